Context: an optimization exercise on an open-source flow, tuned for a short achievable clock period and few clock cycles per item. The choices shown serve that exercise and are no tape-out recipe. RTL that was checked went through simulation tests only; none was proved equivalent to the original. Runs are listed by start time; runs that overlapped did not see each other's results, and the first one shown may already differ from the original design. Some runs may be left out. An edit can pass the tests and still lose a function that they never use. For runs 2 and 3, only the layout was checked, not whether the RTL still works. Power is estimated from default activity; no workload was simulated.

--- flow/design.v ---
package wsrt_pkg;
  localparam int MAX_WINDOW_DEF = 32;
  localparam int SEQ_W      = 32;
  localparam int SEGB_W     = 14;
  localparam int HDR_W      = 8;
  localparam int WIN_W      = 6;
  localparam int SACK_CNT_W = 6;
  localparam int LEN_W      = 14;
  localparam int KIND_W     = 2;
  localparam int CFG_IDX_W  = 3;
  localparam int CFG_DATA_W = 32;
  localparam int SACKED_W   = SACK_CNT_W + SEGB_W;
  localparam int CNT_W      = 6;
  localparam logic [KIND_W-1:0] KIND_START = 2'd0;
  localparam logic [KIND_W-1:0] KIND_ACK   = 2'd1;
  localparam logic [KIND_W-1:0] KIND_TICK  = 2'd2;
  localparam logic RES_SEG  = 1'b0;
  localparam logic RES_DONE = 1'b1;
  localparam logic [CFG_IDX_W-1:0] CFG_SEGMENT_BYTES = 3'd0;
  localparam logic [CFG_IDX_W-1:0] CFG_HEADER_BYTES  = 3'd1;
  localparam logic [CFG_IDX_W-1:0] CFG_FLOW_BYTES    = 3'd2;
  localparam logic [CFG_IDX_W-1:0] CFG_START_WINDOW  = 3'd3;
  localparam logic [CFG_IDX_W-1:0] CFG_WINDOW_LIMIT  = 3'd4;
  localparam logic [CFG_IDX_W-1:0] CFG_RETX_TICKS    = 3'd5;
  localparam logic [CFG_IDX_W-1:0] CFG_PRIORITY_MODE = 3'd6;
  localparam logic [SEGB_W-1:0] RST_SEGMENT_BYTES = 14'd1460;
  localparam logic [HDR_W-1:0]  RST_HEADER_BYTES  = 8'd40;
  localparam logic [SEQ_W-1:0]  RST_FLOW_BYTES    = 32'd1460;
  localparam logic [WIN_W-1:0]  RST_START_WINDOW  = 6'd1;
  localparam logic [WIN_W-1:0]  RST_WINDOW_LIMIT  = 6'd32;
  localparam logic [SEQ_W-1:0]  RST_RETX_TICKS    = 32'd1000;
  localparam logic [CNT_W-1:0] SEG_CAP = 6'd63;
  localparam logic [LEN_W-1:0] LEN_MAX = 14'h3FFF;
  typedef struct packed {
    logic latch;
    logic clear;
    logic ack_upd;
    logic timeout;
    logic tick_dec;
    logic setup1;
    logic setup2;
    logic gen;
    logic emit_seg;
    logic rearm;
    logic emit_done;
  } cmd_t;
  typedef struct packed {
    logic [KIND_W-1:0] kind;
    logic              flow_done;
    logic              armed;
    logic              left_le1;
    logic              new_ack;
    logic              cond;
    logic              stage_v;
    logic              done_pend;
    logic              out_free;
  } stat_t;
endpackage
module wsrt_ctrl (
  input  logic           clk,
  input  logic           rst_n,
  input  logic           in_tvalid,
  output logic           in_tready,
  input  wsrt_pkg::stat_t stat,
  output wsrt_pkg::cmd_t  cmd
);
  localparam logic [2:0] S_IDLE     = 3'd0;
  localparam logic [2:0] S_DISPATCH = 3'd1;
  localparam logic [2:0] S_SETUP1   = 3'd2;
  localparam logic [2:0] S_SETUP2   = 3'd3;
  localparam logic [2:0] S_CHECK    = 3'd4;
  localparam logic [2:0] S_GEN      = 3'd5;
  localparam logic [2:0] S_POST     = 3'd6;
  localparam logic [2:0] S_DONE     = 3'd7;
  logic [2:0] state_r;
  logic [2:0] state_nxt;
  assign in_tready = (state_r == S_IDLE);
  always_comb begin
    cmd       = '0;
    state_nxt = state_r;
    unique case (state_r)
      S_IDLE: begin
        if (in_tvalid) begin
          cmd.latch = 1'b1;
          state_nxt = S_DISPATCH;
        end
      end
      S_DISPATCH: begin
        case (stat.kind)
          wsrt_pkg::KIND_START: begin
            cmd.clear = 1'b1;
            state_nxt = S_SETUP1;
          end
          wsrt_pkg::KIND_ACK: begin
            if (stat.flow_done) begin
              state_nxt = S_IDLE;
            end else begin
              cmd.ack_upd = 1'b1;
              state_nxt   = stat.new_ack ? S_SETUP1 : S_POST;
            end
          end
          wsrt_pkg::KIND_TICK: begin
            if (!stat.armed) begin
              state_nxt = S_IDLE;
            end else if (stat.left_le1) begin
              cmd.timeout = 1'b1;
              state_nxt   = S_SETUP1;
            end else begin
              cmd.tick_dec = 1'b1;
              state_nxt    = S_IDLE;
            end
          end
          default: state_nxt = S_IDLE;
        endcase
      end
      S_SETUP1: begin
        cmd.setup1 = 1'b1;
        state_nxt  = S_SETUP2;
      end
      S_SETUP2: begin
        cmd.setup2 = 1'b1;
        state_nxt  = S_CHECK;
      end
      S_CHECK: begin
        if (!stat.stage_v || stat.out_free) begin
          cmd.emit_seg = stat.stage_v;
          state_nxt    = stat.cond ? S_GEN : S_POST;
        end
      end
      S_GEN: begin
        cmd.gen   = 1'b1;
        state_nxt = S_CHECK;
      end
      S_POST: begin
        cmd.rearm = 1'b1;
        state_nxt = stat.done_pend ? S_DONE : S_IDLE;
      end
      S_DONE: begin
        if (stat.out_free) begin
          cmd.emit_done = 1'b1;
          state_nxt     = S_IDLE;
        end
      end
      default: state_nxt = S_IDLE;
    endcase
  end
  always_ff @(posedge clk) begin
    if (!rst_n) begin
      state_r <= S_IDLE;
    end else begin
      state_r <= state_nxt;
    end
  end
endmodule
module wsrt_dp #(
  parameter int MAX_WINDOW = wsrt_pkg::MAX_WINDOW_DEF
) (
  input  logic                             clk,
  input  logic                             rst_n,
  input  wsrt_pkg::cmd_t                   cmd,
  output wsrt_pkg::stat_t                  stat,
  input  logic [wsrt_pkg::KIND_W-1:0]      in_kind,
  input  logic [wsrt_pkg::SEQ_W-1:0]       in_ack_seq,
  input  logic [wsrt_pkg::SACK_CNT_W-1:0]  in_sack_count,
  input  logic                             cfg_valid,
  output logic                             cfg_ready,
  input  logic [wsrt_pkg::CFG_IDX_W-1:0]   cfg_index,
  input  logic [wsrt_pkg::CFG_DATA_W-1:0]  cfg_data,
  output logic                             out_valid,
  input  logic                             out_ready,
  output logic                             out_kind,
  output logic [wsrt_pkg::SEQ_W-1:0]       out_seq,
  output logic [wsrt_pkg::LEN_W-1:0]       out_len,
  output logic [wsrt_pkg::SEQ_W-1:0]       out_prio,
  output logic                             out_last
);
  localparam int SEQ_W    = wsrt_pkg::SEQ_W;
  localparam int SEGB_W   = wsrt_pkg::SEGB_W;
  localparam int WIN_W    = wsrt_pkg::WIN_W;
  localparam int SACKED_W = wsrt_pkg::SACKED_W;
  localparam int CNT_W    = wsrt_pkg::CNT_W;
  localparam int LEN_W    = wsrt_pkg::LEN_W;
  localparam int CW_W     = $clog2(MAX_WINDOW + 1);
  localparam int PROD_W   = CW_W + SEGB_W;
  localparam logic [WIN_W-1:0] MAXW = WIN_W'(MAX_WINDOW);
  logic [SEGB_W-1:0]        seg_bytes_r;
  logic [wsrt_pkg::HDR_W-1:0] hdr_r;
  logic [SEQ_W-1:0]         flow_r;
  logic [WIN_W-1:0]         start_win_r;
  logic [WIN_W-1:0]         win_lim_r;
  logic [SEQ_W-1:0]         retx_r;
  logic                     prio_mode_r;
  logic [wsrt_pkg::KIND_W-1:0]     kind_r;
  logic [SEQ_W-1:0]                ack_r;
  logic [wsrt_pkg::SACK_CNT_W-1:0] sacks_r;
  logic [SEQ_W-1:0]    next_seq_r;
  logic [SEQ_W-1:0]    oldest_r;
  logic [CW_W-1:0]     cong_r;
  logic [SACKED_W-1:0] sacked_r;
  logic                armed_r;
  logic [SEQ_W-1:0]    left_r;
  logic                done_r;
  logic                new_r;
  logic                done_pend_r;
  logic [PROD_W-1:0]   prod_r;
  logic [SEQ_W-1:0]    prio_r;
  logic [SEQ_W:0]      limit_r;
  logic [CNT_W-1:0]    sent_r;
  logic                stage_v_r;
  logic [SEQ_W-1:0]    stage_seq_r;
  logic [LEN_W-1:0]    stage_len_r;
  logic                out_valid_r;
  logic                out_kind_r;
  logic [SEQ_W-1:0]    out_seq_r;
  logic [LEN_W-1:0]    out_len_r;
  logic [SEQ_W-1:0]    out_prio_r;
  logic                out_last_r;
  logic [SEGB_W-1:0]   mss;
  logic [WIN_W-1:0]    start_cl;
  logic [WIN_W-1:0]    lim_cl;
  logic [CW_W:0]       cong_inc;
  logic [CW_W-1:0]     cong_nxt;
  logic [SACKED_W-1:0] sacked_nxt;
  logic                new_ack;
  logic [SEQ_W:0]      seq_sum;
  logic                cond;
  logic                over;
  logic [SEQ_W-1:0]    tail;
  logic [SEGB_W-1:0]   pay_len;
  logic [LEN_W:0]      len_full;
  logic [LEN_W-1:0]    seg_len_nxt;
  logic [SEQ_W-1:0]    seq_nxt;
  logic [SEQ_W:0]      used;
  logic [SEQ_W-1:0]    prio_nxt;
  logic [SEQ_W:0]      limit_nxt;
  logic                arm_ok;
  logic                out_free;
  logic                rearm_go;
  assign cfg_ready = 1'b1;
  assign mss      = (seg_bytes_r == '0) ? SEGB_W'(1) : seg_bytes_r;
  assign start_cl = (start_win_r < MAXW) ? start_win_r : MAXW;
  assign lim_cl   = (win_lim_r < MAXW) ? win_lim_r : MAXW;
  assign cong_inc = {1'b0, cong_r} + (CW_W+1)'(1);
  assign cong_nxt = (cong_inc > {1'b0, CW_W'(lim_cl)}) ? CW_W'(lim_cl) : cong_inc[CW_W-1:0];
  assign sacked_nxt = SACKED_W'(sacks_r) * SACKED_W'(mss);
  assign new_ack    = ack_r > oldest_r;
  assign arm_ok     = oldest_r < flow_r;
  assign seq_sum = {1'b0, next_seq_r} + (SEQ_W+1)'(mss);
  assign cond    = (sent_r < wsrt_pkg::SEG_CAP) && (seq_sum <= limit_r) && (next_seq_r < flow_r);
  assign over    = seq_sum > {1'b0, flow_r};
  assign tail    = flow_r - next_seq_r;
  assign pay_len = over ? tail[SEGB_W-1:0] : mss;
  assign len_full = (LEN_W+1)'(pay_len) + (LEN_W+1)'(hdr_r);
  assign seg_len_nxt = (len_full > (LEN_W+1)'(wsrt_pkg::LEN_MAX)) ? wsrt_pkg::LEN_MAX
                                                                  : len_full[LEN_W-1:0];
  assign seq_nxt = over ? flow_r : seq_sum[SEQ_W-1:0];
  assign used      = {1'b0, oldest_r} + (SEQ_W+1)'(sacked_r);
  assign prio_nxt  = prio_mode_r ? SEQ_W'(1)
                   : (({1'b0, flow_r} > used) ? (flow_r - used[SEQ_W-1:0]) : '0);
  assign limit_nxt = {1'b0, oldest_r} + (SEQ_W+1)'(prod_r) + (SEQ_W+1)'(sacked_r);
  assign out_free = !out_valid_r || out_ready;
  assign rearm_go = (kind_r == wsrt_pkg::KIND_TICK) || (new_r && armed_r);
  assign stat.kind      = kind_r;
  assign stat.flow_done = done_r;
  assign stat.armed     = armed_r;
  assign stat.left_le1  = (left_r <= SEQ_W'(1));
  assign stat.new_ack   = new_ack;
  assign stat.cond      = cond;
  assign stat.stage_v   = stage_v_r;
  assign stat.done_pend = done_pend_r;
  assign stat.out_free  = out_free;
  always_ff @(posedge clk) begin
    if (!rst_n) begin
      seg_bytes_r <= wsrt_pkg::RST_SEGMENT_BYTES;
      hdr_r       <= wsrt_pkg::RST_HEADER_BYTES;
      flow_r      <= wsrt_pkg::RST_FLOW_BYTES;
      start_win_r <= wsrt_pkg::RST_START_WINDOW;
      win_lim_r   <= wsrt_pkg::RST_WINDOW_LIMIT;
      retx_r      <= wsrt_pkg::RST_RETX_TICKS;
      prio_mode_r <= 1'b0;
    end else if (cfg_valid) begin
      unique case (cfg_index)
        wsrt_pkg::CFG_SEGMENT_BYTES: seg_bytes_r <= cfg_data[SEGB_W-1:0];
        wsrt_pkg::CFG_HEADER_BYTES:  hdr_r       <= cfg_data[wsrt_pkg::HDR_W-1:0];
        wsrt_pkg::CFG_FLOW_BYTES:    flow_r      <= cfg_data[SEQ_W-1:0];
        wsrt_pkg::CFG_START_WINDOW:  start_win_r <= cfg_data[WIN_W-1:0];
        wsrt_pkg::CFG_WINDOW_LIMIT:  win_lim_r   <= cfg_data[WIN_W-1:0];
        wsrt_pkg::CFG_RETX_TICKS:    retx_r      <= cfg_data[SEQ_W-1:0];
        wsrt_pkg::CFG_PRIORITY_MODE: prio_mode_r <= cfg_data[0];
        default: ;
      endcase
    end
  end
  always_ff @(posedge clk) begin
    if (!rst_n) begin
      next_seq_r  <= '0;
      oldest_r    <= '0;
      cong_r      <= CW_W'(wsrt_pkg::RST_START_WINDOW < MAXW ? wsrt_pkg::RST_START_WINDOW
                                                             : MAXW);
      sacked_r    <= '0;
      armed_r     <= 1'b0;
      left_r      <= '0;
      done_r      <= 1'b0;
      new_r       <= 1'b0;
      done_pend_r <= 1'b0;
      sent_r      <= '0;
      stage_v_r   <= 1'b0;
      out_valid_r <= 1'b0;
    end else begin
      if (cmd.latch) begin
        kind_r      <= in_kind;
        ack_r       <= in_ack_seq;
        sacks_r     <= in_sack_count;
        new_r       <= 1'b0;
        done_pend_r <= 1'b0;
      end
      if (cmd.clear) begin
        next_seq_r <= '0;
        oldest_r   <= '0;
        cong_r     <= CW_W'(start_cl);
        sacked_r   <= '0;
        armed_r    <= 1'b0;
        left_r     <= '0;
        done_r     <= 1'b0;
      end
      if (cmd.ack_upd) begin
        sacked_r    <= sacked_nxt;
        new_r       <= new_ack;
        done_pend_r <= (ack_r == flow_r);
        if (next_seq_r < ack_r) begin
          next_seq_r <= ack_r;
        end
        if (new_ack) begin
          oldest_r <= ack_r;
          cong_r   <= cong_nxt;
        end
      end
      if (cmd.timeout) begin
        armed_r    <= 1'b0;
        left_r     <= '0;
        next_seq_r <= oldest_r;
        cong_r     <= CW_W'(1);
      end
      if (cmd.tick_dec) begin
        left_r <= left_r - SEQ_W'(1);
      end
      if (cmd.setup1) begin
        prod_r <= PROD_W'(cong_r) * PROD_W'(mss);
        prio_r <= prio_nxt;
      end
      if (cmd.setup2) begin
        limit_r   <= limit_nxt;
        sent_r    <= '0;
        stage_v_r <= 1'b0;
      end
      if (cmd.gen) begin
        stage_seq_r <= next_seq_r;
        stage_len_r <= seg_len_nxt;
        stage_v_r   <= 1'b1;
        next_seq_r  <= seq_nxt;
        sent_r      <= sent_r + CNT_W'(1);
        if (!armed_r && arm_ok) begin
          armed_r <= 1'b1;
          left_r  <= retx_r;
        end
      end
      if (cmd.rearm && rearm_go) begin
        armed_r <= arm_ok;
        left_r  <= arm_ok ? retx_r : '0;
      end
      if (cmd.emit_seg) begin
        stage_v_r   <= 1'b0;
        out_valid_r <= 1'b1;
        out_kind_r  <= wsrt_pkg::RES_SEG;
        out_seq_r   <= stage_seq_r;
        out_len_r   <= stage_len_r;
        out_prio_r  <= prio_r;
        out_last_r  <= !cond && !done_pend_r;
      end else if (cmd.emit_done) begin
        done_r      <= 1'b1;
        out_valid_r <= 1'b1;
        out_kind_r  <= wsrt_pkg::RES_DONE;
        out_seq_r   <= '0;
        out_len_r   <= '0;
        out_prio_r  <= '0;
        out_last_r  <= 1'b1;
      end else if (out_ready) begin
        out_valid_r <= 1'b0;
      end
    end
  end
  assign out_valid = out_valid_r;
  assign out_kind  = out_kind_r;
  assign out_seq   = out_seq_r;
  assign out_len   = out_len_r;
  assign out_prio  = out_prio_r;
  assign out_last  = out_last_r;
endmodule
module window_sender_with_retx_timer_core #(
  parameter int MAX_WINDOW = wsrt_pkg::MAX_WINDOW_DEF
) (
  input  logic        clk,
  input  logic        rst_n,
  input  logic        in_tvalid,
  output logic        in_tready,
  input  logic [39:0] in_tdata,    
  input  logic [1:0]  in_tuser,    
  output logic        out_tvalid,
  input  logic        out_tready,
  output logic [79:0] out_tdata,   
  output logic [0:0]  out_tuser,   
  output logic        out_tlast,
  input  logic                              cfg_valid,
  output logic                              cfg_ready,
  input  logic [wsrt_pkg::CFG_IDX_W-1:0]    cfg_index,
  input  logic [wsrt_pkg::CFG_DATA_W-1:0]   cfg_data
);
  wsrt_pkg::cmd_t  cmd;
  wsrt_pkg::stat_t stat;
  logic                         res_kind;
  logic [wsrt_pkg::SEQ_W-1:0]   res_seq;
  logic [wsrt_pkg::LEN_W-1:0]   res_len;
  logic [wsrt_pkg::SEQ_W-1:0]   res_prio;
  wsrt_ctrl u_ctrl (
    .clk       (clk),
    .rst_n     (rst_n),
    .in_tvalid (in_tvalid),
    .in_tready (in_tready),
    .stat      (stat),
    .cmd       (cmd)
  );
  wsrt_dp #(
    .MAX_WINDOW (MAX_WINDOW)
  ) u_dp (
    .clk           (clk),
    .rst_n         (rst_n),
    .cmd           (cmd),
    .stat          (stat),
    .in_kind       (in_tuser),
    .in_ack_seq    (in_tdata[31:0]),
    .in_sack_count (in_tdata[37:32]),
    .cfg_valid     (cfg_valid),
    .cfg_ready     (cfg_ready),
    .cfg_index     (cfg_index),
    .cfg_data      (cfg_data),
    .out_valid     (out_tvalid),
    .out_ready     (out_tready),
    .out_kind      (res_kind),
    .out_seq       (res_seq),
    .out_len       (res_len),
    .out_prio      (res_prio),
    .out_last      (out_tlast)
  );
  assign out_tdata = {2'b00, res_prio, res_len, res_seq};
  assign out_tuser = res_kind;
endmodule
--- flow/run.sh ---
#!/bin/bash
# synth_recipe.tcl (not shown) runs the flow's synth.tcl, then flattens the netlist and writes it again
# the make line also repeats each setting of config.mk as NAME=value (left out here)
make -C /OpenROAD-flow-scripts/flow DESIGN_CONFIG=/design/flow/config.mk WORK_HOME=/design/flow/orfs CLKGATE_MAP_FILE= SYNTH_SCRIPT=/design/flow/synth_recipe.tcl finish
--- flow/config.mk ---
export PLATFORM = sky130hd
export DESIGN_NAME = window_sender_with_retx_timer_core
export DESIGN_NICKNAME = window_sender_with_retx_timer_core
export VERILOG_FILES = /design/flow/design.v
export SDC_FILE = /design/flow/constraint.sdc
export NUM_CORES = 4
export LEC_CHECK = 0
export CAP_MARGIN = 20
export CORE_MARGIN = 2
export CORE_UTILIZATION = 40
export SLEW_MARGIN = 20
--- flow/constraint.sdc ---
create_clock -name core_clock -period 9.0 [get_ports {clk}]
set_input_delay 1.8000 -clock core_clock [delete_from_list [all_inputs] [get_ports {clk}]]
set_output_delay 1.8000 -clock core_clock [all_outputs]
set_load 0.01 [all_outputs]
==> results of run 1 <==
==> cells by family after synthesis <==
group / Yosys count / synth area share [%]
AO/OA/AOI/OAI: 819 / 15.4
XOR/XNOR: 177 / 4.39
adder cells (fa/ha/maj): 488 / 19.9
buffers and inverters: 480 / 5.22
flip-flops: 487 / 34.7
multiplexers: 71 / 2.11
other: 2 / 0.0213
AND/OR/NAND/NOR: 1328 / 18.2
==> cell usage in the layout, fill, tap and decap left out, types with 65 or more instances in the layout <==
master and n:
nand2_1 477, ha_1 364, inv_1 304, edfxtp_1 251, dfxtp_1 236, nor2_1 198
o21ai_0 186, nand3_1 178, a21oi_1 174, clkdlybuf4s50_1 160, and2_1 131, xnor2_1 129
fa_1 124, nor3_1 73, a21boi_0 65
==> registers in the layout (all words and copies together), names as in the netlist, 20 cells and up <==
name              flops
u_dp.oldest_r        32
u_dp.prio_r          32
u_dp.ack_r           32
u_dp.prod_r          20
u_dp.flow_r          32
u_dp.out_prio_r      32
u_dp.sacked_r        20
u_dp.limit_r         33
u_dp.next_seq_r      32
u_dp.out_seq_r       32
u_dp.left_r          32
u_dp.retx_r          32
u_dp.stage_seq_r     32
==> power groups by stage <==
stage                     Clock [mW]  Sequential, mW  Combinational (mW)
final                           2.45            2.45                1.13
after global routing            2.59            2.45                1.26
after global placement             0            2.49                1.11
after detailed placement           0            2.49                1.12
after floorplan                    0            2.46               0.825
after CTS                       2.51            2.44                1.13
==> critical path: cells and delay by family, from the launching register on <==
family          cells  cell delay [ns]
compound gates     15             3.51
fa+ha+maj           4             1.28
flops               1             0.30
buf+inv             4             0.72
mux                 1             0.39
simple gates        6             1.63
xor+xnor            1             0.30
==> final cells by class <==
type / count / share of cell area (%)
repair buffers: 220 / 5.11
clock inverters: 36 / 1.06
multi-input cells: 2886 / 53.0
inverters: 308 / 2.88
clock buffers: 74 / 3.82
well taps: 1155 / 3.60
flip-flops and latches: 487 / 30.5
==> path summary, 6_finish.rpt <==
path	from	end	cells past startpoint
max reg2reg	u_dp.seg_bytes_r[7]$_SDFFE_PN1P_	u_dp.stage_len_r[9]$_SDFFCE_PN1P_	31
min	u_dp.retx_r[31]$_SDFFE_PN0P_	u_dp.retx_r[31]$_SDFFE_PN0P_	2
max	u_dp.seg_bytes_r[7]$_SDFFE_PN1P_	u_dp.stage_len_r[9]$_SDFFCE_PN1P_	31
min reg2reg	u_dp.retx_r[31]$_SDFFE_PN0P_	u_dp.retx_r[31]$_SDFFE_PN0P_	2
==> metrics by stage <==
stage / instance area [µm²] / hold slack [ns] / instances / power (mW)
after detailed placement: 38200 / 0.456 / 5056 / 3.61
after global routing: 40100 / 0.489 / 5166 / 6.30
after global placement: 38200 / 0.453 / 5056 / 3.60
final: 40100 / 0.460 / 5166 / 6.03
after floorplan: 35300 / 0.436 / 3853 / 3.28
after CTS: 40100 / 0.464 / 5166 / 6.08
==> routing by layer <==
| layer | GRT usage, % | share of wire [%] | vias to the layer above | routed length, µm |
|---|---|---|---|---|
| li1 | - | - | 13900 | - |
| met1 | 33.3 | 46 | 13700 | 49400 |
| met2 | 36.3 | 44 | 905 | 46900 |
| met3 | 3.89 | 7.4 | 162 | 8010 |
| met4 | 7.32 | 3.1 | 4 | 3310 |
| met5 | 0.212 | 0.033 | - | 36 |
==> results.txt, run 1 <==
The worst setup margin came out at 0.707 ns. The clock share of power came out at 40.7%. STA classifies the critical path startpoint as a register. The number of gates resized after CTS came out at 0. The worst stage delay on the critical path is 0.49 ns. The number of distinct library cells after synthesis is 85. Counting instances in the post-synthesis netlist gives the leading cell types as nand2_1, ha_1, inv_1. The first global-routing pass estimated 162000 µm of wire.

The clock-pin slew reported for the worst setup and hold paths after clock tree synthesis is 0.06 ns. The number of fillers in the final layout is 8385. The share of Yosys cell area claimed by the top area cell type came out at 21.3%. The global router's overall resource usage is 23.4%. Timing analysis after detailed placement gives a worst setup slack of 0.772 ns. The power per cell area came out at 150 nW/µm². Routability-driven placement finished with a final weighted congestion of 0.949. The design internal power is 4.29 mW. The total congestion overflow after global routing came out at 0. The area taken by flip-flops and latches is 12300 µm². The average wire length per cell after detail routing came out at 20.8 µm. The leakage power summed over all cells came out at 16.3 nW. The number of enable flip-flop cells after synthesis is 251. The count of antenna-violating nets left after detailed routing is 0. The part of the power in combinational logic came out at 18.7%. The clock latency on the worst-skew pair came out at 0.65 ns. The net switching power came out at 1.73 mW. Sequential cells account for 40.6% of the total power. The clock skew came out at 0.0209 ns. The H-tree generated during clock tree synthesis spans 2 levels. The actual slew at the worst max-slew pin is 0.983 ns. The utilization of the core after routing is 46.1%.

The proportion of layout cells with a drive suffix above 1 is 5.31%. The synthesized area divided by synthesized cell count is 9.17 µm². The minimum period implied by the final worst setup slack is 8.29 ns. The number of core rows came out at 108. The number of DRC markers in iteration 0 came out at 2498.

The area used by multi-input combinational logic is 21300 µm². The maximum number of pins on one net before global-route repair came out at 81. TritonCTS built the clock tree.

The total vias in the final route came out at 28.7k. For the final routed database, the setup TNS stands at 0 ns. The area added between synthesis and finish came out at 13.7%. Synthesis produced a netlist whose cell count is 3852.

The path type of the worst min-delay path is reg -> reg. In this run the worst path has a maximum fanout of 8. The post-DP HPWL came out at 84000 µm. After detailed routing, the number of remaining DRC violations is 0. The routed wire length came out at 108000 µm. The overall die area came out at 90700 µm². The maximum buffer depth of the clock tree is 3. The detail-routed via count per cell is 5.55. The post-CTS setup buffer count is 0. Yosys attributes the largest share of cell area to edfxtp_1, dfxtp_1, ha_1. The height of the die is 301 µm. The netlist area before placement is 35300 µm². The number of max-slew violations in the final report came to 0. STA classifies the critical path endpoint as a register. The area of the placeable core is 87200 µm².

The number of buffers inserted during clock tree synthesis came out at 58. The number of ports placed on the die boundary came out at 167. The switching portion of total power came out at 28.8%. The number of antenna violations at the first check in global routing came out at 3. The total number of clock tree sinks came out at 487. The first TritonRoute pass finished after 6 iterations. Input and output buffers added on the ports amount to 161. The setup violation total in the final timing report is 0. The required arrival time at the worst endpoint is 9.50 ns. The number of global-route vias before repair came to 27.3k.

The total inserted antenna cells came out at 0. Setup repair after global routing left no endpoint under its margin. In the synthesized netlist the async set-or-reset flop fraction comes to 0%. In this run, post-CTS hold repair placed 0 buffers. nand2_1 is the most common cell in the netlist. The peak clock frequency supported by timing is 121 MHz. The data arrival time at the worst-slack endpoint came out at 8.79 ns.

IR analysis of the VDD net gives a maximum drop of 0.153 mV. The sequential share of the synthesized area is 34.7%. The largest total area in the synthesized netlist belongs to edfxtp_1. The flow ran to the end and the layout has no timing, DRC or antenna violations.

The final number of hold-violating endpoints came out at 0. The part of the cycle the worst path needs came out at 92.1%. The effective utilization at floorplan is 40.5%.

Across the run, the number of max-cap violations was 0. The slowest stage cell on the critical path is nor4_1. The tightest slew margin relative to the limit is 33.9%. The count of yosys warnings during synthesis is 2. The dominant register cell in the synthesized netlist is edfxtp_1. The number of nets in the finished design came out at 4531. Clock tree synthesis selected as its root buffer the cell clkbuf_16. In this run the horizontal extent of the chip is 301 µm. The post-synthesis register bit count is 487. The setup slack on the worst flop-to-flop path is 0.71 ns. The cell that appears most often on the critical path is ha_1. The critical path is of the reg -> reg type.
Testbench counts, summed over its fixed seeds: cycles 18,737, items 2,304.
==> run 2, diff against run 1 <==
==> flow/design.v (replaced) <==
package wsrt_pkg;
  localparam int SEQ_W      = 32;
  localparam int SEGB_W     = 14;
  localparam int HDR_W      = 8;
  localparam int WIN_W      = 6;
  localparam int SACK_CNT_W = 6;
  localparam int LEN_W      = 14;
  localparam int KIND_W     = 2;
  localparam int CFG_IDX_W  = 3;
  localparam int CFG_DATA_W = 32;
  localparam int SACKED_W   = SACK_CNT_W + SEGB_W;
  localparam int CNT_W      = 6;
  localparam int SW         = 35;
  localparam logic [KIND_W-1:0] KIND_START = 2'd0;
  localparam logic [KIND_W-1:0] KIND_ACK   = 2'd1;
  localparam logic [KIND_W-1:0] KIND_TICK  = 2'd2;
  localparam logic RES_SEG  = 1'b0;
  localparam logic RES_DONE = 1'b1;
  localparam logic [CFG_IDX_W-1:0] CFG_SEGMENT_BYTES = 3'd0;
  localparam logic [CFG_IDX_W-1:0] CFG_HEADER_BYTES  = 3'd1;
  localparam logic [CFG_IDX_W-1:0] CFG_FLOW_BYTES    = 3'd2;
  localparam logic [CFG_IDX_W-1:0] CFG_START_WINDOW  = 3'd3;
  localparam logic [CFG_IDX_W-1:0] CFG_WINDOW_LIMIT  = 3'd4;
  localparam logic [CFG_IDX_W-1:0] CFG_RETX_TICKS    = 3'd5;
  localparam logic [CFG_IDX_W-1:0] CFG_PRIORITY_MODE = 3'd6;
  localparam logic [SEGB_W-1:0] RST_SEGMENT_BYTES = 14'd1460;
  localparam logic [HDR_W-1:0]  RST_HEADER_BYTES  = 8'd40;
  localparam logic [SEQ_W-1:0]  RST_FLOW_BYTES    = 32'd1460;
  localparam logic [WIN_W-1:0]  RST_START_WINDOW  = 6'd1;
  localparam logic [WIN_W-1:0]  RST_WINDOW_LIMIT  = 6'd32;
  localparam logic [SEQ_W-1:0]  RST_RETX_TICKS    = 32'd1000;
  localparam logic [WIN_W-1:0]  MAXW              = 6'd32;
  localparam logic [CNT_W-1:0] SEG_CAP = 6'd63;
  localparam logic [LEN_W-1:0] LEN_MAX = 14'h3FFF;
  typedef struct packed {
    logic              noloop;      
    logic              force_a;     
    logic              done_pend;   
    logic              tmr_unk;     
    logic              altf;        
    logic              agtf;        
    logic              fapos;       
    logic [SEQ_W-1:0]  a;
    logic [SW-1:0]     am;          
    logic [SW-1:0]     ra;          
    logic [SW-1:0]     ram;         
    logic [SW-1:0]     fa;          
    logic [SW-1:0]     fam;         
    logic [SW-1:0]     fam1;        
    logic [SW-1:0]     lm;          
    logic [SW-1:0]     lmm;         
    logic [SW-1:0]     lmmm;        
    logic [SW-1:0]     flm;         
    logic [SW-1:0]     flm1;        
    logic [SEQ_W-1:0]  flow;
    logic [SEGB_W-1:0] mss;
    logic [HDR_W-1:0]  hdr;
    logic [LEN_W-1:0]  msslen;      
    logic [SEQ_W-1:0]  prio;
  } run_t;
endpackage
module wsrt_ctrl #(
  parameter int QN = 4
) (
  input  logic                             clk,
  input  logic                             rst_n,
  input  logic                             in_tvalid,
  output logic                             in_tready,
  input  logic [wsrt_pkg::KIND_W-1:0]      in_kind,
  input  logic [wsrt_pkg::SEQ_W-1:0]       in_ack_seq,
  input  logic [wsrt_pkg::SACK_CNT_W-1:0]  in_sack_count,
  input  logic                             cfg_valid,
  output logic                             cfg_ready,
  input  logic [wsrt_pkg::CFG_IDX_W-1:0]   cfg_index,
  input  logic [wsrt_pkg::CFG_DATA_W-1:0]  cfg_data,
  output logic                             run_v,
  output wsrt_pkg::run_t                   run,
  input  logic                             run_pop,
  input  logic                             tmr_set,
  input  logic                             tmr_armed
);
  localparam int SEQ_W      = wsrt_pkg::SEQ_W;
  localparam int SEGB_W     = wsrt_pkg::SEGB_W;
  localparam int HDR_W      = wsrt_pkg::HDR_W;
  localparam int WIN_W      = wsrt_pkg::WIN_W;
  localparam int SACK_CNT_W = wsrt_pkg::SACK_CNT_W;
  localparam int LEN_W      = wsrt_pkg::LEN_W;
  localparam int KIND_W     = wsrt_pkg::KIND_W;
  localparam int SACKED_W   = wsrt_pkg::SACKED_W;
  localparam int CNT_W      = wsrt_pkg::CNT_W;
  localparam int SW         = wsrt_pkg::SW;
  localparam logic [LEN_W-1:0] LEN_MAX = wsrt_pkg::LEN_MAX;
  localparam logic [CNT_W-1:0] SEG_CAP = wsrt_pkg::SEG_CAP;
  localparam int QC_W = $clog2(QN + 1);
  logic [SEGB_W-1:0] c_mss;        
  logic [HDR_W-1:0]  c_hdr;
  logic [SEQ_W-1:0]  c_flow;
  logic [WIN_W-1:0]  c_startcl;    
  logic [WIN_W-1:0]  c_limcl;      
  logic [SEQ_W-1:0]  c_retx;
  logic              c_prio;
  logic [LEN_W-1:0]  c_msslen;     
  assign cfg_ready = 1'b1;
  always_ff @(posedge clk) begin
    if (!rst_n) begin
      c_mss     <= wsrt_pkg::RST_SEGMENT_BYTES;
      c_hdr     <= wsrt_pkg::RST_HEADER_BYTES;
      c_flow    <= wsrt_pkg::RST_FLOW_BYTES;
      c_startcl <= wsrt_pkg::RST_START_WINDOW;
      c_limcl   <= wsrt_pkg::RST_WINDOW_LIMIT;
      c_retx    <= wsrt_pkg::RST_RETX_TICKS;
      c_prio    <= 1'b0;
    end else if (cfg_valid) begin
      unique case (cfg_index)
        wsrt_pkg::CFG_SEGMENT_BYTES: c_mss <= (cfg_data[SEGB_W-1:0] == '0) ? SEGB_W'(1)
                                                                  : cfg_data[SEGB_W-1:0];
        wsrt_pkg::CFG_HEADER_BYTES:  c_hdr <= cfg_data[HDR_W-1:0];
        wsrt_pkg::CFG_FLOW_BYTES:    c_flow <= cfg_data[SEQ_W-1:0];
        wsrt_pkg::CFG_START_WINDOW:  c_startcl <= (cfg_data[WIN_W-1:0] < wsrt_pkg::MAXW) ? cfg_data[WIN_W-1:0] : wsrt_pkg::MAXW;
        wsrt_pkg::CFG_WINDOW_LIMIT:  c_limcl <= (cfg_data[WIN_W-1:0] < wsrt_pkg::MAXW) ? cfg_data[WIN_W-1:0] : wsrt_pkg::MAXW;
        wsrt_pkg::CFG_RETX_TICKS:    c_retx <= cfg_data[SEQ_W-1:0];
        wsrt_pkg::CFG_PRIORITY_MODE: c_prio <= cfg_data[0];
        default: ;
      endcase
    end
  end
  logic [LEN_W:0] msslen_full;
  assign msslen_full = (LEN_W+1)'(c_mss) + (LEN_W+1)'(c_hdr);
  always_ff @(posedge clk) begin
    c_msslen <= (msslen_full > (LEN_W+1)'(LEN_MAX)) ? LEN_MAX : msslen_full[LEN_W-1:0];
  end
  logic                  iv;
  logic [KIND_W-1:0]     ik;
  logic [SEQ_W-1:0]      ia;
  logic [SACK_CNT_W-1:0] is_;
  logic                  can_r;     
  logic                  a_go;
  assign a_go      = iv && can_r;
  assign in_tready = !iv || can_r;
  always_ff @(posedge clk) begin
    if (!rst_n) begin
      iv <= 1'b0;
    end else if (in_tready) begin
      iv <= in_tvalid;
    end
  end
  always_ff @(posedge clk) begin
    if (in_tready) begin
      ik  <= in_kind;
      ia  <= in_ack_seq;
      is_ <= in_sack_count;
    end
  end
  logic [SEQ_W-1:0]    oldest;
  logic [WIN_W-1:0]    cwnd;
  logic [SACKED_W-1:0] sacked;
  logic                armed;
  logic [SEQ_W-1:0]    left;
  logic                done;
  logic                tmr_unk;
  logic [QC_W-1:0]     inflight;
  logic                is_new;
  logic [WIN_W:0]      cw_inc;
  logic [WIN_W-1:0]    cw_nxt;
  logic [SACKED_W-1:0] sk_nxt;
  logic                le1;
  assign is_new = ia > oldest;
  assign cw_inc = {1'b0, cwnd} + (WIN_W+1)'(1);
  assign cw_nxt = (cw_inc > {1'b0, c_limcl}) ? c_limcl : cw_inc[WIN_W-1:0];
  assign sk_nxt = SACKED_W'(is_) * SACKED_W'(c_mss);
  assign le1    = (left[SEQ_W-1:1] == '0);
  logic                push;
  logic                p_noloop, p_force, p_done, p_tmr;
  logic [SEQ_W-1:0]    p_a;
  logic [WIN_W-1:0]    p_cw;
  logic [SACKED_W-1:0] p_sk;
  always_comb begin
    push     = 1'b0;
    p_noloop = 1'b0;
    p_force  = 1'b0;
    p_done   = 1'b0;
    p_tmr    = 1'b0;
    p_a      = ia;
    p_cw     = cw_nxt;
    p_sk     = sk_nxt;
    if (a_go) begin
      unique case (ik)
        wsrt_pkg::KIND_START: begin
          push    = 1'b1;
          p_force = 1'b1;
          p_a     = '0;
          p_cw    = c_startcl;
          p_sk    = '0;
        end
        wsrt_pkg::KIND_ACK: begin
          if (!done) begin
            if (is_new) begin
              push   = 1'b1;
              p_done = (ia == c_flow);
              p_tmr  = !armed && (ia < c_flow);
            end else if (ia == c_flow) begin
              push     = 1'b1;
              p_noloop = 1'b1;
              p_done   = 1'b1;
              p_a      = '0;
            end
          end
        end
        wsrt_pkg::KIND_TICK: begin
          if (armed && le1) begin
            push    = 1'b1;
            p_force = 1'b1;
            p_a     = oldest;
            p_cw    = WIN_W'(1);
            p_sk    = sacked;
          end
        end
        default: ;
      endcase
    end
  end
  logic [QC_W-1:0] inflight_nxt;
  logic            tmr_unk_nxt;
  assign inflight_nxt = inflight + QC_W'(push) - QC_W'(run_pop);
  assign tmr_unk_nxt  = tmr_set ? 1'b0 : (tmr_unk || p_tmr);
  always_ff @(posedge clk) begin
    if (!rst_n) begin
      oldest   <= '0;
      cwnd     <= WIN_W'(1);
      sacked   <= '0;
      armed    <= 1'b0;
      left     <= '0;
      done     <= 1'b0;
      tmr_unk  <= 1'b0;
      inflight <= '0;
      can_r    <= 1'b1;
    end else begin
      inflight <= inflight_nxt;
      tmr_unk  <= tmr_unk_nxt;
      can_r    <= (inflight_nxt < QC_W'(QN)) && !tmr_unk_nxt;
      if (tmr_set) begin
        armed <= tmr_armed;
        left  <= c_retx;
      end
      if (a_go) begin
        unique case (ik)
          wsrt_pkg::KIND_START: begin
            oldest <= '0;
            cwnd   <= c_startcl;
            sacked <= '0;
            done   <= 1'b0;
            armed  <= (c_startcl != '0) && (c_flow != '0);
            left   <= c_retx;
          end
          wsrt_pkg::KIND_ACK: begin
            if (!done) begin
              sacked <= sk_nxt;
              if (is_new) begin
                oldest <= ia;
                cwnd   <= cw_nxt;
                if (ia == c_flow) done <= 1'b1;
                if (armed) begin
                  armed <= (ia < c_flow);
                  left  <= c_retx;
                end
              end else if (ia == c_flow) begin
                done <= 1'b1;
              end
            end
          end
          wsrt_pkg::KIND_TICK: begin
            if (armed) begin
              if (le1) begin
                armed <= (oldest < c_flow);
                left  <= c_retx;
                cwnd  <= WIN_W'(1);
              end else begin
                left <= left - SEQ_W'(1);
              end
            end
          end
          default: ;
        endcase
      end
    end
  end
  logic                d1_v, d1_noloop, d1_force, d1_done, d1_tmr, d1_prio;
  logic [SEQ_W-1:0]    d1_a, d1_flow;
  logic [WIN_W-1:0]    d1_cw;
  logic [SACKED_W-1:0] d1_sk;
  logic [SEGB_W-1:0]   d1_mss;
  logic [HDR_W-1:0]    d1_hdr;
  logic [LEN_W-1:0]    d1_msslen;
  always_ff @(posedge clk) begin
    if (!rst_n) d1_v <= 1'b0;
    else        d1_v <= push;
  end
  always_ff @(posedge clk) begin
    d1_noloop <= p_noloop;
    d1_force  <= p_force;
    d1_done   <= p_done;
    d1_tmr    <= p_tmr;
    d1_a      <= p_a;
    d1_cw     <= p_cw;
    d1_sk     <= p_sk;
    d1_flow   <= c_flow;
    d1_mss    <= c_mss;
    d1_hdr    <= c_hdr;
    d1_msslen <= c_msslen;
    d1_prio   <= c_prio;
  end
  logic                d2_v, d2_noloop, d2_force, d2_done, d2_tmr, d2_prio;
  logic                d2_agtf, d2_altf;
  logic [SEQ_W-1:0]    d2_a, d2_flow;
  logic [SEGB_W-1:0]   d2_mss;
  logic [HDR_W-1:0]    d2_hdr;
  logic [LEN_W-1:0]    d2_msslen;
  logic [SW-1:0]       d2_cwm, d2_skm1, d2_skm2, d2_skm3, d2_am, d2_fa, d2_flm, d2_flm1;
  logic [SEQ_W:0]      d2_u;
  logic [SW-1:0] e_a, e_flow, e_mss, e_sk;
  assign e_a    = SW'(d1_a);
  assign e_flow = SW'(d1_flow);
  assign e_mss  = SW'(d1_mss);
  assign e_sk   = SW'(d1_sk);
  always_ff @(posedge clk) begin
    if (!rst_n) d2_v <= 1'b0;
    else        d2_v <= d1_v;
  end
  always_ff @(posedge clk) begin
    d2_noloop <= d1_noloop;
    d2_force  <= d1_force;
    d2_done   <= d1_done;
    d2_tmr    <= d1_tmr;
    d2_prio   <= d1_prio;
    d2_a      <= d1_a;
    d2_flow   <= d1_flow;
    d2_mss    <= d1_mss;
    d2_hdr    <= d1_hdr;
    d2_msslen <= d1_msslen;
    d2_agtf   <= d1_a > d1_flow;
    d2_altf   <= d1_a < d1_flow;
    d2_cwm    <= SW'(SACKED_W'(d1_cw) * SACKED_W'(d1_mss));
    d2_skm1   <= e_sk - e_mss;
    d2_skm2   <= e_sk - (e_mss << 1);
    d2_skm3   <= e_sk - (e_mss << 1) - e_mss;
    d2_am     <= e_a - e_mss;
    d2_fa     <= e_flow - e_a;
    d2_flm    <= e_flow - e_mss;
    d2_flm1   <= e_flow - e_mss - SW'(1);
    d2_u      <= {1'b0, d1_a} + (SEQ_W+1)'(d1_sk);
  end
  wsrt_pkg::run_t nr;
  logic [SW-1:0] e2_a;
  assign e2_a = SW'(d2_a);
  always_comb begin
    nr.noloop    = d2_noloop;
    nr.force_a   = d2_force;
    nr.done_pend = d2_done;
    nr.tmr_unk   = d2_tmr;
    nr.altf      = d2_altf;
    nr.agtf      = d2_agtf;
    nr.fapos     = !d2_fa[SW-1] && (d2_fa != '0);
    nr.a         = d2_a;
    nr.am        = d2_am;
    nr.ra        = d2_cwm + d2_skm1;
    nr.ram       = d2_cwm + d2_skm2;
    nr.fa        = d2_fa;
    nr.fam       = d2_fa - SW'(d2_mss);
    nr.fam1      = d2_fa - SW'(d2_mss) - SW'(1);
    nr.lm        = e2_a + d2_cwm + d2_skm1;
    nr.lmm       = e2_a + d2_cwm + d2_skm2;
    nr.lmmm      = e2_a + d2_cwm + d2_skm3;
    nr.flm       = d2_flm;
    nr.flm1      = d2_flm1;
    nr.flow      = d2_flow;
    nr.mss       = d2_mss;
    nr.hdr       = d2_hdr;
    nr.msslen    = d2_msslen;
    nr.prio      = d2_prio ? SEQ_W'(1)
                 : (({1'b0, d2_flow} > d2_u) ? (d2_flow - d2_u[SEQ_W-1:0]) : '0);
  end
  wsrt_pkg::run_t            q [QN];
  logic [QC_W-1:0] qn;
  always_ff @(posedge clk) begin
    if (!rst_n) begin
      qn <= '0;
    end else begin
      qn <= qn + QC_W'(d2_v) - QC_W'(run_pop);
    end
  end
  always_ff @(posedge clk) begin
    for (int i = 0; i < QN; i++) begin
      if (run_pop) begin
        if (d2_v && (QC_W'(i) == qn - QC_W'(1))) q[i] <= nr;
        else if (i < QN - 1)                     q[i] <= q[i+1];
      end else begin
        if (d2_v && (QC_W'(i) == qn))            q[i] <= nr;
      end
    end
  end
  assign run_v = (qn != '0);
  assign run   = q[0];
endmodule
module wsrt_dp (
  input  logic                          clk,
  input  logic                          rst_n,
  input  logic                          run_v,
  input  wsrt_pkg::run_t                run,
  output logic                          run_pop,
  output logic                          tmr_set,
  output logic                          tmr_armed,
  output logic                          out_valid,
  input  logic                          out_ready,
  output logic                          out_kind,
  output logic [wsrt_pkg::SEQ_W-1:0]    out_seq,
  output logic [wsrt_pkg::LEN_W-1:0]    out_len,
  output logic [wsrt_pkg::SEQ_W-1:0]    out_prio,
  output logic                          out_last
);
  localparam int SEQ_W      = wsrt_pkg::SEQ_W;
  localparam int SEGB_W     = wsrt_pkg::SEGB_W;
  localparam int HDR_W      = wsrt_pkg::HDR_W;
  localparam int WIN_W      = wsrt_pkg::WIN_W;
  localparam int SACK_CNT_W = wsrt_pkg::SACK_CNT_W;
  localparam int LEN_W      = wsrt_pkg::LEN_W;
  localparam int KIND_W     = wsrt_pkg::KIND_W;
  localparam int SACKED_W   = wsrt_pkg::SACKED_W;
  localparam int CNT_W      = wsrt_pkg::CNT_W;
  localparam int SW         = wsrt_pkg::SW;
  localparam logic [LEN_W-1:0] LEN_MAX = wsrt_pkg::LEN_MAX;
  localparam logic [CNT_W-1:0] SEG_CAP = wsrt_pkg::SEG_CAP;
  logic              go;         
  logic              done_go;    
  logic [SEQ_W-1:0]  nxt;
  logic [SW-1:0]     f, fm, fm1, r, rm;
  logic [CNT_W-1:0]  sent;
  logic [SEGB_W-1:0] b_mss;
  logic [SEQ_W-1:0]  b_flow;
  logic [HDR_W-1:0]  b_hdr;
  logic [LEN_W-1:0]  b_msslen;
  logic [SEQ_W-1:0]  b_prio;
  logic              b_done;
  logic              out_valid_r;
  logic              out_kind_r;
  logic [SEQ_W-1:0]  out_seq_r;
  logic [LEN_W-1:0]  out_len_r;
  logic [SEQ_W-1:0]  out_prio_r;
  logic              out_last_r;
  logic          en;
  logic          over, more, free;
  logic [SW-1:0] e_nxt, e_mss;
  logic [SEQ_W-1:0] nxt_inc;
  logic [SW-1:0] fm_s, fm1_s, rm_s;
  logic [LEN_W:0] tail_full;
  logic [LEN_W-1:0] seg_len;
  assign en    = !out_valid_r || out_ready;
  assign e_nxt = SW'(nxt);
  assign e_mss = SW'(b_mss);
  assign over  = fm[SW-1];
  assign more  = go && !rm[SW-1] && !fm1[SW-1] && (sent != (SEG_CAP - CNT_W'(1)));
  assign free  = go ? (!more && !b_done) : 1'b1;
  assign nxt_inc = nxt + SEQ_W'(b_mss);
  assign fm_s    = fm - e_mss;
  assign fm1_s   = fm1 - e_mss;
  assign rm_s    = rm - e_mss;
  assign tail_full = (LEN_W+1)'(f[LEN_W-1:0]) + (LEN_W+1)'(b_hdr);
  assign seg_len   = !over ? b_msslen
                   : (tail_full > (LEN_W+1)'(LEN_MAX)) ? LEN_MAX : tail_full[LEN_W-1:0];
  logic          a_gt;
  logic          ho;
  logic [SW-1:0] d_lm, d_lmm, d_lmmm, d_fl, d_flm, d_flm1, d_am;
  logic [SEQ_W:0] d_a;
  logic [SEQ_W-1:0] h_nxt;
  logic [SW-1:0] h_f, h_fm, h_fm1, h_r, h_rm;
  logic          h_fpos, h_go;
  assign d_lm   = run.lm   - e_nxt;
  assign d_lmm  = run.lmm  - e_nxt;
  assign d_lmmm = run.lmmm - e_nxt;
  assign d_fl   = SW'(run.flow) - e_nxt;
  assign d_flm  = run.flm  - e_nxt;
  assign d_flm1 = run.flm1 - e_nxt;
  assign d_am   = e_nxt - run.am;            
  assign d_a    = {1'b0, nxt} - {1'b0, run.a};  
  assign a_gt = run.force_a || (go ? (over ? run.agtf : d_am[SW-1]) : d_a[SEQ_W]);
  assign ho   = en && run_v && free;
  always_comb begin
    if (a_gt) begin
      h_nxt  = run.a;
      h_f    = run.fa;
      h_fm   = run.fam;
      h_fm1  = run.fam1;
      h_r    = run.ra;
      h_rm   = run.ram;
      h_fpos = run.fapos;
    end else if (go) begin
      h_nxt  = over ? b_flow : nxt_inc;
      h_f    = fm;
      h_fm   = fm_s;
      h_fm1  = fm1_s;
      h_r    = d_lmm;
      h_rm   = d_lmmm;
      h_fpos = !over && !fm1[SW-1];
    end else begin
      h_nxt  = nxt;
      h_f    = d_fl;
      h_fm   = d_flm;
      h_fm1  = d_flm1;
      h_r    = d_lm;
      h_rm   = d_lmm;
      h_fpos = !d_fl[SW-1] && (d_fl != '0);
    end
    h_go = !run.noloop && !h_r[SW-1] && h_fpos;
  end
  assign run_pop   = ho;
  assign tmr_set   = ho && run.tmr_unk;
  assign tmr_armed = h_go && run.altf;
  always_ff @(posedge clk) begin
    if (!rst_n) begin
      go      <= 1'b0;
      done_go <= 1'b0;
      nxt     <= '0;
    end else if (en) begin
      if (go && more) begin
        nxt  <= nxt_inc;
        f    <= fm;
        fm   <= fm_s;
        fm1  <= fm1_s;
        r    <= rm;
        rm   <= rm_s;
        sent <= sent + CNT_W'(1);
      end else if (ho) begin
        go       <= h_go;
        done_go  <= !h_go && run.done_pend;
        nxt      <= h_nxt;
        f        <= h_f;
        fm       <= h_fm;
        fm1      <= h_fm1;
        r        <= h_r;
        rm       <= h_rm;
        sent     <= '0;
        b_mss    <= run.mss;
        b_flow   <= run.flow;
        b_hdr    <= run.hdr;
        b_msslen <= run.msslen;
        b_prio   <= run.prio;
        b_done   <= run.done_pend;
      end else begin
        go      <= 1'b0;
        done_go <= go && b_done;
        if (go) nxt <= over ? b_flow : nxt_inc;
      end
    end
  end
  always_ff @(posedge clk) begin
    if (!rst_n) begin
      out_valid_r <= 1'b0;
    end else if (en) begin
      out_valid_r <= go || done_go;
    end
  end
  always_ff @(posedge clk) begin
    if (en) begin
      if (go) begin
        out_kind_r <= wsrt_pkg::RES_SEG;
        out_seq_r  <= nxt;
        out_len_r  <= seg_len;
        out_prio_r <= b_prio;
        out_last_r <= !more && !b_done;
      end else if (done_go) begin
        out_kind_r <= wsrt_pkg::RES_DONE;
        out_seq_r  <= '0;
        out_len_r  <= '0;
        out_prio_r <= '0;
        out_last_r <= 1'b1;
      end
    end
  end
  assign out_valid = out_valid_r;
  assign out_kind  = out_kind_r;
  assign out_seq   = out_seq_r;
  assign out_len   = out_len_r;
  assign out_prio  = out_prio_r;
  assign out_last  = out_last_r;
endmodule
module window_sender_with_retx_timer_core (
  input  logic        clk,
  input  logic        rst_n,
  input  logic        in_tvalid,
  output logic        in_tready,
  input  logic [39:0] in_tdata,    
  input  logic [1:0]  in_tuser,    
  output logic        out_tvalid,
  input  logic        out_tready,
  output logic [79:0] out_tdata,   
  output logic [0:0]  out_tuser,   
  output logic        out_tlast,
  input  logic                              cfg_valid,
  output logic                              cfg_ready,
  input  logic [wsrt_pkg::CFG_IDX_W-1:0]    cfg_index,
  input  logic [wsrt_pkg::CFG_DATA_W-1:0]   cfg_data
);
  wsrt_pkg::run_t run;
  logic           run_v;
  logic           run_pop;
  logic           tmr_set;
  logic           tmr_armed;
  logic                         res_kind;
  logic [wsrt_pkg::SEQ_W-1:0]   res_seq;
  logic [wsrt_pkg::LEN_W-1:0]   res_len;
  logic [wsrt_pkg::SEQ_W-1:0]   res_prio;
  wsrt_ctrl u_ctrl (
    .clk           (clk),
    .rst_n         (rst_n),
    .in_tvalid     (in_tvalid),
    .in_tready     (in_tready),
    .in_kind       (in_tuser),
    .in_ack_seq    (in_tdata[31:0]),
    .in_sack_count (in_tdata[37:32]),
    .cfg_valid     (cfg_valid),
    .cfg_ready     (cfg_ready),
    .cfg_index     (cfg_index),
    .cfg_data      (cfg_data),
    .run_v         (run_v),
    .run           (run),
    .run_pop       (run_pop),
    .tmr_set       (tmr_set),
    .tmr_armed     (tmr_armed)
  );
  wsrt_dp u_dp (
    .clk       (clk),
    .rst_n     (rst_n),
    .run_v     (run_v),
    .run       (run),
    .run_pop   (run_pop),
    .tmr_set   (tmr_set),
    .tmr_armed (tmr_armed),
    .out_valid (out_tvalid),
    .out_ready (out_tready),
    .out_kind  (res_kind),
    .out_seq   (res_seq),
    .out_len   (res_len),
    .out_prio  (res_prio),
    .out_last  (out_tlast)
  );
  assign out_tdata = {2'b00, res_prio, res_len, res_seq};
  assign out_tuser = res_kind;
endmodule
--- a/flow/config.mk
+++ b/flow/config.mk
@@ -7,2 +7,3 @@
 export LEC_CHECK = 0
+export ABC_CLOCK_PERIOD_IN_PS = 3500
 export CAP_MARGIN = 20
@@ -10,2 +11,4 @@
 export CORE_UTILIZATION = 40
+export SETUP_SLACK_MARGIN = 5
 export SLEW_MARGIN = 20
+export TNS_END_PERCENT = 100
==> run 2 against run 1 <==
Against the previous run: still clean; fmax rose by 96%; sequential power fell by 14%; sequential share of layout area rose by 3.2 points; highest routed layer is now met4.
==> results.txt, run 2 <==
The flow ran to the end and the layout has no timing, DRC or antenna violations. Counting flops and latches in the post-synthesis netlist gives 388. The leakage power summed over all cells is 10.2 nW. TritonCTS built the clock tree. The number of DRC markers in iteration 0 came out at 1275. The worst register-to-register path ends at u_ctrl.sacked[19]$_SDFFE_PN0P_. The peak clock frequency supported by timing is 237 MHz.

Setup violations remaining at the end of the flow were counted as 0. The commonest cells after synthesis are dfxtp_1, nand2_1, inv_1. The synthesized netlist contains 75 unique library cells.

The share of Yosys cell area claimed by the top area cell type came out at 31.8%. Using the TritonRoute via totals, the vias-per-cell ratio works out to 5.40. The first-pass GRT wire length came out at 90100 µm. The repair_antennas step left the layout with diodes totalling 0. The floorplan die width is 234 µm.

The overall die area came out at 54600 µm². The number of antenna violations at the first check in global routing is 0. The count of yosys warnings during synthesis is 2.

Clock latency on the worst-skew pair, taken at its later pin, is 0.60 ns. The critical path is of the reg -> reg type. The required arrival time at the worst endpoint came out at 9.44 ns.

After synthesis, the cell types taking the most area are dfxtp_1, ha_1, edfxtp_1. The clock-pin slew reported for the worst setup and hold paths after clock tree synthesis came out at 0.06 ns. The root buffer cell chosen for the clock tree is clkbuf_16. Setup repair after global routing could not meet its margin everywhere. STA classifies the critical path endpoint as a register. The number of global-route vias before repair was 16.4k. The largest driver fanout on the critical path came out at 7.

Counting the buffers created by CTS gives 44. The synthesized area divided by synthesized cell count is 9.07 µm². The floorplan has 84 rows. Among all flip-flop cells after synthesis, the most frequent one is dfxtp_1. The part of the cycle the worst path needs came out at 46.9%. For the worst flop-to-flop path, the logic depth is 17.

The number of enable flip-flop cells after synthesis is 53. For the final routed database, the setup TNS stands at 0 ns. The final number of hold-violating endpoints came out at 0.

The synthesized instance count is 2329. The iteration count of the initial detailed-routing pass came out at 6. The congestion estimate from routability-driven global placement came to 0.865.

Along the worst hold path, the cell count comes to 0. The finished layout holds 3126 standard cells, fillers aside. The path type of the worst min-delay path is reg -> reg. The netlist area before placement came out at 21100 µm². After detailed routing, the average wire length per cell comes to 18.5 µm.

Summing all non-filler instances in the final layout gives an area of 24600 µm². The global router's overall resource usage is 21.0%. The number of fillers in the final layout is 4996. The clock tree synthesis step divided the H-tree into 2 levels. Among all cell types in the netlist, the one instantiated most often is dfxtp_1. The power per cell area came out at 267 nW/µm². u_ctrl.d2_u holds more flip-flops than any other register. The design draws 6.56 mW.

The endpoint with the worst hold slack is u_ctrl.d2_flow[24]$_DFF_P_. The total number of clock tree sinks is 388. The largest total area in the synthesized netlist belongs to dfxtp_1. The placement-stage cell area came out at 22300 µm². The number of flip-flops in the largest register came out at 33. The launch instance of the worst min-delay path is u_ctrl.d1_flow[24]$_DFF_P_.

Max-cap violations in this run came to 0. The detail route stage leaves a number of antenna-violating nets equal to 0. The most common library cell in the layout ignoring fill and taps is dfxtp_1. The number of max-slew violations in the final report was 0.

The top cell types in the final layout, fill and taps aside, are dfxtp_1, nand2_1, inv_1. The smallest clock period supported by the final layout is computed as 4.22 ns. The height of the die came out at 234 µm. Clock skew on the completed layout was measured at 0.0295 ns. The share of flip-flops with an asynchronous set or reset after synthesis is 0%. The sequential share of the synthesized area is 39.3%. The area added between synthesis and finish came out at 16.3%. The DRC violation count after routing is 0. The number of nets in the finished design came out at 2722. The proportion of layout cells with a drive suffix above 1 is 9.80%. The maximum buffer depth of the clock tree is 3. Measured against its own limit, the worst slew margin works out to 31.0%. The effective utilization at floorplan came out at 40.3%. The startpoint type of the worst setup path is a register. VDD sags by at most 0.179 mV. The total vias in the final route came out at 16.9k. The count of buffers from port buffering is 83. The routed wire length came out at 58000 µm. The total congestion overflow after global routing came out at 0. The maximum number of pins on one net before global-route repair came out at 98. The number of ports placed on the die boundary is 167. The setup slack on the worst flop-to-flop path is 4.78 ns.

The startpoint identified for the worst register-to-register timing path is u_ctrl.is_[0]$_DFFE_PP_. The area of the placeable core is 52300 µm². The HPWL after detailed placement is 40800 µm. Data arrives at the worst endpoint at 4.66 ns. The actual slew at the worst max-slew pin came out at 1.02 ns. The count of placed standard cells including taps came out at 3009.
run 2: changes by cell type in the layout (fill, tap and decap cells not counted), sizes merged, moves of 45 or more:
cell,before,now
nand3,179,57
edfxtp,251,53
nand2,477,246
dfxtp,236,335
ha,364,186
inv,307,198
nor2,201,107
fa,124,52
o21ai,191,105
conb,3,81
a21boi,65,1
xnor2,129,36
clkdlybuf4s50,160,82
and2,133,88
run 2: worst max-delay path by stage:
stage,from,end,cells past startpoint
2_1_floorplan,u_ctrl.is_[5]$_DFFE_PP_,u_ctrl.sacked[18]$_SDFFE_PN0P_,16
3_3_place_gp,out_tready,u_ctrl.can_r$_SDFF_PN1_,12
3_5_place_dp,u_ctrl.is_[0]$_DFFE_PP_,u_ctrl.sacked[18]$_SDFFE_PN0P_,15
4_1_cts,u_ctrl.is_[0]$_DFFE_PP_,u_ctrl.sacked[17]$_SDFFE_PN0P_,17
5_1_grt,u_ctrl.is_[0]$_DFFE_PP_,u_ctrl.sacked[19]$_SDFFE_PN0P_,18
6_report,u_ctrl.is_[0]$_DFFE_PP_,u_ctrl.sacked[19]$_SDFFE_PN0P_,17
run 2: area by class of cell:
cell class / count / area (µm²) / area share [%]
repair buffers: 137 / 1280 / 5.23
clock buffers: 61 / 1310 / 5.33
multi-input cells: 1637 / 11900 / 48.3
well taps: 688 / 861 / 3.50
flip-flops and latches: 388 / 8300 / 33.8
inverters: 194 / 731 / 2.97
clock inverters: 21 / 214 / 0.871
run 2: critical path, stage by stage (launching register included):
cell and delay (ns):
edfxtp_1 0.49, buf_6 0.19, and2_4 0.16, fa_1 0.49, fa_1 0.49, inv_1 0.05
fa_1 0.49, inv_2 0.05, ha_4 0.23, a21oi_1 0.23, o211ai_1 0.21, a211oi_4 0.27
buf_4 0.17, nor3_4 0.04, o21ai_1 0.14, nand3b_1 0.12, a22oi_1 0.18, nor2_1 0.07
run 2: repair_timing:
item / 4_1_cts / 5_1_grt
hold buffers: 0 / 0
resized for setup: 74 / 36
setup buffers: 24 / 10
pin swaps: 58 / 35
cloned: 0 / 0
setup endpoints to repair: 23 / 24
endpoints found under the hold margin: 0 / 0
run 2: logic make-up after synthesis:
| logic type | synth area share [%] |
|---|---|
| flops | 39.3 |
| fa+ha+maj | 15.9 |
| simple gates | 17.0 |
| mux | 0.302 |
| xor+xnor | 1.95 |
| buf+inv | 8.46 |
| compound gates | 17.0 |
| other cells | 0.0356 |
run 2: layer usage:
metal  part of all wire [%]  global-route usage, %  vias to the layer above  wire length [µm]
met4                    2.4                   6.13                        0              1410
met3                    4.9                   3.45                       83              2830
met2                     47                   34.7                      435             27400
li1                       -                      -                     8167                 -
met5                      0                      0                        -                 0
met1                     45                   28.3                     8189             26400
run 2: power breakdown:
part / switching [mW] / internal (mW) / leakage [nW]
Sequential: 0.136 / 1.98 / 3.29
Combinational: 1.44 / 1.14 / 6.13
Clock: 0.761 / 1.11 / 0.755
Total: 2.33 / 4.23 / 10.2
run 2: through the flow:
stage | utilization, % | hold WS, ns | worst slack [ns]
final | 46.9 | 0.321 | 4.78
after floorplan | - | 0.310 | 4.99
after detailed placement | 42.6 | 0.312 | 4.46
after CTS | 46.4 | 0.320 | 4.80
after global routing | 46.9 | 0.324 | 4.63
after global placement | 42.6 | 0.312 | 4.50
==> run 3, diff against run 2 <==
--- a/flow/design.v
+++ b/flow/design.v
@@ -61,5 +61,3 @@
 endpackage
-module wsrt_ctrl #(
-  parameter int QN = 4
-) (
+module wsrt_ctrl (
   input  logic                             clk,
@@ -93,2 +91,3 @@
   localparam logic [CNT_W-1:0] SEG_CAP = wsrt_pkg::SEG_CAP;
+  localparam int QN   = 4;
   localparam int QC_W = $clog2(QN + 1);
@@ -381,4 +380,6 @@
   end
-  wsrt_pkg::run_t            q [QN];
+  wsrt_pkg::run_t  q0, q1, q2, q3;
   logic [QC_W-1:0] qn;
+  logic [QC_W-1:0] wi;      
+  assign wi = qn - QC_W'(run_pop);
   always_ff @(posedge clk) begin
@@ -391,13 +392,12 @@
   always_ff @(posedge clk) begin
-    for (int i = 0; i < QN; i++) begin
-      if (run_pop) begin
-        if (d2_v && (QC_W'(i) == qn - QC_W'(1))) q[i] <= nr;
-        else if (i < QN - 1)                     q[i] <= q[i+1];
-      end else begin
-        if (d2_v && (QC_W'(i) == qn))            q[i] <= nr;
-      end
-    end
+    if (d2_v && wi == QC_W'(0))  q0 <= nr;
+    else if (run_pop)            q0 <= q1;
+    if (d2_v && wi == QC_W'(1))  q1 <= nr;
+    else if (run_pop)            q1 <= q2;
+    if (d2_v && wi == QC_W'(2))  q2 <= nr;
+    else if (run_pop)            q2 <= q3;
+    if (d2_v && wi == QC_W'(3))  q3 <= nr;
   end
   assign run_v = (qn != '0);
-  assign run   = q[0];
+  assign run   = q0;
 endmodule
==> run 3 against run 2 <==
Against the previous run: now fails the layout checks on slew limit; largest cell class is now registers; non-clock buffer count rose by 868; total power grew to 11 times the previous value; final cell count rose to 6.7 times the previous value; core utilization is 2.3 points higher; area after synthesis increased to 7.0 times the previous value; largest power group unchanged; critical path type unchanged; sequential share of layout area rose by 11 points.
==> results.txt, run 3 <==
The flow ran to the end, but the layout failed its checks. The checks that failed: slew limit. At the worst endpoint, the arrival time is 6.57 ns.

The worst reg-to-reg path cell count is 29. The dominant cell by count in the synthesized netlist is nand2_1. The maximum buffer depth of the clock tree is 4. The tightest slew margin relative to the limit is -1.84%. The endpoint identified for the worst register-to-register timing path is u_ctrl.q0[274]$_DFFE_PP_. Among all stages on the critical path, the largest delay is contributed by dfxtp_4. The setup violation total in the final timing report is 0.

The DRC violation count after routing is 0. The number of nets in the finished design came out at 16.6k. During placement, the flow inserted port buffers numbering 161. The number of enable flip-flop cells after synthesis is 2202. The endpoint with the worst hold slack is u_ctrl.d2_hdr[1]$_DFF_P_. After technology mapping, the gate count stands at 14.8k. Counting flops and latches in the post-synthesis netlist gives 2954. The H-tree depth reported by CTS is 5. In the layout the commonest cells are nand2_1, edfxtp_1, ha_1. The average wire length per cell after detail routing is 25.8 µm. The clock skew is 0.107 ns. The post-DP HPWL is 348000 µm. The share of Yosys cell area claimed by the top area cell type came out at 44.4%.

The number of clock buffers added by TritonCTS is 329. Summing internal, switching and leakage power gives 74.7 mW. The sequential share of the synthesized area is 54.6%. The placer congestion estimate came out at 0.943. Summing all non-filler instances in the final layout gives an area of 182000 µm². The count of antenna-violating nets left after detailed routing came out at 0.

The number of fillers in the final layout came out at 33.1k. The clock latency on the worst-skew pair is 0.99 ns. The height of the die came out at 614 µm. For the worst setup path, the data required time is 9.66 ns. The critical path is of the reg -> reg type. The most numerous cell type found on the critical path is a21oi_2.

The startpoint of the most critical register-to-register path is u_ctrl.d2_a[0]$_DFF_P_. Cells with a size suffix above 1 make up 15.8% of the layout. The synthesized area divided by synthesized cell count is 10.1 µm².

Setup repair after global routing could not meet its margin everywhere. The leakage power summed over all cells came out at 74.4 nW. The power per cell area came out at 410 nW/µm². The utilization of the core after routing came out at 49.3%. After synthesis, the cell types taking the most area are edfxtp_1, nand2_1, dfxtp_1. The cell sitting at the root of the clock tree is a clkbuf_16. The setup slack on the worst flop-to-flop path is 3.09 ns. For this run, global-route usage on met2 was measured as 42.1%. STA classifies the critical path endpoint as a register. Entering global routing, the biggest net connects 137 pins. The worst setup path is launched from a register.

After clock tree synthesis, the clock-pin slew on the worst setup and hold paths is 0.06 ns. The number of distinct library cells after synthesis is 102. The area of the placeable core came out at 370000 µm². The worst path meets setup with 3.09 ns of slack.

The worst stage delay on the critical path is 0.36 ns. The number of global-route vias before repair is 108k. The most common library cell in the layout ignoring fill and taps is nand2_1. The routed wire length is 536000 µm. Timing analysis after detailed placement gives a worst setup slack of 2.03 ns. In the global route stage, met1 resource usage came out at 36.8%. The worst hold path begins at u_ctrl.d1_hdr[1]$_DFF_P_. The number of antenna violations at the first check in global routing is 56. The detailed router placed 118k vias in this run. The area added between synthesis and finish is 22.5%. For this run, the leading register cell type out of synthesis is edfxtp_1. The global router's overall resource usage is 27.4%. Once the floorplan was initialized, standard cells occupied 40.2% of the core. At the pin with the least slew margin, the transition time is 1.53 ns. The detail-routed via count per cell is 5.66.

The count of yosys warnings during synthesis is 2. The number of core rows came out at 223. The cell accounting for the most synthesized area is edfxtp_1. The first-pass GRT wire length came out at 756000 µm.

The setup total negative slack is 0 ns. Of all nets on the critical path, the largest fanout is 4. The total congestion overflow after global routing is 0.

After global routing, the most crowded layer is met2. The path type of the worst min-delay path is reg -> reg. The CTS tree is done. The number of stages on the worst hold path is 0.

Ranked by instance count, the synthesized netlist is headed by nand2_1, edfxtp_1, ha_1. The number of ports placed on the die boundary is 167. For this run, asynchronously set or reset flops after synthesis account for 0%. The placed instances occupy a cell area of 157000 µm². The first routing iteration left 14.1k violations.

The maximum resistive drop on vdd is 0.338 mV. The first TritonRoute pass finished after 7 iterations. The part of the cycle the worst path needs came out at 65.6%. The max-cap check violation count is 0. The minimum period implied by the final worst setup slack came out at 5.91 ns. The clock drives 2954 sinks. The netlist area before placement is 149000 µm². The die covers 377000 µm². In this run the horizontal extent of the chip is 614 µm. The final number of hold-violating endpoints came to 0.

The peak clock frequency supported by timing came out at 169 MHz. The number of max-slew violations in the final report is 26. The met3 track demand over resource in global routing came out at 5.07%.
[run 3: where the power goes]
part / leakage [nW] / internal, mW / switching, mW
clock network: 5.44 / 8.17 / 5.88
registers: 27.6 / 21.8 / 2.90
logic: 41.4 / 13.9 / 22.0
total: 74.4 / 43.8 / 30.8
[run 3: what timing repair did]
action,CTS,global route
endpoints found under the setup margin,3711,1547
cloned,37,7
pin swaps,310,405
setup buffers,397,196
hold buffers,0,0
resized for setup,1178,623
[run 3: kinds of logic (layout without fill, tap and decap cells)]
logic type	count (synthesis)	in the layout	synth area share, %
AO/OA/AOI/OAI	2780	2782	11.8
XOR/XNOR	675	675	3.98
flip-flops	2954	2954	54.6
adder cells (fa/ha/maj)	949	949	8.61
other	2	22	0.00505
AND/OR/NAND/NOR	6085	6098	17.3
multiplexers	96	96	0.678
buffers and inverters	1230	2274	3.12
[run 3: layer usage]
| metal | vias up | wire (µm) | share of wire [%] |
|---|---|---|---|
| met5 | - | 166 | 0.031 |
| met4 | 24 | 32800 | 6.1 |
| met3 | 1219 | 53100 | 9.9 |
| met2 | 5754 | 237000 | 44 |
| met1 | 57200 | 214000 | 40 |
| li1 | 53500 | - | - |
[run 3: worst max-delay path by stage]
stage / from / endpoint / slack, ns
after floorplan: out_tready / u_ctrl.q3[0]$_DFFE_PP_ / -9.01
after global placement: u_ctrl.d2_a[0]$_DFF_P_ / u_ctrl.q2[273]$_DFFE_PP_ / 2.01
after detailed placement: u_ctrl.d2_a[0]$_DFF_P_ / u_ctrl.q0[273]$_DFFE_PP_ / 2.03
after CTS: u_ctrl.d2_a[0]$_DFF_P_ / u_ctrl.q1[203]$_DFFE_PP_ / 2.99
after global routing: u_ctrl.d2_a[0]$_DFF_P_ / u_ctrl.q0[274]$_DFFE_PP_ / 2.93
final: u_ctrl.d2_a[0]$_DFF_P_ / u_ctrl.q0[274]$_DFFE_PP_ / 3.09
[run 3: through the flow]
stage                     hold slack [ns]  instances
after floorplan                     0.310      14800
after global placement              0.311      19500
after detailed placement            0.312      19500
after CTS                           0.313      20600
after global routing                0.322      20800
final                               0.311      20800
[run 3: critical path: cells and delay by family (launching register included)]
family	cells	cell delay, ns
buffers and inverters	3	0.49
AOI/OAI and AO/OA	13	2.75
xor gates and xnor gates	2	0.29
muxes	1	0.28
adders and majority gates	3	0.77
and+or+nand+nor	7	0.68
DFF	1	0.36
[run 3: area by class of cell]
class | count | area (µm²) | area share, %
Antenna cell | 19 | 47.5 | 0.0261
Clock inverter | 167 | 2090 | 1.14
Tap cell | 4950 | 6190 | 3.40
Timing Repair Buffer | 1005 | 10500 | 5.76
Multi-Input combinational cell | 10600 | 70300 | 38.6
Inverter | 656 | 2640 | 1.45
Sequential cell | 2954 | 81400 | 44.7
Clock buffer | 446 | 9090 | 4.99
==> run 4, diff against run 3 <==
--- a/flow/design.v
+++ b/flow/design.v
@@ -42,2 +42,3 @@
     logic              fapos;       
+    logic              goa;         
     logic [SEQ_W-1:0]  a;
@@ -60,2 +61,3 @@
   } run_t;
+  localparam int RUN_W = 8 + 3 * SEQ_W + 11 * SW + SEGB_W + HDR_W + LEN_W;
 endpackage
@@ -91,3 +93,3 @@
   localparam logic [CNT_W-1:0] SEG_CAP = wsrt_pkg::SEG_CAP;
-  localparam int QN   = 4;
+  localparam int QN   = 5;
   localparam int QC_W = $clog2(QN + 1);
@@ -125,2 +127,3 @@
   end
+  logic [SW-1:0] c_nm1, c_nm2, c_nm3, c_nm1m1, c_fl2, c_flm, c_flm1;
   logic [LEN_W:0] msslen_full;
@@ -129,2 +132,9 @@
     c_msslen <= (msslen_full > (LEN_W+1)'(LEN_MAX)) ? LEN_MAX : msslen_full[LEN_W-1:0];
+    c_nm1    <= '0 - SW'(c_mss);
+    c_nm2    <= '0 - (SW'(c_mss) << 1);
+    c_nm3    <= '0 - (SW'(c_mss) << 1) - SW'(c_mss);
+    c_nm1m1  <= ~(SW'(c_mss));
+    c_fl2    <= SW'(c_flow) + SW'(2);
+    c_flm    <= SW'(c_flow) - SW'(c_mss);
+    c_flm1   <= SW'(c_flow) + ~(SW'(c_mss));
   end
@@ -135,10 +145,16 @@
   logic                  can_r;     
+  logic                  rdy_r;     
   logic                  a_go;
+  logic                  iv_nxt;
+  logic                  can_nxt;
   assign a_go      = iv && can_r;
-  assign in_tready = !iv || can_r;
+  assign in_tready = rdy_r;
+  assign iv_nxt    = rdy_r ? in_tvalid : iv;
   always_ff @(posedge clk) begin
     if (!rst_n) begin
-      iv <= 1'b0;
-    end else if (in_tready) begin
-      iv <= in_tvalid;
+      iv    <= 1'b0;
+      rdy_r <= 1'b1;
+    end else begin
+      iv    <= iv_nxt;
+      rdy_r <= !iv_nxt || can_nxt;
     end
@@ -146,3 +162,3 @@
   always_ff @(posedge clk) begin
-    if (in_tready) begin
+    if (rdy_r) begin
       ik  <= in_kind;
@@ -154,3 +170,4 @@
   logic [WIN_W-1:0]    cwnd;
-  logic [SACKED_W-1:0] sacked;
+  logic [SACK_CNT_W-1:0] sk_cnt;    
+  logic [SEGB_W-1:0]     sk_mss;
   logic                armed;
@@ -163,3 +180,2 @@
   logic [WIN_W-1:0]    cw_nxt;
-  logic [SACKED_W-1:0] sk_nxt;
   logic                le1;
@@ -168,3 +184,2 @@
   assign cw_nxt = (cw_inc > {1'b0, c_limcl}) ? c_limcl : cw_inc[WIN_W-1:0];
-  assign sk_nxt = SACKED_W'(is_) * SACKED_W'(c_mss);
   assign le1    = (left[SEQ_W-1:1] == '0);
@@ -174,3 +189,4 @@
   logic [WIN_W-1:0]    p_cw;
-  logic [SACKED_W-1:0] p_sk;
+  logic [SACK_CNT_W-1:0] p_skc;
+  logic [SEGB_W-1:0]     p_skm;
   always_comb begin
@@ -183,3 +199,4 @@
     p_cw     = cw_nxt;
-    p_sk     = sk_nxt;
+    p_skc    = is_;
+    p_skm    = c_mss;
     if (a_go) begin
@@ -191,3 +208,3 @@
           p_cw    = c_startcl;
-          p_sk    = '0;
+          p_skc   = '0;
         end
@@ -213,3 +230,4 @@
             p_cw    = WIN_W'(1);
-            p_sk    = sacked;
+            p_skc   = sk_cnt;
+            p_skm   = sk_mss;
           end
@@ -224,2 +242,3 @@
   assign tmr_unk_nxt  = tmr_set ? 1'b0 : (tmr_unk || p_tmr);
+  assign can_nxt      = (inflight_nxt < QC_W'(QN)) && !tmr_unk_nxt;
   always_ff @(posedge clk) begin
@@ -228,3 +247,4 @@
       cwnd     <= WIN_W'(1);
-      sacked   <= '0;
+      sk_cnt   <= '0;
+      sk_mss   <= '0;
       armed    <= 1'b0;
@@ -238,3 +258,3 @@
       tmr_unk  <= tmr_unk_nxt;
-      can_r    <= (inflight_nxt < QC_W'(QN)) && !tmr_unk_nxt;
+      can_r    <= can_nxt;
       if (tmr_set) begin
@@ -248,3 +268,3 @@
             cwnd   <= c_startcl;
-            sacked <= '0;
+            sk_cnt <= '0;
             done   <= 1'b0;
@@ -255,3 +275,4 @@
             if (!done) begin
-              sacked <= sk_nxt;
+              sk_cnt <= is_;
+              sk_mss <= c_mss;
               if (is_new) begin
@@ -285,9 +306,11 @@
   end
-  logic                d1_v, d1_noloop, d1_force, d1_done, d1_tmr, d1_prio;
-  logic [SEQ_W-1:0]    d1_a, d1_flow;
-  logic [WIN_W-1:0]    d1_cw;
-  logic [SACKED_W-1:0] d1_sk;
-  logic [SEGB_W-1:0]   d1_mss;
-  logic [HDR_W-1:0]    d1_hdr;
-  logic [LEN_W-1:0]    d1_msslen;
+  logic                  d1_v, d1_noloop, d1_force, d1_done, d1_tmr, d1_prio;
+  logic [SEQ_W-1:0]      d1_a, d1_flow;
+  logic [WIN_W-1:0]      d1_cw;
+  logic [SACK_CNT_W-1:0] d1_skc;
+  logic [SEGB_W-1:0]     d1_skm;
+  logic [SEGB_W-1:0]     d1_mss;
+  logic [HDR_W-1:0]      d1_hdr;
+  logic [LEN_W-1:0]      d1_msslen;
+  logic [SW-1:0]         d1_nm1, d1_nm2, d1_nm3, d1_nm1m1, d1_fl2, d1_flm, d1_flm1;
   always_ff @(posedge clk) begin
@@ -303,3 +326,4 @@
     d1_cw     <= p_cw;
-    d1_sk     <= p_sk;
+    d1_skc    <= p_skc;
+    d1_skm    <= p_skm;
     d1_flow   <= c_flow;
@@ -308,4 +332,58 @@
     d1_msslen <= c_msslen;
+    d1_nm1    <= c_nm1;
+    d1_nm2    <= c_nm2;
+    d1_nm3    <= c_nm3;
+    d1_nm1m1  <= c_nm1m1;
+    d1_fl2    <= c_fl2;
+    d1_flm    <= c_flm;
+    d1_flm1   <= c_flm1;
     d1_prio   <= c_prio;
   end
+  function automatic logic [SW-1:0] csa_s(input logic [SW-1:0] x, input logic [SW-1:0] y,
+                                          input logic [SW-1:0] z);
+    csa_s = x ^ y ^ z;
+  endfunction
+  function automatic logic [SW-1:0] csa_c(input logic [SW-1:0] x, input logic [SW-1:0] y,
+                                          input logic [SW-1:0] z);
+    csa_c = ((x & y) | (x & z) | (y & z)) << 1;
+  endfunction
+  logic [SW-1:0] e_a, e_flow, e_mss;
+  logic [SW-1:0] pc [6];    
+  logic [SW-1:0] ps [6];    
+  assign e_a    = SW'(d1_a);
+  assign e_flow = SW'(d1_flow);
+  assign e_mss  = SW'(d1_mss);
+  always_comb begin
+    for (int i = 0; i < 6; i++) begin
+      pc[i] = d1_cw[i]  ? (SW'(d1_mss) << i) : '0;
+      ps[i] = d1_skc[i] ? (SW'(d1_skm) << i) : '0;
+    end
+  end
+  logic [SW-1:0] t_s0, t_c0, t_s1, t_c1, t_s2, t_c2, t_s3, t_c3, t_s4, t_c4, t_s5, t_c5;
+  logic [SW-1:0] t_s6, t_c6, t_s7, t_c7, t_s8, t_c8, t_s9, t_c9;
+  logic [SW-1:0] a_s4, a_c4, a_s5, a_c5, a_s6, a_c6, a_s7, a_c7, a_s8, a_c8, a_s9, a_c9;
+  logic [SW-1:0] a_s10, a_c10;
+  logic [SW-1:0] u_s0, u_c0, u_s1, u_c1, u_s2, u_c2, u_s3, u_c3, u_s4, u_c4;
+  always_comb begin
+    t_s0 = csa_s(pc[0], pc[1], pc[2]);  t_c0 = csa_c(pc[0], pc[1], pc[2]);
+    t_s1 = csa_s(pc[3], pc[4], pc[5]);  t_c1 = csa_c(pc[3], pc[4], pc[5]);
+    t_s2 = csa_s(ps[0], ps[1], ps[2]);  t_c2 = csa_c(ps[0], ps[1], ps[2]);
+    t_s3 = csa_s(ps[3], ps[4], ps[5]);  t_c3 = csa_c(ps[3], ps[4], ps[5]);
+    t_s4 = csa_s(t_s0, t_c0, t_s1);     t_c4 = csa_c(t_s0, t_c0, t_s1);
+    t_s5 = csa_s(t_c1, t_s2, t_c2);     t_c5 = csa_c(t_c1, t_s2, t_c2);
+    t_s6 = csa_s(t_s4, t_c4, t_s5);     t_c6 = csa_c(t_s4, t_c4, t_s5);
+    t_s7 = csa_s(t_c5, t_s3, t_c3);     t_c7 = csa_c(t_c5, t_s3, t_c3);
+    t_s8 = csa_s(t_s6, t_c6, t_s7);     t_c8 = csa_c(t_s6, t_c6, t_s7);
+    t_s9 = csa_s(t_s8, t_c8, t_c7);     t_c9 = csa_c(t_s8, t_c8, t_c7);
+    a_s4 = csa_s(t_s0, t_c0, t_s1);     a_c4 = csa_c(t_s0, t_c0, t_s1);
+    a_s5 = csa_s(t_c1, t_s2, t_c2);     a_c5 = csa_c(t_c1, t_s2, t_c2);
+    a_s6 = csa_s(t_s3, t_c3, e_a);      a_c6 = csa_c(t_s3, t_c3, e_a);
+    a_s7 = csa_s(a_s4, a_c4, a_s5);     a_c7 = csa_c(a_s4, a_c4, a_s5);
+    a_s8 = csa_s(a_c5, a_s6, a_c6);     a_c8 = csa_c(a_c5, a_s6, a_c6);
+    a_s9 = csa_s(a_s7, a_c7, a_s8);     a_c9 = csa_c(a_s7, a_c7, a_s8);
+    a_s10 = csa_s(a_s9, a_c9, a_c8);    a_c10 = csa_c(a_s9, a_c9, a_c8);
+    u_s0 = csa_s(t_s2, t_c2, t_s3);     u_c0 = csa_c(t_s2, t_c2, t_s3);
+    u_s1 = csa_s(t_c3, e_a, u_s0);      u_c1 = csa_c(t_c3, e_a, u_s0);
+    u_s2 = csa_s(u_c0, u_s1, u_c1);     u_c2 = csa_c(u_c0, u_s1, u_c1);
+  end
   logic                d2_v, d2_noloop, d2_force, d2_done, d2_tmr, d2_prio;
@@ -316,9 +394,5 @@
   logic [LEN_W-1:0]    d2_msslen;
-  logic [SW-1:0]       d2_cwm, d2_skm1, d2_skm2, d2_skm3, d2_am, d2_fa, d2_flm, d2_flm1;
-  logic [SEQ_W:0]      d2_u;
-  logic [SW-1:0] e_a, e_flow, e_mss, e_sk;
-  assign e_a    = SW'(d1_a);
-  assign e_flow = SW'(d1_flow);
-  assign e_mss  = SW'(d1_mss);
-  assign e_sk   = SW'(d1_sk);
+  logic [SW-1:0]       d2_ts, d2_tc, d2_as, d2_ac, d2_us, d2_uc;
+  logic [SW-1:0]       d2_nm1, d2_nm2, d2_nm3, d2_nm1m1, d2_fl2;
+  logic [SW-1:0]       d2_am, d2_fa, d2_flm, d2_flm1;
   always_ff @(posedge clk) begin
@@ -340,15 +414,20 @@
     d2_altf   <= d1_a < d1_flow;
-    d2_cwm    <= SW'(SACKED_W'(d1_cw) * SACKED_W'(d1_mss));
-    d2_skm1   <= e_sk - e_mss;
-    d2_skm2   <= e_sk - (e_mss << 1);
-    d2_skm3   <= e_sk - (e_mss << 1) - e_mss;
-    d2_am     <= e_a - e_mss;
+    d2_ts     <= t_s9;
+    d2_tc     <= t_c9;
+    d2_as     <= a_s10;
+    d2_ac     <= a_c10;
+    d2_us     <= u_s2;
+    d2_uc     <= u_c2;
+    d2_nm1    <= d1_nm1;
+    d2_nm2    <= d1_nm2;
+    d2_nm3    <= d1_nm3;
+    d2_nm1m1  <= d1_nm1m1;
+    d2_fl2    <= d1_fl2;
+    d2_am     <= e_a + d1_nm1;
     d2_fa     <= e_flow - e_a;
-    d2_flm    <= e_flow - e_mss;
-    d2_flm1   <= e_flow - e_mss - SW'(1);
-    d2_u      <= {1'b0, d1_a} + (SEQ_W+1)'(d1_sk);
+    d2_flm    <= d1_flm;
+    d2_flm1   <= d1_flm1;
   end
   wsrt_pkg::run_t nr;
-  logic [SW-1:0] e2_a;
-  assign e2_a = SW'(d2_a);
+  logic [SW-1:0]  pd;       
   always_comb begin
@@ -363,10 +442,10 @@
     nr.am        = d2_am;
-    nr.ra        = d2_cwm + d2_skm1;
-    nr.ram       = d2_cwm + d2_skm2;
+    nr.ra        = csa_s(d2_ts, d2_tc, d2_nm1) + csa_c(d2_ts, d2_tc, d2_nm1);
+    nr.ram       = csa_s(d2_ts, d2_tc, d2_nm2) + csa_c(d2_ts, d2_tc, d2_nm2);
+    nr.lm        = csa_s(d2_as, d2_ac, d2_nm1) + csa_c(d2_as, d2_ac, d2_nm1);
+    nr.lmm       = csa_s(d2_as, d2_ac, d2_nm2) + csa_c(d2_as, d2_ac, d2_nm2);
+    nr.lmmm      = csa_s(d2_as, d2_ac, d2_nm3) + csa_c(d2_as, d2_ac, d2_nm3);
     nr.fa        = d2_fa;
-    nr.fam       = d2_fa - SW'(d2_mss);
-    nr.fam1      = d2_fa - SW'(d2_mss) - SW'(1);
-    nr.lm        = e2_a + d2_cwm + d2_skm1;
-    nr.lmm       = e2_a + d2_cwm + d2_skm2;
-    nr.lmmm      = e2_a + d2_cwm + d2_skm3;
+    nr.fam       = d2_fa + d2_nm1;
+    nr.fam1      = d2_fa + d2_nm1m1;
     nr.flm       = d2_flm;
@@ -377,8 +456,20 @@
     nr.msslen    = d2_msslen;
+    pd           = csa_s(d2_fl2, ~d2_us, ~d2_uc) + csa_c(d2_fl2, ~d2_us, ~d2_uc);
     nr.prio      = d2_prio ? SEQ_W'(1)
-                 : (({1'b0, d2_flow} > d2_u) ? (d2_flow - d2_u[SEQ_W-1:0]) : '0);
+                 : (!pd[SW-1] && (pd != '0)) ? pd[SEQ_W-1:0] : '0;
+    nr.goa       = !d2_noloop && !nr.ra[SW-1] && nr.fapos;
   end
-  wsrt_pkg::run_t  q0, q1, q2, q3;
-  logic [QC_W-1:0] qn;
-  logic [QC_W-1:0] wi;      
+  wsrt_pkg::run_t d3;
+  logic           d3_v;
+  always_ff @(posedge clk) begin
+    if (!rst_n) d3_v <= 1'b0;
+    else        d3_v <= d2_v;
+  end
+  always_ff @(posedge clk) begin
+    d3 <= nr;
+  end
+  localparam int RW = wsrt_pkg::RUN_W;
+  logic [QN*RW-1:0] qf;     
+  logic [QC_W-1:0]  qn;
+  logic [QC_W-1:0]  wi;     
   assign wi = qn - QC_W'(run_pop);
@@ -388,3 +479,3 @@
     end else begin
-      qn <= qn + QC_W'(d2_v) - QC_W'(run_pop);
+      qn <= qn + QC_W'(d3_v) - QC_W'(run_pop);
     end
@@ -392,12 +483,9 @@
   always_ff @(posedge clk) begin
-    if (d2_v && wi == QC_W'(0))  q0 <= nr;
-    else if (run_pop)            q0 <= q1;
-    if (d2_v && wi == QC_W'(1))  q1 <= nr;
-    else if (run_pop)            q1 <= q2;
-    if (d2_v && wi == QC_W'(2))  q2 <= nr;
-    else if (run_pop)            q2 <= q3;
-    if (d2_v && wi == QC_W'(3))  q3 <= nr;
+    for (int i = 0; i < QN; i++) begin
+      if (d3_v && wi == QC_W'(i))    qf[i*RW +: RW] <= d3;
+      else if (run_pop && i < QN - 1) qf[i*RW +: RW] <= qf[(i+1)*RW +: RW];
+    end
   end
   assign run_v = (qn != '0);
-  assign run   = q0;
+  assign run   = qf[RW-1:0];
 endmodule
@@ -442,2 +530,8 @@
   logic              b_done;
+  logic              sk_v;
+  logic              sk_kind;
+  logic [SEQ_W-1:0]  sk_seq;
+  logic [LEN_W-1:0]  sk_len;
+  logic [SEQ_W-1:0]  sk_prio;
+  logic              sk_last;
   logic              out_valid_r;
@@ -455,3 +549,3 @@
   logic [LEN_W-1:0] seg_len;
-  assign en    = !out_valid_r || out_ready;
+  assign en    = !sk_v;
   assign e_nxt = SW'(nxt);
@@ -511,7 +605,19 @@
     end
-    h_go = !run.noloop && !h_r[SW-1] && h_fpos;
+  end
+  logic go_b, go_c;
+  assign go_b = !run.noloop && !d_lmm[SW-1] && !over && !fm1[SW-1];
+  assign go_c = !run.noloop && !d_lm[SW-1] && !d_fl[SW-1] && (d_fl != '0);
+  assign h_go = a_gt ? run.goa : (go ? go_b : go_c);
+  logic tmr_pend, tmr_altf;
+  always_ff @(posedge clk) begin
+    if (!rst_n) begin
+      tmr_pend <= 1'b0;
+    end else begin
+      tmr_pend <= ho && run.tmr_unk;
+    end
+    if (ho) tmr_altf <= run.altf;
   end
   assign run_pop   = ho;
-  assign tmr_set   = ho && run.tmr_unk;
-  assign tmr_armed = h_go && run.altf;
+  assign tmr_set   = tmr_pend;
+  assign tmr_armed = go && tmr_altf;
   always_ff @(posedge clk) begin
@@ -553,2 +659,16 @@
   end
+  logic              emit;
+  logic              r_kind;
+  logic [SEQ_W-1:0]  r_seq;
+  logic [LEN_W-1:0]  r_len;
+  logic [SEQ_W-1:0]  r_prio;
+  logic              r_last;
+  logic              out_free;
+  assign emit     = en && (go || done_go);
+  assign r_kind   = go ? wsrt_pkg::RES_SEG : wsrt_pkg::RES_DONE;
+  assign r_seq    = go ? nxt : '0;
+  assign r_len    = go ? seg_len : '0;
+  assign r_prio   = go ? b_prio : '0;
+  assign r_last   = go ? (!more && !b_done) : 1'b1;
+  assign out_free = !out_valid_r || out_ready;
   always_ff @(posedge clk) begin
@@ -556,4 +676,8 @@
       out_valid_r <= 1'b0;
-    end else if (en) begin
-      out_valid_r <= go || done_go;
+      sk_v        <= 1'b0;
+    end else if (out_free) begin
+      out_valid_r <= sk_v || emit;
+      sk_v        <= 1'b0;
+    end else if (emit) begin
+      sk_v        <= 1'b1;
     end
@@ -561,16 +685,22 @@
   always_ff @(posedge clk) begin
-    if (en) begin
-      if (go) begin
-        out_kind_r <= wsrt_pkg::RES_SEG;
-        out_seq_r  <= nxt;
-        out_len_r  <= seg_len;
-        out_prio_r <= b_prio;
-        out_last_r <= !more && !b_done;
-      end else if (done_go) begin
-        out_kind_r <= wsrt_pkg::RES_DONE;
-        out_seq_r  <= '0;
-        out_len_r  <= '0;
-        out_prio_r <= '0;
-        out_last_r <= 1'b1;
+    if (out_free) begin
+      if (sk_v) begin
+        out_kind_r <= sk_kind;
+        out_seq_r  <= sk_seq;
+        out_len_r  <= sk_len;
+        out_prio_r <= sk_prio;
+        out_last_r <= sk_last;
+      end else if (emit) begin
+        out_kind_r <= r_kind;
+        out_seq_r  <= r_seq;
+        out_len_r  <= r_len;
+        out_prio_r <= r_prio;
+        out_last_r <= r_last;
       end
+    end else if (emit) begin
+      sk_kind <= r_kind;
+      sk_seq  <= r_seq;
+      sk_len  <= r_len;
+      sk_prio <= r_prio;
+      sk_last <= r_last;
     end
==> run 4 against run 3 <==
Against the previous run: now clean on timing, DRC and antenna; combinational power up 16%; global-route usage down 3.4 points; worst setup slack better by 1.8 ns; register-to-register slack better by 1.8 ns; clock skew up 0.016 ns; clock power up 37%; highest routed layer unchanged.
==> results.txt, run 4 <==
The effective utilization at floorplan came out at 40.2%. The cell sitting at the root of the clock tree is a clkbuf_16. The worst reg-to-reg path cell count is 15. The critical path in this run is classified as reg -> reg. The worst hold path begins at u_ctrl.d1_fl2[31]$_DFF_P_. The number of global-route vias before repair is 116k. The netlist area before placement came out at 192000 µm². The synthesized instance count came out at 14.3k. TritonCTS built the clock tree. The final design area excluding fillers came out at 225000 µm².

For the pin with the worst max-slew slack, the measured transition is 1.32 ns. Relative to the synthesized area, the layout overhead comes to 17.0%. The max-cap check violation count came out at 0. By area the synthesized netlist is led by edfxtp_1, dfxtp_1, mux2_2. The number of distinct library cells after synthesis came out at 100. The count of yosys warnings during synthesis came out at 5. The number of core rows came out at 254. The placer congestion estimate came out at 0.931.

In this run the static leakage power is 84.6 nW. The worst setup path is captured at a register. The average wire length per cell after detail routing is 27.9 µm.

Pin placement for this block handled 167 I/O pins. The path with the worst hold slack has its endpoint at u_ctrl.d2_fl2[31]$_DFF_P_. The share of the Yosys chip area taken by registers is 59.9%. By count the netlist is led by edfxtp_1, mux2_2, dfxtp_1. The placement-stage cell area came out at 202000 µm².

The final number of hold-violating endpoints was 0. In the final design database the tool counted 16.2k nets. The tightest min-delay check is of the reg -> reg type. The number of buffers inserted during clock tree synthesis is 440. Setup violations remaining at the end of the flow were counted as 0. The run finished with no timing, DRC or antenna violations. After synthesis, the largest area contributor takes up 43.0% of total cell area. The detail-routed via count per cell came out at 5.58. Summed over all nets, the half-perimeter wirelength after detailed placement is 410000 µm. Entering global routing, the biggest net connects 131 pins.

The top register by number of flip-flops is u_ctrl.qf. The minimum period implied by the final worst setup slack came out at 4.11 ns. IR analysis of the VDD net gives a maximum drop of 0.889 mV. The clock-pin slew reported for the worst setup and hold paths after clock tree synthesis is 0.06 ns. The total congestion overflow after global routing is 0. The iteration count of the initial detailed-routing pass is 8. The total number of clock tree sinks came out at 4382.

The number of fillers in the final layout came out at 42.2k. The setup slack on the worst flop-to-flop path is 4.89 ns. The die is 697 µm wide. The number of antenna violations at the first check in global routing is 89. The setup total negative slack is 0 ns. The DRC violation count after routing is 0. The count of antenna-violating nets left after detailed routing came out at 0. The capture point of the worst reg-to-reg path is u_dp.rm[34]$_DFFE_PP_. The largest driver fanout on the critical path is 4. The synthesized area divided by synthesized cell count is 13.5 µm².

The number of standard cells in the final layout excluding fillers came out at 21.8k. The first-pass GRT wire length came out at 848000 µm. The routed wire length is 608000 µm. The count of placed standard cells including taps came out at 20.6k. The number of max-slew violations in the final report is 0. The peak clock frequency supported by timing is 243 MHz. The share of flip-flops with an asynchronous set or reset after synthesis came out at 0%. The utilization of the core after routing is 47.0%. The clock latency on the worst-skew pair came out at 1.08 ns. The synthesized design contains 4382 register bits.

Setup repair after global routing could not meet its margin everywhere. The most used flip-flop cell after synthesis is edfxtp_1. The worst hold path was traced through 0 stages. The overall die area came out at 486000 µm².

The maximum buffer depth of the clock tree came out at 4. The data arrival time at the worst-slack endpoint came out at 4.84 ns. The global router's overall resource usage is 24.0%. The total vias in the final route is 121k. Summed over all instances, the cell type with the most area after synthesis is edfxtp_1. The part of the cycle the worst path needs came out at 45.7%. The first routing iteration left 13.3k violations. The startpoint of the most critical register-to-register path is u_dp.nxt[5]$_SDFFE_PN0N_. The clock skew is 0.123 ns.

Leaving out fill and tap cells, the most frequent cells in the layout are edfxtp_1, mux2_2, dfxtp_1. The startpoint type of the worst setup path is a register. Yosys instantiated no cell more often than edfxtp_1. The die is 697 µm tall. Headroom to the max-slew limit came out at 12.1%. Leaving out fill and tap cells, the most frequent cell in the layout is edfxtp_1. The total area inside the core boundary comes to 479000 µm². The number of enable flip-flop cells after synthesis came out at 2752.

In the final layout, the share of cells above drive strength 1 is 24.8%. The count of buffers from port buffering came out at 161. The required arrival time at the worst endpoint came out at 9.72 ns. Power spread over the standard cell area amounts to 431 nW/µm². The number of flip-flops in the largest register came out at 2325. The clock tree synthesis step divided the H-tree into 5 levels. In the final layout, the registers with the most flip-flops are u_ctrl.qf: 2325 flops, u_ctrl.d3: 464 flops.
-- run 4: cell types whose count changed after synthesis, sizes merged, moves of 37 or more --
cell	change
a22o	-41
clkbuf	-50
and2	+122
nor2	-128
inv	+104
fa	+230
dfxtp	+878
edfxtp	+550
mux2	+1880
a21o	-37
o21ai	-358
nand2	-3425
-- run 4: cell type report --
class                   instances  area, µm²  area share [%]
inverters                     762       2960            1.31
multi-input cells            8630      75300            33.5
well taps                    6400       8010            3.56
repair buffers                710       7910            3.51
flip-flops and latches       4382     115000            51.3
clock buffers                 628      13000            5.76
diodes                         63        158          0.0700
clock inverters               205       2360            1.05
-- run 4: worst max-delay path by stage --
stage,startpoint,end,slack (ns),cells after the start
floorplan,u_dp.sent[0]$_SDFFCE_PN0P_,u_ctrl.qf[2100]$_DFFE_PP_,-0.17,12
global placement,u_dp.sent[0]$_SDFFCE_PN0P_,u_ctrl.qf[268]$_DFFE_PP_,2.98,14
detailed placement,u_dp.sent[0]$_SDFFCE_PN0P_,u_ctrl.qf[269]$_DFFE_PP_,2.93,14
CTS,u_dp.sent[0]$_SDFFCE_PN0P_,u_ctrl.qf[1750]$_DFFE_PP_,4.86,14
global route,u_dp.nxt[5]$_SDFFE_PN0N_,u_dp.rm[34]$_DFFE_PP_,4.86,15
finish,u_dp.nxt[5]$_SDFFE_PN0N_,u_dp.rm[34]$_DFFE_PP_,4.89,15
-- run 4: what timing repair did --
item,CTS,global route
resized for setup,603,273
pin swaps,125,153
cloned,43,9
setup buffers,192,85
endpoints found under the setup margin,4228,2368
hold buffers,0,0
-- run 4: worst max-delay path: stages, from the launching register on --
cell        delay, ns
dfxtp_4          0.39
clkinvlp_4       0.08
buf_6            0.16
buf_6            0.15
buf_6            0.14
ha_4             0.18
or3_4            0.39
o221a_4          0.27
a41o_4           0.24
o21ba_4          0.23
o211ai_1         0.17
buf_4            0.17
a31oi_4          0.09
or4_4            0.44
xor2_1           0.16
o211ai_1         0.49
-- run 4: cell families after synthesis --
kind of cell	synth area share, %
AO/OA/AOI/OAI	8.01
adder cells (fa/ha/maj)	9.02
XOR/XNOR	2.84
AND/OR/NAND/NOR	6.13
other	0.00390
buffers and inverters	2.50
flip-flops	59.9
multiplexers	11.6
-- run 4: where the power goes --
part / leakage [nW] / switching [mW] / internal [mW]
clock: 7.51 / 8.23 / 11.0
combinational: 37.1 / 26.4 / 15.4
sequential: 40.1 / 4.32 / 31.8
-- run 4: metal layers --
layer | up-vias | routed length (µm) | global-route usage [%]
li1 | 53900 | - | -
met1 | 61500 | 258000 | 33.5
met2 | 4941 | 269000 | 37.1
met3 | 1119 | 49600 | 3.76
met4 | 16 | 31100 | 10.7
met5 | - | 101 | 0
-- run 4: stage by stage --
stage / power [mW] / hold slack, ns / setup WS, ns
2_1_floorplan: 56.8 / 0.310 / -0.167
4_1_cts: 95.2 / 0.281 / 4.86
3_3_place_gp: 72.2 / 0.310 / 2.98
3_5_place_dp: 72.8 / 0.312 / 2.93
5_1_grt: 101 / 0.298 / 4.86
6_report: 97.1 / 0.271 / 4.89
Testbench counts for the RTL of run 4, summed over its fixed seeds: cycles 4,644, items 2,304.
==> run 5, diff against run 4 <==
--- a/flow/design.v
+++ b/flow/design.v
@@ -127,2 +127,10 @@
   end
+  function automatic logic [SW-1:0] csa_s(input logic [SW-1:0] x, input logic [SW-1:0] y,
+                                          input logic [SW-1:0] z);
+    csa_s = x ^ y ^ z;
+  endfunction
+  function automatic logic [SW-1:0] csa_c(input logic [SW-1:0] x, input logic [SW-1:0] y,
+                                          input logic [SW-1:0] z);
+    csa_c = ((x & y) | (x & z) | (y & z)) << 1;
+  endfunction
   logic [SW-1:0] c_nm1, c_nm2, c_nm3, c_nm1m1, c_fl2, c_flm, c_flm1;
@@ -140,2 +148,32 @@
   end
+  logic [1:0]    st_age;
+  logic [SW-1:0] st_s, st_c, st_sm, st_ra, st_ram, st_lmmm;
+  logic [SW-1:0] sp [6];
+  always_comb begin
+    for (int i = 0; i < 6; i++) sp[i] = c_startcl[i] ? (SW'(c_mss) << i) : '0;
+  end
+  always_ff @(posedge clk) begin
+    if (!rst_n) begin
+      st_age <= '0;
+    end else if (cfg_valid && (cfg_index <= wsrt_pkg::CFG_START_WINDOW)) begin
+      st_age <= '0;
+    end else if (st_age != 2'd3) begin
+      st_age <= st_age + 2'd1;
+    end
+  end
+  always_ff @(posedge clk) begin
+    st_s    <= csa_s(csa_s(sp[0], sp[1], sp[2]), csa_c(sp[0], sp[1], sp[2]),
+                     csa_s(sp[3], sp[4], sp[5])) ^ csa_c(sp[3], sp[4], sp[5]) ^
+               csa_c(csa_s(sp[0], sp[1], sp[2]), csa_c(sp[0], sp[1], sp[2]),
+                     csa_s(sp[3], sp[4], sp[5]));
+    st_c    <= csa_c(csa_s(csa_s(sp[0], sp[1], sp[2]), csa_c(sp[0], sp[1], sp[2]),
+                           csa_s(sp[3], sp[4], sp[5])),
+                     csa_c(sp[3], sp[4], sp[5]),
+                     csa_c(csa_s(sp[0], sp[1], sp[2]), csa_c(sp[0], sp[1], sp[2]),
+                           csa_s(sp[3], sp[4], sp[5])));
+    st_sm   <= st_s + st_c;
+    st_ra   <= st_sm + c_nm1;
+    st_ram  <= st_sm + c_nm2;
+    st_lmmm <= st_sm + c_nm3;
+  end
   logic                  iv;
@@ -238,2 +276,4 @@
   end
+  logic bp;
+  assign bp = a_go && (ik == wsrt_pkg::KIND_START) && (st_age == 2'd3) && !d1_v && !d2_v && !d3_v;
   logic [QC_W-1:0] inflight_nxt;
@@ -317,3 +357,3 @@
     if (!rst_n) d1_v <= 1'b0;
-    else        d1_v <= push;
+    else        d1_v <= push && !bp;
   end
@@ -341,10 +381,2 @@
   end
-  function automatic logic [SW-1:0] csa_s(input logic [SW-1:0] x, input logic [SW-1:0] y,
-                                          input logic [SW-1:0] z);
-    csa_s = x ^ y ^ z;
-  endfunction
-  function automatic logic [SW-1:0] csa_c(input logic [SW-1:0] x, input logic [SW-1:0] y,
-                                          input logic [SW-1:0] z);
-    csa_c = ((x & y) | (x & z) | (y & z)) << 1;
-  endfunction
   logic [SW-1:0] e_a, e_flow, e_mss;
@@ -470,2 +502,34 @@
   end
+  wsrt_pkg::run_t sr;       
+  always_comb begin
+    sr.noloop    = 1'b0;
+    sr.force_a   = 1'b1;
+    sr.done_pend = 1'b0;
+    sr.tmr_unk   = 1'b0;
+    sr.altf      = (c_flow != '0);
+    sr.agtf      = 1'b0;
+    sr.fapos     = (c_flow != '0);
+    sr.goa       = (c_startcl != '0) && (c_flow != '0);
+    sr.a         = '0;
+    sr.am        = c_nm1;
+    sr.ra        = st_ra;
+    sr.ram       = st_ram;
+    sr.fa        = SW'(c_flow);
+    sr.fam       = c_flm;
+    sr.fam1      = c_flm1;
+    sr.lm        = st_ra;
+    sr.lmm       = st_ram;
+    sr.lmmm      = st_lmmm;
+    sr.flm       = c_flm;
+    sr.flm1      = c_flm1;
+    sr.flow      = c_flow;
+    sr.mss       = c_mss;
+    sr.hdr       = c_hdr;
+    sr.msslen    = c_msslen;
+    sr.prio      = c_prio ? SEQ_W'(1) : c_flow;
+  end
+  logic           q_in_v;
+  wsrt_pkg::run_t q_in;
+  assign q_in_v = d3_v || bp;
+  assign q_in   = d3_v ? d3 : sr;
   localparam int RW = wsrt_pkg::RUN_W;
@@ -479,3 +543,3 @@
     end else begin
-      qn <= qn + QC_W'(d3_v) - QC_W'(run_pop);
+      qn <= qn + QC_W'(q_in_v) - QC_W'(run_pop);
     end
@@ -484,3 +548,3 @@
     for (int i = 0; i < QN; i++) begin
-      if (d3_v && wi == QC_W'(i))    qf[i*RW +: RW] <= d3;
+      if (q_in_v && wi == QC_W'(i))  qf[i*RW +: RW] <= q_in;
       else if (run_pop && i < QN - 1) qf[i*RW +: RW] <= qf[(i+1)*RW +: RW];
==> run 5 against run 4 <==
Against the previous run: non-clock buffer count is 59 higher; final cell count is 19% higher; total power hardly changed; worst hold slack better by 0.024 ns; register-to-register slack worse by 0.13 ns; still clean; clock power is 3% higher; largest cell class unchanged.
==> results.txt, run 5 <==
The design internal power came out at 58.3 mW. The number of distinct library cells after synthesis came out at 107. The max-cap check violation count is 0. The clock latency on the worst-skew pair came out at 1.08 ns.

The number of ports placed on the die boundary is 167. The congestion estimate from routability-driven global placement came to 0.957. Detailed placement finished with a half-perimeter wire length of 469000 µm. The detail-routed via count per cell is 5.61. The placement-stage cell area came out at 213000 µm². The type of element capturing the critical path is a register. Combinational cells account for 42.4% of the total power. The die is 716 µm wide. The number of core rows is 261.

The global router's overall resource usage came out at 26.3%. The effective utilization at floorplan came out at 40.1%. The part of the cycle the worst path needs came out at 47.1%. The average wire length per cell after detail routing is 27.2 µm. The first-pass GRT wire length came out at 976000 µm. The sequential cells in the finished layout cover a total of 119000 µm². The total congestion overflow after global routing came out at 0. The largest driver fanout on the critical path is 4.

The cell accounting for the most synthesized area is edfxtp_1. By count the netlist is led by edfxtp_1, nand2_1, o21ai_0. The count of antenna-violating nets left after detailed routing came out at 0. In the post-synthesis netlist, the biggest area contributors are edfxtp_1, dfxtp_1, o21ai_0. The number of placed instances, taps included, is 24.7k. The critical path is of the reg -> reg type. Ranked by flip-flop count, first place goes to u_ctrl.qf. The maximum number of pins on one net before global-route repair came out at 175.

The required arrival time at the worst endpoint came out at 9.86 ns. The number of stages on the worst hold path came out at 0. For this design the ratio of total power to cell area is 411 nW/µm². The largest registers in the layout are u_ctrl.qf: 2325 flops, u_ctrl.d3: 464 flops. The total number of clock tree sinks is 4544.

Walking the worst path, the cells encountered are ha_1 -> o21a_1 -> a21oi_1 -> a21oi_1 -> a21oi_2 -> o31a_1 -> o211ai_1 -> nand2_1 -> a21oi_1 -> and3_1 -> o41ai_1. The met1 capacity usage during global routing is 35.9%. The synthesized area divided by synthesized cell count is 11.1 µm². The number of enable flip-flop cells after synthesis is 2752.

The number of max-slew violations in the final report came to 0. The floorplan step defined a core boundary enclosing 505000 µm². The maximum resistive drop on vdd came out at 0.480 mV. The proportion of power drawn by flip-flops and latches is 37.2%.

The Yosys step of the flow raised 6 warnings. After global routing, the most crowded layer is met2. The number of global-route vias before repair came out at 136k. The proportion of layout cells with a drive suffix above 1 is 10.6%. The register with the most flip-flops in the layout has 2325 of them. The actual slew at the worst max-slew pin came out at 1.20 ns. Counting every instance in the synthesized netlist gives 18.3k. The clock skew is 0.0967 ns.

The met2 track utilization from global routing is 40.6%. The area added between synthesis and finish is 16.6%. The number of DRC markers in iteration 0 came out at 17.7k. The share of flip-flops with an asynchronous set or reset after synthesis came out at 0%.

TritonCTS built the clock tree. For this design, the slowest cell found on the critical path is dfxtp_1. In this run, the clock network consumes 20.4% of the power. By instance count, the leading cell after synthesis is edfxtp_1. The final number of hold-violating endpoints came out at 0. The routed wire length came out at 707000 µm. For this run, design rule violations remaining after detail routing come to 0. The tightest slew margin relative to the limit is 17.9%.

The setup violation total in the final timing report is 0. Setup repair after global routing could not meet its margin everywhere. STA classifies the critical path startpoint as a register. The worst hold-check slack is 0.295 ns. The floorplan step defined a die boundary enclosing 512000 µm². The maximum buffer depth of the clock tree is 4. The post-synthesis register bit count came out at 4544. The H-tree depth reported by CTS is 5. The worst reg-to-reg path cell count came out at 11. Clock-pin slew was measured on the worst setup and hold paths at 0.07 ns. The number of standard cells in the final layout excluding fillers is 26.0k. The top cell types in the final layout, fill and taps aside, are edfxtp_1, nand2_1, o21ai_0.

Among all flip-flop cells after synthesis, the most frequent one is edfxtp_1. The cell that appears most often on the critical path is a21oi_1. The sequential share of the synthesized area is 58.5%. The met3 track demand over resource in global routing is 4.87%.

The number of antenna violations at the first check in global routing was 79. For this run, the post-layout net count is 20.2k. The hold buffer count at cts is 0. The count of buffers from port buffering is 161. The setup slack on the worst flop-to-flop path is 4.76 ns. The worst stage delay on the critical path came out at 0.83 ns. The library cell used most frequently in the layout, excluding fill and tap cells, is edfxtp_1. The share of Yosys cell area claimed by the top area cell type is 40.8%. The data arrival time at the worst-slack endpoint came out at 5.11 ns. The run finished with no timing, DRC or antenna violations. The path class of the tightest hold or removal check is reg -> reg. After filler insertion, the fill cell instance count of the layout stands at 46.0k.

The tree is rooted in a clkbuf_16. Timing would allow up to 236 MHz. The switching portion of total power is 40.0%.

In this run the static leakage power is 95.1 nW. In this run the power spent charging and discharging nets is 38.8 mW. Detailed routing inserted a total of 146k vias.

The number of buffers inserted during clock tree synthesis is 464. The routed design could run at a clock period as short as 4.24 ns. The final design area excluding fillers is 236000 µm². The iteration count of the initial detailed-routing pass is 7. For this run, the share of the core covered by cells in the final layout is 46.8%. Summing all multi-input logic gate instances after layout gives 79700 µm².

The height of the die came out at 716 µm. Summing every instance area after synthesis gives 203000 µm².
run 5: final timing paths:
check | startpoint | to
worst min-delay path | u_ctrl.d1_nm1m1[13]$_DFF_P_ | u_ctrl.d2_nm1m1[13]$_DFF_P_
worst max-delay path | u_ctrl.d2_fa[3]$_DFF_P_ | u_ctrl.d3[343]$_DFF_P_
worst max register to register | u_ctrl.d2_fa[3]$_DFF_P_ | u_ctrl.d3[343]$_DFF_P_
worst min register to register | u_ctrl.d1_nm1m1[13]$_DFF_P_ | u_ctrl.d2_nm1m1[13]$_DFF_P_
run 5: cell type report:
cell class	count	area share (%)
Timing Repair Buffer	769	3.73
Clock buffer	669	5.73
Sequential cell	4544	50.2
Antenna cell	50	0.0530
Multi-Input combinational cell	11700	33.7
Tap cell	6706	3.55
Inverter	1256	2.04
Clock inverter	210	0.919
run 5: what timing repair did:
| action | CTS | global route |
|---|---|---|
| setup buffers | 166 | 108 |
| setup endpoints to repair | 4619 | 1444 |
| cloned | 37 | 24 |
| resized for setup | 624 | 328 |
| pin swaps | 128 | 172 |
run 5: cells by family (layout without fill, tap and decap cells):
logic type / Yosys count / after routing / share of synthesized area (%)
AO/OA/AOI/OAI: 4592 / 4593 / 13.1
XOR/XNOR: 691 / 691 / 2.99
adder cells (fa/ha/maj): 1307 / 1307 / 9.58
buffers and inverters: 2066 / 2904 / 3.85
flip-flops: 4544 / 4544 / 58.5
multiplexers: 252 / 252 / 1.28
other: 2 / 53 / 0.00370
AND/OR/NAND/NOR: 4890 / 4902 / 10.7
run 5: routing by layer:
metal,part of all wire [%],wire (µm)
met5,0.023,162
met4,5.0,35600
met3,9.7,68400
met2,44,314000
met1,41,288000
run 5: critical path, delay by kind of cell (launching register included):
kind	cells	cell delay, ns
fa+ha+maj	1	0.41
simple gates	2	0.35
flops	1	0.83
compound gates	8	2.49
run 5: per-stage QoR:
stage	TNS [ns]	total power, mW	worst slack (ns)
2_1_floorplan	-98.38	57.7	-0.205
3_3_place_gp	0	71.5	3.26
3_5_place_dp	0	72.2	3.15
4_1_cts	0	95.1	4.76
5_1_grt	0	102	4.74
6_report	0	97.1	4.76
run 5: power by group through the flow:
stage	clock, mW	sequential (mW)	combinational, mW
global route	20.8	36.6	44.1
finish	19.8	36.1	41.2
floorplan	0	35.7	22.0
global placement	0	36.2	35.3
CTS	20.0	36.0	39.1
detailed placement	0	36.4	35.8
Testbench counts for the RTL of run 5, summed over its fixed seeds: cycles 4,570, items 2,304.
==> run 6, diff against run 5 <==
--- a/flow/design.v
+++ b/flow/design.v
@@ -56,8 +56,5 @@
     logic [SEQ_W-1:0]  flow;
-    logic [SEGB_W-1:0] mss;
-    logic [HDR_W-1:0]  hdr;
-    logic [LEN_W-1:0]  msslen;      
     logic [SEQ_W-1:0]  prio;
   } run_t;
-  localparam int RUN_W = 8 + 3 * SEQ_W + 11 * SW + SEGB_W + HDR_W + LEN_W;
+  localparam int RUN_W = 8 + 3 * SEQ_W + 11 * SW;
 endpackage
@@ -79,3 +76,7 @@
   input  logic                             tmr_set,
-  input  logic                             tmr_armed
+  input  logic                             tmr_armed,
+  output logic [wsrt_pkg::SEGB_W-1:0]      g_mss,
+  output logic [wsrt_pkg::HDR_W-1:0]       g_hdr,
+  output logic [wsrt_pkg::LEN_W-1:0]       g_msslen,
+  output logic [wsrt_pkg::SEQ_W-1:0]       g_flow
 );
@@ -93,3 +94,3 @@
   localparam logic [CNT_W-1:0] SEG_CAP = wsrt_pkg::SEG_CAP;
-  localparam int QN   = 5;
+  localparam int QN   = 4;
   localparam int QC_W = $clog2(QN + 1);
@@ -104,2 +105,6 @@
   assign cfg_ready = 1'b1;
+  assign g_mss     = c_mss;
+  assign g_hdr     = c_hdr;
+  assign g_msslen  = c_msslen;
+  assign g_flow    = c_flow;
   always_ff @(posedge clk) begin
@@ -352,5 +357,2 @@
   logic [SEGB_W-1:0]     d1_mss;
-  logic [HDR_W-1:0]      d1_hdr;
-  logic [LEN_W-1:0]      d1_msslen;
-  logic [SW-1:0]         d1_nm1, d1_nm2, d1_nm3, d1_nm1m1, d1_fl2, d1_flm, d1_flm1;
   always_ff @(posedge clk) begin
@@ -370,11 +372,2 @@
     d1_mss    <= c_mss;
-    d1_hdr    <= c_hdr;
-    d1_msslen <= c_msslen;
-    d1_nm1    <= c_nm1;
-    d1_nm2    <= c_nm2;
-    d1_nm3    <= c_nm3;
-    d1_nm1m1  <= c_nm1m1;
-    d1_fl2    <= c_fl2;
-    d1_flm    <= c_flm;
-    d1_flm1   <= c_flm1;
     d1_prio   <= c_prio;
@@ -423,5 +416,2 @@
   logic [SEQ_W-1:0]    d2_a, d2_flow;
-  logic [SEGB_W-1:0]   d2_mss;
-  logic [HDR_W-1:0]    d2_hdr;
-  logic [LEN_W-1:0]    d2_msslen;
   logic [SW-1:0]       d2_ts, d2_tc, d2_as, d2_ac, d2_us, d2_uc;
@@ -441,5 +431,2 @@
     d2_flow   <= d1_flow;
-    d2_mss    <= d1_mss;
-    d2_hdr    <= d1_hdr;
-    d2_msslen <= d1_msslen;
     d2_agtf   <= d1_a > d1_flow;
@@ -452,11 +439,11 @@
     d2_uc     <= u_c2;
-    d2_nm1    <= d1_nm1;
-    d2_nm2    <= d1_nm2;
-    d2_nm3    <= d1_nm3;
-    d2_nm1m1  <= d1_nm1m1;
-    d2_fl2    <= d1_fl2;
-    d2_am     <= e_a + d1_nm1;
+    d2_nm1    <= '0 - e_mss;
+    d2_nm2    <= '0 - (e_mss << 1);
+    d2_nm3    <= '0 - (e_mss << 1) - e_mss;
+    d2_nm1m1  <= ~e_mss;
+    d2_fl2    <= e_flow + SW'(2);
+    d2_am     <= e_a - e_mss;
     d2_fa     <= e_flow - e_a;
-    d2_flm    <= d1_flm;
-    d2_flm1   <= d1_flm1;
+    d2_flm    <= e_flow - e_mss;
+    d2_flm1   <= e_flow + ~e_mss;
   end
@@ -485,5 +472,2 @@
     nr.flow      = d2_flow;
-    nr.mss       = d2_mss;
-    nr.hdr       = d2_hdr;
-    nr.msslen    = d2_msslen;
     pd           = csa_s(d2_fl2, ~d2_us, ~d2_uc) + csa_c(d2_fl2, ~d2_us, ~d2_uc);
@@ -525,5 +509,2 @@
     sr.flow      = c_flow;
-    sr.mss       = c_mss;
-    sr.hdr       = c_hdr;
-    sr.msslen    = c_msslen;
     sr.prio      = c_prio ? SEQ_W'(1) : c_flow;
@@ -563,2 +544,6 @@
   output logic                          tmr_armed,
+  input  logic [wsrt_pkg::SEGB_W-1:0]   b_mss,
+  input  logic [wsrt_pkg::HDR_W-1:0]    b_hdr,
+  input  logic [wsrt_pkg::LEN_W-1:0]    b_msslen,
+  input  logic [wsrt_pkg::SEQ_W-1:0]    b_flow,
   output logic                          out_valid,
@@ -588,6 +573,2 @@
   logic [CNT_W-1:0]  sent;
-  logic [SEGB_W-1:0] b_mss;
-  logic [SEQ_W-1:0]  b_flow;
-  logic [HDR_W-1:0]  b_hdr;
-  logic [LEN_W-1:0]  b_msslen;
   logic [SEQ_W-1:0]  b_prio;
@@ -710,6 +691,2 @@
         sent     <= '0;
-        b_mss    <= run.mss;
-        b_flow   <= run.flow;
-        b_hdr    <= run.hdr;
-        b_msslen <= run.msslen;
         b_prio   <= run.prio;
@@ -800,2 +777,6 @@
   logic           tmr_armed;
+  logic [wsrt_pkg::SEGB_W-1:0] g_mss;
+  logic [wsrt_pkg::HDR_W-1:0]  g_hdr;
+  logic [wsrt_pkg::LEN_W-1:0]  g_msslen;
+  logic [wsrt_pkg::SEQ_W-1:0]  g_flow;
   logic                         res_kind;
@@ -820,3 +801,7 @@
     .tmr_set       (tmr_set),
-    .tmr_armed     (tmr_armed)
+    .tmr_armed     (tmr_armed),
+    .g_mss         (g_mss),
+    .g_hdr         (g_hdr),
+    .g_msslen      (g_msslen),
+    .g_flow        (g_flow)
   );
@@ -830,2 +815,6 @@
     .tmr_armed (tmr_armed),
+    .b_mss     (g_mss),
+    .b_hdr     (g_hdr),
+    .b_msslen  (g_msslen),
+    .b_flow    (g_flow),
     .out_valid (out_tvalid),
==> run 6 against run 5 <==
Against the previous run: area after synthesis down 14%; global-route usage is 1.3 points higher; clock skew decreased by 0.021 ns; clock-buffer cell count is 131 lower; flip-flop and latch count shrank 990; synthesized cell count decreased by 9.7%; fmax decreased by 0.15%; critical endpoint is now u_dp.go$_SDFFE_PN0P_; highest routed layer unchanged.
==> results.txt, run 6 <==
The DRC violation count after routing came out at 0. The startpoint of the most critical register-to-register path is u_dp.nxt[0]$_SDFFE_PN0N_. The setup violation total in the final timing report came out at 0. The final design area excluding fillers came out at 203000 µm².

The register with the most flip-flops in the layout has 1708 of them. The required arrival time at the worst endpoint came out at 9.90 ns. The endpoint identified for the worst register-to-register timing path is u_dp.go$_SDFFE_PN0P_. 167 I/O pins were placed. Measured along the y axis, the die boundary spans 662 µm. Sorting the synthesized cells by area gives the leading types as edfxtp_1, dfxtp_1, ha_1. The floorplan die width came out at 662 µm. Of all nets on the critical path, the largest fanout is 5.

Buffers inserted during clock tree synthesis total 382. The leakage power summed over all cells is 82.6 nW. The average wire length per cell after detail routing is 28.1 µm. STA classifies the critical path startpoint as a register. Clock-pin slew was measured on the worst setup and hold paths at 0.06 ns. The count of antenna-violating nets left after detailed routing came out at 0. The worst stage delay on the critical path is 0.60 ns. The maximum number of pins on one net before global-route repair came out at 139. The peak clock frequency supported by timing came out at 235 MHz. Global routing finished with a remaining overflow of 0. In the layout the commonest cells are nand2_1, edfxtp_1, o21ai_0. At the end of the flow the core is filled with cells to 47.0%. The proportion of layout cells with a drive suffix above 1 is 10.1%. The overall die area is 439000 µm². The area of the placeable core came out at 431000 µm². The number of standard cells in the final layout excluding fillers is 23.1k. The post-DP HPWL is 442000 µm. The worst reg-to-reg path cell count came out at 13.

The max-cap check violation count came out at 0. The placement-stage cell area is 182000 µm². For hold timing, the worst endpoint is u_ctrl.d3[483]$_DFF_P_. The number of max-slew violations in the final report came to 0. The clock latency on the worst-skew pair is 1.02 ns.

The synthesized area divided by synthesized cell count came out at 10.5 µm². The number of global-route vias before repair came out at 121k. Setup repair after global routing could not meet its margin everywhere. The synthesized instance count came out at 16.6k. The number of distinct library cells after synthesis is 103. CTS saw 3554 sinks. Among all cell types in the netlist, the one instantiated most often is nand2_1. For this run, the total global-route usage over all layers was measured as 27.6%.

The post-synthesis register bit count is 3554. The netlist area before placement is 173000 µm². Among all flip-flop cells after synthesis, the most frequent one is edfxtp_1.

The final number of hold-violating endpoints was 0. The library cell used as clock root buffer is clkbuf_16. The maximum resistive drop on vdd is 0.322 mV.

The largest registers in the layout are u_ctrl.qf: 1708 flops, u_ctrl.d3: 427 flops. The number of core rows came out at 241. Including well taps, the total number of placed cells is 22.0k.

STA classifies the critical path endpoint as a register. The iteration count of the initial detailed-routing pass came out at 6. The count of yosys warnings during synthesis came out at 6. The count of buffers from port buffering came out at 161.

Counting instances, the worst hold path has a depth of 0. The clock skew is 0.0756 ns. The routed wire length is 649000 µm. The minimum period implied by the final worst setup slack came out at 4.25 ns. The maximum buffer depth of the clock tree came out at 4.

The overall power consumption came out at 83.2 mW. Dividing the detail-routed via count by the number of cells gives 5.75. The critical path runs through a total of 13 cells. Counting instances in the post-synthesis netlist gives the leading cell types as nand2_1, edfxtp_1, o21ai_0.

The area added between synthesis and finish came out at 16.8%. The placer congestion estimate came out at 0.985. The number of fillers in the final layout came out at 39.6k. The setup total negative slack came out at 0 ns. Among cell families on the critical path, the largest total delay comes from simple AND/OR/NAND/NOR gates. The effective utilization at floorplan is 40.2%. The slowest stage cell on the critical path is or4bb_4. The number of antenna violations at the first check in global routing is 73.

The critical path is of the reg -> reg type. The cell accounting for the most synthesized area is edfxtp_1. The H-tree depth reported by CTS came out at 5. Data arrives at the worst endpoint at 5.15 ns. Dividing total power by cell area gives a power density of 411 nW/µm². TritonCTS built the clock tree.

Of the post-synthesis cell area, the dominant cell type holds 35.8%. In this run the most critical hold path is launched from u_ctrl.d2_agtf$_DFF_P_. The worst pin sits at a relative slew slack of 14.1%.

For this run, the post-layout net count is 18.3k. The detailed router placed 133k vias in this run. For the pin with the worst max-slew slack, the measured transition is 1.29 ns. The min-delay analysis places its worst path in the category reg -> reg.

The most common library cell in the layout ignoring fill and taps is nand2_1. The flow ran to the end and the layout has no timing, DRC or antenna violations. The share of flip-flops with an asynchronous set or reset after synthesis came out at 0%.

The number of DRC markers in iteration 0 came out at 17.2k. The part of the cycle the worst path needs is 47.2%. The first-pass GRT wire length is 880000 µm. The register with the most flip-flops in the final layout is u_ctrl.qf. The number of enable flip-flop cells after synthesis came out at 2067. The number of buffers and inverters on the critical path is 0. The sequential share of the synthesized area is 53.0%. By instance count, the cell type seen most on the critical path is a2111oi_4. The setup check on the worst reg-to-reg path leaves a slack of 4.75 ns. The critical path goes through ha_4 -> fa_2 -> nand2b_1 -> a21oi_2 -> xor2_2 -> a2111oi_4 -> or4bb_4 -> a2111oi_4 -> nand4_1 -> nor4_2 -> and4_4 -> nor4_4 -> a221o_1.
-- run 6: cell count changes after synthesis, moves of 49 or more --
cell / change
edfxtp_1: -685
nand2_1: -501
o21ai_0: -521
nor3_1: +49
dfxtp_1: -305
clkbuf_1: -59
-- run 6: worst max path at each step --
stage	start	end	slack [ns]
floorplan	u_dp.sent[0]$_SDFFCE_PN0P_	u_ctrl.qf[1467]$_DFFE_PP_	-6.74
global placement	u_dp.fm1[34]$_DFFE_PP_	u_ctrl.qf[1006]$_DFFE_PP_	3.45
detailed placement	u_dp.fm1[34]$_DFFE_PP_	u_ctrl.qf[1007]$_DFFE_PP_	3.36
CTS	u_dp.nxt[0]$_SDFFE_PN0N_	u_dp.go$_SDFFE_PN0P_	4.92
global route	u_dp.nxt[0]$_SDFFE_PN0N_	u_dp.go$_SDFFE_PN0P_	4.75
finish	u_dp.nxt[0]$_SDFFE_PN0N_	u_dp.go$_SDFFE_PN0P_	4.75
-- run 6: layer usage --
layer  vias to the layer above  track usage (%)  routed length [µm]
met2                      6895             41.6              280000
met1                     65100             37.8              263000
li1                      59200                -                   -
met3                      1328             5.63               67700
met5                         -                0                 132
met4                        20             13.3               37400
-- run 6: area by class of cell --
cell class              count  area [µm²]  area share, %
diodes                     68         170         0.0840
repair buffers            709        8810           4.35
clock buffers             538       11100           5.47
clock inverters           183        1870          0.922
flip-flops and latches   3554       92000           45.4
multi-input cells       11100       76700           37.9
inverters                1238        4760           2.35
well taps                5710        7140           3.53
-- run 6: logic make-up (layout without fill, tap and decap cells) --
group	Yosys count	count (layout)	share of synthesized area (%)
muxes	256	256	1.52
xor gates and xnor gates	757	757	3.82
DFF	3554	3554	53.0
and+or+nand+nor	4485	4491	11.7
adders and majority gates	1321	1321	11.3
AOI/OAI and AO/OA	4224	4224	14.4
buffers and inverters	1969	2668	4.28
other	2	71	0.00433
-- run 6: what timing repair did --
action / in CTS / in global routing
endpoints found under the setup margin: 3103 / 2238
pin swaps: 72 / 87
hold buffers: 0 / 0
gates resized for setup: 591 / 266
setup buffers: 102 / 87
gates cloned: 31 / 54
-- run 6: worst reg2reg max path, stage by stage, from the launching register on --
cell and delay, ns:
dfxtp_4 0.41, ha_4 0.21, fa_2 0.39, nand2b_1 0.21
a21oi_2 0.20, xor2_2 0.17, a2111oi_4 0.43, or4bb_4 0.61
a2111oi_4 0.28, nand4_1 0.21, nor4_2 0.35, and4_4 0.37
nor4_4 0.05, a221o_1 0.26
-- run 6: through the flow --
stage	hold slack, ns	worst slack [ns]
2_1_floorplan	0.310	-6.74
3_3_place_gp	0.310	3.45
3_5_place_dp	0.312	3.36
4_1_cts	0.309	4.92
5_1_grt	0.312	4.75
6_report	0.317	4.75
-- run 6: power breakdown --
group / switching, mW / total [mW] / internal, mW
clock network: 6.99 / 16.3 / 9.31
logic: 24.7 / 38.9 / 14.2
registers: 2.96 / 28.0 / 25.0
Testbench counts for the RTL of run 6, summed over its fixed seeds: cycles 4,583, items 2,304.
==> run 7, diff against run 6 <==
--- a/flow/design.v
+++ b/flow/design.v
@@ -189,2 +189,3 @@
   logic                  rdy_r;     
+  logic                  rdy;       
   logic                  a_go;
@@ -193,4 +194,5 @@
   assign a_go      = iv && can_r;
+  assign rdy       = !iv || can_r;
   assign in_tready = rdy_r;
-  assign iv_nxt    = rdy_r ? in_tvalid : iv;
+  assign iv_nxt    = rdy ? in_tvalid : iv;
   always_ff @(posedge clk) begin
@@ -205,3 +207,3 @@
   always_ff @(posedge clk) begin
-    if (rdy_r) begin
+    if (rdy) begin
       ik  <= in_kind;
==> flow/flow/run.sh (new file) <==
#!/bin/bash
set -euo pipefail
bash standard.sh SETUP_SLACK_MARGIN=5.6 finish > standard_flow.log 2>&1
==> flow/standard.sh (new file) <==
#!/bin/bash
# synth_recipe.tcl (not shown) runs the flow's synth.tcl, then flattens the netlist and writes it again
# the make line also repeats each setting of config.mk as NAME=value (left out here)
make -C /OpenROAD-flow-scripts/flow DESIGN_CONFIG=/design/flow/config.mk WORK_HOME=/design/flow/orfs CLKGATE_MAP_FILE= SYNTH_SCRIPT=/design/flow/synth_recipe.tcl "${@:-finish}"
--- a/flow/config.mk
+++ b/flow/config.mk
@@ -7,3 +7,2 @@
 export LEC_CHECK = 0
-export ABC_CLOCK_PERIOD_IN_PS = 3500
 export CAP_MARGIN = 20
@@ -11,4 +10,3 @@
 export CORE_UTILIZATION = 40
-export SETUP_SLACK_MARGIN = 5
 export SLEW_MARGIN = 20
-export TNS_END_PERCENT = 100
+export TNS_END_PERCENT = 20
removed: flow/run.sh
==> run 7 against run 6 <==
Against the previous run: fmax is 1.1% higher; flip-flop and latch count stayed put; wire length is 14% higher; final cell count is 2.8% higher; die area is 0.59% lower; critical path depth is 3 higher; combinational power is 9.8% higher; worst hold slack worse by 0.018 ns; total power is 4.4% higher; global-route usage is 3.1 points higher.
==> results.txt, run 7 <==
The flow ran to the end and the layout has no timing, DRC or antenna violations. The clock-pin slew reported for the worst setup and hold paths after clock tree synthesis came out at 0.06 ns. The share of flip-flops with an asynchronous set or reset after synthesis came out at 0%. The effective utilization at floorplan is 40.1%. The average wire length per cell after detail routing is 31.3 µm. Including well taps, the total number of placed cells is 21.8k. The clock latency on the worst-skew pair came out at 1.01 ns. The clock skew is 0.0541 ns.

The commonest cells after synthesis are nand2_1, edfxtp_1, o21ai_0. The share of synthesized cell area in and, or, nand and nor gates came out at 11.5%. The number of max-slew violations in the final report came out at 0. The number of DRC markers in iteration 0 came out at 19.7k.

The actual slew at the worst max-slew pin is 1.35 ns. The synthesized area divided by synthesized cell count is 10.5 µm². Yosys instantiated no cell more often than nand2_1. TritonCTS built the clock tree. Of the total synthesized cell area, the portion taken by XOR and XNOR cells is 3.96%. The area added between synthesis and finish came out at 29.2%.

For this block, the routed nets add up to 742000 µm of wire. The final critical path takes up 46.7% of the cycle. The minimum period implied by the final worst setup slack is 4.20 ns. The type of element capturing the critical path is a register.

By area, the combinational part of the netlist is dominated by compound AO/OA/AOI/OAI gates. The utilization of the core after routing came out at 51.8%. The proportion of layout cells with a drive suffix above 1 is 21.5%.

The worst setup path is launched from a register. Global routing used 30.7% of the available tracks. The library cell used as clock root buffer is clkbuf_16. 167 I/O pins were placed. For this design, the slowest cell found on the critical path is or3_4. The maximum buffer depth of the clock tree is 4. The final design area excluding fillers came out at 223000 µm².

Synthesis inferred 3554 register bits. The post-synthesis mux area share came out at 1.38%. The complex-gate fraction of the synthesized area came out at 14.3%. The total congestion overflow after global routing came out at 0. The number of standard cells in the final layout excluding fillers came out at 23.7k.

The signal on the critical path passes through inv_1 -> buf_8 -> ha_1 -> nand4_1 -> nor2_4 -> a21oi_1 -> o211ai_1 -> o21a_2 -> nor3_4 -> o31ai_4 -> xnor2_4 -> or3_4 -> a211oi_2 -> buf_4 -> o21ai_1 -> and2_1. The area of the placeable core is 430000 µm². Ranked by flip-flop count, first place goes to u_ctrl.qf. The die covers 436000 µm².

The largest driver fanout on the critical path came out at 9. The maximum number of pins on one net before global-route repair is 175. The number of distinct library cells after synthesis came out at 102. The number of antenna violations at the first check in global routing is 93. The synthesized design contains 2067 enable-type register cells. The sequential share of the synthesized area came out at 53.3%.

The min-delay analysis places its worst path in the category reg -> reg. The placer congestion estimate is 0.965. The count of buffers from port buffering came out at 161. Static timing analysis puts the maximum clock frequency at 238 MHz.

The maximum resistive drop on vdd is 0.378 mV. The count of antenna-violating nets left after detailed routing is 0. The setup violation total in the final timing report came out at 0.

edfxtp_1 takes more of the synthesized area than any other cell. In this run, CTS created clock tree buffers numbering 383. For this run, the post-layout net count is 19.0k.

The floorplan die width is 660 µm. After Yosys synthesis, full adders, half adders and majority gates account for 11.4% of the synthesized area. For this run, the number of Yosys warnings is 6. The required arrival time at the worst endpoint came out at 9.89 ns. In the synthesized netlist the dominant register cell turns out to be edfxtp_1. The setup slack on the worst flop-to-flop path came out at 4.80 ns. The critical setup path kind is reg -> reg. Dividing total power by cell area gives a power density of 390 nW/µm². By area the synthesized netlist is led by edfxtp_1, dfxtp_1, ha_1.

The mapped netlist covers 172000 µm². Setup repair after global routing could not meet its margin everywhere. The H-tree depth reported by CTS came out at 5. The first global-routing pass estimated 951000 µm of wire. The number of global-route vias before repair is 125k. The total number of clock tree sinks came out at 3554.

After detailed placement, the total cell area comes to 181000 µm². The number of core rows came out at 241. The number of flip-flops in the largest register is 1708. Counting every instance in the synthesized netlist gives 16.4k. The library cell used most frequently in the layout, excluding fill and tap cells, is edfxtp_1. The DRC violation count after routing came out at 0. The worst stage delay on the critical path came out at 0.50 ns. The final number of hold-violating endpoints came out at 0.

STA puts the critical path data arrival time at 5.09 ns. The iteration count of the initial detailed-routing pass came out at 9. The top cell types in the final layout, fill and taps aside, are edfxtp_1, nand2_1, dfxtp_1.

After synthesis, the largest area contributor takes up 36.0% of total cell area. The detail-routed via count per cell is 5.93. Once detailed placement completed, the half-perimeter wirelength came to 434000 µm. The leakage power summed over all cells came out at 91.1 nW. The floorplan step set the die height to 660 µm. In the final layout, the registers with the most flip-flops are u_ctrl.qf: 1708 flops, u_ctrl.d3: 427 flops.

The max-cap check violation count came out at 0. The tightest slew margin relative to the limit came out at 9.34%. The total vias in the final route came out at 141k.
==> run 7: cells by family (layout without fill, tap and decap cells) <==
logic type,count (synthesis),count (layout)
AND/OR/NAND/NOR,4367,4383
AO/OA/AOI/OAI,4157,4157
flip-flops,3554,3554
buffers and inverters,1949,3503
adder cells (fa/ha/maj),1321,1321
XOR/XNOR,779,779
multiplexers,229,229
other,2,57
==> run 7: layout make-up <==
| cell class | instances | area, µm² |
|---|---|---|
| clock inverter | 163 | 1770 |
| sequential | 3554 | 92200 |
| clock buffer | 552 | 11000 |
| antenna | 54 | 135 |
| timing repair buffer | 1544 | 23100 |
| multi-input combinational | 10900 | 82600 |
| fill | 37000 | 207000 |
| tap | 5710 | 7140 |
| inverter | 1244 | 4850 |
==> run 7: through the flow <==
stage | setup TNS, ns | setup WS (ns) | hold slack, ns | power (mW)
6_report | 0 | 4.80 | 0.299 | 86.8
5_1_grt | 0 | 4.82 | 0.308 | 89.7
4_1_cts | 0 | 4.85 | 0.300 | 79.2
3_5_place_dp | 0 | 2.84 | 0.312 | 56.8
3_3_place_gp | 0 | 2.91 | 0.310 | 56.4
2_1_floorplan | -8100.33 | -7.04 | 0.310 | 42.0
==> run 7: what timing repair did <==
action | in CTS | in global routing
setup buffers | 283 | 453
endpoints found under the setup margin | 3968 | 3984
pin swaps | 324 | 686
cloned | 257 | 130
resized for setup | 1470 | 2251
hold buffers | 0 | 0
==> run 7: metal layers <==
metal	GRT usage [%]	vias to the layer above	wire length, µm
met1	41.4	68700	279000
met5	0	-	137
met2	45.1	9345	307000
met3	7.18	2101	95800
li1	-	60400	-
met4	17.3	20	59800
==> run 7: final timing paths <==
path,start,end,cells past startpoint
worst max register to register,u_dp.nxt[14]$_SDFFE_PN0N_,u_dp.done_go$_SDFFE_PN0P_,16
worst max-delay path,u_dp.nxt[14]$_SDFFE_PN0N_,u_dp.done_go$_SDFFE_PN0P_,16
worst min register to register,u_ctrl.d2_a[4]$_DFF_P_,u_ctrl.d3[453]$_DFF_P_,0
worst min-delay path,u_ctrl.d2_a[4]$_DFF_P_,u_ctrl.d3[453]$_DFF_P_,0
==> run 7: power breakdown <==
part	leakage (nW)	switching, mW	internal, mW	total [mW]
registers	31.8	2.94	24.8	27.7
clock network	6.25	7.00	9.36	16.4
logic	53.1	25.5	17.2	42.7
==> run 7: critical path, delay by kind of cell (launching register included) <==
kind / cells / cell delay [ns]
compound gates: 6 / 1.29
simple gates: 5 / 1.18
buf+inv: 3 / 0.59
flops: 1 / 0.38
fa+ha+maj: 1 / 0.30
xor+xnor: 1 / 0.28
Testbench counts for the RTL of run 7, summed over its fixed seeds: cycles 4,583, items 2,304.
==> run 8, diff against run 7 <==
--- a/flow/design.v
+++ b/flow/design.v
@@ -141,2 +141,3 @@
   logic [SW-1:0] c_nm1, c_nm2, c_nm3, c_nm1m1, c_fl2, c_flm, c_flm1;
+  logic          c_flow_nz;
   logic [LEN_W:0] msslen_full;
@@ -152,2 +153,3 @@
     c_flm1   <= SW'(c_flow) + ~(SW'(c_mss));
+    c_flow_nz <= (c_flow != '0);
   end
@@ -494,6 +496,6 @@
     sr.tmr_unk   = 1'b0;
-    sr.altf      = (c_flow != '0);
+    sr.altf      = c_flow_nz;
     sr.agtf      = 1'b0;
-    sr.fapos     = (c_flow != '0);
-    sr.goa       = (c_startcl != '0) && (c_flow != '0);
+    sr.fapos     = c_flow_nz;
+    sr.goa       = (c_startcl != '0) && c_flow_nz;
     sr.a         = '0;
@@ -611,3 +613,3 @@
   logic          ho;
-  logic [SW-1:0] d_lm, d_lmm, d_lmmm, d_fl, d_flm, d_flm1, d_am;
+  logic [SW-1:0] d_lm, d_lmm, d_lmmm, d_fl, d_nf, d_flm, d_flm1, d_am;
   logic [SEQ_W:0] d_a;
@@ -620,2 +622,3 @@
   assign d_fl   = SW'(run.flow) - e_nxt;
+  assign d_nf   = e_nxt - SW'(run.flow);     
   assign d_flm  = run.flm  - e_nxt;
@@ -655,3 +658,3 @@
   assign go_b = !run.noloop && !d_lmm[SW-1] && !over && !fm1[SW-1];
-  assign go_c = !run.noloop && !d_lm[SW-1] && !d_fl[SW-1] && (d_fl != '0);
+  assign go_c = !run.noloop && !d_lm[SW-1] && d_nf[SW-1];
   assign h_go = a_gt ? run.goa : (go ? go_b : go_c);
@@ -676,3 +679,17 @@
       if (go && more) begin
-        nxt  <= nxt_inc;
+        nxt     <= nxt_inc;
+      end else if (ho) begin
+        go      <= h_go;
+        done_go <= !h_go && run.done_pend;
+        nxt     <= h_nxt;
+      end else begin
+        go      <= 1'b0;
+        done_go <= go && b_done;
+        if (go) nxt <= over ? b_flow : nxt_inc;
+      end
+    end
+  end
+  always_ff @(posedge clk) begin
+    if (en) begin
+      if (go && more) begin
         f    <= fm;
@@ -684,17 +701,10 @@
       end else if (ho) begin
-        go       <= h_go;
-        done_go  <= !h_go && run.done_pend;
-        nxt      <= h_nxt;
-        f        <= h_f;
-        fm       <= h_fm;
-        fm1      <= h_fm1;
-        r        <= h_r;
-        rm       <= h_rm;
-        sent     <= '0;
-        b_prio   <= run.prio;
-        b_done   <= run.done_pend;
-      end else begin
-        go      <= 1'b0;
-        done_go <= go && b_done;
-        if (go) nxt <= over ? b_flow : nxt_inc;
+        f      <= h_f;
+        fm     <= h_fm;
+        fm1    <= h_fm1;
+        r      <= h_r;
+        rm     <= h_rm;
+        sent   <= '0;
+        b_prio <= run.prio;
+        b_done <= run.done_pend;
       end
==> flow/run.sh (new file) <==
#!/bin/bash
# synth_recipe.tcl (not shown) runs the flow's synth.tcl, then flattens the netlist and writes it again
# the make line also repeats each setting of config.mk as NAME=value (left out here)
make -C /OpenROAD-flow-scripts/flow DESIGN_CONFIG=/design/flow/config.mk WORK_HOME=/design/flow/orfs CLKGATE_MAP_FILE= SYNTH_SCRIPT=/design/flow/synth_recipe.tcl finish
--- a/flow/config.mk
+++ b/flow/config.mk
@@ -7,2 +7,3 @@
 export LEC_CHECK = 0
+export ABC_CLOCK_PERIOD_IN_PS = 3500
 export CAP_MARGIN = 20
@@ -10,3 +11,4 @@
 export CORE_UTILIZATION = 40
+export SETUP_SLACK_MARGIN = 5
 export SLEW_MARGIN = 20
-export TNS_END_PERCENT = 20
+export TNS_END_PERCENT = 100
removed: flow/flow/run.sh
removed: flow/standard.sh
==> run 8 against run 7 <==
Against the previous run: first-iteration DRC count down 20%; non-clock buffer count down 822; sequential share of layout area up 4.4 points; highest routed layer unchanged; fmax up 0.40%; worst setup slack better by 0.017 ns; synthesized cell count up 0.26%; register-to-register slack better by 0.02 ns; still clean; largest power group unchanged; combinational power down 19%; critical endpoint is now u_dp.fm[33]$_DFFE_PP_.
==> results.txt, run 8 <==
The part of the power in combinational logic is 44.4%. The final number of hold-violating endpoints came out at 0. After synthesis, flip-flops and latches occupy 53.2% of the total area. Net switching is 40.8% of the power.

The maximum resistive drop on vdd is 0.424 mV. The DRC violation count after routing came out at 0. The total vias in the final route came out at 130k. Cells with a size suffix above 1 make up 10.1% of the layout. After global routing the overflow that remains totals 0.

In the final layout, the registers with the most flip-flops are u_ctrl.qf: 1708 flops, u_ctrl.d3: 427 flops. The area of the placeable core came out at 430000 µm². The number of max-slew violations in the final report came out at 0. The top register by number of flip-flops is u_ctrl.qf. After floorplanning, the core was divided into 241 placement rows. The clock share of power is 20.6%.

The clock-pin slew reported for the worst setup and hold paths after clock tree synthesis came out at 0.06 ns. In this run the power density over the cells is 390 nW/µm². The most common library cell in the layout ignoring fill and taps is nand2_1.

The effective utilization at floorplan came out at 40.1%. The launching instance or port of the critical path is u_dp.nxt[1]$_SDFFE_PN0N_. The worst stage delay on the critical path came out at 0.36 ns.

Derived from the worst setup path, the maximum achievable clock frequency is 239 MHz. The startpoint identified for the worst register-to-register timing path is u_dp.nxt[1]$_SDFFE_PN0N_. Sequential cells account for 35.0% of the total power. The number of distinct library cells after synthesis came out at 96. For this run, asynchronously set or reset flops after synthesis account for 0%. The count of placed standard cells including taps is 21.8k.

At the end of the flow the core is filled with cells to 46.7%. At the pin with the least slew margin, the transition time is 1.27 ns. Adding up every negative setup slack in the final design gives 0 ns. The number of nets in the finished design came out at 18.2k. The most used flip-flop cell after synthesis is edfxtp_1.

The commonest cells after synthesis are nand2_1, edfxtp_1, o21ai_0. The min-delay analysis places its worst path in the category reg -> reg. The final design area excluding fillers came out at 201000 µm². The minimum period implied by the final worst setup slack is 4.19 ns. The die is 661 µm tall. The number of buffers inserted during clock tree synthesis came out at 384. In this run the clock root is driven by a clkbuf_16.

The synthesized area divided by synthesized cell count came out at 10.5 µm². The number of antenna violations at the first check in global routing is 86. The tightest slew margin relative to the limit is 15.5%. The synthesized instance count came out at 16.4k. In the routed layout, each cell is associated on average with a via count of 5.69. The count of nets left with antenna violations once routing finished came out at 0. Summing all multi-input logic gate instances after layout gives 75800 µm². Walking the worst path, the cells encountered are buf_12 -> inv_8 -> buf_12 -> ha_4 -> nor2b_4 -> o31a_1 -> o31a_1 -> a221o_1 -> o31a_1 -> a31oi_4 -> o211ai_1 -> a211o_1 -> o31a_1 -> a21o_1 -> a222oi_1. The register with the most flip-flops in the layout has 1708 of them. Counting flops and latches in the post-synthesis netlist gives 3555. For this design the total switching power over the nets is 32.0 mW.

The first global-routing pass estimated 879000 µm of wire. The clock passes through at most 4 buffers. The max-cap check violation count came out at 0. The largest driver fanout on the critical path came out at 3. The count of yosys warnings during synthesis is 6. By instance count, the cell type seen most on the critical path is o31a_1. The sequential cells in the finished layout cover a total of 92000 µm². The cell area that synthesis handed to floorplanning was 173000 µm². The maximum number of pins on one net before global-route repair came out at 178. On the final layout, the worst hold slack is 0.310 ns. Of the post-synthesis cell area, the dominant cell type holds 36.0%. Summed over all nets, the half-perimeter wirelength after detailed placement is 440000 µm.

For the worst-skew pair, the clock arrives at the later sink with an insertion delay of 1.02 ns. After the flow finishes, the layout carries non-filler instances totaling 22.9k. The global router's overall resource usage came out at 27.9%. After detailed routing, the total wire length is 635000 µm. The count of buffers from port buffering came out at 161. The CTS tree is done.

The part of the cycle the worst path needs is 46.5%. The setup violation total in the final timing report is 0. The hold buffer count at cts came out at 0. The floorplan die width came out at 661 µm. The overall die area is 437000 µm². The number of global-route vias before repair is 121k.

The H-tree was split into 5 levels. Relative to the synthesized area, the layout overhead comes to 16.4%. The worst setup path is of the reg -> reg kind.

The required arrival time at the worst endpoint came out at 9.75 ns. The type of element capturing the critical path is a register. In the post-synthesis netlist, the cell with the most instances is nand2_1. The placer congestion estimate came out at 0.958. Of all cell types, the one taking the most synthesized area is edfxtp_1.

Setup repair after global routing could not meet its margin everywhere. The iteration count of the initial detailed-routing pass is 7. On the critical path, the stage with the largest delay is an instance of o31a_1. The number of fillers in the final layout is 39.4k. The data arrival time at the worst-slack endpoint came out at 4.93 ns. During I/O placement, the number of pins put on the boundary was 167.

Once placement finished, the instance area stood at 181000 µm². The total number of clock tree sinks came out at 3555. The worst hold path begins at u_ctrl.d2_a[5]$_DFF_P_.

The worst setup path is launched from a register. The run finished with no timing, DRC or antenna violations. The number of DRC markers in iteration 0 came out at 15.7k. The library cells used most frequently in the layout, excluding fill and tap cells, are nand2_1, edfxtp_1, o21ai_0. The leakage power summed over all cells came out at 82.2 nW. Dividing the detail-routed wire length by the instance count gives 27.8 µm. The clock skew is 0.0841 ns. Sorting the synthesized cells by area gives the leading types as edfxtp_1, dfxtp_1, ha_1.

Counting flops with a built-in enable in the synthesized netlist gives 2067. The design internal power came out at 46.4 mW.
[run 8: changes by cell type in the layout (fill, tap and decap cells not counted), sizes merged, moves of 30 or more]
| cell | delta |
|---|---|
| nand2 | -32 |
| clkbuf | -87 |
| inv | +37 |
| xor2 | -30 |
| nand3 | +57 |
| nor2 | -38 |
| buf | -738 |
| o21ai | -36 |
[run 8: final timing paths]
check / slack, ns / cells past startpoint / endpoint
hold / removal: 0.31 / 0 / u_ctrl.d3[454]$_DFF_P_
setup reg to reg: 4.81 / 15 / u_dp.fm[33]$_DFFE_PP_
setup / recovery: 4.81 / 15 / u_dp.fm[33]$_DFFE_PP_
hold reg to reg: 0.31 / 0 / u_ctrl.d3[454]$_DFF_P_
[run 8: stage by stage]
stage	setup slack [ns]	total power [mW]
6_report	4.81	78.4
5_1_grt	4.76	81.9
4_1_cts	4.58	76.6
3_5_place_dp	2.64	57.7
3_3_place_gp	2.59	57.2
2_1_floorplan	-6.83	42.0
[run 8: what timing repair did]
| item | CTS | global route |
|---|---|---|
| resized for setup | 520 | 306 |
| setup buffers | 161 | 73 |
| gates cloned | 35 | 14 |
| pin swaps | 93 | 138 |
| endpoints found under the setup margin | 3482 | 1616 |
[run 8: routing by layer]
layer	global-route usage, %	wire (µm)	vias to the layer above
li1	-	-	58500
met1	38.7	263000	64200
met2	42.2	274000	6185
met3	5.17	63300	1141
met4	13.3	34400	12
met5	0	81	-
[run 8: kinds of logic (layout without fill, tap and decap cells)]
| family | after synthesis | count (layout) | synth area share [%] |
|---|---|---|---|
| simple gates | 4392 | 4404 | 11.6 |
| mux | 216 | 216 | 1.29 |
| buf+inv | 1992 | 2715 | 4.36 |
| xor+xnor | 758 | 758 | 3.85 |
| fa+ha+maj | 1334 | 1334 | 11.5 |
| flops | 3555 | 3555 | 53.2 |
| other cells | 2 | 36 | 0.00435 |
| compound gates | 4151 | 4151 | 14.2 |
[run 8: worst max-delay path: cells and delay by family (launching register included)]
family / cells / cell delay (ns)
buffers and inverters: 3 / 0.33
flip-flops: 1 / 0.34
adder cells (fa/ha/maj): 1 / 0.21
AND/OR/NAND/NOR: 1 / 0.12
AO/OA/AOI/OAI: 10 / 2.86
[run 8: power groups by stage]
stage | Clock, mW | Combinational (mW) | Sequential [mW]
after floorplan | 0 | 16.6 | 25.5
after global placement | 0 | 29.7 | 27.5
after detailed placement | 0 | 30.0 | 27.7
after CTS | 16.3 | 33.0 | 27.3
after global routing | 16.9 | 37.2 | 27.8
final | 16.2 | 34.8 | 27.4
[run 8: cell type report]
cell class | instances | share of cell area, %
flip-flops and latches | 3555 | 45.8
diodes | 33 | 0.0411
clock inverters | 186 | 0.999
multi-input cells | 10900 | 37.7
well taps | 5710 | 3.56
repair buffers | 722 | 4.05
clock buffers | 531 | 5.35
inverters | 1276 | 2.45
Testbench counts for the RTL of run 8, summed over its fixed seeds: cycles 4,583, items 2,304.

afterwards: timing with drivers on the ports:
Ports are ideal in the flow. The routed layouts listed here were re-timed in OpenROAD. Step 1 sets driving cells, clkbuf_16 on the clock port and buf_2 on the other inputs (assumed; they add their load-dependent delay and slew). Step 2 moves the port delays by t, midway between the first and last clock arrival at a register: inputs arrive t later, outputs are due t later. That takes back most of the time a late clock gives input paths. a / b / c = ideal / step 1 / step 2; a / b = the first two.
run	t, ns	setup WS [ns]	worst setup path at the end	latest minus earliest clock arrival (ns)	slew at the worst register clock pin (ns)
run 1	0.710	0.707 / 0.707 / 0.707	register to register	0.022 / 0.022	0.07 / 0.07
run 2	0.639	4.775 / 4.775 / 4.611	input to register	0.029 / 0.029	0.06 / 0.06
run 3	1.048	3.092 / 3.092 / 3.092	register to register	0.107 / 0.107	0.07 / 0.07
run 4	1.139	4.885 / 4.885 / 4.329	input to register	0.128 / 0.128	0.07 / 0.07
run 5	1.150	4.759 / 4.759 / 4.242	input to register	0.102 / 0.102	0.07 / 0.07
run 6	1.108	4.752 / 4.752 / 3.871	input to register	0.080 / 0.080	0.07 / 0.07
run 7	1.106	4.798 / 4.798 / 3.810	input to register	0.054 / 0.055	0.07 / 0.07
run 8	1.098	4.814 / 4.814 / 4.287	input to register	0.087 / 0.086	0.07 / 0.07
The setup slack of run 7, which loses most, moves by 0.000 ns with the drivers and by -0.988 ns with both steps.
